From an optimization exercise on the open Yosys and OpenROAD flow, aimed at small area and a short achievable clock period; shortcuts taken in it are not production practice. Only simulation tests tie the RTL to the original design; equivalence was not proved. Order is by start time. A run may have started before the one above it ended, and the first run may already hold edits. The series may have gaps, and a smaller design here may also do less where the tests do not look. Power figures rest on the tool's default switching activity, not on a simulated workload.

==> design.v <==
package ctrl_types_pkg;
  localparam int KV_CMD_IDX_W = 16;
  typedef enum logic [0:0] {
    KV_IDLE  = 1'b0,
    KV_FLUSH = 1'b1
  } kv_mem_state_e;
  typedef struct packed {
    logic                    sel;    
    logic                    wr;     
    logic                    del;    
    logic [KV_CMD_IDX_W-1:0] idx;    
  } kv_mem_cmd_t;
endpackage
module kv_prio_onehot #(
  parameter int WIDTH = 16
) (
  input  logic [WIDTH-1:0] req_in,
  output logic [WIDTH-1:0] gnt_out
);
  assign gnt_out = req_in & (~req_in + WIDTH'(1));
endmodule
module kv_mem_block #(
  parameter int NUM_ENTRIES = 16,
  parameter int KEY_WIDTH   = 32,
  parameter int VALUE_WIDTH = 64
) (
  input  logic                               clk,
  input  logic                               rst_n,
  input  logic [KEY_WIDTH-1:0]               key_in,
  input  logic [VALUE_WIDTH-1:0]             value_in,
  input  logic                               select_in,
  input  logic                               write_in,
  input  logic                               delete_in,
  input  logic [NUM_ENTRIES-1:0]             idx_in,
  input  logic                               flush_in,
  output logic                               hit,
  output logic [NUM_ENTRIES-1:0]             hit_idx,
  output logic [VALUE_WIDTH-1:0]             value_out,
  output logic                               free_valid,
  output logic [NUM_ENTRIES-1:0]             free_idx,
  output logic [$clog2(NUM_ENTRIES+1)-1:0]   count,
  output logic                               busy,
  output logic                               err,
  output ctrl_types_pkg::kv_mem_state_e      dbg_state
);
  localparam int CW = $clog2(NUM_ENTRIES + 1);
  localparam int PW = $clog2(NUM_ENTRIES);
  logic                   state_q;
  logic [PW-1:0]          ptr_q;
  logic [NUM_ENTRIES-1:0] valid_q;
  logic [KEY_WIDTH-1:0]   key_q [NUM_ENTRIES];
  logic [VALUE_WIDTH-1:0] val_q [NUM_ENTRIES];
  logic [CW-1:0]          count_q;
  logic                   err_q;
  logic [NUM_ENTRIES-1:0] match;
  logic [NUM_ENTRIES-1:0] key_hit_idx;
  logic [NUM_ENTRIES-1:0] free_vec;
  logic [NUM_ENTRIES-1:0] idx_valid;
  logic [NUM_ENTRIES-1:0] acc_idx;
  logic                   key_hit;
  logic                   idx_ok;
  logic                   any_free;
  always_comb begin
    for (int i = 0; i < NUM_ENTRIES; i++) begin
      match[i] = valid_q[i] && (key_q[i] == key_in);
    end
  end
  kv_prio_onehot #(.WIDTH(NUM_ENTRIES)) u_hit_sel (
    .req_in  (match),
    .gnt_out (key_hit_idx)
  );
  kv_prio_onehot #(.WIDTH(NUM_ENTRIES)) u_free_sel (
    .req_in  (~valid_q),
    .gnt_out (free_vec)
  );
  assign key_hit   = |match;
  assign any_free  = ~&valid_q;
  assign idx_ok    = $onehot(idx_in);
  assign idx_valid = idx_in & valid_q;
  always_comb begin
    acc_idx = '0;
    if (!state_q) begin
      if (select_in) begin
        acc_idx = idx_ok ? idx_valid : '0;
      end else begin
        acc_idx = key_hit_idx;
      end
    end
  end
  always_comb begin
    value_out = '0;
    for (int i = 0; i < NUM_ENTRIES; i++) begin
      value_out = value_out | (val_q[i] & {VALUE_WIDTH{acc_idx[i]}});
    end
  end
  assign hit        = |acc_idx;
  assign hit_idx    = acc_idx;
  assign free_idx   = free_vec;
  assign free_valid = any_free;
  assign count      = count_q;
  assign busy       = state_q;
  assign dbg_state  = ctrl_types_pkg::kv_mem_state_e'(state_q);
  assign err        = err_q;
  logic                   idle_cmd;
  logic                   do_del;
  logic                   wr_req;
  logic                   do_idx_wr;
  logic                   do_key_wr;
  logic [NUM_ENTRIES-1:0] wr_vec;
  logic [NUM_ENTRIES-1:0] clr_vec;
  logic                   cnt_inc;
  logic                   cnt_dec;
  logic                   illegal;
  assign idle_cmd   = !state_q && !flush_in;
  assign do_del     = idle_cmd && delete_in && idx_ok;
  assign wr_req     = idle_cmd && write_in && !delete_in;
  assign do_idx_wr  = wr_req && select_in && idx_ok;
  assign do_key_wr  = wr_req && !select_in;
  always_comb begin
    for (int i = 0; i < NUM_ENTRIES; i++) begin
      wr_vec[i] = (do_idx_wr && idx_in[i]) ||
                  (do_key_wr && (key_hit ? key_hit_idx[i] : free_vec[i]));
    end
  end
  always_comb begin
    for (int i = 0; i < NUM_ENTRIES; i++) begin
      clr_vec[i] = (do_del && idx_in[i]) ||
                   (state_q && (ptr_q == PW'(i)));
    end
  end
  assign cnt_inc = (do_idx_wr && !(|idx_valid)) ||
                   (do_key_wr && !key_hit && any_free);
  assign cnt_dec = (do_del && (|idx_valid)) || (state_q && valid_q[ptr_q]);
  assign illegal = idle_cmd && (
                     (delete_in && !idx_ok) ||
                     (delete_in && write_in) ||
                     (wr_req && select_in && !idx_ok) ||
                     (do_key_wr && !key_hit && !any_free));
  always_ff @(posedge clk) begin
    for (int i = 0; i < NUM_ENTRIES; i++) begin
      if (wr_vec[i]) begin
        key_q[i] <= key_in;
        val_q[i] <= value_in;
      end
    end
  end
  always_ff @(posedge clk or negedge rst_n) begin
    if (!rst_n) begin
      valid_q <= '0;
      count_q <= '0;
      err_q   <= 1'b0;
      state_q <= 1'b0;
      ptr_q   <= '0;
    end else begin
      valid_q <= (valid_q & ~clr_vec) | wr_vec;
      count_q <= count_q + CW'(cnt_inc) - CW'(cnt_dec);
      if (!state_q && flush_in) begin
        err_q <= 1'b0;
      end else if (illegal) begin
        err_q <= 1'b1;
      end
      if (!state_q) begin
        state_q <= flush_in;
        ptr_q   <= '0;
      end else begin
        state_q <= (ptr_q != PW'(NUM_ENTRIES - 1));
        ptr_q   <= ptr_q + PW'(1);
      end
    end
  end
endmodule
==> run.sh <==
#!/bin/bash
# synth_recipe.tcl (not shown) runs the flow's synth.tcl, then flattens the netlist and writes it again
# the make line also repeats each setting of config.mk as NAME=value (left out here)
make -C /OpenROAD-flow-scripts/flow DESIGN_CONFIG=/design/flow/config.mk WORK_HOME=/design/flow/orfs CLKGATE_MAP_FILE= SYNTH_SCRIPT=/design/flow/synth_recipe.tcl finish
==> config.mk <==
export PLATFORM = sky130hd
export DESIGN_NAME = kv_mem_block
export DESIGN_NICKNAME = kv_mem_block
export VERILOG_FILES = /design/flow/design.v
export SDC_FILE = /design/flow/constraint.sdc
export NUM_CORES = 4
export LEC_CHECK = 0
export CAP_MARGIN = 20
export CORE_MARGIN = 2
export CORE_UTILIZATION = 30
export PLACE_DENSITY = 0.45
export SETUP_SLACK_MARGIN = 0.2
export SLEW_MARGIN = 20
==> constraint.sdc <==
create_clock -name core_clock -period 14.0 [get_ports {clk}]
set_input_delay 2.8000 -clock core_clock [delete_from_list [all_inputs] [get_ports {clk}]]
set_output_delay 2.8000 -clock core_clock [all_outputs]
set_load 0.01 [all_outputs]
==> flow_summary.json, run 1 <==
{
  "dp_cells": 7244,
  "cts_hold_buf": 0,
  "relSlewSlack_pct": 19.1,
  "start_kind": "input pin",
  "fin_crit_sh_pct": 92.3,
  "clk_pin_slew_worst_paths_ns": 0.05,
  "skew_ns": 0.0601,
  "syn_inst": 4278,
  "arrival_ns": 10.12,
  "worstMarginPinSlew_ns": 1.20,
  "top_level_ports": 224,
  "drv_slew": 0,
  "whs_path_depth": 1,
  "p_comb_share_pct": 6.9,
  "vias": 43700,
  "die_h_microns": 473,
  "clockRootBuffer": "clkbuf_16",
  "min_path_type": "flop to flop",
  "die_w_microns": 473,
  "cts_tree": "built",
  "ys_types": 73,
  "leakage_uw": 0.0246,
  "drc": 0,
  "worstSetupPathType": "input pin to output pin",
  "avgSynthCellArea_sq_um": 15.4,
  "drive_gt1_share_pct": 11.1,
  "firstDrtPassIters": 7,
  "ys_async_sr_fraction_pct": 1.73,
  "cts.sinks": 1563,
  "critPathCaptureType": "output pin",
  "rows": 172,
  "status": "timing/DRC/antenna clean",
  "maxCapViolations": 0,
  "hold_violations": 0,
  "p_sw_uw": 2470,
  "syn_area_sq_um": 66000,
  "cts_made_buffers": 178,
  "max_freq_ghz": 0.0774,
  "final_common_cell": "edfxtp_1",
  "core_sq_um": 219000,
  "first_global_vias": 43000,
  "htree_levels": 4,
  "ys_ff_latch": 1563,
  "min_to": "count_q[0]",
  "drtIter0Drc": 6003,
  "wl_per_cell_microns": 34.1,
  "groute.usage.overall_pct": 22.5,
  "clock_latency_ns": 0.84,
  "r2r_setup_slack_ns": 7.61,
  "finalNetCount": 4696,
  "r2r_start": "valid_q[2]",
  "antenna_found_initial": 17,
  "netSwitchingFraction_pct": 23.6,
  "hpwl_microns": 146000,
  "min-delay-start": "count_q[0]",
  "power_frac_clock_pct": 43.4,
  "p_int_uw": 8020,
  "mostFrequentLayoutCells": "edfxtp_1 (1536), xor2_1 (343), a22oi_1 (278)",
  "ys_seq_area_share_pct": 70.9,
  "via_per_inst": 5.77,
  "overflow": 0,
  "synthesis.nets": 4421,
  "cp_max_fo": 11,
  "synth_ff_type": "edfxtp_1",
  "tns_ns": 0,
  "p_seq_share_pct": 49.7,
  "min_period_ns": 12.92,
  "cts_buffer_depth": 3,
  "final_cells": 7579,
  "power_density_nw_per_um2": 135,
  "start_util_pct": 30.1,
  "r2r_cells": 11,
  "peakVddDrop_mv": 0.133,
  "rsz0062_at_grt": "no",
  "setup_viol": 0,
  "fp.dieArea_sq_um": 224000,
  "io_buffer_count": 223,
  "postCtsSetupBuffers": 0,
  "ant_nets": 0,
  "grt_max_degree": 97,
  "timing.rr.end": "val_q[1][50]",
  "routabilityCongestion": 0.854,
  "grt_first_pass_wirelength_microns": 354000,
  "synth_enable_flop_cells": 1536,
  "syn2layout_area_growth_pct": 17.8,
  "wl_microns": 258000,
  "ys_warn_count": 3,
  "worstPathRequired_ns": 11.20,
  "fillers": 20900,
  "post_cts_resized": 0
}
registers in the layout, indices dropped and copies added (netlist names):
signal   flops
state_q      1
val_q     1024
key_q      512
valid_q     16
count_q      5
err_q        1
ptr_q        4
metrics by stage:
stage	hold WS (ns)	cell area (sq um)	worst slack (ns)	util, %	power [uW]
floorplan	0.545	66000	1.23	-	5680
global placement	0.521	72100	1.18	32.9	6040
detailed placement	0.528	72100	1.12	32.9	6040
CTS	0.540	77700	1.14	35.5	10600
global route	0.565	77700	0.906	35.5	10800
finish	0.530	77700	1.08	35.5	10500
synth_stat cells (all sizes together) (4+ instances only):
cell type | number | area share [%]
o311ai | 4 | 0.053
or3 | 5 | 0.047
nor2 | 49 | 0.28
clkbuf | 158 | 0.90
or4 | 10 | 0.13
o211ai | 22 | 0.25
nand3 | 180 | 1.4
a221o | 54 | 0.82
inv | 47 | 0.27
mux4 | 5 | 0.17
a211o | 10 | 0.13
a31oi | 25 | 0.24
nor3b | 7 | 0.080
a21oi | 55 | 0.42
nand3b | 7 | 0.080
xnor2 | 171 | 2.3
edfxtp | 1536 | 70
a211oi | 23 | 0.26
a22o | 172 | 2.3
ha | 14 | 0.27
a222oi | 89 | 1.3
a31o | 5 | 0.080
nor2b | 21 | 0.20
nand2 | 209 | 1.2
and4 | 7 | 0.093
nand4b | 5 | 0.066
nor4 | 101 | 1.1
nand4 | 94 | 0.92
buf | 129 | 1.1
o21bai | 6 | 0.068
or2 | 12 | 0.11
dfrtp | 27 | 1.0
a21o | 14 | 0.16
fa | 11 | 0.33
nand2b | 5 | 0.047
nor3 | 45 | 0.36
xor2 | 343 | 4.6
a32o | 5 | 0.076
nor4b | 5 | 0.10
a22oi | 278 | 3.2
a221oi | 189 | 2.5
a21boi | 4 | 0.046
and3 | 29 | 0.27
o21ai | 42 | 0.32
and2 | 31 | 0.29
metal layers:
layer | up-vias | share of wire [%] | wire, microns | track usage (%)
met4 | 8 | 4.8 | 12300 | 9.89
met2 | 2446 | 46 | 120000 | 36.1
met5 | - | 0.016 | 42 | 0
met3 | 553 | 7.6 | 19700 | 3.49
li1 | 18000 | - | - | -
met1 | 22800 | 41 | 106000 | 30.2
cells by family (layout without fill, tap and decap cells):
group	Yosys count	count (layout)	synth area share [%]
adders and majority gates	25	25	0.599
buffers and inverters	334	750	2.28
and+or+nand+nor	823	823	6.73
other	0	14	0
AOI/OAI and AO/OA	1014	1014	12.4
DFF	1563	1563	70.9
xor gates and xnor gates	514	514	6.86
muxes	5	5	0.171
worst max path at each step:
stage               startpoint            end  slack [ns]  depth (start not counted)
finish               idx_in[1]  value_out[47]        1.08                         24
global route         idx_in[1]  value_out[47]        0.91                         24
CTS                  idx_in[1]  value_out[47]        1.14                         24
detailed placement   idx_in[1]  value_out[47]        1.12                         24
global placement     idx_in[1]  value_out[47]        1.18                         24
floorplan           key_in[24]   key_q[11][0]        1.23                         12
worst max-delay path, cell delays in order:
cell and delay (ns):
clkdlybuf4s50_1 0.41, buf_4 0.19, fa_1 0.54, inv_1 0.05, fa_1 0.48, inv_1 0.05, fa_1 0.50, inv_1 0.05
fa_1 0.47, inv_1 0.05, ha_1 0.21, fa_1 0.44, or2_2 0.30, o21ai_0 0.22, nand2_1 0.41, nor3_1 0.23
o21bai_1 0.28, nor3_2 0.63, o21bai_4 0.25, buf_4 0.37, a22oi_1 0.10, and3_1 0.22, nand3_1 0.24, clkdlybuf4s50_1 0.61
power by group through the flow:
stage / registers, uW / logic [uW] / clock network, uW
2_1_floorplan: 5300 / 384 / 0
3_3_place_gp: 5310 / 723 / 0
3_5_place_dp: 5320 / 721 / 0
4_1_cts: 5220 / 723 / 4640
5_1_grt: 5220 / 779 / 4820
6_report: 5220 / 726 / 4550
area by class of cell:
cell class	instances	area (sq um)	area share, %
multi-input cells	2381	18100	23.3
flip-flops and latches	1563	46800	60.2
inverters	47	176	0.227
repair buffers	382	3430	4.41
diodes	14	35.0	0.0451
well taps	2871	3590	4.62
clock buffers	224	4740	6.10
clock inverters	97	873	1.12
==> run 2, diff against run 1 <==
--- a/design.v
+++ b/design.v
@@ -77,3 +77,16 @@
   assign any_free  = ~&valid_q;
-  assign idx_ok    = $onehot(idx_in);
+  logic [3:0] grp_any, grp_multi;
+  always_comb begin
+    for (int g = 0; g < 4; g++) begin
+      grp_any[g]   = |idx_in[4*g +: 4];
+      grp_multi[g] = (idx_in[4*g]   & idx_in[4*g+1]) | (idx_in[4*g]   & idx_in[4*g+2]) |
+                     (idx_in[4*g]   & idx_in[4*g+3]) | (idx_in[4*g+1] & idx_in[4*g+2]) |
+                     (idx_in[4*g+1] & idx_in[4*g+3]) | (idx_in[4*g+2] & idx_in[4*g+3]);
+    end
+  end
+  assign idx_ok = !(|grp_multi) &&
+                  ((grp_any[0] & !grp_any[1] & !grp_any[2] & !grp_any[3]) |
+                   (!grp_any[0] & grp_any[1] & !grp_any[2] & !grp_any[3]) |
+                   (!grp_any[0] & !grp_any[1] & grp_any[2] & !grp_any[3]) |
+                   (!grp_any[0] & !grp_any[1] & !grp_any[2] & grp_any[3]));
   assign idx_valid = idx_in & valid_q;
--- a/config.mk
+++ b/config.mk
@@ -9,5 +9,5 @@
 export CORE_MARGIN = 2
-export CORE_UTILIZATION = 30
-export PLACE_DENSITY = 0.45
-export SETUP_SLACK_MARGIN = 0.2
+export CORE_UTILIZATION = 40
+export PLACE_DENSITY = 0.55
+export SETUP_SLACK_MARGIN = 5
 export SLEW_MARGIN = 20
==> flow_summary.json, run 2 <==
{
  "start_util_pct": 40.3,
  "wl_microns": 269000,
  "worstSetupPathType": "input pin to output pin",
  "syn2layout_area_growth_pct": 26.7,
  "overflow": 0,
  "critPathCaptureType": "output pin",
  "fin_ws_ns": 4.94,
  "ys_async_sr_fraction_pct": 1.73,
  "netSwitchingFraction_pct": 24.8,
  "synth_area_leaders": "edfxtp_1 (69%), xnor2_1 (3.5%), a22oi_1 (3.4%)",
  "drc": 0,
  "via_per_inst": 6.61,
  "finalNetCount": 5078,
  "synth_commonest_cells": "edfxtp_1 (1536), a22oi_1 (300), xnor2_1 (266), xor2_1 (243)",
  "clockRootBuffer": "clkbuf_16",
  "drtIter0Drc": 8951,
  "firstDrtPassIters": 8,
  "clock_latency_ns": 0.87,
  "synthAdderAreaFrac_pct": 0.199,
  "worstMarginPinSlew_ns": 1.29,
  "ys_types": 85,
  "fp.dieArea_sq_um": 170000,
  "synth.most_common_cell": "edfxtp_1",
  "reg.largest.list": "val_q: 1024 flops, key_q: 512 flops, valid_q: 16 flops",
  "io_buffer_count": 223,
  "finish.instance_area_sq_um": 84200,
  "ys_ff_latch": 1563,
  "max_freq_ghz": 0.110,
  "leakage_uw": 0.0277,
  "cts_tree": "built",
  "cts.sinks": 1563,
  "p_comb_share_pct": 8.9,
  "avgSynthCellArea_sq_um": 15.3,
  "groute.usage.overall_pct": 30.1,
  "syn_inst": 4338,
  "hpwl_microns": 132000,
  "p_int_uw": 7910,
  "place_ws_ns": 2.56,
  "wl_per_cell_microns": 37.0,
  "arrival_ns": 6.26,
  "syn_area_sq_um": 66500,
  "cts_made_buffers": 166,
  "core_sq_um": 165000,
  "synthesis.nets": 4466,
  "hold_violations": 0,
  "ys_seq_area_share_pct": 70.4,
  "synth_comb_area_leader": "compound AO/OA/AOI/OAI gates",
  "first_global_vias": 44600,
  "fin_crit_sh_pct": 64.7,
  "tns_ns": 0,
  "ys_warn_count": 3,
  "worstPathRequired_ns": 11.20,
  "synthSimpleGateAreaFrac_pct": 7.38,
  "mostFrequentLayoutCells": "edfxtp_1 (1536), buf_4 (320), a22oi_1 (299)",
  "synth_ff_type": "edfxtp_1",
  "relSlewSlack_pct": 13.9,
  "routabilityCongestion": 0.868,
  "p_seq_share_pct": 50.0,
  "antenna_found_initial": 25,
  "regMostFlops": "val_q",
  "die_h_microns": 412,
  "maxCapViolations": 0,
  "grt_max_degree": 75,
  "grt_first_pass_wirelength_microns": 357000,
  "setup_viol": 0,
  "yosysTopAreaCell": "edfxtp_1",
  "synth_enable_flop_cells": 1536,
  "largest_reg_flops": 1024,
  "rows": 149,
  "synth_compound_area_share_pct": 12.8,
  "vias": 48100,
  "synthXorXnorAreaFrac_pct": 6.70,
  "skew_ns": 0.0703,
  "min_period_ns": 9.06,
  "yosys.area.top_type_share_pct": 69.4,
  "power_frac_clock_pct": 41.0,
  "synthMuxAreaShare_pct": 0.169,
  "min_path_type": "flop to flop",
  "drv_slew": 0,
  "rsz0062_at_grt": "yes",
  "start_kind": "input pin",
  "top_level_ports": 224,
  "cp_max_fo": 11,
  "final_core_util_pct": 51.1,
  "dp_cells": 6576,
  "p_sw_uw": 2610,
  "ant_nets": 0,
  "place_area_sq_um": 71300,
  "power_density_nw_per_um2": 125,
  "clk_pin_slew_worst_paths_ns": 0.06,
  "drive_gt1_share_pct": 22.4,
  "peakVddDrop_mv": 0.121,
  "cts_buffer_depth": 3,
  "htree_levels": 4,
  "status": "timing/DRC/antenna clean",
  "final_common_cell": "edfxtp_1",
  "die_w_microns": 412,
  "final_cells": 7277
}
[run 2: changes by cell type in the layout (fill, tap and decap cells not counted), sizes merged, moves of 29 or more]
cell,before,now
buf,191,536
xor2,343,243
xnor2,171,266
nand3,180,89
a221oi,189,99
nand4,94,180
clkdlybuf4s50,191,109
a222oi,89,138
and4,7,50
a21oi,55,95
nor2,49,80
a22o,172,143
[run 2: cells by family after synthesis]
| logic type | after synthesis |
|---|---|
| compound gates | 1042 |
| xor+xnor | 509 |
| fa+ha+maj | 10 |
| buf+inv | 344 |
| flops | 1563 |
| mux | 5 |
| simple gates | 865 |
[run 2: worst paths after layout]
path                            depth (start not counted)       endpoint        from  slack [ns]
worst min register to register                          1     count_q[0]  count_q[0]        0.52
worst max-delay path                                   18  value_out[24]  key_in[16]        4.94
max in group asynchronous                               2       ptr_q[0]       rst_n       11.33
worst max register to register                         10  val_q[12][14]     state_q        7.68
worst min-delay path                                    1     count_q[0]  count_q[0]        0.52
min in group asynchronous                               2     valid_q[7]       rst_n        2.35
[run 2: timing repair]
item,in CTS,in global routing
pin swaps,94,137
gates cloned,43,20
setup buffers,175,156
gates resized for setup,621,278
hold buffers,0,0
setup endpoints to repair,81,71
[run 2: worst max-delay path, stage by stage]
cell      delay (ns)
buf_16          0.14
buf_12          0.17
xor2_1          0.17
nor4_2          0.30
nand3_1         0.19
nor3_4          0.38
buf_12          0.16
buf_16          0.10
or3_4           0.15
nor4_4          0.05
buf_4           0.16
buf_12          0.15
buf_12          0.13
buf_16          0.14
or2_4           0.24
a222oi_1        0.21
nand4_1         0.31
buf_2           0.25
[run 2: cell type report]
cell class / count / area [sq um]
Fill cell: 13500 / 80700
Timing Repair Buffer: 745 / 8940
Tap cell: 2189 / 2740
Clock buffer: 208 / 4330
Clock inverter: 90 / 930
Antenna cell: 8 / 20.0
Sequential cell: 1563 / 46800
Inverter: 30 / 115
Multi-Input combinational cell: 2444 / 20400
[run 2: metrics by stage]
stage          total power [uW]  hold slack [ns]
6_report                  10500            0.517
5_1_grt                   10800            0.557
4_1_cts                   10500            0.526
3_5_place_dp               6110            0.512
3_3_place_gp               6100            0.499
2_1_floorplan              5720            0.545
[run 2: layer usage]
metal | vias to the layer above | routed length (microns) | global-route usage (%)
met5 | - | 266 | 0
met4 | 32 | 11700 | 12.3
met3 | 685 | 39000 | 9.57
met2 | 3959 | 114000 | 43.4
met1 | 24300 | 104000 | 42.0
li1 | 19100 | - | -
[run 2: power groups by stage]
stage	Sequential [uW]	Clock [uW]	Combinational, uW
4_1_cts	5260	4350	847
2_1_floorplan	5300	0	420
5_1_grt	5260	4530	976
3_3_place_gp	5360	0	745
6_report	5260	4320	941
3_5_place_dp	5360	0	752
==> run 3, diff against run 2 <==
--- a/design.v
+++ b/design.v
@@ -20,2 +20,27 @@
   assign gnt_out = req_in & (~req_in + WIDTH'(1));
+endmodule
+module kv_value_mux #(
+  parameter int N = 16,
+  parameter int W = 64
+) (
+  input  logic [N-1:0]   sel_in,
+  input  logic [N*W-1:0] data_in,
+  output logic [W-1:0]   data_out
+);
+  always_comb begin
+    data_out = '0;
+    for (int i = 0; i < N; i++) begin
+      data_out = data_out | (data_in[i*W +: W] & {W{sel_in[i]}});
+    end
+  end
+endmodule
+module kv_key_cmp #(
+  parameter int W = 32
+) (
+  input  logic         valid_in,
+  input  logic [W-1:0] key_a_in,
+  input  logic [W-1:0] key_b_in,
+  output logic         match_out
+);
+  assign match_out = valid_in && (key_a_in == key_b_in);
 endmodule
@@ -62,6 +87,9 @@
   logic                   any_free;
-  always_comb begin
-    for (int i = 0; i < NUM_ENTRIES; i++) begin
-      match[i] = valid_q[i] && (key_q[i] == key_in);
-    end
+  for (genvar i = 0; i < NUM_ENTRIES; i++) begin : g_cmp
+    kv_key_cmp #(.W(KEY_WIDTH)) u_cmp (
+      .valid_in (valid_q[i]),
+      .key_a_in (key_q[i]),
+      .key_b_in (key_in),
+      .match_out(match[i])
+    );
   end
@@ -102,8 +130,13 @@
   end
-  always_comb begin
-    value_out = '0;
-    for (int i = 0; i < NUM_ENTRIES; i++) begin
-      value_out = value_out | (val_q[i] & {VALUE_WIDTH{acc_idx[i]}});
-    end
-  end
+  logic [NUM_ENTRIES*VALUE_WIDTH-1:0] val_flat;
+  always_comb begin
+    for (int i = 0; i < NUM_ENTRIES; i++) begin
+      val_flat[i*VALUE_WIDTH +: VALUE_WIDTH] = val_q[i];
+    end
+  end
+  kv_value_mux #(.N(NUM_ENTRIES), .W(VALUE_WIDTH)) u_value_mux (
+    .sel_in  (acc_idx),
+    .data_in (val_flat),
+    .data_out(value_out)
+  );
   assign hit        = |acc_idx;
--- a/config.mk
+++ b/config.mk
@@ -10,2 +10,3 @@
 export CORE_UTILIZATION = 40
+export CTS_BUF_LIST = sky130_fd_sc_hd__clkbuf_4 sky130_fd_sc_hd__clkbuf_8
 export PLACE_DENSITY = 0.55
@@ -13 +14,2 @@
 export SLEW_MARGIN = 20
+export SYNTH_HIERARCHICAL = 1
==> flow_summary.json, run 3 <==
{
  "grt_use_met3_pct": 4.97,
  "finalNetCount": 4231,
  "routabilityCongestion": 0.834,
  "synth_ff_type": "edfxtp_1",
  "met1_usage_pct": 34.9,
  "status": "timing/DRC/antenna clean",
  "clk_pin_slew_worst_paths_ns": 0.06,
  "final_common_cell": "edfxtp_1",
  "avgSynthCellArea_sq_um": 18.2,
  "groute.usage.overall_pct": 25.1,
  "overflow": 0,
  "p_sw_uw": 2200,
  "start_util_pct": 40.4,
  "use_met2_pct": 39.4,
  "reg.largest.list": "val_q: 1024 flops, key_q: 512 flops, valid_q: 16 flops",
  "min_period_ns": 9.51,
  "core_sq_um": 150000,
  "worstSetupPathType": "input pin to output pin",
  "fin_crit_sh_pct": 67.9,
  "cts_made_buffers": 278,
  "drtIter0Drc": 4127,
  "clockRootBuffer": "clkbuf_8",
  "p_total_uw": 9750,
  "tns_ns": 0,
  "grt_first_pass_wirelength_microns": 276000,
  "max_stage_delay_ns": 0.42,
  "synth.most_common_cell": "edfxtp_1",
  "ys_types": 53,
  "cts_tree": "built",
  "cts_hold_buf": 0,
  "max_freq_ghz": 0.105,
  "synthesis.nets": 3460,
  "critPathCaptureType": "output pin",
  "ys_ff_latch": 1563,
  "worstPathRequired_ns": 11.20,
  "leakage_uw": 0.0268,
  "p_seq_share_pct": 54.0,
  "maxCapViolations": 0,
  "place_ws_ns": 2.16,
  "arrival_ns": 6.71,
  "clock_latency_ns": 0.99,
  "yosysTopAreaCell": "edfxtp_1",
  "rsz0062_at_grt": "yes",
  "vias": 36500,
  "antenna_found_initial": 14,
  "syn2layout_area_growth_pct": 28.7,
  "gr-max-usage-layer": "met2",
  "fillers": 12200,
  "peakVddDrop_mv": 0.0737,
  "syn_inst": 3332,
  "ant_nets": 0,
  "rows": 142,
  "crit_path_top_delay_cell": "nor4_4",
  "wl_microns": 202000,
  "io_buffer_count": 223,
  "grt_max_degree": 55,
  "synth_commonest_cells": "edfxtp_1 (1536), xor2_1 (498), a221oi_1 (256), a22o_1 (256), nor4_1 (141)",
  "whs_ns": 0.508,
  "firstDrtPassIters": 5,
  "die_h_microns": 394,
  "crit_family": "simple AND/OR/NAND/NOR gates",
  "fp.dieArea_sq_um": 155000,
  "path_cells": "buf_16, buf_16, buf_6, xor2_2, nor4_4, nand4_1, nor3_4, or4_4, buf_6, nor3_4, nand2_1, a21boi_4, bufinv_16, buf_12, buf_8, a22o_1, a221oi_2, nand4_1, buf_2",
  "skew_ns": 0.0585,
  "setup_viol": 0,
  "power_density_nw_per_um2": 125,
  "synth_enable_flop_cells": 1536,
  "largest_reg_flops": 1024,
  "drv_slew": 0,
  "start_kind": "input pin",
  "p_int_uw": 7550,
  "drc": 0,
  "hold_violations": 0,
  "worstMarginPinSlew_ns": 1.16,
  "first_global_vias": 35600,
  "hpwl_microns": 90400,
  "min_path_type": "flop to flop",
  "cts_buffer_depth": 4,
  "netSwitchingFraction_pct": 22.6,
  "wl_per_cell_microns": 32.1,
  "via_per_inst": 5.81,
  "yosys.area.top_type_share_pct": 76.0,
  "drive_gt1_share_pct": 30.3,
  "relSlewSlack_pct": 22.4,
  "crit_buf_inv": 8,
  "power_frac_clock_pct": 40.0,
  "ys_seq_area_share_pct": 77.1,
  "p_comb_share_pct": 6.0,
  "synth_area_leaders": "edfxtp_1 (76%), xor2_1 (7.2%), a221oi_1 (3.7%)",
  "htree_levels": 5,
  "fin_ws_ns": 4.49,
  "mostFrequentLayoutCells": "edfxtp_1 (1536), xor2_1 (476), clkbuf_8 (285)",
  "syn_area_sq_um": 60700,
  "cts.sinks": 1563,
  "regMostFlops": "val_q",
  "top_level_ports": 224,
  "ys_async_sr_fraction_pct": 1.73,
  "ys_warn_count": 12,
  "die_w_microns": 394,
  "cp_max_fo": 7
}
==> run 3: path summary, 6_finish.rpt <==
kind                                  to  slack (ns)  cells after the start           from
min                           count_q[0]        0.51                      1     count_q[0]
max                        value_out[16]        4.49                     19     key_in[20]
min in group asynchronous    valid_q[12]        2.25                      2          rst_n
min reg2reg                   count_q[0]        0.51                      1     count_q[0]
max in group asynchronous     count_q[3]       11.43                      2          rst_n
max reg2reg                 val_q[4][56]        8.63                     18  key_q[15][28]
==> run 3: final cells by class <==
| type | instances | area, sq um | share of cell area (%) |
|---|---|---|---|
| tap | 2016 | 2520 | 3.23 |
| timing repair buffer | 597 | 7500 | 9.60 |
| sequential | 1563 | 46800 | 59.9 |
| antenna | 2 | 5.00 | 0.00641 |
| clock inverter | 67 | 282 | 0.360 |
| inverter | 48 | 520 | 0.666 |
| timing repair inverter | 27 | 438 | 0.561 |
| clock buffer | 377 | 4610 | 5.90 |
| multi-input combinational | 1588 | 15400 | 19.8 |
==> run 3: timing repair <==
item / CTS / global route
setup buffers: 148 / 80
endpoints found under the setup margin: 81 / 75
pin swaps: 163 / 163
cloned: 73 / 10
resized for setup: 957 / 274
==> run 3: layer usage <==
layer | vias up | wire, microns
li1 | 15300 | -
met1 | 19100 | 83800
met2 | 1853 | 95300
met3 | 354 | 17300
met4 | 14 | 5570
met5 | - | 99
==> run 3: power by group through the flow <==
stage / Clock [uW] / Sequential (uW) / Combinational, uW
after floorplan: 0 / 5320 / 248
after global placement: 0 / 5360 / 477
after detailed placement: 0 / 5360 / 485
after CTS: 3960 / 5260 / 570
after global routing: 4170 / 5270 / 636
final: 3900 / 5260 / 588
==> run 3: kinds of logic (layout without fill, tap and decap cells) <==
logic type / after synthesis / in the layout / share of synthesized area, %
adder cells (fa/ha/maj): 10 / 10 / 0.218
multiplexers: 21 / 21 / 0.449
XOR/XNOR: 519 / 519 / 7.49
other: 0 / 2 / 0
buffers and inverters: 182 / 1116 / 1.93
AO/OA/AOI/OAI: 611 / 611 / 8.51
flip-flops: 1563 / 1563 / 77.1
AND/OR/NAND/NOR: 426 / 427 / 4.34
==> run 3: through the flow <==
| step | area [sq um] | util, % | std cells |
|---|---|---|---|
| after floorplan | 60700 | - | 3332 |
| after global placement | 65300 | 43.5 | 5527 |
| after detailed placement | 65300 | 43.5 | 5527 |
| after CTS | 75900 | 50.5 | 6192 |
| after global routing | 78100 | 52.0 | 6284 |
| final | 78100 | 52.0 | 6285 |
==> run 4, diff against run 3 <==
==> flow/run.sh (new file) <==
#!/bin/bash
set -euo pipefail
cd "$(dirname "${BASH_SOURCE[0]}")/.."
source flow/knobs.sh
bash standard.sh "${KNOBS[@]}" finish > make_finish.log 2>&1
==> flow/knobs.sh (new file) <==
KNOBS=(
  "SETUP_SLACK_MARGIN=6.5"
  "BUFFER_PORTS_ARGS=-buffer_cell sky130_fd_sc_hd__buf_1"
  "CTS_ARGS=-sink_clustering_enable -repair_clock_nets -dont_use_dummy_load -buf_list {sky130_fd_sc_hd__clkbuf_4 sky130_fd_sc_hd__clkbuf_8}"
)
==> standard.sh (new file) <==
#!/bin/bash
# synth_recipe.tcl (not shown) runs the flow's synth.tcl, then flattens the netlist and writes it again
# the make line also repeats each setting of config.mk as NAME=value (left out here)
make -C /OpenROAD-flow-scripts/flow DESIGN_CONFIG=/design/flow/config.mk WORK_HOME=/design/flow/orfs CLKGATE_MAP_FILE= SYNTH_SCRIPT=/design/flow/synth_recipe.tcl "${@:-finish}"
--- a/config.mk
+++ b/config.mk
@@ -10,5 +10,3 @@
 export CORE_UTILIZATION = 40
-export CTS_BUF_LIST = sky130_fd_sc_hd__clkbuf_4 sky130_fd_sc_hd__clkbuf_8
 export PLACE_DENSITY = 0.55
-export SETUP_SLACK_MARGIN = 5
 export SLEW_MARGIN = 20
removed: run.sh
==> flow_summary.json, run 4 <==
{
  "status": "timing/DRC/antenna clean",
  "fin_ws_ns": 4.43,
  "reg.largest.list": "val_q: 1024 flops, key_q: 512 flops, valid_q: 16 flops",
  "netSwitchingFraction_pct": 22.1,
  "register_area_sq_um": 46800,
  "arrival_ns": 6.77,
  "die_w_microns": 394,
  "drtIter0Drc": 3754,
  "firstDrtPassIters": 6,
  "wl_per_cell_microns": 30.7,
  "setup_viol": 0,
  "path_cells": "clkbuf_8, xor2_1, nor4_2, nand4_1, nor3_4, buf_4, buf_4, nor3b_4, nand2_1, a21boi_4, bufinv_8, buf_8, a22o_1, a221oi_1, nand4_1, buf_1",
  "drive_gt1_share_pct": 24.3,
  "power_frac_clock_pct": 37.3,
  "synth_area_leaders": "edfxtp_1 (76%), xor2_1 (7.2%), a221oi_1 (3.7%)",
  "synth.most_common_cell": "edfxtp_1",
  "synth_commonest_cells": "edfxtp_1 (1536), xor2_1 (498), a221oi_1 (256), a22o_1 (256), nor4_1 (141)",
  "max_freq_ghz": 0.105,
  "worstMarginPinSlew_ns": 1.14,
  "p_seq_share_pct": 57.4,
  "vias": 35000,
  "finalNetCount": 4106,
  "ys_warn_count": 12,
  "peakVddDrop_mv": 0.0872,
  "final_common_cell": "edfxtp_1",
  "max_stage_delay_ns": 0.43,
  "multi_input_area_sq_um": 14800,
  "clock_latency_ns": 0.99,
  "min_path_type": "flop to flop",
  "place_ws_ns": 2.93,
  "wl_microns": 184000,
  "syn_inst": 3332,
  "synthesis.nets": 3460,
  "grt_first_pass_wirelength_microns": 256000,
  "crit_path_top_delay_cell": "nand4_1",
  "syn_area_sq_um": 60700,
  "start_util_pct": 40.4,
  "yosys.area.top_type_share_pct": 76.0,
  "htree_levels": 5,
  "ys_async_sr_fraction_pct": 1.73,
  "power_density_nw_per_um2": 124,
  "whs_ns": 0.517,
  "fin_crit_sh_pct": 68.3,
  "overflow": 0,
  "groute.usage.overall_pct": 23.0,
  "fillers": 12500,
  "core_sq_um": 150000,
  "drc": 0,
  "ant_nets": 0,
  "hold_violations": 0,
  "clockRootBuffer": "clkbuf_8",
  "synth_ff_type": "edfxtp_1",
  "critPathCaptureType": "output pin",
  "skew_ns": 0.101,
  "hpwl_microns": 87400,
  "p_comb_share_pct": 5.3,
  "rows": 142,
  "antenna_found_initial": 25,
  "syn2layout_area_growth_pct": 21.5,
  "rsz0062_at_grt": "yes",
  "cts_made_buffers": 282,
  "first_global_vias": 34300,
  "grt_max_degree": 64,
  "p_sw_uw": 2030,
  "cts_buffer_depth": 4,
  "relSlewSlack_pct": 24.0,
  "ys_ff_latch": 1563,
  "worstPathRequired_ns": 11.20,
  "yosysTopAreaCell": "edfxtp_1",
  "io_buffer_count": 223,
  "cts.sinks": 1563,
  "regMostFlops": "val_q",
  "clk_pin_slew_worst_paths_ns": 0.04,
  "fp.dieArea_sq_um": 155000,
  "start_kind": "input pin",
  "tns_ns": 0,
  "mostFrequentLayoutCells": "edfxtp_1 (1536), xor2_1 (474), clkbuf_8 (290)",
  "maxCapViolations": 0,
  "cts_tree": "built",
  "leakage_uw": 0.0246,
  "p_int_uw": 7140,
  "top_level_ports": 224,
  "ys_seq_area_share_pct": 77.1,
  "ys_types": 53,
  "min_period_ns": 9.57,
  "die_h_microns": 394,
  "routabilityCongestion": 0.829,
  "final_core_util_pct": 49.1,
  "worstSetupPathType": "input pin to output pin",
  "via_per_inst": 5.84,
  "cp_max_fo": 32,
  "avgSynthCellArea_sq_um": 18.2,
  "largest_reg_flops": 1024,
  "drv_slew": 0,
  "p_total_uw": 9170,
  "synth_enable_flop_cells": 1536
}
## run 4: cell counts after synthesis
No cell type changed its count.
## run 4: final cells by class
class	count	share of cell area (%)
multi-input combinational	1588	20.0
inverter	48	0.697
antenna	5	0.0170
sequential	1563	63.5
clock buffer	282	5.26
tap	2016	3.42
timing repair buffer	480	6.78
timing repair inverter	15	0.336
## run 4: layer usage
metal / track usage [%] / up-vias / routed length [microns]
met5: 0 / - / 93
met2: 35.4 / 1676 / 83500
met1: 33.2 / 18200 / 79200
met4: 5.90 / 14 / 4270
met3: 5.07 / 294 / 16700
li1: - / 14800 / -
## run 4: worst max-delay path: cells and delay by family
family,cells,cell delay [ns]
and+or+nand+nor,6,1.60
buffers and inverters,6,1.32
AOI/OAI and AO/OA,3,0.72
xor gates and xnor gates,1,0.23
## run 4: final timing paths
check | from | endpoint | slack [ns] | cells after the start
max | key_in[28] | value_out[62] | 4.43 | 16
min | count_q[0] | count_q[0] | 0.52 | 1
max reg2reg | key_q[1][22] | val_q[7][8] | 8.80 | 14
min reg2reg | count_q[0] | count_q[0] | 0.52 | 1
max in group asynchronous | rst_n | valid_q[4] | 11.82 | 2
min in group asynchronous | rst_n | ptr_q[0] | 1.87 | 2
## run 4: kinds of logic (layout without fill, tap and decap cells)
group / after synthesis / after routing / share of synthesized area (%)
flip-flops: 1563 / 1563 / 77.1
multiplexers: 21 / 21 / 0.449
adder cells (fa/ha/maj): 10 / 10 / 0.218
other: 0 / 5 / 0
AO/OA/AOI/OAI: 611 / 611 / 8.51
XOR/XNOR: 519 / 519 / 7.49
buffers and inverters: 182 / 825 / 1.93
AND/OR/NAND/NOR: 426 / 427 / 4.34
## run 4: power by group through the flow
stage | clock [uW] | combinational [uW] | sequential [uW]
after floorplan | 0 | 248 | 5320
after global placement | 0 | 431 | 5360
after detailed placement | 0 | 440 | 5360
after CTS | 3500 | 479 | 5270
after global routing | 3690 | 530 | 5270
final | 3420 | 483 | 5270
## run 4: metrics by stage
step / area (sq um) / std cells
global route: 73700 / 5995
CTS: 72200 / 5941
global placement: 63800 / 5493
finish: 73800 / 5997
detailed placement: 63800 / 5494
floorplan: 60800 / 3332
## run 4: timing repair
item / in CTS / in global routing
gates resized for setup: 536 / 188
endpoints found under the setup margin: 81 / 81
hold endpoints to repair: 0 / 0
gates cloned: 38 / 7
hold buffers: 0 / 0
pin swaps: 118 / 100
setup buffers: 127 / 42
==> run 5, diff against run 4 <==
--- a/design.v
+++ b/design.v
@@ -21,26 +21,113 @@
 endmodule
-module kv_value_mux #(
-  parameter int N = 16,
+module kv_g_inv  (input logic a, output logic y);
+  assign y = ~a;
+endmodule
+module kv_g_xnor2 (input logic a, b, output logic y);
+  assign y = ~(a ^ b);
+endmodule
+module kv_g_nand2 (input logic a, b, output logic y);
+  assign y = ~(a & b);
+endmodule
+module kv_g_nand3 (input logic a, b, c, output logic y);
+  assign y = ~(a & b & c);
+endmodule
+module kv_g_nand4 (input logic a, b, c, d, output logic y);
+  assign y = ~(a & b & c & d);
+endmodule
+module kv_g_nor2 (input logic a, b, output logic y);
+  assign y = ~(a | b);
+endmodule
+module kv_g_nor3 (input logic a, b, c, output logic y);
+  assign y = ~(a | b | c);
+endmodule
+module kv_g_or2 (input logic a, b, output logic y);
+  assign y = a | b;
+endmodule
+module kv_g_o21ai (input logic a1, a2, b1, output logic y);
+  assign y = ~((a1 | a2) & b1);
+endmodule
+module kv_g_a22oi (input logic a1, a2, b1, b2, output logic y);
+  assign y = ~((a1 & a2) | (b1 & b2));
+endmodule
+module kv_key_cmp (
+  input  logic        valid_n_in,
+  input  logic [31:0] key_a_in,
+  input  logic [31:0] key_b_in,
+  output logic        match_out,
+  output logic        match_n_out
+);
+  logic [31:0] eq1;
+  logic [7:0]  ne4;
+  logic [3:0]  eq8;
+  logic [1:0]  ne16;
+  for (genvar b = 0; b < 32; b++) begin : g_bit
+    kv_g_xnor2 u_x (.a(key_a_in[b]), .b(key_b_in[b]), .y(eq1[b]));
+  end
+  for (genvar k = 0; k < 8; k++) begin : g_l1
+    kv_g_nand4 u_n (.a(eq1[4*k]), .b(eq1[4*k+1]), .c(eq1[4*k+2]), .d(eq1[4*k+3]), .y(ne4[k]));
+  end
+  for (genvar k = 0; k < 4; k++) begin : g_l2
+    kv_g_nor2 u_n (.a(ne4[2*k]), .b(ne4[2*k+1]), .y(eq8[k]));
+  end
+  for (genvar k = 0; k < 2; k++) begin : g_l3
+    kv_g_nand2 u_n (.a(eq8[2*k]), .b(eq8[2*k+1]), .y(ne16[k]));
+  end
+  kv_g_nor3 u_m  (.a(ne16[0]), .b(ne16[1]), .c(valid_n_in), .y(match_out));
+  kv_g_inv  u_mn (.a(match_out), .y(match_n_out));
+endmodule
+module kv_lookup #(
   parameter int W = 64
 ) (
-  input  logic [N-1:0]   sel_in,
-  input  logic [N*W-1:0] data_in,
-  output logic [W-1:0]   data_out
+  input  logic [15:0]     m_in,        
+  input  logic [15:0]     mn_in,       
+  input  logic [15:0]     isel_n_in,   
+  input  logic            key_dis_in,
+  input  logic [16*W-1:0] data_in,
+  output logic [15:0]     sel_out,
+  output logic [W-1:0]    data_out
 );
-  always_comb begin
-    data_out = '0;
-    for (int i = 0; i < N; i++) begin
-      data_out = data_out | (data_in[i*W +: W] & {W{sel_in[i]}});
-    end
-  end
-endmodule
-module kv_key_cmp #(
-  parameter int W = 32
-) (
-  input  logic         valid_in,
-  input  logic [W-1:0] key_a_in,
-  input  logic [W-1:0] key_b_in,
-  output logic         match_out
-);
-  assign match_out = valid_in && (key_a_in == key_b_in);
+  localparam int NS = 4;         
+  localparam int SW = W / NS;    
+  logic [3:0]  any_g;      
+  logic [3:0]  blk_g;      
+  logic [15:0] loc_n;      
+  logic        kd_a0_n, a1_a2_n;
+  for (genvar g = 0; g < 4; g++) begin : g_any
+    kv_g_nand4 u_a (.a(mn_in[4*g]), .b(mn_in[4*g+1]), .c(mn_in[4*g+2]), .d(mn_in[4*g+3]),
+                    .y(any_g[g]));
+  end
+  logic a1_n;
+  assign blk_g[0] = key_dis_in;
+  kv_g_or2   u_b1  (.a(key_dis_in), .b(any_g[0]), .y(blk_g[1]));
+  kv_g_nor2  u_k0  (.a(key_dis_in), .b(any_g[0]), .y(kd_a0_n));
+  kv_g_inv   u_a1n (.a(any_g[1]), .y(a1_n));
+  kv_g_nand2 u_b2  (.a(kd_a0_n), .b(a1_n), .y(blk_g[2]));
+  kv_g_nor2  u_a12 (.a(any_g[1]), .b(any_g[2]), .y(a1_a2_n));
+  kv_g_nand2 u_b3  (.a(kd_a0_n), .b(a1_a2_n), .y(blk_g[3]));
+  for (genvar g = 0; g < 4; g++) begin : g_loc
+    assign loc_n[4*g] = mn_in[4*g];
+    kv_g_nand2 u_l1 (.a(m_in[4*g+1]), .b(mn_in[4*g]), .y(loc_n[4*g+1]));
+    kv_g_nand3 u_l2 (.a(m_in[4*g+2]), .b(mn_in[4*g]), .c(mn_in[4*g+1]), .y(loc_n[4*g+2]));
+    kv_g_nand4 u_l3 (.a(m_in[4*g+3]), .b(mn_in[4*g]), .c(mn_in[4*g+1]), .d(mn_in[4*g+2]),
+                     .y(loc_n[4*g+3]));
+  end
+  logic [16*NS-1:0] sel_sl;    
+  for (genvar i = 0; i < 16; i++) begin : g_sel
+    kv_g_o21ai u_s (.a1(loc_n[i]), .a2(blk_g[i/4]), .b1(isel_n_in[i]), .y(sel_out[i]));
+    for (genvar s = 0; s < NS; s++) begin : g_slice
+      kv_g_o21ai u_s (.a1(loc_n[i]), .a2(blk_g[i/4]), .b1(isel_n_in[i]), .y(sel_sl[i*NS+s]));
+    end
+  end
+  for (genvar b = 0; b < W; b++) begin : g_bit
+    logic [7:0] pr_n;
+    logic [1:0] half;
+    for (genvar k = 0; k < 8; k++) begin : g_pair
+      kv_g_a22oi u_p (.a1(sel_sl[(2*k)*NS + b/SW]),   .a2(data_in[(2*k)*W + b]),
+                      .b1(sel_sl[(2*k+1)*NS + b/SW]), .b2(data_in[(2*k+1)*W + b]),
+                      .y(pr_n[k]));
+    end
+    kv_g_nand4 u_h0 (.a(pr_n[0]), .b(pr_n[1]), .c(pr_n[2]), .d(pr_n[3]), .y(half[0]));
+    kv_g_nand4 u_h1 (.a(pr_n[4]), .b(pr_n[5]), .c(pr_n[6]), .d(pr_n[7]), .y(half[1]));
+    kv_g_or2   u_o  (.a(half[0]), .b(half[1]), .y(data_out[b]));
+  end
 endmodule
@@ -87,14 +174,14 @@
   logic                   any_free;
+  logic [NUM_ENTRIES-1:0] match_n;
+  logic [NUM_ENTRIES-1:0] valid_n;
+  assign valid_n = ~valid_q;
   for (genvar i = 0; i < NUM_ENTRIES; i++) begin : g_cmp
-    kv_key_cmp #(.W(KEY_WIDTH)) u_cmp (
-      .valid_in (valid_q[i]),
-      .key_a_in (key_q[i]),
-      .key_b_in (key_in),
-      .match_out(match[i])
+    kv_key_cmp u_cmp (
+      .valid_n_in (valid_n[i]),
+      .key_a_in   (key_q[i]),
+      .key_b_in   (key_in),
+      .match_out  (match[i]),
+      .match_n_out(match_n[i])
     );
   end
-  kv_prio_onehot #(.WIDTH(NUM_ENTRIES)) u_hit_sel (
-    .req_in  (match),
-    .gnt_out (key_hit_idx)
-  );
   kv_prio_onehot #(.WIDTH(NUM_ENTRIES)) u_free_sel (
@@ -120,12 +207,6 @@
   assign idx_valid = idx_in & valid_q;
-  always_comb begin
-    acc_idx = '0;
-    if (!state_q) begin
-      if (select_in) begin
-        acc_idx = idx_ok ? idx_valid : '0;
-      end else begin
-        acc_idx = key_hit_idx;
-      end
-    end
-  end
+  logic                   key_dis;
+  logic [NUM_ENTRIES-1:0] isel_n;
+  assign key_dis = state_q | select_in;
+  assign isel_n  = ~({NUM_ENTRIES{!state_q && select_in && idx_ok}} & idx_valid);
   logic [NUM_ENTRIES*VALUE_WIDTH-1:0] val_flat;
@@ -136,7 +217,12 @@
   end
-  kv_value_mux #(.N(NUM_ENTRIES), .W(VALUE_WIDTH)) u_value_mux (
-    .sel_in  (acc_idx),
-    .data_in (val_flat),
-    .data_out(value_out)
+  kv_lookup #(.W(VALUE_WIDTH)) u_lookup (
+    .m_in      (match),
+    .mn_in     (match_n),
+    .isel_n_in (isel_n),
+    .key_dis_in(key_dis),
+    .data_in   (val_flat),
+    .sel_out   (acc_idx),
+    .data_out  (value_out)
   );
+  assign key_hit_idx = acc_idx;
   assign hit        = |acc_idx;
==> run.sh (new file) <==
#!/bin/bash
# synth_recipe.tcl (not shown) runs the flow's synth.tcl, then flattens the netlist and writes it again
# the make line also repeats each setting of config.mk as NAME=value (left out here)
make -C /OpenROAD-flow-scripts/flow DESIGN_CONFIG=/design/flow/config.mk WORK_HOME=/design/flow/orfs CLKGATE_MAP_FILE= SYNTH_SCRIPT=/design/flow/synth_recipe.tcl finish
--- a/config.mk
+++ b/config.mk
@@ -11,2 +11,3 @@
 export PLACE_DENSITY = 0.55
+export SETUP_SLACK_MARGIN = 5
 export SLEW_MARGIN = 20
removed: flow/run.sh
removed: flow/knobs.sh
removed: standard.sh
==> flow_summary.json, run 5 <==
{
  "clockRootBuffer": "clkbuf_16",
  "worstPathRequired_ns": 11.20,
  "cp_max_fo": 9,
  "grt_max_degree": 61,
  "wl_microns": 187000,
  "setup_viol": 0,
  "finalNetCount": 4296,
  "power_density_nw_per_um2": 127,
  "min_path_type": "flop to flop",
  "start_util_pct": 40.3,
  "mostFrequentLayoutCells": "edfxtp_1 (1536), a22oi_2 (512), xnor2_1 (502)",
  "routabilityCongestion": 0.917,
  "final_common_cell": "edfxtp_1",
  "antenna_found_initial": 29,
  "syn_inst": 3467,
  "ys_warn_count": 11,
  "syn_area_sq_um": 63000,
  "die_h_microns": 401,
  "cts.sinks": 1563,
  "cts_tree": "built",
  "overflow": 0,
  "p_total_uw": 9990,
  "leakage_uw": 0.0247,
  "reg.largest.list": "val_q: 1024 flops, key_q: 512 flops, valid_q: 16 flops",
  "whs_ns": 0.713,
  "synthesis.nets": 3595,
  "worstSetupPathType": "input pin to output pin",
  "start_kind": "input pin",
  "first_global_vias": 35100,
  "skew_ns": 0.0418,
  "worstMarginPinSlew_ns": 1.18,
  "status": "timing/DRC/antenna clean",
  "min_period_ns": 9.11,
  "firstDrtPassIters": 5,
  "top_level_ports": 224,
  "hpwl_microns": 100000,
  "max_freq_ghz": 0.110,
  "critPathCaptureType": "output pin",
  "drtIter0Drc": 3357,
  "tns_ns": 0,
  "grt_first_pass_wirelength_microns": 262000,
  "cts_buffer_depth": 3,
  "relSlewSlack_pct": 20.8,
  "avgSynthCellArea_sq_um": 18.2,
  "rows": 145,
  "arrival_ns": 6.31,
  "regMostFlops": "val_q",
  "fp.dieArea_sq_um": 161000,
  "core_sq_um": 156000,
  "peakVddDrop_mv": 0.119,
  "io_buffer_count": 223,
  "cts_made_buffers": 168,
  "cts_hold_buf": 0,
  "groute.usage.overall_pct": 22.8,
  "htree_levels": 4,
  "fin_crit_sh_pct": 65.1,
  "hold_violations": 0,
  "wl_per_cell_microns": 29.4,
  "clk_pin_slew_worst_paths_ns": 0.06,
  "drc": 0,
  "via_per_inst": 5.60,
  "ant_nets": 0,
  "maxCapViolations": 0,
  "die_w_microns": 401,
  "largest_reg_flops": 1024,
  "syn2layout_area_growth_pct": 25.1,
  "vias": 35700,
  "drv_slew": 0,
  "rsz0062_at_grt": "yes",
  "clock_latency_ns": 0.82,
  "drive_gt1_share_pct": 32.1
}
-- run 5: critical path, cell delays in order --
cell	delay [ns]
clkdlybuf4s15_2	0.32
or4_4	0.49
or4_4	0.58
o211ai_4	0.14
and4_4	0.32
buf_4	0.15
nand3_2	0.18
o21ai_4	0.22
buf_16	0.20
a22oi_2	0.09
nand4_1	0.10
or2_4	0.15
clkdlybuf4s50_1	0.54
-- run 5: worst paths after layout --
check                           endpoint  slack [ns]  cells past startpoint  startpoint
min                             ptr_q[0]        0.71                      1    ptr_q[0]
max in group asynchronous        state_q       11.42                      1       rst_n
min reg2reg                     ptr_q[0]        0.71                      1    ptr_q[0]
max                        value_out[18]        4.89                     13   idx_in[3]
max reg2reg                val_q[14][39]        8.77                     10     state_q
min in group asynchronous     valid_q[0]        2.08                      1       rst_n
-- run 5: timing repair --
action	4_1_cts	5_1_grt
pin swaps	40	84
setup buffers	108	71
cloned	40	9
endpoints found under the setup margin	81	74
resized for setup	549	168
-- run 5: metrics by stage --
stage / instances / instance area, sq um / utilization [%] / setup slack (ns)
CTS: 6283 / 77700 / 49.7 / 4.82
global placement: 5826 / 68800 / 44.0 / 3.24
finish: 6370 / 78800 / 50.4 / 4.89
global route: 6367 / 78800 / 50.4 / 4.84
floorplan: 3467 / 63000 / - / 5.16
detailed placement: 5826 / 68900 / 44.0 / 3.23
-- run 5: layer usage --
metal / global-route usage (%) / routed length [microns] / part of all wire [%] / vias to the layer above
met3: 6.29 / 15700 / 8.4 / 305
met4: 5.69 / 4210 / 2.2 / 38
met2: 35.4 / 85900 / 46 / 1267
met5: 0 / 239 / 0.13 / -
met1: 31.8 / 81100 / 43 / 18600
li1: - / - / - / 15500
-- run 5: report_power, final --
group	switching, uW	internal, uW
Clock	1830	2440
Combinational	277	227
Sequential	53.5	5160
-- run 5: final cells by class --
class                      count  area (sq um)
antenna                        5          12.5
timing repair buffer         561          6830
clock buffer                 219          4460
multi-input combinational   1827         17100
clock inverter                90           817
inverter                      47           193
fill                       12900         77600
sequential                  1563         46800
tap                         2058          2570
==> run 6, diff against run 5 <==
==> flow/run.sh (new file) <==
#!/bin/bash
set -euo pipefail
cd "$(dirname "${BASH_SOURCE[0]}")/.."
source flow/knobs.sh
bash standard.sh "${KNOBS[@]}" finish > make_finish.log 2>&1
==> flow/downsize.tcl (new file) <==
# Swap a few gate types that synthesis sized up for its fixed output load
# back to their smallest drive strength (same function and pins).
set swaps {
  sky130_fd_sc_hd__a22oi_2 sky130_fd_sc_hd__a22oi_1
  sky130_fd_sc_hd__nor3_2  sky130_fd_sc_hd__nor3_1
}
set n 0
foreach inst [[ord::get_db_block] getInsts] {
  set m [[$inst getMaster] getName]
  if { [dict exists $swaps $m] } {
    replace_cell [$inst getName] [dict get $swaps $m]
    incr n
  }
}
puts "downsize.tcl: resized $n instances"
==> flow/knobs.sh (new file) <==
KNOBS=(
  "SETUP_SLACK_MARGIN=6"
  "BUFFER_PORTS_ARGS=-buffer_cell sky130_fd_sc_hd__buf_1"
  "CTS_ARGS=-sink_clustering_enable -repair_clock_nets -dont_use_dummy_load -sink_clustering_size 16 -sink_clustering_max_diameter 60 -buf_list {sky130_fd_sc_hd__clkbuf_4 sky130_fd_sc_hd__clkbuf_8}"
  "PRE_FLOORPLAN_TCL=$PWD/flow/downsize.tcl"
)
==> standard.sh (new file) <==
#!/bin/bash
# synth_recipe.tcl (not shown) runs the flow's synth.tcl, then flattens the netlist and writes it again
# the make line also repeats each setting of config.mk as NAME=value (left out here)
make -C /OpenROAD-flow-scripts/flow DESIGN_CONFIG=/design/flow/config.mk WORK_HOME=/design/flow/orfs CLKGATE_MAP_FILE= SYNTH_SCRIPT=/design/flow/synth_recipe.tcl "${@:-finish}"
--- a/config.mk
+++ b/config.mk
@@ -11,3 +11,2 @@
 export PLACE_DENSITY = 0.55
-export SETUP_SLACK_MARGIN = 5
 export SLEW_MARGIN = 20
removed: run.sh
==> flow_summary.json, run 6 <==
{
  "regMostFlops": "val_q",
  "ys_warn_count": 11,
  "top_level_ports": 224,
  "p_total_uw": 7940,
  "r2r_start": "valid_q[7]",
  "worstSetupStartpoint": "key_in[28]",
  "rows": 142,
  "clk_pin_slew_worst_paths_ns": 0.05,
  "routabilityCongestion": 0.881,
  "overflow": 0,
  "min_path_type": "flop to flop",
  "ant_nets": 0,
  "cts_buffer_depth": 3,
  "fp.dieArea_sq_um": 154000,
  "r2r_cells": 8,
  "reg.largest.list": "val_q: 1024 flops, key_q: 512 flops, valid_q: 16 flops",
  "synthesis.nets": 3595,
  "core_sq_um": 150000,
  "clock_latency_ns": 0.93,
  "r2r_setup_slack_ns": 8.72,
  "tns_ns": 0,
  "timing.rr.end": "val_q[10][23]",
  "via_per_inst": 5.78,
  "io_buffer_count": 223,
  "power_density_nw_per_um2": 107,
  "arrival_ns": 5.99,
  "hold_violations": 0,
  "cp_max_fo": 32,
  "min-delay-start": "count_q[0]",
  "cts_made_buffers": 131,
  "rsz0062_at_grt": "yes",
  "max_freq_ghz": 0.114,
  "syn_inst": 3467,
  "firstDrtPassIters": 6,
  "avgSynthCellArea_sq_um": 17.4,
  "grt_first_pass_wirelength_microns": 254000,
  "whs_path_depth": 1,
  "htree_levels": 4,
  "drive_gt1_share_pct": 25.2,
  "min_period_ns": 8.79,
  "wl_microns": 183000,
  "clockRootBuffer": "clkbuf_8",
  "cts_tree": "built",
  "worstPathRequired_ns": 11.20,
  "finalNetCount": 4274,
  "largest_reg_flops": 1024,
  "syn2layout_area_growth_pct": 22.5,
  "syn_area_sq_um": 60400,
  "vias": 35700,
  "maxCapViolations": 0,
  "relSlewSlack_pct": 21.2,
  "worstMarginPinSlew_ns": 1.18,
  "place_area_sq_um": 64800,
  "leakage_uw": 0.0226,
  "drc": 0,
  "groute.usage.overall_pct": 23.1,
  "status": "timing/DRC/antenna clean",
  "cts.sinks": 1563,
  "cts_hold_buf": 0,
  "worstSetupPathType": "input pin to output pin",
  "final_common_cell": "edfxtp_1",
  "min_to": "count_q[0]",
  "antenna_found_initial": 32,
  "peakVddDrop_mv": 0.0855,
  "wl_per_cell_microns": 29.6,
  "drv_slew": 0,
  "die_w_microns": 392,
  "die_h_microns": 392,
  "mostFrequentLayoutCells": "edfxtp_1 (1536), xnor2_1 (489), a22oi_1 (367)",
  "setup_viol": 0,
  "start_util_pct": 40.3,
  "fin_crit_sh_pct": 62.8,
  "first_global_vias": 34400,
  "finish.instance_area_sq_um": 73900,
  "drtIter0Drc": 4035,
  "hpwl_microns": 98400,
  "critPathCaptureType": "output pin",
  "skew_ns": 0.103,
  "grt_max_degree": 62,
  "start_kind": "input pin"
}
[run 6: layer usage]
layer / part of all wire [%] / vias to the layer above / global-route usage (%) / wire [microns]
met5: 0.13 / - / 0 / 233
met4: 2.2 / 36 / 5.54 / 3940
met3: 9.5 / 304 / 6.65 / 17300
met2: 46 / 1519 / 35.7 / 84300
met1: 42 / 18500 / 32.3 / 77000
li1: - / 15300 / - / -
[run 6: critical path: stages]
cell	delay [ns]
clkbuf_16	0.18
xnor2_4	0.20
nand4_1	0.21
nor2_4	0.23
nand2_2	0.11
nor3_4	0.32
inv_2	0.09
nand4_1	0.18
clkinvlp_4	0.15
buf_12	0.17
nand2_8	0.11
buf_12	0.12
o21ai_4	0.12
buf_12	0.19
a22oi_2	0.19
nand4_1	0.12
or2_4	0.28
buf_1	0.13
[run 6: metrics by stage]
step	setup WS, ns	instances	hold WS, ns	utilization, %
final	5.21	6166	0.540	49.4
after CTS	5.36	6092	0.548	48.4
after detailed placement	3.58	5721	0.537	43.3
after floorplan	5.84	3467	0.545	-
after global placement	3.60	5721	0.524	43.3
after global routing	5.10	6162	0.575	49.4
[run 6: worst max-delay path by stage]
| stage | end | cells after the start |
|---|---|---|
| 4_1_cts | value_out[1] | 19 |
| 6_report | value_out[6] | 18 |
| 3_3_place_gp | value_out[30] | 15 |
| 5_1_grt | value_out[5] | 20 |
| 2_1_floorplan | value_out[0] | 12 |
| 3_5_place_dp | value_out[30] | 15 |
[run 6: what timing repair did]
action                                  CTS  global route
endpoints found under the setup margin   81            81
cloned                                   26            10
pin swaps                               186           155
resized for setup                       581           204
setup buffers                           214            58
[run 6: report_power, final]
| group | internal [uW] | switching [uW] | leakage, uW |
|---|---|---|---|
| Clock | 838 | 1420 | 0.000942 |
| Sequential | 5150 | 38.9 | 0.0142 |
| Combinational | 203 | 291 | 0.00754 |
[run 6: final cells by class]
type                            count  area, sq um
Antenna cell                        6         15.0
Multi-Input combinational cell   1826        16000
Tap cell                         2016         2520
Fill cell                       12300        75800
Inverter                           47          188
Sequential cell                  1563        46800
Clock buffer                      131         1800
Timing Repair Buffer              577         6590
==> run 7, diff against run 6 <==
--- a/config.mk
+++ b/config.mk
@@ -9,4 +9,4 @@
 export CORE_MARGIN = 2
-export CORE_UTILIZATION = 40
-export PLACE_DENSITY = 0.55
+export CORE_UTILIZATION = 55
+export PLACE_DENSITY = 0.68
 export SLEW_MARGIN = 20
==> flow_summary.json, run 7 <==
{
  "via_per_inst": 6.47,
  "place_area_sq_um": 64100,
  "rows": 121,
  "place_ws_ns": 3.96,
  "p_sw_uw": 1670,
  "routabilityCongestion": 0.940,
  "finalNetCount": 4265,
  "rsz0062_at_grt": "yes",
  "p_seq_share_pct": 66.6,
  "clockRootBuffer": "clkbuf_8",
  "cts_tree": "built",
  "overflow": 0,
  "hold_violations": 0,
  "mostFrequentLayoutCells": "edfxtp_1 (1536), xnor2_1 (480), a22oi_1 (403)",
  "cts_made_buffers": 120,
  "cts.sinks": 1563,
  "fin_crit_sh_pct": 62.2,
  "clock_latency_ns": 0.86,
  "die_w_microns": 335,
  "crit_path_top_delay_cell": "or2_4",
  "leakage_uw": 0.0227,
  "relSlewSlack_pct": 26.4,
  "first_global_vias": 33900,
  "final_common_cell": "edfxtp_1",
  "crit_top_cell": "buf_12",
  "start_kind": "input pin",
  "drc": 0,
  "critPathCaptureType": "output pin",
  "vias": 35900,
  "firstDrtPassIters": 7,
  "grt_first_pass_wirelength_microns": 230000,
  "max_freq_ghz": 0.115,
  "min_path_type": "flop to flop",
  "max_stage_delay_ns": 0.28,
  "largest_reg_flops": 1024,
  "dp_cells": 5123,
  "power_density_nw_per_um2": 107,
  "maxCapViolations": 0,
  "status": "timing/DRC/antenna clean",
  "cp_max_fo": 14,
  "finish.instance_area_sq_um": 73000,
  "core_sq_um": 109000,
  "io_buffer_count": 223,
  "p_int_uw": 6110,
  "groute.usage.overall_pct": 28.1,
  "cts_buffer_depth": 3,
  "grt_max_degree": 76,
  "p_comb_share_pct": 6.3,
  "whs_ns": 0.519,
  "ys_warn_count": 11,
  "arrival_ns": 5.91,
  "final_cells": 5553,
  "tns_ns": 0,
  "ant_nets": 0,
  "fin_ws_ns": 5.29,
  "synthesis.nets": 3595,
  "worstMarginPinSlew_ns": 1.10,
  "reg.largest.list": "val_q: 1024 flops, key_q: 512 flops, valid_q: 16 flops",
  "power_frac_clock_pct": 27.1,
  "wl_microns": 167000,
  "path_cells": "clkbuf_4, buf_12, xnor2_1, nand4_1, nor2_2, nand2_4, nor3_4, inv_2, nand4_1, clkinvlp_4, buf_12, nand2_8, o21ai_4, buf_12, buf_12, a22oi_2, nand4_1, or2_4, buf_6",
  "setup_viol": 0,
  "syn_area_sq_um": 60400,
  "hpwl_microns": 87100,
  "peakVddDrop_mv": 0.0939,
  "drtIter0Drc": 4378,
  "clk_pin_slew_worst_paths_ns": 0.05,
  "avgSynthCellArea_sq_um": 17.4,
  "fillers": 7039,
  "antenna_found_initial": 18,
  "regMostFlops": "val_q",
  "start_util_pct": 55.5,
  "syn_inst": 3467,
  "netSwitchingFraction_pct": 21.5,
  "fp.dieArea_sq_um": 112000,
  "syn2layout_area_growth_pct": 21.0,
  "top_level_ports": 224,
  "skew_ns": 0.134,
  "drive_gt1_share_pct": 24.6,
  "worstSetupPathType": "input pin to output pin",
  "die_h_microns": 335,
  "cts_hold_buf": 0,
  "min_period_ns": 8.71,
  "drv_slew": 0,
  "wl_per_cell_microns": 30.1,
  "htree_levels": 3,
  "worstPathRequired_ns": 11.20
}
run 7: cell count changes in the layout (fill, tap and decap cells not counted), sizes merged:
cell    change
bufbuf      -6
clkbuf      -6
buf         +4
diode       -2
nand2       -1
run 7: per-stage QoR:
stage | power [uW] | utilization [%]
floorplan | 5480 | -
global placement | 5640 | 58.8
detailed placement | 5650 | 58.9
CTS | 7760 | 64.8
global route | 8010 | 67.1
finish | 7780 | 67.1
run 7: timing repair:
action / in CTS / in global routing
setup buffers: 163 / 97
endpoints found under the hold margin: 0 / 0
resized for setup: 487 / 263
pin swaps: 139 / 175
gates cloned: 22 / 23
setup endpoints to repair: 81 / 81
run 7: metal layers:
metal  wire length (microns)  up-vias  GRT usage (%)
li1                        -    15200              -
met1                   66400    18300           40.4
met2                   77100     2007           42.6
met3                   18000      390           7.08
met4                    5440       28           9.21
met5                     180        -              0
run 7: power groups by stage:
stage	clock network (uW)	registers, uW	logic [uW]
floorplan	0	5280	206
global placement	0	5290	352
detailed placement	0	5290	361
CTS	2140	5190	432
global route	2300	5190	522
finish	2110	5190	487
run 7: final cells by class:
type | count | area, sq um | area share (%)
multi-input cells | 1825 | 15900 | 21.8
repair buffers | 580 | 6710 | 9.18
well taps | 1414 | 1770 | 2.42
diodes | 4 | 10.0 | 0.0137
flip-flops and latches | 1563 | 46800 | 64.1
inverters | 47 | 190 | 0.260
clock buffers | 120 | 1650 | 2.26
run 7: worst max-delay path, delay by kind of cell:
family	cells	cell delay, ns
AOI/OAI and AO/OA	2	0.31
and+or+nand+nor	8	1.38
xor gates and xnor gates	1	0.24
buffers and inverters	8	1.14
run 7: path summary, 6_finish.rpt:
path / start / endpoint / slack [ns] / cells after the start
min in group asynchronous: rst_n / valid_q[15] / 2.08 / 1
worst min-delay path: count_q[0] / count_q[0] / 0.52 / 1
worst min register to register: count_q[0] / count_q[0] / 0.52 / 1
worst max register to register: key_q[2][27] / key_q[8][23] / 9.02 / 14
worst max-delay path: key_in[28] / value_out[44] / 5.29 / 19
max in group asynchronous: rst_n / count_q[1] / 11.28 / 1
==> run 8, diff against run 7 <==
--- a/design.v
+++ b/design.v
@@ -48,2 +48,8 @@
 endmodule
+module kv_g_o31ai (input logic a1, a2, a3, b1, output logic y);
+  assign y = ~((a1 | a2 | a3) & b1);
+endmodule
+module kv_g_a21oi (input logic a1, a2, b1, output logic y);
+  assign y = ~((a1 & a2) | b1);
+endmodule
 module kv_g_a22oi (input logic a1, a2, b1, b2, output logic y);
@@ -113,20 +119,36 @@
   end
-  logic [16*NS-1:0] sel_sl;    
   for (genvar i = 0; i < 16; i++) begin : g_sel
     kv_g_o21ai u_s (.a1(loc_n[i]), .a2(blk_g[i/4]), .b1(isel_n_in[i]), .y(sel_out[i]));
-    for (genvar s = 0; s < NS; s++) begin : g_slice
-      kv_g_o21ai u_s (.a1(loc_n[i]), .a2(blk_g[i/4]), .b1(isel_n_in[i]), .y(sel_sl[i*NS+s]));
+  end
+  logic kd_n;
+  kv_g_inv u_kdn (.a(key_dis_in), .y(kd_n));
+  logic [16*NS-1:0] lsel;      
+  logic [4*NS-1:0]  gate;      
+  for (genvar s = 0; s < NS; s++) begin : g_slice
+    for (genvar i = 0; i < 16; i++) begin : g_cell
+      kv_g_o21ai u_l (.a1(loc_n[i]), .a2(key_dis_in), .b1(isel_n_in[i]), .y(lsel[i*NS+s]));
     end
+    assign gate[0*NS+s] = 1'b1;
+    kv_g_nand2 u_g1 (.a(kd_n), .b(any_g[0]), .y(gate[1*NS+s]));
+    kv_g_o21ai u_g2 (.a1(any_g[0]), .a2(any_g[1]), .b1(kd_n), .y(gate[2*NS+s]));
+    kv_g_o31ai u_g3 (.a1(any_g[0]), .a2(any_g[1]), .a3(any_g[2]), .b1(kd_n),
+                     .y(gate[3*NS+s]));
   end
   for (genvar b = 0; b < W; b++) begin : g_bit
+    localparam int S = b / SW;
     logic [7:0] pr_n;
-    logic [1:0] half;
+    logic [3:0] gv;
+    logic [1:0] fin_n;
     for (genvar k = 0; k < 8; k++) begin : g_pair
-      kv_g_a22oi u_p (.a1(sel_sl[(2*k)*NS + b/SW]),   .a2(data_in[(2*k)*W + b]),
-                      .b1(sel_sl[(2*k+1)*NS + b/SW]), .b2(data_in[(2*k+1)*W + b]),
+      kv_g_a22oi u_p (.a1(lsel[(2*k)*NS + S]),   .a2(data_in[(2*k)*W + b]),
+                      .b1(lsel[(2*k+1)*NS + S]), .b2(data_in[(2*k+1)*W + b]),
                       .y(pr_n[k]));
     end
-    kv_g_nand4 u_h0 (.a(pr_n[0]), .b(pr_n[1]), .c(pr_n[2]), .d(pr_n[3]), .y(half[0]));
-    kv_g_nand4 u_h1 (.a(pr_n[4]), .b(pr_n[5]), .c(pr_n[6]), .d(pr_n[7]), .y(half[1]));
-    kv_g_or2   u_o  (.a(half[0]), .b(half[1]), .y(data_out[b]));
+    for (genvar g = 0; g < 4; g++) begin : g_grp
+      kv_g_nand2 u_v (.a(pr_n[2*g]), .b(pr_n[2*g+1]), .y(gv[g]));
+    end
+    kv_g_a21oi u_f0 (.a1(gv[1]), .a2(gate[1*NS+S]), .b1(gv[0]), .y(fin_n[0]));
+    kv_g_a22oi u_f1 (.a1(gv[2]), .a2(gate[2*NS+S]), .b1(gv[3]), .b2(gate[3*NS+S]),
+                     .y(fin_n[1]));
+    kv_g_nand2 u_o  (.a(fin_n[0]), .b(fin_n[1]), .y(data_out[b]));
   end
--- a/flow/downsize.tcl
+++ b/flow/downsize.tcl
@@ -5,2 +5,4 @@
   sky130_fd_sc_hd__nor3_2  sky130_fd_sc_hd__nor3_1
+  sky130_fd_sc_hd__a21oi_2 sky130_fd_sc_hd__a21oi_1
+  sky130_fd_sc_hd__o31ai_2 sky130_fd_sc_hd__o31ai_1
 }
--- a/config.mk
+++ b/config.mk
@@ -9,4 +9,4 @@
 export CORE_MARGIN = 2
-export CORE_UTILIZATION = 55
-export PLACE_DENSITY = 0.68
+export CORE_UTILIZATION = 40
+export PLACE_DENSITY = 0.55
 export SLEW_MARGIN = 20
==> flow_summary.json, run 8 <==
{
  "status": "timing/DRC/antenna clean",
  "groute.usage.overall_pct": 21.7,
  "grt_first_pass_wirelength_microns": 247000,
  "min_period_ns": 8.71,
  "vias": 35900,
  "antenna_found_initial": 30,
  "hpwl_microns": 99300,
  "finalNetCount": 4398,
  "start_kind": "input pin",
  "drc": 0,
  "whs_ns": 0.529,
  "rows": 143,
  "worstPathRequired_ns": 11.20,
  "clock_latency_ns": 0.89,
  "io_buffer_count": 223,
  "critPathCaptureType": "output pin",
  "ant_nets": 0,
  "start_util_pct": 40.3,
  "setup_viol": 0,
  "dp_cells": 6014,
  "drtIter0Drc": 3757,
  "mostFrequentLayoutCells": "edfxtp_1 (1536), a22oi_1 (532), xnor2_1 (518)",
  "cts.sinks": 1563,
  "finish.instance_area_sq_um": 71700,
  "cts_tree": "built",
  "largest_reg_flops": 1024,
  "syn2layout_area_growth_pct": 17.2,
  "avgSynthCellArea_sq_um": 16.4,
  "fin_crit_sh_pct": 62.2,
  "grt_max_degree": 59,
  "place_ws_ns": 3.68,
  "power_density_nw_per_um2": 109,
  "reg.largest.list": "val_q: 1024 flops, key_q: 512 flops, valid_q: 16 flops",
  "drv_slew": 0,
  "cts_hold_buf": 0,
  "ys_warn_count": 11,
  "worstSetupPathType": "input pin to output pin",
  "core_sq_um": 152000,
  "cts_buffer_depth": 3,
  "leakage_uw": 0.0227,
  "relSlewSlack_pct": 26.2,
  "tns_ns": 0,
  "max_freq_ghz": 0.115,
  "rsz0062_at_grt": "yes",
  "overflow": 0,
  "r2r_cells": 7,
  "skew_ns": 0.138,
  "firstDrtPassIters": 6,
  "regMostFlops": "val_q",
  "final_cells": 6312,
  "maxCapViolations": 0,
  "min_path_type": "flop to flop",
  "synthesis.nets": 3864,
  "arrival_ns": 5.91,
  "peakVddDrop_mv": 0.0751,
  "die_w_microns": 395,
  "first_global_vias": 35100,
  "routabilityCongestion": 0.967,
  "top_level_ports": 224,
  "cp_max_fo": 20,
  "place_area_sq_um": 65500,
  "syn_inst": 3736,
  "hold_violations": 0,
  "whs_path_depth": 1,
  "clockRootBuffer": "clkbuf_8",
  "clk_pin_slew_worst_paths_ns": 0.09,
  "htree_levels": 4,
  "drive_gt1_share_pct": 17.9,
  "wl_per_cell_microns": 27.4,
  "final_common_cell": "edfxtp_1",
  "cts_made_buffers": 133,
  "via_per_inst": 5.68,
  "fp.dieArea_sq_um": 156000,
  "wl_microns": 173000,
  "worstMarginPinSlew_ns": 1.11,
  "syn_area_sq_um": 61200,
  "die_h_microns": 395,
  "fin_ws_ns": 5.29
}
-- run 8: routing by layer --
layer	global-route usage, %	vias to the layer above	share of wire, %
met3	6.76	339	9.8
li1	-	15700	-
met1	29.8	18200	42
met4	5.88	28	2.6
met2	33.3	1527	45
met5	0.554	-	0.17
-- run 8: stage by stage --
step	utilization, %	total power, uW
6_report	47.2	7840
5_1_grt	47.2	8120
4_1_cts	46.8	7910
3_5_place_dp	43.1	5650
3_3_place_gp	43.1	5640
2_1_floorplan	-	5480
-- run 8: critical path, stage by stage --
cell     delay [ns]
buf_2          0.29
o22ai_1        0.16
and4_1         0.28
and2_2         0.40
and4_4         0.31
buf_12         0.13
buf_6          0.11
nand3_4        0.21
o21ai_4        0.20
nor4_1         0.31
nand4_1        0.40
buf_2          0.29
-- run 8: repair_timing --
item                                    4_1_cts  5_1_grt
pin swaps                                   136       85
endpoints found under the setup margin      245       81
cloned                                        9        5
gates resized for setup                     492       95
setup buffers                               117       20
-- run 8: cell type report --
cell class	count	area [sq um]
Antenna cell	14	35.0
Clock buffer	133	1830
Fill cell	12800	80200
Inverter	48	195
Multi-Input combinational cell	2091	16000
Sequential cell	1563	46800
Tap cell	2030	2540
Timing Repair Buffer	433	4360
-- run 8: path summary, 6_finish.rpt --
kind | start | end | slack (ns)
setup / recovery | idx_in[14] | hit | 5.29
hold / removal | count_q[0] | count_q[0] | 0.53
setup reg to reg | valid_q[0] | val_q[9][19] | 8.85
hold reg to reg | count_q[0] | count_q[0] | 0.53
max in group asynchronous | rst_n | valid_q[5] | 11.25
min in group asynchronous | rst_n | count_q[1] | 2.06
-- run 8: power by group --
group	total [uW]	internal [uW]	switching [uW]
Combinational	397	139	257
Sequential	5190	5150	43.2
Clock	2250	850	1400
Total	7840	6140	1700
==> run 9, diff against run 8 <==
==> design.v: back to that of run 5 <==
--- a/flow/downsize.tcl
+++ b/flow/downsize.tcl
@@ -5,4 +5,2 @@
   sky130_fd_sc_hd__nor3_2  sky130_fd_sc_hd__nor3_1
-  sky130_fd_sc_hd__a21oi_2 sky130_fd_sc_hd__a21oi_1
-  sky130_fd_sc_hd__o31ai_2 sky130_fd_sc_hd__o31ai_1
 }
--- a/flow/knobs.sh
+++ b/flow/knobs.sh
@@ -1,3 +1,3 @@
 KNOBS=(
-  "SETUP_SLACK_MARGIN=6"
+  "SETUP_SLACK_MARGIN=7"
   "BUFFER_PORTS_ARGS=-buffer_cell sky130_fd_sc_hd__buf_1"
--- a/config.mk
+++ b/config.mk
@@ -9,4 +9,4 @@
 export CORE_MARGIN = 2
-export CORE_UTILIZATION = 40
-export PLACE_DENSITY = 0.55
+export CORE_UTILIZATION = 55
+export PLACE_DENSITY = 0.68
 export SLEW_MARGIN = 20
==> flow_summary.json, run 9 <==
{
  "status": "timing/DRC/antenna clean",
  "io_buffer_count": 223,
  "place_ws_ns": 3.73,
  "fin_ws_ns": 5.20,
  "top_level_ports": 224,
  "tns_ns": 0,
  "peakVddDrop_mv": 0.0914,
  "synthesis.nets": 3595,
  "largest_reg_flops": 1024,
  "start_kind": "input pin",
  "grt_max_degree": 64,
  "finish.instance_area_sq_um": 72800,
  "crit_buf_inv": 8,
  "rows": 121,
  "crit_path_top_delay_cell": "nand3_2",
  "cts_buffer_depth": 3,
  "leakage_uw": 0.0226,
  "routabilityCongestion": 0.986,
  "power_density_nw_per_um2": 107,
  "drtIter0Drc": 4951,
  "mostFrequentLayoutCells": "edfxtp_1 (1536), xnor2_1 (469), a22oi_1 (401)",
  "start_util_pct": 55.5,
  "antenna_found_initial": 21,
  "finalNetCount": 4261,
  "htree_levels": 3,
  "hpwl_microns": 86900,
  "ant_nets": 0,
  "reg.largest.list": "val_q: 1024 flops, key_q: 512 flops, valid_q: 16 flops",
  "relSlewSlack_pct": 23.2,
  "regMostFlops": "val_q",
  "die_h_microns": 335,
  "skew_ns": 0.101,
  "arrival_ns": 6.00,
  "via_per_inst": 6.53,
  "min_period_ns": 8.80,
  "worstMarginPinSlew_ns": 1.15,
  "clockRootBuffer": "clkbuf_8",
  "crit_top_cell": "buf_12",
  "drc": 0,
  "final_cells": 5551,
  "syn2layout_area_growth_pct": 20.6,
  "ys_warn_count": 11,
  "die_w_microns": 335,
  "overflow": 0,
  "wl_per_cell_microns": 30.0,
  "place_area_sq_um": 64100,
  "hold_violations": 0,
  "max_stage_delay_ns": 0.32,
  "rsz0062_at_grt": "yes",
  "clock_latency_ns": 0.84,
  "grt_first_pass_wirelength_microns": 233000,
  "final_common_cell": "edfxtp_1",
  "syn_inst": 3467,
  "clk_pin_slew_worst_paths_ns": 0.06,
  "worstSetupPathType": "input pin to output pin",
  "groute.usage.overall_pct": 28.4,
  "cp_max_fo": 8,
  "cts_hold_buf": 0,
  "drv_slew": 0,
  "syn_area_sq_um": 60400,
  "vias": 36300,
  "fin_crit_sh_pct": 62.9,
  "min_path_type": "flop to flop",
  "wl_microns": 167000,
  "cts_tree": "built",
  "firstDrtPassIters": 11,
  "path_cells": "buf_12, buf_12, buf_12, buf_4, xnor2_2, nand4_1, nor2_2, nand2_2, nor3_4, inv_4, buf_4, nand3_2, o21ai_4, buf_12, a22oi_2, nand4_1, or2_1, buf_2",
  "maxCapViolations": 0,
  "max_freq_ghz": 0.114,
  "cts_made_buffers": 118,
  "first_global_vias": 34500,
  "fp.dieArea_sq_um": 112000,
  "final_core_util_pct": 66.9,
  "fillers": 7090,
  "avgSynthCellArea_sq_um": 17.4,
  "setup_viol": 0,
  "core_sq_um": 109000,
  "crit_family": "simple AND/OR/NAND/NOR gates",
  "dp_cells": 5118,
  "cts.sinks": 1563,
  "worstPathRequired_ns": 11.20,
  "critPathCaptureType": "output pin",
  "drive_gt1_share_pct": 24.6
}
[run 9: timing repair]
action	CTS	global route
pin swaps	202	96
resized for setup	498	250
endpoints found under the setup margin	1061	90
setup buffers	211	61
cloned	26	11
[run 9: through the flow]
step	hold WS [ns]	total power, uW
4_1_cts	0.544	7770
2_1_floorplan	0.545	5490
3_3_place_gp	0.515	5640
5_1_grt	0.570	8000
3_5_place_dp	0.529	5650
6_report	0.527	7780
[run 9: power breakdown]
| part | internal, uW | total [uW] | leakage (uW) | switching, uW |
|---|---|---|---|---|
| logic | 204 | 498 | 0.00758 | 293 |
| registers | 5150 | 5190 | 0.0142 | 37.7 |
| clock network | 748 | 2100 | 0.000848 | 1350 |
| total | 6100 | 7780 | 0.0226 | 1680 |
[run 9: cell type report]
type | count | area, sq um | share of cell area, %
antenna | 6 | 15.0 | 0.0206
clock buffer | 118 | 1620 | 2.23
inverter | 47 | 188 | 0.258
multi-input combinational | 1828 | 16100 | 22.1
sequential | 1563 | 46800 | 64.3
tap | 1414 | 1770 | 2.43
timing repair buffer | 575 | 6310 | 8.67
[run 9: per-layer routing]
metal / vias up / global-route usage (%) / share of wire (%)
met1: 18300 / 40.4 / 39
met5: - / 0 / 0.10
met3: 478 / 7.55 / 11
met2: 2180 / 42.7 / 46
li1: 15300 / - / -
met4: 26 / 10.3 / 3.8
[run 9: worst register-to-register path, delay by kind of cell (launching register included)]
family	cells	cell delay, ns
AOI/OAI and AO/OA	2	0.95
buffers and inverters	5	1.44
muxes	1	0.07
and+or+nand+nor	4	1.66
DFF	1	0.63
[run 9: worst paths after layout]
path | slack [ns] | start | cells after the start | end
setup / recovery | 5.20 | key_in[21] | 18 | value_out[62]
hold / removal | 0.53 | count_q[0] | 1 | count_q[0]
setup reg to reg | 8.76 | state_q | 12 | key_q[15][28]
hold reg to reg | 0.53 | count_q[0] | 1 | count_q[0]
max in group asynchronous | 11.28 | rst_n | 1 | count_q[2]
min in group asynchronous | 2.09 | rst_n | 1 | valid_q[15]
==> run 10, diff against run 9 <==
==> design.v: back to that of run 8 <==
--- a/flow/downsize.tcl
+++ b/flow/downsize.tcl
@@ -5,2 +5,4 @@
   sky130_fd_sc_hd__nor3_2  sky130_fd_sc_hd__nor3_1
+  sky130_fd_sc_hd__a21oi_2 sky130_fd_sc_hd__a21oi_1
+  sky130_fd_sc_hd__o31ai_2 sky130_fd_sc_hd__o31ai_1
 }
--- a/flow/knobs.sh
+++ b/flow/knobs.sh
@@ -1,3 +1,3 @@
 KNOBS=(
-  "SETUP_SLACK_MARGIN=7"
+  "SETUP_SLACK_MARGIN=6"
   "BUFFER_PORTS_ARGS=-buffer_cell sky130_fd_sc_hd__buf_1"
==> flow_summary.json, run 10 <==
{
  "via_per_inst": 6.39,
  "routabilityCongestion": 0.993,
  "drtIter0Drc": 4617,
  "wl_per_cell_microns": 28.4,
  "p_total_uw": 7690,
  "fillers": 7588,
  "cts.sinks": 1563,
  "hpwl_microns": 89000,
  "status": "timing/DRC/antenna clean",
  "synthesis.nets": 3864,
  "overflow": 0,
  "wl_microns": 163000,
  "skew_ns": 0.111,
  "place_area_sq_um": 64800,
  "critPathCaptureType": "output pin",
  "vias": 36800,
  "drive_gt1_share_pct": 19.2,
  "clockRootBuffer": "clkbuf_8",
  "fin_crit_sh_pct": 62.4,
  "syn_inst": 3736,
  "worstSetupPathType": "input pin to output pin",
  "multi_input_area_sq_um": 16300,
  "relSlewSlack_pct": 24.8,
  "cp.depth": 16,
  "path_cells": "clkbuf_2, buf_12, xnor2_1, nand4_1, nor2_2, nand2_1, nor3_4, inv_1, nand4_1, buf_4, nor2_1, nand2_2, o21ai_4, nor4_2, nand4_1, buf_2",
  "min_path_type": "flop to flop",
  "max_freq_ghz": 0.114,
  "min-delay-start": "count_q[0]",
  "top_level_ports": 224,
  "drc": 0,
  "peakVddDrop_mv": 0.104,
  "avgSynthCellArea_sq_um": 16.4,
  "start_util_pct": 55.4,
  "rsz0062_at_grt": "yes",
  "syn2layout_area_growth_pct": 16.8,
  "io_buffer_count": 223,
  "cp_max_fo": 32,
  "fp.dieArea_sq_um": 114000,
  "antenna_found_initial": 18,
  "finish.instance_area_sq_um": 71500,
  "fin_ws_ns": 5.26,
  "place_ws_ns": 3.90,
  "ys_warn_count": 11,
  "clock_latency_ns": 0.84,
  "drv_slew": 0,
  "timing.rr.end": "key_q[2][7]",
  "worstPathRequired_ns": 11.20,
  "r2r_cells": 13,
  "crit_path_top_delay_cell": "nand4_1",
  "grt_first_pass_wirelength_microns": 233000,
  "crit_top_cell": "nand4_1",
  "die_h_microns": 338,
  "die_w_microns": 338,
  "clk_pin_slew_worst_paths_ns": 0.08,
  "ant_nets": 0,
  "grt_max_degree": 65,
  "leakage_uw": 0.0229,
  "cts_tree": "built",
  "worstMarginPinSlew_ns": 1.13,
  "register_area_sq_um": 46800,
  "maxCapViolations": 0,
  "syn_area_sq_um": 61200,
  "min_to": "count_q[0]",
  "groute.usage.overall_pct": 28.1,
  "cts_made_buffers": 120,
  "crit_family": "simple AND/OR/NAND/NOR gates",
  "largest_reg_flops": 1024,
  "setup_viol": 0,
  "rows": 122,
  "reg.largest.list": "val_q: 1024 flops, key_q: 512 flops, valid_q: 16 flops",
  "r2r_setup_slack_ns": 9.11,
  "arrival_ns": 5.94,
  "cts_hold_buf": 0,
  "max_stage_delay_ns": 0.39,
  "cts_buffer_depth": 3,
  "whs_path_depth": 1,
  "finalNetCount": 4393,
  "firstDrtPassIters": 8,
  "htree_levels": 3,
  "tns_ns": 0,
  "start_kind": "input pin",
  "whs_ns": 0.523,
  "first_global_vias": 35100,
  "power_density_nw_per_um2": 108,
  "hold_violations": 0,
  "regMostFlops": "val_q",
  "mostFrequentLayoutCells": "edfxtp_1 (1536), xnor2_1 (516), a22oi_1 (469)",
  "core_sq_um": 111000,
  "final_common_cell": "edfxtp_1",
  "r2r_start": "key_q[1][8]",
  "crit_buf_inv": 5,
  "min_period_ns": 8.74
}
## run 10: worst register-to-register path, stage by stage, from the launching register on
cell and delay (ns):
edfxtp_1 0.40, xnor2_1 0.13, nand4_1 0.17, nor2_1 0.06
nand2_1 0.16, nor3_4 0.06, buf_4 0.15, nor4_1 0.43
nand4_1 0.33, buf_4 0.34, mux2i_1 0.19, nor2_1 0.40
a21o_4 0.75, buf_4 0.79
## run 10: area by class of cell
class / instances / share of cell area [%]
flip-flops and latches: 1563 / 65.4
repair buffers: 444 / 6.63
inverters: 48 / 0.278
diodes: 8 / 0.0280
well taps: 1488 / 2.60
clock buffers: 120 / 2.31
multi-input cells: 2088 / 22.7
## run 10: power by group
group          leakage (uW)  internal [uW]  total (uW)  switching [uW]
Combinational       0.00784            139         397             258
Sequential           0.0142           5150        5190            39.6
Clock              0.000863            761        2100            1340
Total                0.0229           6050        7690            1640
## run 10: per-stage QoR
step / util, % / instances
after CTS: 63.7 / 5717
after global routing: 64.7 / 5754
after global placement: 58.6 / 5467
final: 64.7 / 5759
after floorplan: - / 3736
after detailed placement: 58.6 / 5467
## run 10: how the worst max path moves through the flow
stage / slack (ns) / start / endpoint
global placement: 3.97 / idx_in[1] / value_out[30]
finish: 5.26 / key_in[11] / hit
detailed placement: 3.90 / idx_in[1] / value_out[29]
global route: 5.24 / key_in[6] / hit
CTS: 5.49 / idx_in[9] / value_out[35]
floorplan: 5.69 / idx_in[1] / value_out[0]
## run 10: metal layers
metal / share of wire (%) / vias to the layer above / global-route usage, %
li1: - / 15700 / -
met1: 40 / 18600 / 39.6
met5: 0.054 / - / 0
met2: 45 / 2081 / 42.2
met3: 11 / 431 / 7.79
met4: 3.8 / 16 / 10.0
## run 10: repair_timing
item,in CTS,in global routing
pin swaps,177,109
resized for setup,506,139
endpoints found under the setup margin,84,81
setup buffers,120,25
gates cloned,10,8
==> run 11, diff against run 10 <==
--- a/design.v
+++ b/design.v
@@ -42,2 +42,5 @@
 endmodule
+module kv_g_nor4 (input logic a, b, c, d, output logic y);
+  assign y = ~(a | b | c | d);
+endmodule
 module kv_g_or2 (input logic a, b, output logic y);
@@ -92,2 +95,3 @@
   output logic [15:0]     sel_out,
+  output logic            hit_out,     
   output logic [W-1:0]    data_out
@@ -122,2 +126,13 @@
   end
+  logic anym_n;
+  logic [3:0] isel_any4;
+  logic isel_none;
+  kv_g_nor4 u_am (.a(any_g[0]), .b(any_g[1]), .c(any_g[2]), .d(any_g[3]), .y(anym_n));
+  for (genvar g = 0; g < 4; g++) begin : g_isa
+    kv_g_nand4 u_i (.a(isel_n_in[4*g]), .b(isel_n_in[4*g+1]), .c(isel_n_in[4*g+2]),
+                    .d(isel_n_in[4*g+3]), .y(isel_any4[g]));
+  end
+  kv_g_nor4  u_in (.a(isel_any4[0]), .b(isel_any4[1]), .c(isel_any4[2]), .d(isel_any4[3]),
+                   .y(isel_none));
+  kv_g_o21ai u_hit (.a1(key_dis_in), .a2(anym_n), .b1(isel_none), .y(hit_out));
   logic kd_n;
@@ -232,3 +247,18 @@
   assign key_dis = state_q | select_in;
-  assign isel_n  = ~({NUM_ENTRIES{!state_q && select_in && idx_ok}} & idx_valid);
+  logic [3:0]             nz_lo, nz_hi_n, nz_grp, zo_grp;
+  logic [NUM_ENTRIES-1:0] lz, ve;
+  assign ve = valid_q & {NUM_ENTRIES{!state_q && select_in}};
+  for (genvar g = 0; g < 4; g++) begin : g_idx_grp
+    kv_g_nor2  u_z0 (.a(idx_in[4*g]),   .b(idx_in[4*g+1]), .y(nz_lo[g]));
+    kv_g_nor2  u_z1 (.a(idx_in[4*g+2]), .b(idx_in[4*g+3]), .y(nz_hi_n[g]));
+    kv_g_nand2 u_nz (.a(nz_lo[g]), .b(nz_hi_n[g]), .y(nz_grp[g]));
+    kv_g_nor3  u_zo (.a(nz_grp[(g+1)%4]), .b(nz_grp[(g+2)%4]), .c(nz_grp[(g+3)%4]),
+                     .y(zo_grp[g]));
+    for (genvar p = 0; p < 4; p++) begin : g_idx_cell
+      kv_g_nor3  u_lz (.a(idx_in[4*g+(p+1)%4]), .b(idx_in[4*g+(p+2)%4]),
+                       .c(idx_in[4*g+(p+3)%4]), .y(lz[4*g+p]));
+      kv_g_nand4 u_is (.a(idx_in[4*g+p]), .b(lz[4*g+p]), .c(zo_grp[g]), .d(ve[4*g+p]),
+                       .y(isel_n[4*g+p]));
+    end
+  end
   logic [NUM_ENTRIES*VALUE_WIDTH-1:0] val_flat;
@@ -246,2 +276,3 @@
     .sel_out   (acc_idx),
+    .hit_out   (hit),
     .data_out  (value_out)
@@ -249,3 +280,2 @@
   assign key_hit_idx = acc_idx;
-  assign hit        = |acc_idx;
   assign hit_idx    = acc_idx;
==> flow_summary.json, run 11 <==
{
  "fin_crit_sh_pct": 60.4,
  "setup_viol": 0,
  "skew_ns": 0.113,
  "min_period_ns": 8.46,
  "htree_levels": 3,
  "max_freq_ghz": 0.118,
  "p_int_uw": 6100,
  "first_global_vias": 36400,
  "r2r_setup_slack_ns": 8.81,
  "p_seq_share_pct": 66.5,
  "worstSetupStartpoint": "key_in[26]",
  "fp.dieArea_sq_um": 114000,
  "peakVddDrop_mv": 0.0877,
  "routabilityCongestion": 0.992,
  "final_common_cell": "edfxtp_1",
  "ant_nets": 0,
  "clk_pin_slew_worst_paths_ns": 0.08,
  "leakage_uw": 0.0240,
  "io_buffer_count": 223,
  "wl_met2_microns": 81400,
  "cp_max_fo": 5,
  "hpwl_microns": 91900,
  "rsz0062_at_grt": "yes",
  "relSlewSlack_pct": 20.9,
  "netSwitchingFraction_pct": 21.9,
  "syn_inst": 3747,
  "timing.rr.end": "val_q[14][50]",
  "hold_violations": 0,
  "worstMarginPinSlew_ns": 1.19,
  "wl_per_cell_microns": 29.8,
  "multi_input_area_sq_um": 17200,
  "min-delay-start": "count_q[4]",
  "rows": 122,
  "largest_reg_flops": 1024,
  "r2r_cells": 15,
  "reg.largest.list": "val_q: 1024 flops, key_q: 512 flops, valid_q: 16 flops",
  "clockRootBuffer": "clkbuf_8",
  "overflow": 0,
  "wl_microns": 177000,
  "vias": 38500,
  "groute.usage.overall_pct": 29.7,
  "finalNetCount": 4556,
  "ys_warn_count": 11,
  "endpoint": "value_out[47]",
  "mostFrequentLayoutCells": "edfxtp_1 (1536), xnor2_1 (447), a22oi_1 (446)",
  "drtIter0Drc": 5747,
  "die_w_microns": 338,
  "clock_latency_ns": 0.84,
  "cts.sinks": 1563,
  "p_sw_uw": 1710,
  "maxCapViolations": 0,
  "worstSetupPathType": "input pin to output pin",
  "r2r_start": "key_q[0][22]",
  "worstPathRequired_ns": 11.20,
  "register_area_sq_um": 46800,
  "status": "timing/DRC/antenna clean",
  "met3WireLength_microns": 21000,
  "drive_gt1_share_pct": 23.5,
  "power_density_nw_per_um2": 106,
  "p_comb_share_pct": 6.6,
  "drc": 0,
  "fillers": 7305,
  "top_layer_used": "met5",
  "regMostFlops": "val_q",
  "m1WireLength_microns": 67900,
  "drv_slew": 0,
  "arrival_ns": 5.66,
  "grt_max_degree": 72,
  "final_core_util_pct": 66.5,
  "synthesis.nets": 3875,
  "min_path_type": "flop to flop",
  "firstDrtPassIters": 12,
  "top_level_ports": 224,
  "start_util_pct": 55.4,
  "critPathCaptureType": "output pin",
  "start_kind": "input pin",
  "power_frac_clock_pct": 26.9,
  "cts_tree": "built",
  "cts_made_buffers": 117,
  "antenna_found_initial": 26,
  "cts_buffer_depth": 3,
  "tns_ns": 0,
  "core_sq_um": 111000,
  "die_h_microns": 338,
  "via_per_inst": 6.48,
  "grt_first_pass_wirelength_microns": 244000
}
[run 11: area by class of cell]
cell class,count,share of cell area [%]
Antenna cell,21,0.0714
Clock buffer,117,2.19
Inverter,48,0.277
Multi-Input combinational cell,2116,23.3
Sequential cell,1563,63.6
Tap cell,1488,2.53
Timing Repair Buffer,579,8.02
Timing Repair inverter,3,0.0289
[run 11: worst min path at each step]
stage,cells after the start,to
2_1_floorplan,1,count_q[0]
5_1_grt,1,count_q[0]
3_3_place_gp,2,count_q[4]
3_5_place_dp,2,count_q[4]
6_report,2,count_q[4]
4_1_cts,2,count_q[4]
[run 11: worst max-delay path, cell delays in order]
cell,delay [ns]
clkbuf_16,0.15
xnor2_2,0.12
nand4_1,0.20
nor2_2,0.20
nand2_2,0.14
nor3_4,0.35
clkinvlp_4,0.28
nand3_4,0.29
o21ai_4,0.14
buf_4,0.19
a22oi_1,0.18
nand2_1,0.08
a21oi_1,0.14
nand2_1,0.17
clkbuf_2,0.18
[run 11: power by group through the flow]
| stage | Clock, uW | Combinational [uW] | Sequential [uW] |
|---|---|---|---|
| final | 2100 | 513 | 5200 |
| after CTS | 2120 | 469 | 5190 |
| after global placement | 0 | 384 | 5300 |
| after detailed placement | 0 | 395 | 5300 |
| after floorplan | 0 | 216 | 5280 |
| after global routing | 2280 | 552 | 5200 |
[run 11: through the flow]
stage                     setup slack [ns]  instance area (sq um)  cells  total power (uW)  hold slack, ns
after CTS                             5.71                  71400   5822              7790           0.622
final                                 5.54                  73600   5935              7810           0.611
after global routing                  5.46                  73600   5920              8030           0.672
after detailed placement              4.06                  64700   5485              5700           0.602
after global placement                4.20                  64600   5481              5680           0.576
after floorplan                       6.06                  61300   3747              5500           0.545
[run 11: what timing repair did]
action                                  in CTS  in global routing
pin swaps                                  150                179
gates cloned                                29                 17
gates resized for setup                    452                284
setup buffers                              191                 74
endpoints found under the setup margin      81                 79
endpoints found under the hold margin        0                  0
hold buffers                                 0                  0
[run 11: layer usage]
layer	GRT usage, %	up-vias
met4	10.4	24
met3	8.07	504
met1	41.7	19400
met2	45.0	2410
met5	0	-
li1	-	16100
==> run 12, diff against run 11 <==
--- a/config.mk
+++ b/config.mk
@@ -7,7 +7,7 @@
 export LEC_CHECK = 0
-export CAP_MARGIN = 20
+export CAP_MARGIN = 10
 export CORE_MARGIN = 2
-export CORE_UTILIZATION = 55
-export PLACE_DENSITY = 0.68
-export SLEW_MARGIN = 20
+export CORE_UTILIZATION = 40
+export PLACE_DENSITY = 0.55
+export SLEW_MARGIN = 10
 export SYNTH_HIERARCHICAL = 1
==> flow_summary.json, run 12 <==
{
  "overflow": 0,
  "arrival_ns": 5.61,
  "skew_ns": 0.112,
  "vias": 36700,
  "hold_violations": 0,
  "cts_made_buffers": 133,
  "min_path_type": "flop to flop",
  "via_per_inst": 5.74,
  "regMostFlops": "val_q",
  "rows": 143,
  "worstPathRequired_ns": 11.20,
  "fp.dieArea_sq_um": 156000,
  "final_common_cell": "edfxtp_1",
  "cts.sinks": 1563,
  "clock_latency_ns": 0.92,
  "drv_slew": 0,
  "grt_first_pass_wirelength_microns": 253000,
  "io_buffer_count": 223,
  "relSlewSlack_pct": 22.0,
  "ant_nets": 0,
  "whs_path_depth": 1,
  "clk_pin_slew_worst_paths_ns": 0.08,
  "rsz0062_at_grt": "yes",
  "r2r_setup_slack_ns": 8.94,
  "start_util_pct": 40.3,
  "fin_crit_sh_pct": 60.1,
  "min_to": "count_q[0]",
  "tns_ns": 0,
  "first_global_vias": 35000,
  "die_h_microns": 396,
  "largest_reg_flops": 1024,
  "top_level_ports": 224,
  "wl_microns": 183000,
  "drive_gt1_share_pct": 22.3,
  "worstSetupPathType": "input pin to output pin",
  "cp_max_fo": 8,
  "cts_tree": "built",
  "hpwl_microns": 98300,
  "ys_warn_count": 11,
  "max_freq_ghz": 0.119,
  "peakVddDrop_mv": 0.0688,
  "antenna_found_initial": 29,
  "finalNetCount": 4490,
  "drtIter0Drc": 3925,
  "synthesis.nets": 3875,
  "power_density_nw_per_um2": 108,
  "cts_buffer_depth": 3,
  "timing.rr.end": "val_q[12][30]",
  "firstDrtPassIters": 6,
  "routabilityCongestion": 0.913,
  "wl_per_cell_microns": 28.6,
  "htree_levels": 4,
  "die_w_microns": 396,
  "grt_max_degree": 60,
  "r2r_start": "key_q[0][5]",
  "status": "timing/DRC/antenna clean",
  "core_sq_um": 152000,
  "r2r_cells": 16,
  "p_total_uw": 7950,
  "start_kind": "input pin",
  "leakage_uw": 0.0237,
  "mostFrequentLayoutCells": "edfxtp_1 (1536), a22oi_1 (463), xnor2_1 (444)",
  "setup_viol": 0,
  "critPathCaptureType": "output pin",
  "maxCapViolations": 0,
  "min-delay-start": "count_q[0]",
  "worstMarginPinSlew_ns": 1.16,
  "reg.largest.list": "val_q: 1024 flops, key_q: 512 flops, valid_q: 16 flops",
  "groute.usage.overall_pct": 22.4,
  "drc": 0,
  "syn_inst": 3747,
  "min_period_ns": 8.41,
  "clockRootBuffer": "clkbuf_8"
}
[run 12: power by group]
| group | internal (uW) | switching, uW |
|---|---|---|
| registers | 5150 | 38.3 |
| logic | 180 | 307 |
| clock network | 850 | 1420 |
| total | 6190 | 1770 |
[run 12: per-stage QoR]
| step | cells | cell area, sq um | worst slack [ns] | utilization, % | hold slack [ns] |
|---|---|---|---|---|---|
| floorplan | 3747 | 61300 | 6.06 | - | 0.545 |
| global placement | 6039 | 65400 | 4.02 | 43.0 | 0.499 |
| detailed placement | 6039 | 65400 | 3.98 | 43.0 | 0.505 |
| CTS | 6312 | 71200 | 5.70 | 46.8 | 0.524 |
| global route | 6397 | 73500 | 5.56 | 48.3 | 0.530 |
| finish | 6400 | 73500 | 5.59 | 48.3 | 0.518 |
[run 12: worst max path at each step]
stage | start | to | slack (ns)
6_report | key_in[23] | value_out[58] | 5.59
4_1_cts | key_in[27] | value_out[48] | 5.70
5_1_grt | key_in[23] | value_out[0] | 5.56
3_3_place_gp | key_in[4] | value_out[21] | 4.02
3_5_place_dp | key_in[4] | value_out[21] | 3.98
2_1_floorplan | key_in[23] | value_out[0] | 6.06
[run 12: cell type report]
type | instances | area (sq um)
Antenna cell | 10 | 25.0
Clock buffer | 133 | 1830
Fill cell | 12900 | 78600
Inverter | 48 | 196
Multi-Input combinational cell | 2116 | 17000
Sequential cell | 1563 | 46800
Tap cell | 2030 | 2540
Timing Repair Buffer | 500 | 5080
[run 12: routing by layer]
layer | global-route usage, % | up-vias | part of all wire, %
met1 | 30.5 | 18800 | 42
met2 | 34.9 | 1569 | 46
met3 | 6.72 | 337 | 9.3
met5 | 0 | - | 0.096
li1 | - | 16000 | -
met4 | 6.48 | 28 | 2.8
[run 12: repair_timing]
action / in CTS / in global routing
pin swaps: 130 / 214
hold buffers: 0 / 0
gates resized for setup: 432 / 345
setup endpoints to repair: 81 / 81
hold endpoints to repair: 0 / 0
setup buffers: 124 / 57
gates cloned: 16 / 21
[run 12: worst max-delay path, stage by stage]
cell       delay [ns]
clkbuf_16        0.15
buf_6            0.13
xnor2_2          0.13
nand4_1          0.18
nor2_2           0.20
nand2_2          0.16
nor3_4           0.27
buf_4            0.15
inv_2            0.03
nand4_1          0.15
buf_4            0.16
buf_12           0.14
o21ai_4          0.09
buf_6            0.21
a22oi_2          0.30
nand2_1          0.15
buf_2            0.16
==> run 13, diff against run 12 <==
--- a/design.v
+++ b/design.v
@@ -98,3 +98,3 @@
 );
-  localparam int NS = 4;         
+  localparam int NS = 8;         
   localparam int SW = W / NS;    
==> flow_summary.json, run 13 <==
{
  "reg.largest.list": "val_q: 1024 flops, key_q: 512 flops, valid_q: 16 flops",
  "power_frac_clock_pct": 28.1,
  "cts_tree": "built",
  "htree_levels": 4,
  "overflow": 0,
  "cts_made_buffers": 130,
  "r2r_start": "state_q",
  "worstMarginPinSlew_ns": 1.23,
  "fillers": 12800,
  "regMostFlops": "val_q",
  "min_period_ns": 8.68,
  "io_buffer_count": 223,
  "max_freq_ghz": 0.115,
  "skew_ns": 0.105,
  "leakage_uw": 0.0243,
  "start_kind": "input pin",
  "groute.usage.overall_pct": 23.3,
  "cts_buffer_depth": 3,
  "grt_first_pass_wirelength_microns": 264000,
  "p_sw_uw": 1830,
  "cts_hold_buf": 0,
  "fin_crit_sh_pct": 62.0,
  "worstPathRequired_ns": 11.20,
  "final_cells": 6537,
  "drtIter0Drc": 3868,
  "netSwitchingFraction_pct": 22.8,
  "vias": 37900,
  "clockRootBuffer": "clkbuf_8",
  "worstSetupPathType": "input pin to output pin",
  "whs_ns": 0.519,
  "tns_ns": 0,
  "setup_viol": 0,
  "hold_violations": 0,
  "final_common_cell": "edfxtp_1",
  "clock_latency_ns": 0.92,
  "synthesis.nets": 3951,
  "peakVddDrop_mv": 0.104,
  "fin_ws_ns": 5.32,
  "wl_microns": 190000,
  "final_core_util_pct": 49.2,
  "place_ws_ns": 2.95,
  "critPathCaptureType": "output pin",
  "status": "timing/DRC/antenna clean",
  "top_level_ports": 224,
  "multi_input_area_sq_um": 18400,
  "arrival_ns": 5.88,
  "p_seq_share_pct": 64.8,
  "via_per_inst": 5.80,
  "die_h_microns": 397,
  "dp_cells": 6140,
  "drive_gt1_share_pct": 26.5,
  "rows": 144,
  "syn_inst": 3823,
  "rsz0062_at_grt": "yes",
  "firstDrtPassIters": 5,
  "fp.dieArea_sq_um": 157000,
  "ant_nets": 0,
  "worstSetupStartpoint": "key_in[4]",
  "start_util_pct": 40.2,
  "ys_warn_count": 11,
  "largest_reg_flops": 1024,
  "register_area_sq_um": 46800,
  "power_density_nw_per_um2": 106,
  "min_path_type": "flop to flop",
  "p_int_uw": 6200,
  "hpwl_microns": 105000,
  "die_w_microns": 397,
  "first_global_vias": 35800,
  "routabilityCongestion": 0.873,
  "core_sq_um": 154000,
  "finalNetCount": 4621,
  "wl_per_cell_microns": 29.0,
  "clk_pin_slew_worst_paths_ns": 0.06,
  "drv_slew": 0,
  "mostFrequentLayoutCells": "edfxtp_1 (1536), xnor2_1 (470), a22oi_1 (386)",
  "p_comb_share_pct": 7.1,
  "antenna_found_initial": 15,
  "cp_max_fo": 8,
  "drc": 0,
  "cts.sinks": 1563,
  "grt_max_degree": 65,
  "min-delay-start": "count_q[0]",
  "relSlewSlack_pct": 18.0,
  "maxCapViolations": 0
}
run 13: what timing repair did:
action,in CTS,in global routing
setup buffers,162,73
endpoints found under the hold margin,0,0
cloned,22,8
gates resized for setup,798,305
setup endpoints to repair,266,81
pin swaps,255,238
run 13: final timing paths:
path | cells past startpoint | endpoint | slack (ns)
worst max-delay path | 19 | value_out[54] | 5.32
worst min-delay path | 1 | count_q[0] | 0.52
worst max register to register | 10 | val_q[13][21] | 9.05
worst min register to register | 1 | count_q[0] | 0.52
max in group asynchronous | 1 | count_q[2] | 11.42
min in group asynchronous | 1 | valid_q[10] | 1.96
run 13: routing by layer:
| layer | track usage [%] | part of all wire, % | wire length [microns] |
|---|---|---|---|
| met5 | 0 | 0.066 | 125 |
| met2 | 35.9 | 46 | 87000 |
| met4 | 6.31 | 2.8 | 5360 |
| met1 | 32.8 | 42 | 80000 |
| met3 | 6.07 | 9.0 | 17100 |
run 13: layout make-up:
cell class | count | share of cell area, %
Multi-Input combinational cell | 2194 | 24.3
Tap cell | 2044 | 3.38
Sequential cell | 1563 | 61.9
Antenna cell | 2 | 0.00661
Clock buffer | 130 | 2.36
Inverter | 48 | 0.266
Timing Repair Buffer | 556 | 7.87
run 13: worst max-delay path: stages:
cell and delay [ns]:
buf_8 0.10, buf_12 0.13, buf_12 0.14, xnor2_4 0.16, nand4_1 0.14, nor2_2 0.17, nand2_2 0.11, nor3_4 0.28
clkinvlp_4 0.22, buf_6 0.18, nand4_1 0.20, buf_12 0.24, o21ai_4 0.09, buf_12 0.18, a22oi_2 0.12, nand2_1 0.10
a21oi_2 0.15, nand2_2 0.16, buf_6 0.17
run 13: power by group through the flow:
stage	clock network [uW]	registers, uW	logic (uW)
floorplan	0	5280	223
global route	2460	5200	614
finish	2250	5200	572
global placement	0	5300	419
detailed placement	0	5300	424
CTS	2310	5200	540
run 13: metrics by stage:
step	power, uW	instance area, sq um
floorplan	5500	61700
global placement	5720	65600
detailed placement	5730	65700
CTS	8050	73500
global route	8280	75700
finish	8030	75700
==> run 14, diff against run 13 <==
--- a/design.v
+++ b/design.v
@@ -98,3 +98,3 @@
 );
-  localparam int NS = 8;         
+  localparam int NS = 4;         
   localparam int SW = W / NS;    
--- a/flow/knobs.sh
+++ b/flow/knobs.sh
@@ -1,3 +1,3 @@
 KNOBS=(
-  "SETUP_SLACK_MARGIN=6"
+  "SETUP_SLACK_MARGIN=5.5"
   "BUFFER_PORTS_ARGS=-buffer_cell sky130_fd_sc_hd__buf_1"
==> flow_summary.json, run 14 <==
{
  "cp_max_fo": 9,
  "wl_per_cell_microns": 27.8,
  "first_global_vias": 34300,
  "finish.instance_area_sq_um": 70800,
  "cts.sinks": 1563,
  "fin_crit_sh_pct": 60.9,
  "grt_first_pass_wirelength_microns": 246000,
  "start_util_pct": 40.3,
  "min_path_type": "flop to flop",
  "fp.dieArea_sq_um": 156000,
  "wl_microns": 176000,
  "drive_gt1_share_pct": 15.1,
  "largest_reg_flops": 1024,
  "final_common_cell": "edfxtp_1",
  "place_ws_ns": 3.98,
  "max_freq_ghz": 0.117,
  "min-delay-start": "count_q[0]",
  "fillers": 13200,
  "vias": 36000,
  "worstMarginPinSlew_ns": 1.20,
  "final_core_util_pct": 46.5,
  "setup_viol": 0,
  "power_density_nw_per_um2": 112,
  "cts_hold_buf": 0,
  "io_buffer_count": 223,
  "routabilityCongestion": 0.913,
  "grt_max_degree": 60,
  "drv_slew": 0,
  "start_kind": "input pin",
  "die_h_microns": 396,
  "via_per_inst": 5.69,
  "core_sq_um": 152000,
  "rows": 143,
  "top_level_ports": 224,
  "antenna_found_initial": 30,
  "regMostFlops": "val_q",
  "arrival_ns": 5.73,
  "overflow": 0,
  "register_area_sq_um": 46800,
  "finalNetCount": 4420,
  "cts_buffer_depth": 3,
  "worstSetupPathType": "input pin to output pin",
  "fin_ws_ns": 5.47,
  "p_total_uw": 7900,
  "die_w_microns": 396,
  "relSlewSlack_pct": 19.1,
  "r2r_start": "key_q[0][5]",
  "drtIter0Drc": 3918,
  "min_period_ns": 8.53,
  "multi_input_area_sq_um": 15700,
  "leakage_uw": 0.0224,
  "clock_latency_ns": 0.93,
  "rsz0062_at_grt": "yes",
  "hold_violations": 0,
  "hpwl_microns": 98300,
  "worstPathRequired_ns": 11.20,
  "syn_inst": 3747,
  "htree_levels": 4,
  "reg.largest.list": "val_q: 1024 flops, key_q: 512 flops, valid_q: 16 flops",
  "ys_warn_count": 11,
  "firstDrtPassIters": 6,
  "ant_nets": 0,
  "cts_made_buffers": 133,
  "critPathCaptureType": "output pin",
  "maxCapViolations": 0,
  "peakVddDrop_mv": 0.0667,
  "mostFrequentLayoutCells": "edfxtp_1 (1536), a22oi_1 (539), xnor2_1 (503)",
  "groute.usage.overall_pct": 21.8,
  "place_area_sq_um": 65400,
  "tns_ns": 0,
  "synthesis.nets": 3875,
  "cts_tree": "built",
  "clockRootBuffer": "clkbuf_8",
  "drc": 0,
  "worstSetupStartpoint": "key_in[10]",
  "clk_pin_slew_worst_paths_ns": 0.08,
  "status": "timing/DRC/antenna clean",
  "skew_ns": 0.114
}
## run 14: metrics by stage
step	std cells	hold slack, ns
after floorplan	3747	0.545
after global placement	6039	0.499
after detailed placement	6039	0.505
after CTS	6235	0.524
after global routing	6325	0.530
final	6328	0.521
## run 14: timing repair
item,CTS,global route
pin swaps,45,76
gates cloned,0,9
resized for setup,195,195
setup endpoints to repair,80,71
hold endpoints to repair,0,0
setup buffers,63,76
## run 14: final timing paths
check	endpoint	slack (ns)	cells past startpoint
min in group asynchronous	count_q[4]	1.98	1
worst max-delay path	hit_idx[10]	5.47	16
worst max register to register	val_q[12][30]	8.59	16
worst min register to register	count_q[0]	0.52	1
worst min-delay path	count_q[0]	0.52	1
max in group asynchronous	valid_q[8]	11.38	1
## run 14: per-layer routing
metal,part of all wire [%],GRT usage [%]
met5,0.096,0
met4,2.7,6.67
met3,9.1,6.01
met2,46,33.6
met1,42,30.0
## run 14: area by class of cell
class | instances | area share, %
sequential | 1563 | 66.1
multi-input combinational | 2115 | 22.2
timing repair buffer | 431 | 5.21
tap | 2030 | 3.59
clock buffer | 133 | 2.59
inverter | 48 | 0.269
antenna | 8 | 0.0283
## run 14: where the power goes
part	internal, uW	switching [uW]	leakage [uW]
Clock	850	1410	0.000956
Combinational	154	288	0.00726
Sequential	5150	38.0	0.0141
Total	6160	1740	0.0224
## run 14: worst max-delay path, cell delays in order
cell	delay [ns]
buf_4	0.16
clkbuf_16	0.18
buf_4	0.13
xnor2_1	0.11
nand4_1	0.09
nor2_1	0.04
nand2_1	0.16
nor3_4	0.08
inv_4	0.21
nand4_1	0.22
buf_12	0.20
buf_4	0.13
nor2_1	0.14
nand2_1	0.17
o21ai_1	0.67
buf_1	0.22
==> run 15, diff against run 14 <==
--- a/design.v
+++ b/design.v
@@ -142,2 +142,3 @@
   for (genvar s = 0; s < NS; s++) begin : g_slice
+    logic [2:0] any_s;
     for (genvar i = 0; i < 16; i++) begin : g_cell
@@ -145,6 +146,10 @@
     end
+    for (genvar g = 0; g < 3; g++) begin : g_any_s
+      kv_g_nand4 u_a (.a(mn_in[4*g]), .b(mn_in[4*g+1]), .c(mn_in[4*g+2]), .d(mn_in[4*g+3]),
+                      .y(any_s[g]));
+    end
     assign gate[0*NS+s] = 1'b1;
-    kv_g_nand2 u_g1 (.a(kd_n), .b(any_g[0]), .y(gate[1*NS+s]));
-    kv_g_o21ai u_g2 (.a1(any_g[0]), .a2(any_g[1]), .b1(kd_n), .y(gate[2*NS+s]));
-    kv_g_o31ai u_g3 (.a1(any_g[0]), .a2(any_g[1]), .a3(any_g[2]), .b1(kd_n),
+    kv_g_nand2 u_g1 (.a(kd_n), .b(any_s[0]), .y(gate[1*NS+s]));
+    kv_g_o21ai u_g2 (.a1(any_s[0]), .a2(any_s[1]), .b1(kd_n), .y(gate[2*NS+s]));
+    kv_g_o31ai u_g3 (.a1(any_s[0]), .a2(any_s[1]), .a3(any_s[2]), .b1(kd_n),
                      .y(gate[3*NS+s]));
==> flow_summary.json, run 15 <==
{
  "overflow": 0,
  "relSlewSlack_pct": 19.6,
  "cts.sinks": 1563,
  "setup_viol": 0,
  "ant_nets": 0,
  "start_kind": "input pin",
  "drtIter0Drc": 3799,
  "crit_buf_inv": 7,
  "die_w_microns": 396,
  "synthesis.nets": 3887,
  "min_period_ns": 8.57,
  "clock_latency_ns": 0.95,
  "tns_ns": 0,
  "drv_slew": 0,
  "groute.usage.overall_pct": 22.0,
  "drive_gt1_share_pct": 15.9,
  "top_level_ports": 224,
  "max_freq_ghz": 0.117,
  "io_buffer_count": 223,
  "core_sq_um": 152000,
  "via_per_inst": 5.73,
  "clk_pin_slew_worst_paths_ns": 0.08,
  "final_core_util_pct": 46.9,
  "hold_violations": 0,
  "rows": 143,
  "largest_reg_flops": 1024,
  "antenna_found_initial": 29,
  "wl_per_cell_microns": 28.2,
  "cp_max_fo": 7,
  "vias": 36400,
  "grt_max_degree": 62,
  "worstPathRequired_ns": 11.20,
  "crit_path_top_delay_cell": "nor3_4",
  "power_density_nw_per_um2": 110,
  "status": "timing/DRC/antenna clean",
  "cts_hold_buf": 0,
  "worstMarginPinSlew_ns": 1.21,
  "regMostFlops": "val_q",
  "arrival_ns": 5.77,
  "htree_levels": 4,
  "max_stage_delay_ns": 0.34,
  "hpwl_microns": 101000,
  "reg.largest.list": "val_q: 1024 flops, key_q: 512 flops, valid_q: 16 flops",
  "mostFrequentLayoutCells": "edfxtp_1 (1536), a22oi_1 (530), xnor2_1 (505)",
  "firstDrtPassIters": 5,
  "routabilityCongestion": 0.902,
  "drc": 0,
  "min_path_type": "flop to flop",
  "leakage_uw": 0.0227,
  "ys_warn_count": 11,
  "rsz0062_at_grt": "yes",
  "start_util_pct": 40.3,
  "syn_inst": 3759,
  "wl_microns": 179000,
  "cts_tree": "built",
  "path_cells": "buf_6, buf_12, xnor2_2, nand4_1, nor2_1, nand2_2, nor3_4, inv_2, nand4_1, buf_6, o21ai_4, buf_12, buf_4, a22oi_1, nand2_1, a22oi_1, nand2_1, clkbuf_2",
  "place_ws_ns": 4.02,
  "fin_crit_sh_pct": 61.2,
  "whs_ns": 0.517,
  "skew_ns": 0.121,
  "fp.dieArea_sq_um": 157000,
  "worstSetupPathType": "input pin to output pin",
  "finalNetCount": 4460,
  "critPathCaptureType": "output pin",
  "fin_ws_ns": 5.43,
  "grt_first_pass_wirelength_microns": 250000,
  "crit_family": "simple AND/OR/NAND/NOR gates",
  "first_global_vias": 35000,
  "die_h_microns": 396,
  "p_total_uw": 7890,
  "cts_buffer_depth": 3,
  "maxCapViolations": 0,
  "peakVddDrop_mv": 0.0900,
  "cts_made_buffers": 130,
  "final_common_cell": "edfxtp_1",
  "clockRootBuffer": "clkbuf_8"
}
==> run 15: final cells by class <==
| cell class | instances | area (sq um) |
|---|---|---|
| Clock buffer | 130 | 1790 |
| Multi-Input combinational cell | 2129 | 15900 |
| Antenna cell | 5 | 12.5 |
| Tap cell | 2030 | 2540 |
| Timing Repair Buffer | 460 | 4210 |
| Sequential cell | 1563 | 46800 |
| Inverter | 48 | 198 |
| Fill cell | 13000 | 80800 |
==> run 15: report_power, final <==
| group | internal, uW | total, uW | switching, uW |
|---|---|---|---|
| sequential | 5150 | 5190 | 38.6 |
| clock | 832 | 2230 | 1400 |
| combinational | 165 | 461 | 296 |
==> run 15: final timing paths <==
path	from	endpoint	slack (ns)	cells after the start
worst max-delay path	key_in[1]	value_out[40]	5.43	18
worst min-delay path	count_q[0]	count_q[0]	0.52	1
worst max register to register	key_q[2][22]	key_q[6][13]	8.69	14
worst min register to register	count_q[0]	count_q[0]	0.52	1
max in group asynchronous	rst_n	valid_q[2]	11.41	1
min in group asynchronous	rst_n	state_q	1.99	1
==> run 15: per-stage QoR <==
step / instances / cell area (sq um)
2_1_floorplan: 3759 / 61400
3_3_place_gp: 6058 / 65600
3_5_place_dp: 6058 / 65600
4_1_cts: 6265 / 69600
5_1_grt: 6363 / 71400
6_report: 6365 / 71400
==> run 15: layer usage <==
metal | part of all wire [%] | track usage, %
met2 | 46 | 34.2
met5 | 0.080 | 0
met4 | 2.8 | 6.57
met1 | 42 | 30.2
met3 | 9.3 | 6.02
==> run 15: timing repair <==
item,4_1_cts,5_1_grt
setup endpoints to repair,81,65
pin swaps,52,51
setup buffers,75,83
hold endpoints to repair,0,0
cloned,2,12
resized for setup,210,195
==> run 15: worst register-to-register path: cells and delay by family, from the launching register on <==
family                    cells  cell delay [ns]
muxes                         1             0.18
AOI/OAI and AO/OA             2             1.53
DFF                           1             0.39
xor gates and xnor gates      1             0.13
buffers and inverters         3             1.09
and+or+nand+nor               7             1.40
==> run 16, diff against run 15 <==
--- a/flow/knobs.sh
+++ b/flow/knobs.sh
@@ -1,3 +1,3 @@
 KNOBS=(
-  "SETUP_SLACK_MARGIN=5.5"
+  "SETUP_SLACK_MARGIN=5"
   "BUFFER_PORTS_ARGS=-buffer_cell sky130_fd_sc_hd__buf_1"
==> flow_summary.json, run 16 <==
{
  "status": "timing/DRC/antenna clean",
  "rsz0062_at_grt": "yes",
  "skew_ns": 0.115,
  "cts_tree": "built",
  "groute.usage.overall_pct": 21.9,
  "first_global_vias": 34800,
  "start_kind": "input pin",
  "worstPathRequired_ns": 11.20,
  "reg.largest.list": "val_q: 1024 flops, key_q: 512 flops, valid_q: 16 flops",
  "synthesis.nets": 3887,
  "wl_microns": 174000,
  "top_level_ports": 224,
  "dp_cells": 6058,
  "critPathCaptureType": "output pin",
  "setup_viol": 0,
  "fp.dieArea_sq_um": 157000,
  "die_h_microns": 396,
  "leakage_uw": 0.0214,
  "arrival_ns": 6.06,
  "clk_pin_slew_worst_paths_ns": 0.08,
  "peakVddDrop_mv": 0.0899,
  "fin_crit_sh_pct": 63.3,
  "clockRootBuffer": "clkbuf_8",
  "wl_per_cell_microns": 27.7,
  "netSwitchingFraction_pct": 21.9,
  "final_common_cell": "edfxtp_1",
  "worstSetupPathType": "input pin to output pin",
  "cp_max_fo": 32,
  "relSlewSlack_pct": 21.1,
  "hold_violations": 0,
  "ant_nets": 0,
  "cts_made_buffers": 130,
  "start_util_pct": 40.3,
  "firstDrtPassIters": 6,
  "crit_top_cell": "nand2_1",
  "core_sq_um": 152000,
  "maxCapViolations": 0,
  "clock_latency_ns": 0.94,
  "fillers": 13300,
  "drtIter0Drc": 3809,
  "max_freq_ghz": 0.113,
  "drv_slew": 0,
  "drive_gt1_share_pct": 10.2,
  "vias": 35600,
  "p_sw_uw": 1720,
  "crit_path_top_delay_cell": "nor3_2",
  "p_comb_share_pct": 5.4,
  "multi_input_area_sq_um": 15200,
  "path_cells": "clkbuf_2, buf_6, xnor2_1, nand4_1, nor2_1, nand2_1, nor3_2, inv_1, nand4_1, buf_4, o21ai_2, buf_4, a22oi_1, nand2_1, a22oi_1, nand2_1, buf_1",
  "largest_reg_flops": 1024,
  "io_buffer_count": 223,
  "power_density_nw_per_um2": 114,
  "cts.sinks": 1563,
  "grt_first_pass_wirelength_microns": 249000,
  "die_w_microns": 396,
  "rows": 143,
  "via_per_inst": 5.70,
  "final_cells": 6255,
  "power_frac_clock_pct": 28.4,
  "place_area_sq_um": 65600,
  "ys_warn_count": 11,
  "syn_inst": 3759,
  "p_int_uw": 6130,
  "htree_levels": 4,
  "routabilityCongestion": 0.902,
  "hpwl_microns": 101000,
  "min_path_type": "flop to flop",
  "drc": 0,
  "overflow": 0,
  "tns_ns": 0,
  "max_stage_delay_ns": 0.41,
  "p_seq_share_pct": 66.2,
  "p_total_uw": 7840,
  "finalNetCount": 4349,
  "register_area_sq_um": 46800,
  "antenna_found_initial": 32,
  "cts_hold_buf": 0,
  "cts_buffer_depth": 3,
  "mostFrequentLayoutCells": "edfxtp_1 (1536), a22oi_1 (581), xnor2_1 (518)",
  "regMostFlops": "val_q",
  "grt_max_degree": 62,
  "min_period_ns": 8.86,
  "worstMarginPinSlew_ns": 1.18,
  "finish.instance_area_sq_um": 69000
}
run 16: through the flow:
step	utilization, %	hold WS [ns]	worst slack [ns]
4_1_cts	45.2	0.519	5.01
3_5_place_dp	43.1	0.501	4.02
5_1_grt	45.3	0.529	4.96
2_1_floorplan	-	0.545	6.34
6_report	45.3	0.516	5.14
3_3_place_gp	43.1	0.496	4.01
run 16: layout make-up:
class / count / area share (%)
flip-flops and latches: 1563 / 67.8
multi-input cells: 2129 / 22.0
well taps: 2030 / 3.68
repair buffers: 349 / 3.58
clock buffers: 130 / 2.59
inverters: 48 / 0.261
diodes: 6 / 0.0218
run 16: power groups by stage:
stage                     clock network (uW)  registers [uW]  logic [uW]
after floorplan                            0            5280         216
after global placement                     0            5300         403
after detailed placement                   0            5300         410
after CTS                               2300            5190         421
after global routing                    2450            5200         464
final                                   2230            5190         422
run 16: final timing paths:
check / startpoint / end / slack (ns) / cells after the start
setup / recovery: key_in[2] / value_out[52] / 5.14 / 17
hold / removal: count_q[0] / count_q[0] / 0.52 / 1
setup reg to reg: state_q / val_q[13][51] / 8.58 / 8
hold reg to reg: count_q[0] / count_q[0] / 0.52 / 1
max in group asynchronous: rst_n / valid_q[2] / 11.43 / 1
min in group asynchronous: rst_n / state_q / 1.99 / 1
run 16: repair_timing:
action | CTS | global route
setup buffers | 55 | 4
endpoints found under the setup margin | 64 | 64
cloned | 2 | 0
pin swaps | 34 | 2
gates resized for setup | 89 | 46
run 16: worst max-delay path: cells and delay by family:
family / cells / cell delay (ns)
buffers and inverters: 6 / 1.21
AND/OR/NAND/NOR: 7 / 1.31
AO/OA/AOI/OAI: 3 / 0.53
XOR/XNOR: 1 / 0.16
run 16: metal layers:
layer / global-route usage (%) / part of all wire, %
met3: 6.03 / 9.8
met1: 30.2 / 42
met2: 33.8 / 45
met4: 6.61 / 3.1
met5: 0 / 0.091
==> run 17, diff against run 16 <==
--- a/design.v
+++ b/design.v
@@ -142,3 +142,2 @@
   for (genvar s = 0; s < NS; s++) begin : g_slice
-    logic [2:0] any_s;
     for (genvar i = 0; i < 16; i++) begin : g_cell
@@ -146,10 +145,6 @@
     end
-    for (genvar g = 0; g < 3; g++) begin : g_any_s
-      kv_g_nand4 u_a (.a(mn_in[4*g]), .b(mn_in[4*g+1]), .c(mn_in[4*g+2]), .d(mn_in[4*g+3]),
-                      .y(any_s[g]));
-    end
     assign gate[0*NS+s] = 1'b1;
-    kv_g_nand2 u_g1 (.a(kd_n), .b(any_s[0]), .y(gate[1*NS+s]));
-    kv_g_o21ai u_g2 (.a1(any_s[0]), .a2(any_s[1]), .b1(kd_n), .y(gate[2*NS+s]));
-    kv_g_o31ai u_g3 (.a1(any_s[0]), .a2(any_s[1]), .a3(any_s[2]), .b1(kd_n),
+    kv_g_nand2 u_g1 (.a(kd_n), .b(any_g[0]), .y(gate[1*NS+s]));
+    kv_g_o21ai u_g2 (.a1(any_g[0]), .a2(any_g[1]), .b1(kd_n), .y(gate[2*NS+s]));
+    kv_g_o31ai u_g3 (.a1(any_g[0]), .a2(any_g[1]), .a3(any_g[2]), .b1(kd_n),
                      .y(gate[3*NS+s]));
--- a/flow/knobs.sh
+++ b/flow/knobs.sh
@@ -1,3 +1,3 @@
 KNOBS=(
-  "SETUP_SLACK_MARGIN=5"
+  "SETUP_SLACK_MARGIN=5.5"
   "BUFFER_PORTS_ARGS=-buffer_cell sky130_fd_sc_hd__buf_1"
--- a/config.mk
+++ b/config.mk
@@ -13 +13,2 @@
 export SYNTH_HIERARCHICAL = 1
+export TNS_END_PERCENT = 0
==> flow_summary.json, run 17 <==
{
  "fillers": 13300,
  "fp.dieArea_sq_um": 156000,
  "status": "timing/DRC/antenna clean",
  "cts_made_buffers": 133,
  "ant_nets": 0,
  "arrival_ns": 5.69,
  "die_h_microns": 396,
  "ys_warn_count": 11,
  "timing.rr.end": "val_q[12][30]",
  "hold_violations": 0,
  "firstDrtPassIters": 5,
  "largest_reg_flops": 1024,
  "core_sq_um": 152000,
  "start_kind": "input pin",
  "via_per_inst": 5.67,
  "r2r_start": "key_q[0][23]",
  "maxCapViolations": 0,
  "min_path_type": "flop to flop",
  "whs_ns": 0.518,
  "critPathCaptureType": "output pin",
  "regMostFlops": "val_q",
  "wl_microns": 174000,
  "first_global_vias": 34300,
  "drtIter0Drc": 3787,
  "relSlewSlack_pct": 21.7,
  "setup_viol": 0,
  "grt_first_pass_wirelength_microns": 246000,
  "cts_buffer_depth": 3,
  "mostFrequentLayoutCells": "edfxtp_1 (1536), a22oi_1 (557), xnor2_1 (513)",
  "peakVddDrop_mv": 0.0678,
  "drive_gt1_share_pct": 12.3,
  "tns_ns": 0,
  "r2r_setup_slack_ns": 8.74,
  "antenna_found_initial": 29,
  "wl_per_cell_microns": 27.7,
  "power_density_nw_per_um2": 113,
  "min_period_ns": 8.49,
  "grt_max_degree": 60,
  "min_to": "count_q[0]",
  "max_freq_ghz": 0.118,
  "cts.sinks": 1563,
  "overflow": 0,
  "synthesis.nets": 3875,
  "rsz0062_at_grt": "yes",
  "vias": 35600,
  "cp_max_fo": 32,
  "worstSetupPathType": "input pin to output pin",
  "p_total_uw": 7890,
  "syn_inst": 3747,
  "fin_crit_sh_pct": 60.6,
  "drv_slew": 0,
  "reg.largest.list": "val_q: 1024 flops, key_q: 512 flops, valid_q: 16 flops",
  "start_util_pct": 40.3,
  "leakage_uw": 0.0219,
  "r2r_cells": 15,
  "clock_latency_ns": 0.92,
  "cts_tree": "built",
  "skew_ns": 0.107,
  "hpwl_microns": 98300,
  "whs_path_depth": 1,
  "cts_hold_buf": 0,
  "final_common_cell": "edfxtp_1",
  "worstMarginPinSlew_ns": 1.17,
  "routabilityCongestion": 0.913,
  "clockRootBuffer": "clkbuf_8",
  "die_w_microns": 396,
  "top_level_ports": 224,
  "finalNetCount": 4373,
  "htree_levels": 4,
  "io_buffer_count": 223,
  "groute.usage.overall_pct": 21.8,
  "clk_pin_slew_worst_paths_ns": 0.08,
  "rows": 143,
  "min-delay-start": "count_q[0]",
  "worstPathRequired_ns": 11.20,
  "drc": 0
}
[run 17: how the worst max path moves through the flow]
stage	start	endpoint	slack, ns	depth (start not counted)
6_report	key_in[5]	value_out[57]	5.51	14
5_1_grt	key_in[10]	value_out[24]	5.43	19
4_1_cts	key_in[23]	value_out[56]	5.49	16
3_5_place_dp	key_in[4]	value_out[21]	3.98	13
3_3_place_gp	key_in[4]	value_out[21]	4.02	13
2_1_floorplan	key_in[23]	value_out[0]	6.06	10
[run 17: per-stage QoR]
stage	cell area [sq um]	instances	setup WS [ns]	util, %
floorplan	61300	3747	6.06	-
global placement	65400	6039	4.02	43.0
detailed placement	65400	6039	3.98	43.0
CTS	69100	6233	5.49	45.5
global route	69800	6278	5.43	45.9
finish	69800	6282	5.51	45.9
[run 17: area by class of cell]
type | instances | area (sq um) | share of cell area, %
multi-input cells | 2115 | 15400 | 22.0
inverters | 48 | 188 | 0.269
repair buffers | 384 | 3050 | 4.37
diodes | 9 | 22.5 | 0.0323
well taps | 2030 | 2540 | 3.64
clock buffers | 133 | 1830 | 2.62
flip-flops and latches | 1563 | 46800 | 67.0
[run 17: critical path, cell delays in order]
cell and delay [ns]:
clkbuf_16 0.18, xnor2_1 0.19, nand4_1 0.21, nor2_2 0.23
nand2_1 0.15, nor3_4 0.25, inv_4 0.15, nand4_1 0.17
buf_8 0.26, o21ai_1 0.09, buf_4 0.30, a22oi_2 0.38
nand2_1 0.13, buf_1 0.15
[run 17: power breakdown]
part / total (uW) / internal, uW / switching [uW]
clock: 2260 / 850 / 1410
sequential: 5190 / 5150 / 39.0
combinational: 433 / 148 / 284
total: 7890 / 6150 / 1740
[run 17: metal layers]
metal,GRT usage [%],vias to the layer above,part of all wire (%)
li1,-,15700,-
met1,30.1,18100,43
met2,33.6,1465,46
met3,5.89,324,9.0
met4,6.62,28,2.7
met5,0,-,0.099
[run 17: timing repair]
item                                    4_1_cts  5_1_grt
endpoints found under the setup margin       80       71
cloned                                        0        4
pin swaps                                    45       47
gates resized for setup                     195       76
setup buffers                                61       36
==> run 18, diff against run 17 <==
--- a/flow/knobs.sh
+++ b/flow/knobs.sh
@@ -1,3 +1,3 @@
 KNOBS=(
-  "SETUP_SLACK_MARGIN=5.5"
+  "SETUP_SLACK_MARGIN=5.75"
   "BUFFER_PORTS_ARGS=-buffer_cell sky130_fd_sc_hd__buf_1"
==> flow_summary.json, run 18 <==
{
  "status": "timing/DRC/antenna clean",
  "place_ws_ns": 3.98,
  "crit_family": "simple AND/OR/NAND/NOR gates",
  "start_util_pct": 40.3,
  "path_cells": "buf_1, nor2_1, nand2_1, nor3_1, nand4_1, o21ai_1, buf_4, a22oi_1, nand2_1, a22oi_1, nand2_1, buf_1",
  "hold_violations": 0,
  "drv_slew": 0,
  "m1WireLength_microns": 74300,
  "worstSetupPathType": "input pin to output pin",
  "clockRootBuffer": "clkbuf_8",
  "worstMarginPinSlew_ns": 1.30,
  "core_sq_um": 152000,
  "hpwl_microns": 98300,
  "top_layer_used": "met5",
  "crit_top_cell": "nand2_1",
  "fin_crit_sh_pct": 60.2,
  "cts_tree": "built",
  "rsz0062_at_grt": "yes",
  "peakVddDrop_mv": 0.0650,
  "min_period_ns": 8.43,
  "setup_viol": 0,
  "wl_microns": 174000,
  "ant_nets": 0,
  "cts.sinks": 1563,
  "via_per_inst": 5.70,
  "firstDrtPassIters": 6,
  "grt_first_pass_wirelength_microns": 248000,
  "top_level_ports": 224,
  "crit_buf_inv": 3,
  "fp.dieArea_sq_um": 156000,
  "rows": 143,
  "ys_warn_count": 11,
  "wl_per_cell_microns": 27.8,
  "vias": 35800,
  "worstPathRequired_ns": 11.20,
  "max_freq_ghz": 0.119,
  "tns_ns": 0,
  "cts_buffer_depth": 3,
  "synthesis.nets": 3875,
  "drive_gt1_share_pct": 13.0,
  "drc": 0,
  "drtIter0Drc": 3767,
  "first_global_vias": 34600,
  "cts_made_buffers": 133,
  "arrival_ns": 5.63,
  "max_stage_delay_ns": 0.47,
  "maxCapViolations": 0,
  "cts_hold_buf": 0,
  "groute.usage.overall_pct": 22.0,
  "grt_max_degree": 60,
  "die_w_microns": 396,
  "regMostFlops": "val_q",
  "antenna_found_initial": 29,
  "crit_path_top_delay_cell": "nand4_1",
  "clk_pin_slew_worst_paths_ns": 0.08,
  "reg.largest.list": "val_q: 1024 flops, key_q: 512 flops, valid_q: 16 flops",
  "overflow": 0,
  "finalNetCount": 4378,
  "critPathCaptureType": "output pin",
  "relSlewSlack_pct": 12.6,
  "start_kind": "input pin",
  "met3WireLength_microns": 15500,
  "power_density_nw_per_um2": 113,
  "syn_inst": 3747,
  "htree_levels": 4,
  "wl_met2_microns": 79700,
  "cp_max_fo": 16,
  "die_h_microns": 396,
  "min_path_type": "flop to flop",
  "largest_reg_flops": 1024,
  "fin_ws_ns": 5.57,
  "clock_latency_ns": 0.93,
  "skew_ns": 0.114,
  "routabilityCongestion": 0.913,
  "io_buffer_count": 223,
  "mostFrequentLayoutCells": "edfxtp_1 (1536), a22oi_1 (570), xnor2_1 (509)",
  "final_common_cell": "edfxtp_1",
  "leakage_uw": 0.0220
}
## run 18: worst paths after layout
kind | start | end | slack, ns | cells past startpoint
setup / recovery | idx_in[8] | value_out[51] | 5.57 | 12
hold / removal | count_q[0] | count_q[0] | 0.52 | 1
setup reg to reg | key_q[0][16] | val_q[12][22] | 8.69 | 15
hold reg to reg | count_q[0] | count_q[0] | 0.52 | 1
max in group asynchronous | rst_n | valid_q[8] | 11.40 | 1
min in group asynchronous | rst_n | count_q[4] | 1.97 | 1
## run 18: worst reg2reg max path, stage by stage, from the launching register on
cell and delay [ns]:
edfxtp_1 0.42, xnor2_2 0.16, nand4_1 0.11, nor2_2 0.07, nand2_2 0.17, nor3_4 0.09
inv_4 0.20, nand4_1 0.21, buf_12 0.23, nor2_1 0.16, nand2_1 0.13, o21ai_1 0.67
mux2i_1 0.28, nor2_1 0.26, a21o_4 0.78, buf_4 0.88
## run 18: through the flow
stage | utilization (%) | hold WS [ns] | std cells | cell area (sq um) | total power [uW]
finish | 46.1 | 0.522 | 6288 | 70100 | 7890
global route | 46.1 | 0.530 | 6283 | 70100 | 8170
CTS | 46.1 | 0.524 | 6277 | 70100 | 7960
detailed placement | 43.0 | 0.505 | 6039 | 65400 | 5700
global placement | 43.0 | 0.499 | 6039 | 65400 | 5700
floorplan | - | 0.545 | 3747 | 61300 | 5500
## run 18: layout make-up
type	count	area, sq um
repair buffers	389	3260
multi-input cells	2115	15500
fillers	13300	82000
well taps	2030	2540
clock buffers	133	1830
flip-flops and latches	1563	46800
inverters	48	188
diodes	10	25.0
## run 18: layer usage
layer	global-route usage [%]	vias to the layer above
met3	5.98	294
met1	30.3	18400
met5	0	-
li1	-	15700
met4	6.84	22
met2	33.9	1399
## run 18: where the power goes
group | total (uW) | switching (uW) | leakage, uW | internal (uW)
combinational | 434 | 285 | 0.00694 | 149
clock | 2260 | 1410 | 0.000956 | 850
sequential | 5190 | 38.1 | 0.0141 | 5150
## run 18: what timing repair did
| item | CTS | global route |
|---|---|---|
| pin swaps | 110 | 4 |
| endpoints found under the setup margin | 81 | 73 |
| gates cloned | 5 | 0 |
| setup buffers | 100 | 1 |
| resized for setup | 304 | 0 |
==> run 19, diff against run 18 <==
--- a/flow/knobs.sh
+++ b/flow/knobs.sh
@@ -1,3 +1,3 @@
 KNOBS=(
-  "SETUP_SLACK_MARGIN=5.75"
+  "SETUP_SLACK_MARGIN=5.25"
   "BUFFER_PORTS_ARGS=-buffer_cell sky130_fd_sc_hd__buf_1"
==> flow_summary.json, run 19 <==
{
  "via_per_inst": 5.67,
  "maxCapViolations": 0,
  "cp_max_fo": 16,
  "ant_nets": 0,
  "finalNetCount": 4334,
  "cts_hold_buf": 0,
  "setup_viol": 0,
  "syn_inst": 3747,
  "hpwl_microns": 98300,
  "regMostFlops": "val_q",
  "clock_latency_ns": 0.93,
  "mostFrequentLayoutCells": "edfxtp_1 (1536), a22oi_1 (573), xnor2_1 (518)",
  "fin_crit_sh_pct": 62.6,
  "overflow": 0,
  "path_cells": "buf_1, nor2_1, nand2_1, nor3_1, nand4_1, o21ai_1, buf_4, a22oi_1, nand2_1, a22oi_1, nand2_1, buf_1",
  "first_global_vias": 34000,
  "die_w_microns": 396,
  "power_density_nw_per_um2": 114,
  "relSlewSlack_pct": 22.3,
  "drv_slew": 0,
  "drtIter0Drc": 3699,
  "worstMarginPinSlew_ns": 1.16,
  "grt_max_degree": 60,
  "min_period_ns": 8.76,
  "cts.sinks": 1563,
  "final_core_util_pct": 45.3,
  "largest_reg_flops": 1024,
  "clockRootBuffer": "clkbuf_8",
  "min_path_type": "flop to flop",
  "reg.largest.list": "val_q: 1024 flops, key_q: 512 flops, valid_q: 16 flops",
  "skew_ns": 0.114,
  "start_kind": "input pin",
  "worstSetupPathType": "input pin to output pin",
  "rows": 143,
  "synthesis.nets": 3875,
  "arrival_ns": 5.96,
  "wl_per_cell_microns": 27.6,
  "max_stage_delay_ns": 0.78,
  "routabilityCongestion": 0.913,
  "p_total_uw": 7870,
  "drc": 0,
  "crit_top_cell": "nand2_1",
  "firstDrtPassIters": 6,
  "start_util_pct": 40.3,
  "crit_path_top_delay_cell": "nand4_1",
  "leakage_uw": 0.0214,
  "cts_tree": "built",
  "drive_gt1_share_pct": 10.2,
  "io_buffer_count": 223,
  "cts_buffer_depth": 3,
  "max_freq_ghz": 0.114,
  "fp.dieArea_sq_um": 156000,
  "die_h_microns": 396,
  "worstPathRequired_ns": 11.20,
  "htree_levels": 4,
  "vias": 35400,
  "ys_warn_count": 11,
  "grt_first_pass_wirelength_microns": 245000,
  "critPathCaptureType": "output pin",
  "peakVddDrop_mv": 0.0660,
  "rsz0062_at_grt": "yes",
  "status": "timing/DRC/antenna clean",
  "groute.usage.overall_pct": 21.6,
  "top_level_ports": 224,
  "cts_made_buffers": 133,
  "final_common_cell": "edfxtp_1",
  "antenna_found_initial": 29,
  "core_sq_um": 152000,
  "wl_microns": 172000,
  "tns_ns": 0,
  "hold_violations": 0,
  "clk_pin_slew_worst_paths_ns": 0.08
}
run 19: area by class of cell:
cell class	count	area, sq um
well taps	2030	2540
multi-input cells	2115	15100
fillers	13400	83200
clock buffers	133	1830
diodes	10	25.0
flip-flops and latches	1563	46800
repair buffers	345	2450
inverters	48	180
run 19: worst paths after layout:
path	slack [ns]	from	cells past startpoint	end
max in group asynchronous	11.39	rst_n	1	valid_q[8]
worst min register to register	0.52	count_q[0]	1	count_q[0]
worst max-delay path	5.24	idx_in[14]	12	value_out[54]
worst min-delay path	0.52	count_q[0]	1	count_q[0]
min in group asynchronous	1.97	rst_n	1	count_q[4]
worst max register to register	8.66	key_q[0][23]	15	val_q[13][22]
run 19: per-stage QoR:
step | instances | worst slack [ns] | hold slack, ns | cell area [sq um]
after floorplan | 3747 | 6.06 | 0.545 | 61300
after global placement | 6039 | 4.02 | 0.499 | 65400
after detailed placement | 6039 | 3.98 | 0.505 | 65400
after CTS | 6213 | 5.16 | 0.524 | 68600
after global routing | 6240 | 5.14 | 0.530 | 68900
final | 6244 | 5.24 | 0.521 | 68900
run 19: what timing repair did:
item	4_1_cts	5_1_grt
endpoints found under the setup margin	77	73
pin swaps	32	8
gates resized for setup	121	42
setup buffers	41	21
run 19: report_power, final:
group | internal (uW) | switching [uW]
registers | 5150 | 38.4
clock network | 850 | 1410
logic | 140 | 280
total | 6140 | 1730
run 19: layer usage:
metal / global-route usage (%) / vias to the layer above / share of wire [%]
li1: - / 15600 / -
met1: 29.9 / 18000 / 43
met2: 33.5 / 1424 / 46
met3: 6.02 / 274 / 8.8
met4: 6.00 / 24 / 2.5
met5: 0 / - / 0.085
run 19: worst max-delay path: cells and delay by family:
kind,cells,cell delay [ns]
AO/OA/AOI/OAI,3,0.53
buffers and inverters,3,0.81
AND/OR/NAND/NOR,6,1.80

[afterwards: timing with drivers on the ports]
In the flow no input, the clock included, has a driving cell. The finished layouts below were timed again as built, in two steps. Step 1: set_driving_cell puts a clkbuf_16 on clk and a buf_2 on each other input, an assumption about the parent block. Step 2, shift: input delay + t, output delay - t, t = (earliest + latest rising clock arrival at the registers) / 2. This alone moves slack from input paths to output paths. Slacks: ideal / step 1 / step 2; pairs: ideal / step 1.
run	t, ns	setup WS [ns]	worst slew at a driven data input, ns
run 1	0.897	1.083 / 1.059 / 1.059	0.19
run 2	0.914	4.944 / 4.776 / 4.776	0.27
run 3	1.039	4.492 / 4.429 / 4.429	0.20
run 4	1.014	4.434 / 4.397 / 4.397	0.20
run 5	0.884	4.890 / 4.801 / 4.801	0.18
run 6	0.963	5.206 / 5.159 / 5.159	0.24
run 7	0.867	5.287 / 5.203 / 5.203	0.16
run 8	0.902	5.294 / 5.157 / 5.157	0.23
run 9	0.869	5.195 / 5.150 / 5.150	0.17
run 10	0.864	5.258 / 5.230 / 5.230	0.21
run 11	0.859	5.542 / 5.423 / 5.423	0.21
run 12	0.938	5.587 / 5.472 / 5.472	0.20
run 13	0.956	5.320 / 5.261 / 5.261	0.11
run 14	0.942	5.469 / 5.447 / 5.447	0.20
run 15	0.968	5.434 / 5.357 / 5.357	0.23
run 16	0.963	5.139 / 5.044 / 5.044	0.22
run 17	0.935	5.509 / 5.447 / 5.447	0.20
run 18	0.939	5.568 / 5.453 / 5.453	0.21
run 19	0.939	5.236 / 5.124 / 5.124	0.20
After both steps every run listed still meets setup and hold. The setup slack of run 2, which loses most, moves by -0.168 ns with the drivers and by -0.168 ns with both steps.
